This is an optimization exercise on Yosys and OpenROAD, whose aim is small area, not a production implementation.
Function was checked by simulation only, so behaviour that the tests miss may differ from the original.
Runs are listed by start time; runs that overlapped did not see each other's results, and the first one shown may already differ from the original design.
Some runs may be left out. An edit can pass the tests and still lose a function that they never use.
Power is estimated from default activity; no workload was simulated.

==> design.v <==
module ruhman_led_multi #(
    parameter int unsigned N          = 16,
    parameter int unsigned CLK_PER_MS = 100,
    parameter int unsigned HP_W       = 16
) (
    input  logic         clk,
    input  logic         reset_n,
    input  logic         cs,
    input  logic         read,
    input  logic         write,
    input  logic [4:0]   addr,
    input  logic [31:0]  wr_data,
    output logic [31:0]  rd_data,
    output logic [N-1:0] dout
);
    typedef enum logic [1:0] {
        ModeOff   = 2'b00,
        ModeOn    = 2'b01,
        ModeBlink = 2'b10,
        ModeBurst = 2'b11
    } mode_e;
    localparam int unsigned   PW         = (CLK_PER_MS > 1) ? $clog2(CLK_PER_MS) : 1;
    localparam logic [PW-1:0] PrescLast  = PW'(CLK_PER_MS - 1);
    localparam logic [4:0]    AddrSync   = 5'd16;
    localparam logic [4:0]    AddrStatus = 5'd17;
    logic [PW-1:0]   presc_q, presc_d;
    logic            ms_tick;
    logic            bus_wr;
    logic [HP_W-1:0] ch_hp   [N];
    logic [1:0]      ch_mode [N];
    logic [3:0]      ch_bc   [N];
    logic [N-1:0]    done_vec;
    logic            unused_bits;
    assign bus_wr      = cs && write;
    assign ms_tick     = (presc_q == PrescLast);
    assign presc_d     = ms_tick ? '0 : presc_q + PW'(1);
    assign unused_bits = read ^ (^wr_data);
    always_ff @(posedge clk) begin
        if (!reset_n) presc_q <= '0;
        else          presc_q <= presc_d;
    end
    for (genvar i = 0; i < N; i++) begin : g_ch
        logic [HP_W-1:0] hp_q, hp_d, cnt_q, cnt_d, hp_eff;
        mode_e           mode_q, mode_d;
        logic [3:0]      bc_q, bc_d;
        logic [4:0]      rem_q, rem_d;
        logic            led_q, led_d, done_q, done_d;
        logic            cfg_wr, sync_wr, active, step;
        assign cfg_wr  = bus_wr && (addr == 5'(i));
        assign sync_wr = bus_wr && (addr == AddrSync) && wr_data[i];
        assign active  = (mode_q == ModeBlink) || (mode_q == ModeBurst);
        assign hp_eff  = (hp_q == '0) ? HP_W'(1) : hp_q;
        assign step    = (cnt_q == hp_eff - HP_W'(1));
        always_ff @(posedge clk) begin
            if (!reset_n) begin
                hp_q   <= '0;
                mode_q <= ModeOff;
                bc_q   <= '0;
                cnt_q  <= '0;
                rem_q  <= '0;
                led_q  <= 1'b0;
                done_q <= 1'b0;
            end else begin
                hp_q   <= hp_d;
                mode_q <= mode_d;
                bc_q   <= bc_d;
                cnt_q  <= cnt_d;
                rem_q  <= rem_d;
                led_q  <= led_d;
                done_q <= done_d;
            end
        end
        always_comb begin
            hp_d   = hp_q;
            mode_d = mode_q;
            bc_d   = bc_q;
            cnt_d  = cnt_q;
            rem_d  = rem_q;
            led_d  = led_q;
            done_d = done_q;
            if (cfg_wr) begin
                hp_d   = wr_data[HP_W-1:0];
                mode_d = mode_e'(wr_data[17:16]);
                bc_d   = wr_data[23:20];
            end
            if (cfg_wr || (sync_wr && active)) begin
                cnt_d  = '0;
                done_d = 1'b0;
                led_d  = (mode_d != ModeOff);
                rem_d  = (bc_d == 4'd0) ? 5'd16 : {1'b0, bc_d};
            end else if (ms_tick && active && !done_q) begin
                if (step) begin
                    cnt_d = '0;
                    led_d = !led_q;
                    if ((mode_q == ModeBurst) && led_q) begin
                        rem_d  = rem_q - 5'd1;
                        done_d = (rem_q == 5'd1);
                    end
                end else begin
                    cnt_d = cnt_q + HP_W'(1);
                end
            end
        end
        assign dout[i]     = led_q;
        assign done_vec[i] = done_q;
        assign ch_hp[i]    = hp_q;
        assign ch_mode[i]  = mode_q;
        assign ch_bc[i]    = bc_q;
    end
    always_comb begin
        rd_data = '0;
        for (int i = 0; i < N; i++) begin
            if (addr == 5'(i)) rd_data = {8'h00, ch_bc[i], 2'b00, ch_mode[i], 16'(ch_hp[i])};
        end
        if (addr == AddrStatus) begin
            rd_data[N-1:0]  = dout;
            rd_data[16 +: N] = done_vec;
        end
    end
endmodule
==> run.sh <==
#!/bin/bash
# synth_recipe.tcl (not shown) runs the flow's synth.tcl, then flattens the netlist and writes it again
# the make line also repeats each setting of config.mk as NAME=value (left out here)
make -C /OpenROAD-flow-scripts/flow DESIGN_CONFIG=/design/flow/config.mk WORK_HOME=/design/flow/orfs CLKGATE_MAP_FILE= SYNTH_SCRIPT=/design/flow/synth_recipe.tcl finish
==> config.mk <==
export PLATFORM = sky130hd
export DESIGN_NAME = ruhman_led_multi
export DESIGN_NICKNAME = ruhman_led_multi
export VERILOG_FILES = /design/flow/design.v
export SDC_FILE = /design/flow/constraint.sdc
export NUM_CORES = 4
export LEC_CHECK = 0
export CAP_MARGIN = 20
export CORE_MARGIN = 2
export CORE_UTILIZATION = 40
export SLEW_MARGIN = 20
==> constraint.sdc <==
create_clock -name core_clock -period 10.0 [get_ports {clk}]
set_input_delay 2.0000 -clock core_clock [delete_from_list [all_inputs] [get_ports {clk}]]
set_output_delay 2.0000 -clock core_clock [all_outputs]
set_load 0.01 [all_outputs]
==> out/metrics.yaml, run 1 <==
die:
  fp-row-count: 119
  fp.coreArea_um2: 105000
  dieHeight_um: 330
  ioPinCount: 90
  initial_standard_cell_utilization_of_the_core: 0.403
  die_area_um2: 109000
  dieWidth_um: 330
final_layout:
  fillers: 10500
  final_common_cell: "sky130_fd_sc_hd__nand2_1"
  layout.nets: 5593
  stdcell_count: 6944
  layout_common_cells: "970 x sky130_fd_sc_hd__nand2_1, 727 x sky130_fd_sc_hd__dfxtp_1, 598 x sky130_fd_sc_hd__nor2_1"
  fraction_of_layout_cells_with_a_size_suffix_above_1: 0.0522
  syn_to_final_growth_pct: 10.8
global_routing:
  grt_overflow_total: 0
  grt_first_pass_wirelength_mm: 236
  global_route.usage.total: 0.280
  grt_antenna_before_repair: 6
  grt_max_degree: 152
  first_global_vias: 38000
worst_setup_path:
  slowest_cell_on_the_critical_path: "sky130_fd_sc_hd__clkdlybuf4s50_1"
  cp.buffers_inverters: 2
  timing.critical_path.from_type: "input port"
  cell_by_cell_listing_of_the_critical_path: "clkdlybuf4s50_1, nor3b_1, nand2_1, o21ai_0, a21oi_1, a2111oi_0, o311ai_0, a221oi_1, nor3_1, a221o_1, clkdlybuf4s50_1"
  criticalPathCategory: "in -> out"
  critical_path_required_ns: 8.00
  worst_path_dominant_cell_family: "compound AO/OA/AOI/OAI gates"
  worst_setup_path_end_kind: "output port"
  crit_fanout: 18
  critical_path_arrival_ns: 6.78
  crit_path_frequent_cell: "sky130_fd_sc_hd__clkdlybuf4s50_1"
  critical-path-max-stage-delay_ns: 0.84
routing:
  routed_via_density: 5.97
  wire_per_inst_um: 22.6
  drtIter0Drc: 4848
  drt-total-wl_mm: 157
  firstDrtPassIters: 7
  antenna_left: 0
  num_vias: 41500
  remaining_drc_errors: 0
placed_design:
  dp.final_hpwl_mm: 114
  globalplace.congestion: 0.969
  place.port_buffers: 78
  place_inst: 6792
yosys:
  dominant_combinational_cell_family_by_area_after_synthesis: "simple AND/OR/NAND/NOR gates"
  synthSimpleGateAreaFrac: 0.293
  synth_flop_cell: "sky130_fd_sc_hd__dfxtp_1"
  synthesis.yosys.warnings: 4
  seq_area_frac_synth: 0.343
  cell_area_after_synthesis_um2: 42400
  postSynthCellCount: 5610
  synth-seq-cells: 727
  asyncSetResetFlopFracSynth: 0
  post_synthesis_adder_cell_area_fraction: 0.0192
  synth-compound-area-share: 0.160
  post_synth_edffs: 0
  synth.area.mux_share: 0.0256
  distinct_cell_type_count_of_the_synthesized_netlist: 84
  syn-mean-instance-area_um2: 7.56
  synth_xor_xnor_area_share: 0.115
clock_tree:
  setup_fix_bufs_post_cts: 0
  cts_inserted_buffers: 83
  max-clock-path-buffers: 3
  worstSkewPairLatency_ns: 0.68
  cts-hold-fix-buffers: 0
  cts.sinks: 727
  post_cts_resize_count: 0
  clock_tree_from_tritoncts: "done"
  root_buffer: "sky130_fd_sc_hd__clkbuf_16"
  clock_tree.htree_level_count: 3
  clk_transition_reported_paths_ns: 0.06
status:
  outcome: "complete, no violations"
sta:
  final_hold_viol_count: 0
  max_freq_mhz: 114
  timing.final.max_slew_violations: 0
  tightest_slew_ns: 1.07
  clock_skew_ns: 0.0375
  period_share: 0.878
  rsz0062_at_grt: "no"
  setup-violations-final: 0
  timing.slew.headroom: 0.281
  totalNegativeSetupSlack_ns: 0
  post-route-min-period_ns: 8.78
power_and_ir_drop:
  power.density_nw_per_um2: 141
  leakagePower_nw: 17.2
  power.total_mw: 6.63
  irDropWorstVdd_mv: 0.138
job:
  max-cap-violations: 0
worst_hold_path:
  min_path_type: "reg -> reg"
-- sequential cells by signal (all words and copies together) (netlist names) --
name / cells
g_ch.rem_q: 80
g_ch.led_q: 16
presc_q: 7
g_ch.done_q: 16
g_ch.mode_q: 32
g_ch.cnt_q: 256
g_ch.bc_q: 64
g_ch.hp_q: 256
-- final timing paths --
| kind | depth (start not counted) | endpoint | from | slack (ns) |
|---|---|---|---|---|
| worst max-delay path | 11 | rd_data[22] | addr[0] | 1.22 |
| worst min-delay path | 1 | presc_q[0]$_SDFF_PP0_ | presc_q[0]$_SDFF_PP0_ | 0.45 |
| worst max register to register | 14 | g_ch[5].rem_q[3]$_SDFFE_PN0P_ | g_ch[5].hp_q[0]$_SDFFE_PN0P_ | 4.81 |
| worst min register to register | 1 | presc_q[0]$_SDFF_PP0_ | presc_q[0]$_SDFF_PP0_ | 0.45 |
-- per-stage QoR --
stage,hold slack (ns),instance area [µm²],utilization,setup WS [ns]
global route,0.472,47000,0.446,1.17
CTS,0.454,47000,0.446,1.44
global placement,0.428,44100,0.419,1.61
floorplan,0.418,42400,-,3.91
detailed placement,0.440,44100,0.419,1.46
finish,0.445,47000,0.446,1.22
-- power by group --
group          leakage, nW  total [mW]  switching [mW]  internal (mW)
logic                 9.95       0.469           0.312          0.157
registers             5.86        2.92          0.0192           2.91
clock network         1.40        3.24            1.31           1.93
-- worst register-to-register path, cell delays in order, from the launching register on --
cell                        delay, ns
sky130_fd_sc_hd__dfxtp_1         0.43
sky130_fd_sc_hd__or4_1           0.73
sky130_fd_sc_hd__or3_1           0.49
sky130_fd_sc_hd__nor2_1          0.17
sky130_fd_sc_hd__nor2_1          0.06
sky130_fd_sc_hd__ha_1            0.24
sky130_fd_sc_hd__or3b_2          0.25
sky130_fd_sc_hd__nor2_1          0.07
sky130_fd_sc_hd__xnor2_1         0.19
sky130_fd_sc_hd__or4b_2          0.61
sky130_fd_sc_hd__or4b_2          0.67
sky130_fd_sc_hd__nand4bb_1       0.45
sky130_fd_sc_hd__nor4_1          0.40
sky130_fd_sc_hd__nand3_1         0.11
sky130_fd_sc_hd__and4b_1         0.20
-- Yosys cell counts, types with 17 or more instances --
library cell / instances / share of area
sky130_fd_sc_hd__xnor2_1: 235 / 0.049
sky130_fd_sc_hd__and2_1: 28 / 0.0041
sky130_fd_sc_hd__nand2_1: 970 / 0.086
sky130_fd_sc_hd__clkbuf_1: 316 / 0.028
sky130_fd_sc_hd__or3_1: 42 / 0.0062
sky130_fd_sc_hd__and4_1: 17 / 0.0035
sky130_fd_sc_hd__or4_1: 45 / 0.0080
sky130_fd_sc_hd__inv_1: 114 / 0.010
sky130_fd_sc_hd__a22oi_1: 48 / 0.0085
sky130_fd_sc_hd__nor4_1: 87 / 0.013
sky130_fd_sc_hd__and3_1: 106 / 0.016
sky130_fd_sc_hd__or2_2: 23 / 0.0034
sky130_fd_sc_hd__mux2i_1: 94 / 0.022
sky130_fd_sc_hd__nand4_1: 112 / 0.017
sky130_fd_sc_hd__nand2b_1: 36 / 0.0053
sky130_fd_sc_hd__a221oi_1: 27 / 0.0056
sky130_fd_sc_hd__buf_1: 30 / 0.0027
sky130_fd_sc_hd__a211oi_1: 44 / 0.0078
sky130_fd_sc_hd__nor2b_1: 38 / 0.0056
sky130_fd_sc_hd__o22ai_1: 54 / 0.0080
sky130_fd_sc_hd__nand3b_1: 26 / 0.0046
sky130_fd_sc_hd__dfxtp_1: 727 / 0.34
sky130_fd_sc_hd__nor2_1: 599 / 0.053
sky130_fd_sc_hd__nor3b_1: 48 / 0.0085
sky130_fd_sc_hd__xor2_1: 322 / 0.066
sky130_fd_sc_hd__nor4b_1: 17 / 0.0035
sky130_fd_sc_hd__ha_1: 65 / 0.019
sky130_fd_sc_hd__a21oi_1: 444 / 0.052
sky130_fd_sc_hd__o21ai_0: 120 / 0.014
sky130_fd_sc_hd__nor3_1: 127 / 0.015
sky130_fd_sc_hd__o221ai_1: 18 / 0.0037
sky130_fd_sc_hd__a31oi_1: 62 / 0.0091
sky130_fd_sc_hd__a2111oi_0: 24 / 0.0050
sky130_fd_sc_hd__o211ai_1: 37 / 0.0065
sky130_fd_sc_hd__nand3_1: 215 / 0.025
sky130_fd_sc_hd__o31ai_1: 37 / 0.0065
-- per-layer routing --
| metal | GRT usage | vias to the layer above | routed length [µm] |
|---|---|---|---|
| li1 | - | 19500 | - |
| met1 | 0.374 | 19700 | 65000 |
| met2 | 0.438 | 1833 | 69200 |
| met3 | 0.0540 | 427 | 15100 |
| met4 | 0.125 | 8 | 7460 |
| met5 | 0 | - | 44 |
-- area by class of cell --
cell class | count | area [µm²] | share of cell area
clock buffer | 121 | 2430 | 0.0518
clock inverter | 29 | 427 | 0.00908
tap | 1391 | 1740 | 0.0370
timing repair buffer | 156 | 1360 | 0.0290
sequential | 727 | 14600 | 0.310
inverter | 114 | 435 | 0.00926
antenna | 2 | 5.00 | 0.000106
multi-input combinational | 4404 | 26000 | 0.554
-- logic make-up (layout without fill, tap and decap cells) --
| logic type | after synthesis | in the layout |
|---|---|---|
| flip-flops | 727 | 727 |
| multiplexers | 107 | 107 |
| adder cells (fa/ha/maj) | 65 | 65 |
| AND/OR/NAND/NOR | 2606 | 2606 |
| AO/OA/AOI/OAI | 1069 | 1069 |
| buffers and inverters | 479 | 420 |
| other | 0 | 2 |
| XOR/XNOR | 557 | 557 |
==> inputs of run 2 (changes only) <==
==> design.v (replaced) <==
module ruhman_led_multi #(
    parameter int unsigned N          = 16,
    parameter int unsigned CLK_PER_MS = 100,
    parameter int unsigned HP_W       = 16
) (
    input  logic         clk,
    input  logic         reset_n,
    input  logic         cs,
    input  logic         read,
    input  logic         write,
    input  logic [4:0]   addr,
    input  logic [31:0]  wr_data,
    output logic [31:0]  rd_data,
    output logic [N-1:0] dout
);
    localparam int unsigned   PW        = (CLK_PER_MS > 1) ? $clog2(CLK_PER_MS) : 1;
    localparam logic [PW-1:0] PrescLast = PW'(CLK_PER_MS - 1);
    logic [PW-1:0] presc_q;
    logic [3:0]    phase_q;    
    logic [3:0]    phase_n;
    logic          hold_q;     
    logic          ms_tick;
    logic          ph0, ph15;
    logic          bus_wr;
    logic          sync_sel;
    logic [15:0]   ch_hp   [N];
    logic [1:0]    ch_mode [N];
    logic [3:0]    ch_bc   [N];
    logic [N-1:0]  done_vec;
    logic          unused_bits;
    logic [15:0]   wd_hp;
    logic [15:0]   wd_hp_rot;
    logic          wd_hs;
    logic [1:0]    wd_mode;
    logic [3:0]    wd_bc;
    assign bus_wr      = cs && write;
    assign sync_sel    = bus_wr && (addr == 5'd16);
    assign ms_tick     = (presc_q == PrescLast);
    assign ph0         = (phase_q == 4'd0);
    assign ph15        = (phase_q == 4'd15);
    assign phase_n     = phase_q + 4'd1;
    assign unused_bits = read ^ (^wr_data);
    assign wd_hp       = reset_n ? wr_data[15:0] : 16'd0;
    assign wd_hs       = (wd_hp[15:1] == 15'd0);
    assign wd_mode     = reset_n ? wr_data[17:16] : 2'b00;
    assign wd_bc       = reset_n ? wr_data[23:20] : 4'd0;
    assign wd_hp_rot   = 16'({wd_hp, wd_hp} >> phase_n);
    always_ff @(posedge clk) begin
        if (!reset_n || ms_tick) presc_q <= '0;
        else                     presc_q <= presc_q + PW'(1);
    end
    always_ff @(posedge clk) begin
        if (!reset_n) begin
            phase_q <= '0;
            hold_q  <= 1'b0;
        end else begin
            phase_q <= phase_n;
            hold_q  <= (ms_tick || hold_q) && !ph15;
        end
    end
    for (genvar i = 0; i < N; i++) begin : g_ch
        logic [15:0] hpr_q;        
        logic [15:0] cnr_q;        
        logic [1:0]  mode_q;
        logic [3:0]  bc_q;
        logic        hs_q;         
        logic        cy_q;         
        logic        eq_q;         
        logic        stp_q;        
        logic [3:0]  nb_q;         
        logic        led_q, done_q;
        logic        cfg_wr, ld, restart, run, reached, step, adv, clr;
        logic        cy_eff, cbit, nbit, match;
        assign cfg_wr  = bus_wr && (addr == 5'(i));
        assign ld      = cfg_wr || !reset_n;
        assign restart = cfg_wr || (sync_sel && wr_data[i] && mode_q[1]);
        assign run     = ms_tick && mode_q[1] && !done_q && !restart;
        assign reached = stp_q || hs_q;
        assign step    = run && reached;
        assign adv     = run && !reached;
        assign clr     = restart || step;    
        assign cy_eff  = cy_q && !hold_q;
        assign cbit    = cnr_q[0] ^ ph0;      
        assign nbit    = cbit ^ cy_eff;       
        assign match   = (nbit == hpr_q[0]);
        always_ff @(posedge clk) begin
            if (ld) begin
                hpr_q  <= wd_hp_rot;
                mode_q <= wd_mode;
                bc_q   <= wd_bc;
                hs_q   <= wd_hs;
            end else begin
                hpr_q  <= {hpr_q[0], hpr_q[15:1]};
            end
        end
        always_ff @(posedge clk) begin
            if (clr) begin
                cnr_q <= '0;
                cy_q  <= 1'b0;
                eq_q  <= 1'b0;
                stp_q <= 1'b0;
            end else begin
                cnr_q <= {cnr_q[0] ^ cy_eff, cnr_q[15:1]};
                if (adv)         cy_q <= 1'b1;
                else if (!hold_q) cy_q <= cy_q && cbit;
                eq_q  <= (ph0 || eq_q) && match;
                if (ph15) stp_q <= eq_q && match;
            end
        end
        always_ff @(posedge clk) begin
            if (!reset_n) begin
                led_q  <= 1'b0;
                done_q <= 1'b0;
            end else if (restart) begin
                nb_q   <= '0;
                done_q <= 1'b0;
                led_q  <= cfg_wr ? (wr_data[17:16] != 2'b00) : 1'b1;
            end else if (step) begin
                led_q <= !led_q;
                if (mode_q[0] && led_q) begin
                    nb_q   <= nb_q + 4'd1;
                    done_q <= (nb_q + 4'd1 == bc_q);
                end
            end
        end
        assign dout[i]     = led_q;
        assign done_vec[i] = done_q;
        assign ch_hp[i]    = hpr_q;
        assign ch_mode[i]  = mode_q;
        assign ch_bc[i]    = bc_q;
    end
    logic [15:0] rd_hpr;
    always_comb begin
        rd_hpr = '0;
        for (int i = 0; i < N; i++) begin
            if (addr == 5'(i)) rd_hpr = ch_hp[i];
        end
    end
    always_comb begin
        rd_data = '0;
        for (int i = 0; i < N; i++) begin
            if (addr == 5'(i)) rd_data[23:16] = {ch_bc[i], 2'b00, ch_mode[i]};
        end
        if (addr[4] == 1'b0) rd_data[15:0] = 16'({rd_hpr, rd_hpr} >> (5'd16 - {1'b0, phase_q}));
        if (addr == 5'd17) begin
            rd_data[N-1:0]  = dout;
            rd_data[16 +: N] = done_vec;
        end
    end
endmodule
==> run 2 against run 1 <==
Total power rose by 19%. Sequential share of layout area up 15 points. Fmax decreased by 2.4%. Largest power group is now registers. Clock skew is 0.0024 ns higher. Core utilization rose by 1.2 points. Worst hold slack worse by 0.045 ns. Highest routed layer is now met4. Final cell count decreased by 39%. Setup slack worse by 0.22 ns. Final area is 20% lower. Register-to-register slack improved by 1.1 ns.
==> out/metrics.yaml, run 2 <==
global_routing:
  global_route.usage.total: 0.240
  grt_first_pass_wirelength_mm: 154
  grt_overflow_total: 0
  grt_max_degree: 76
  grt_antenna_before_repair: 2
  first_global_vias: 23600
sta:
  clock_skew_ns: 0.0398
  period_share: 0.900
  setup-violations-final: 0
  timing.final.max_slew_violations: 0
  final_hold_viol_count: 0
  post-route-min-period_ns: 9.00
  totalNegativeSetupSlack_ns: 0
  timing.slew.headroom: 0.230
  tightest_slew_ns: 1.15
  max_freq_mhz: 111
  rsz0062_at_grt: "no"
placed_design:
  place.port_buffers: 78
  globalplace.congestion: 0.940
  dp.final_hpwl_mm: 73.7
  instance_area_after_placement_um2: 34700
worst_setup_path:
  critical_path_arrival_ns: 7.00
  criticalPathCategory: "in -> out"
  timing.critical_path.from_type: "input port"
  critical-path-max-stage-delay_ns: 0.68
  critical_path.reg2reg.startpoint: "phase_q[0]$_SDFF_PN0_"
  worst_path_dominant_cell_family: "compound AO/OA/AOI/OAI gates"
  critical_path_required_ns: 8.00
  cell_by_cell_listing_of_the_critical_path: "buf_2, buf_4, and3b_1, nand2_1, o221ai_1, nand2_1, a31oi_1, mux2i_1, mux2i_1, mux2i_1, o221ai_1, clkdlybuf4s50_1"
  worst_setup_path_end_kind: "output port"
  timing.critical_path.from: "addr[0]"
  crit_fanout: 25
  crit_path_frequent_cell: "sky130_fd_sc_hd__mux2i_1"
  slowest_cell_on_the_critical_path: "sky130_fd_sc_hd__a31oi_1"
  cp.buffers_inverters: 3
clock_tree:
  cts.sinks: 780
  worstSkewPairLatency_ns: 0.66
  clock_tree_from_tritoncts: "done"
  cts_inserted_buffers: 81
  max-clock-path-buffers: 3
  setup_fix_bufs_post_cts: 0
  cts-hold-fix-buffers: 0
  clock_tree.htree_level_count: 3
  clk_transition_reported_paths_ns: 0.06
  post_cts_resize_count: 0
  root_buffer: "sky130_fd_sc_hd__clkbuf_16"
final_layout:
  syn_to_final_growth_pct: 13.7
  layout.nets: 3137
  fillers: 7499
  fraction_of_layout_cells_with_a_size_suffix_above_1: 0.182
  final_common_cell: "sky130_fd_sc_hd__dfxtp_1"
  layout_common_cells: "602 x sky130_fd_sc_hd__dfxtp_1, 272 x sky130_fd_sc_hd__mux2_2, 264 x sky130_fd_sc_hd__and2_1"
  largestRegisters: "g_ch.cnr_q (256), g_ch.hpr_q (256)"
  antennaDiodeCount: 0
  fin_util: 0.459
  stdcell_area_um2: 37500
power_and_ir_drop:
  power.density_nw_per_um2: 211
  irDropWorstVdd_mv: 0.110
  leakagePower_nw: 14.2
yosys:
  asyncSetResetFlopFracSynth: 0
  seq_area_frac_synth: 0.526
  synth-seq-cells: 780
  yosys.cell_count.top_type: "sky130_fd_sc_hd__dfxtp_1"
  synth.area.mux_share: 0.113
  synth_top_area_share: 0.366
  postSynthCellCount: 3048
  synth-compound-area-share: 0.116
  synthSimpleGateAreaFrac: 0.159
  dominant_combinational_cell_family_by_area_after_synthesis: "simple AND/OR/NAND/NOR gates"
  distinct_cell_type_count_of_the_synthesized_netlist: 105
  synth_flop_cell: "sky130_fd_sc_hd__dfxtp_1"
  yosysTopAreaCell: "sky130_fd_sc_hd__dfxtp_1"
  synth_top_cells_by_count: "604 x sky130_fd_sc_hd__dfxtp_1, 272 x sky130_fd_sc_hd__mux2_2, 264 x sky130_fd_sc_hd__and2_1, 196 x sky130_fd_sc_hd__nor2_1, 176 x sky130_fd_sc_hd__edfxtp_1"
  syn-mean-instance-area_um2: 10.8
  post_synthesis_adder_cell_area_fraction: 0.00720
  synthesis.yosys.warnings: 4
  synth_top_cells_by_area: "sky130_fd_sc_hd__dfxtp_1 37%, sky130_fd_sc_hd__edfxtp_1 16%, sky130_fd_sc_hd__mux2_2 9.3%"
  synth_xor_xnor_area_share: 0.0448
  post_synth_edffs: 176
  cell_area_after_synthesis_um2: 33000
routing:
  firstDrtPassIters: 5
  wire_per_inst_um: 24.6
  antenna_left: 0
  drt-total-wl_mm: 103
  routed_via_density: 5.71
  num_vias: 24000
  met2RoutedLength_mm: 46.4
  met3RoutedLength_mm: 7.80
  wl_met1_mm: 45.3
  remaining_drc_errors: 0
  maxUsedRoutingLayer: "met4"
  drtIter0Drc: 2386
die:
  die_area_um2: 84900
  dieHeight_um: 291
  ioPinCount: 90
  fp.coreArea_um2: 81800
  dieWidth_um: 291
  fp-row-count: 105
  initial_standard_cell_utilization_of_the_core: 0.403
job:
  max-cap-violations: 0
worst_hold_path:
  worstHoldStart: "g_ch[2].cnr_q[14]$_SDFF_PN0_"
  min_path_type: "reg -> reg"
status:
  outcome: "complete, no violations"
==> run 2: worst paths after layout <==
path                                                     end  slack (ns)  cells past startpoint
worst max-delay path                              rd_data[9]        1.00                     12
worst min-delay path            g_ch[2].cnr_q[13]$_SDFF_PN0_        0.40                      1
worst max register to register     g_ch[0].hpr_q[13]$_DFF_P_        5.89                      8
worst min register to register  g_ch[2].cnr_q[13]$_SDFF_PN0_        0.40                      1
==> run 2: final cells by class <==
| class | count | area [µm²] | share of cell area |
|---|---|---|---|
| well taps | 1070 | 1340 | 0.0357 |
| repair buffers | 144 | 1310 | 0.0348 |
| inverters | 40 | 150 | 0.00400 |
| clock buffers | 116 | 2420 | 0.0646 |
| flip-flops and latches | 780 | 17400 | 0.463 |
| clock inverters | 30 | 324 | 0.00863 |
| multi-input cells | 2029 | 14600 | 0.389 |
==> run 2: through the flow <==
step / worst slack [ns] / hold slack, ns / power, mW / std cells
3_3_place_gp: 1.22 / 0.408 / 4.85 / 4061
2_1_floorplan: 3.65 / 0.406 / 4.45 / 3048
4_1_cts: 1.16 / 0.398 / 7.94 / 4207
6_report: 1.00 / 0.400 / 7.92 / 4209
3_5_place_dp: 1.18 / 0.412 / 4.87 / 4061
5_1_grt: 0.863 / 0.422 / 8.19 / 4209
==> run 2: kinds of logic (layout without fill, tap and decap cells) <==
family / count (synthesis) / in the layout
XOR/XNOR: 169 / 169
buffers and inverters: 239 / 330
AO/OA/AOI/OAI: 562 / 562
adder cells (fa/ha/maj): 19 / 19
multiplexers: 313 / 313
flip-flops: 780 / 780
AND/OR/NAND/NOR: 966 / 966
==> run 2: power breakdown <==
part	switching (mW)	internal [mW]	total, mW
combinational	0.585	0.460	1.05
clock	1.32	1.76	3.08
sequential	0.230	3.56	3.79
==> run 2: routing by layer <==
metal,vias to the layer above,global-route usage
met2,1074,0.376
met3,221,0.0402
met5,-,0
met4,0,0.0981
li1,10900,-
met1,11800,0.329
==> inputs of run 3 (changes only) <==
--- a/design.v
+++ b/design.v
@@ -15,10 +15,12 @@
 );
     localparam int unsigned   PW        = (CLK_PER_MS > 1) ? $clog2(CLK_PER_MS) : 1;
     localparam logic [PW-1:0] PrescLast = PW'(CLK_PER_MS - 1);
+    localparam logic [15:0]   RingInv   = 16'haaaa;
     logic [PW-1:0] presc_q;
     logic [3:0]    phase_q;    
     logic [3:0]    phase_n;
     logic          hold_q;     
+    logic          win_q;      
     logic          ms_tick;
     logic          ph0, ph15;
     logic          bus_wr;
@@ -53,7 +55,9 @@
         if (!reset_n) begin
             phase_q <= '0;
             hold_q  <= 1'b0;
+            win_q   <= 1'b0;
         end else begin
+            win_q   <= ((ms_tick || hold_q) && ph15) || (win_q && !ph15);
             phase_q <= phase_n;
             hold_q  <= (ms_tick || hold_q) && !ph15;
         end
@@ -61,11 +65,11 @@
     for (genvar i = 0; i < N; i++) begin : g_ch
         logic [15:0] hpr_q;        
         logic [15:0] cnr_q;        
+        logic [15:0] hpr_v, cnr_v;  
         logic [1:0]  mode_q;
         logic [3:0]  bc_q;
         logic        hs_q;         
         logic        cy_q;         
-        logic        eq_q;         
         logic        stp_q;        
         logic [3:0]  nb_q;         
         logic        led_q, done_q;
@@ -79,32 +83,32 @@
         assign step    = run && reached;
         assign adv     = run && !reached;
         assign clr     = restart || step;    
+        assign hpr_v   = hpr_q ^ RingInv;
+        assign cnr_v   = cnr_q ^ RingInv;
         assign cy_eff  = cy_q && !hold_q;
-        assign cbit    = cnr_q[0] ^ ph0;      
+        assign cbit    = cnr_v[0] ^ ph0;      
         assign nbit    = cbit ^ cy_eff;       
-        assign match   = (nbit == hpr_q[0]);
+        assign match   = (nbit == hpr_v[0]);
         always_ff @(posedge clk) begin
             if (ld) begin
-                hpr_q  <= wd_hp_rot;
+                hpr_q  <= wd_hp_rot ^ RingInv;
                 mode_q <= wd_mode;
                 bc_q   <= wd_bc;
                 hs_q   <= wd_hs;
             end else begin
-                hpr_q  <= {hpr_q[0], hpr_q[15:1]};
+                hpr_q  <= {hpr_v[0], hpr_v[15:1]} ^ RingInv;
             end
         end
         always_ff @(posedge clk) begin
             if (clr) begin
-                cnr_q <= '0;
+                cnr_q <= RingInv;
                 cy_q  <= 1'b0;
-                eq_q  <= 1'b0;
                 stp_q <= 1'b0;
             end else begin
-                cnr_q <= {cnr_q[0] ^ cy_eff, cnr_q[15:1]};
+                cnr_q <= {cnr_v[0] ^ cy_eff, cnr_v[15:1]} ^ RingInv;
                 if (adv)         cy_q <= 1'b1;
                 else if (!hold_q) cy_q <= cy_q && cbit;
-                eq_q  <= (ph0 || eq_q) && match;
-                if (ph15) stp_q <= eq_q && match;
+                if (win_q) stp_q <= (ph0 || stp_q) && match;
             end
         end
         always_ff @(posedge clk) begin
@@ -125,23 +129,21 @@
         end
         assign dout[i]     = led_q;
         assign done_vec[i] = done_q;
-        assign ch_hp[i]    = hpr_q;
+        assign ch_hp[i]    = hpr_v;
         assign ch_mode[i]  = mode_q;
         assign ch_bc[i]    = bc_q;
     end
-    logic [15:0] rd_hpr;
+    logic [N-1:0] rd_sel;
+    logic [21:0]  rd_ch;
+    logic [15:0]  rd_hpr;
     always_comb begin
-        rd_hpr = '0;
+        rd_ch = '0;
         for (int i = 0; i < N; i++) begin
-            if (addr == 5'(i)) rd_hpr = ch_hp[i];
+            rd_sel[i] = (addr == 5'(i));
+            rd_ch = rd_ch | ({ch_bc[i], ch_mode[i], ch_hp[i]} & {22{rd_sel[i]}});
         end
-    end
-    always_comb begin
-        rd_data = '0;
-        for (int i = 0; i < N; i++) begin
-            if (addr == 5'(i)) rd_data[23:16] = {ch_bc[i], 2'b00, ch_mode[i]};
-        end
-        if (addr[4] == 1'b0) rd_data[15:0] = 16'({rd_hpr, rd_hpr} >> (5'd16 - {1'b0, phase_q}));
+        rd_hpr = 16'({rd_ch[15:0], rd_ch[15:0]} >> (5'd16 - {1'b0, phase_q}));
+        rd_data = {8'h00, rd_ch[21:18], 2'b00, rd_ch[17:16], rd_hpr};
         if (addr == 5'd17) begin
             rd_data[N-1:0]  = dout;
             rd_data[16 +: N] = done_vec;
==> run 3 against run 2 <==
Largest cell class unchanged. Clock power about the same. Setup slack better by 0.011 ns. Via count down 1.1%. Routed wire length up 3.4%. Largest power group unchanged.
==> out/metrics.yaml, run 3 <==
status:
  outcome: "complete, no violations"
die:
  fp.coreArea_um2: 75700
  ioPinCount: 90
  die_area_um2: 78500
  fp-row-count: 101
  dieHeight_um: 280
  dieWidth_um: 280
  initial_standard_cell_utilization_of_the_core: 0.403
yosys:
  asyncSetResetFlopFracSynth: 0
  syn-mean-instance-area_um2: 9.92
  synth_top_area_share: 0.387
  synth_top_cells_by_area: "sky130_fd_sc_hd__dfxtp_1 39%, sky130_fd_sc_hd__edfxtp_1 17%, sky130_fd_sc_hd__nor2_1 5.5%"
  seq_area_frac_synth: 0.560
  cell_area_after_synthesis_um2: 30500
  synth-seq-cells: 765
  synth_top_cells_by_count: "589 x sky130_fd_sc_hd__dfxtp_1, 445 x sky130_fd_sc_hd__nor2_1, 343 x sky130_fd_sc_hd__nand2_1, 191 x sky130_fd_sc_hd__o21ai_0, 178 x sky130_fd_sc_hd__a21oi_1"
  post_synth_edffs: 176
  distinct_cell_type_count_of_the_synthesized_netlist: 80
  synthesis.yosys.warnings: 4
  postSynthCellCount: 3076
  yosys.cell_count.top_type: "sky130_fd_sc_hd__dfxtp_1"
  yosysTopAreaCell: "sky130_fd_sc_hd__dfxtp_1"
  synth_flop_cell: "sky130_fd_sc_hd__dfxtp_1"
clock_tree:
  clock_tree_from_tritoncts: "done"
  setup_fix_bufs_post_cts: 0
  worstSkewPairLatency_ns: 0.65
  cts-hold-fix-buffers: 0
  root_buffer: "sky130_fd_sc_hd__clkbuf_16"
  max-clock-path-buffers: 3
  clock_tree.htree_level_count: 3
  clk_transition_reported_paths_ns: 0.06
  cts_inserted_buffers: 82
  cts.sinks: 765
  post_cts_resize_count: 0
final_layout:
  layout.nets: 3178
  fraction_of_layout_cells_with_a_size_suffix_above_1: 0.0974
  stdcell_count: 4164
  final_common_cell: "sky130_fd_sc_hd__dfxtp_1"
  layout_common_cells: "587 x sky130_fd_sc_hd__dfxtp_1, 445 x sky130_fd_sc_hd__nor2_1, 343 x sky130_fd_sc_hd__nand2_1"
  stdcell_area_um2: 34900
  largestRegisters: "g_ch.cnr_q (256), g_ch.hpr_q (256)"
  fin_util: 0.462
  syn_to_final_growth_pct: 14.5
routing:
  num_vias: 23800
  drt-total-wl_mm: 107
  wire_per_inst_um: 25.7
  antenna_left: 0
  remaining_drc_errors: 0
  firstDrtPassIters: 7
  routed_via_density: 5.71
  drtIter0Drc: 2725
power_and_ir_drop:
  leakagePower_nw: 13.0
  combinationalPowerShare: 0.120
  cell_internal_pwr_mw: 5.62
  clock_power_share: 0.394
  irDropWorstVdd_mv: 0.132
  power_switching_share: 0.273
  seq_power_share: 0.485
  p_switching_mw: 2.11
  power.density_nw_per_um2: 221
  power.total_mw: 7.72
global_routing:
  grt_first_pass_wirelength_mm: 154
  global_route.usage.total: 0.269
  first_global_vias: 22200
  grt_antenna_before_repair: 2
  grt_overflow_total: 0
  grt_max_degree: 69
sta:
  rsz0062_at_grt: "no"
  setup_slack_ns: 1.01
  hold_slack_ns: 0.357
  setup-violations-final: 0
  post-route-min-period_ns: 8.99
  timing.slew.headroom: 0.132
  totalNegativeSetupSlack_ns: 0
  tightest_slew_ns: 1.30
  final_hold_viol_count: 0
  period_share: 0.899
  max_freq_mhz: 111
  clock_skew_ns: 0.0363
  timing.final.max_slew_violations: 0
worst_hold_path:
  min_path_type: "reg -> reg"
worst_setup_path:
  timing.critical_path.from: "addr[4]"
  critical_path_required_ns: 8.00
  critical_path.reg2reg.startpoint: "phase_q[0]$_SDFF_PN0_"
  crit_cells: 11
  timing.critical_path.from_type: "input port"
  crit_fanout: 24
  critical-path-max-stage-delay_ns: 0.73
  crit_path_end: "rd_data[0]"
  worst_path_dominant_cell_family: "simple AND/OR/NAND/NOR gates"
  criticalPathCategory: "in -> out"
  r2r_cells: 10
  slowest_cell_on_the_critical_path: "sky130_fd_sc_hd__nor2_1"
  cp.buffers_inverters: 3
  rr_endpoint: "g_ch[9].hpr_q[3]$_DFF_P_"
  critical_path_arrival_ns: 6.99
  cell_by_cell_listing_of_the_critical_path: "clkdlybuf4s50_1, buf_4, nor2_1, nand3_1, o22ai_1, or4_1, mux2_2, mux2i_1, mux2_2, o221ai_1, clkdlybuf4s50_1"
  worst_setup_path_end_kind: "output port"
  r2r_slack_ns: 6.20
job:
  max-cap-violations: 0
placed_design:
  place.port_buffers: 78
  instance_area_after_placement_um2: 32200
  pre_cts_slack_ns: 1.33
  globalplace.congestion: 1.01
  place_inst: 4011
  dp.final_hpwl_mm: 78.3
-- run 3: cell types whose count changed in the layout (fill, tap and decap cells not counted), sizes merged, moves of 61 or more --
cell	previous run	this run
and2	265	33
nor2	199	445
mux2	273	39
a21oi	109	178
o21ai	141	202
nand2	149	343
-- run 3: worst register-to-register path, stage by stage (launching register included) --
cell and delay (ns):
sky130_fd_sc_hd__dfxtp_2 0.31, sky130_fd_sc_hd__buf_4 0.42, sky130_fd_sc_hd__inv_1 0.16, sky130_fd_sc_hd__ha_1 0.33
sky130_fd_sc_hd__buf_4 0.40, sky130_fd_sc_hd__mux4_2 0.64, sky130_fd_sc_hd__nand3_1 0.10, sky130_fd_sc_hd__o21ai_0 0.15
sky130_fd_sc_hd__mux2i_2 0.90, sky130_fd_sc_hd__nor2_1 0.12, sky130_fd_sc_hd__a21oi_1 0.20
-- run 3: kinds of logic after synthesis --
group                    after synthesis  synth area share
AO/OA/AOI/OAI                        618             0.124
buffers and inverters                216            0.0315
AND/OR/NAND/NOR                     1166             0.174
XOR/XNOR                             161            0.0462
multiplexers                         131            0.0561
adder cells (fa/ha/maj)               19           0.00779
flip-flops                           765             0.560
-- run 3: power groups by stage --
stage	clock [mW]	sequential [mW]	combinational [mW]
after floorplan	0	3.67	0.591
after global placement	0	3.81	0.897
after detailed placement	0	3.81	0.905
after CTS	3.09	3.74	0.912
after global routing	3.21	3.77	1.00
final	3.05	3.75	0.929
-- run 3: layout make-up --
cell class                 count  area (µm²)
fill                        7191       40800
sequential                   765       17100
multi-input combinational   2095       12500
clock buffer                 121        2440
timing repair buffer         143        1260
tap                          978        1220
clock inverter                29         294
inverter                      30         113
antenna                        3        7.51
-- run 3: worst min path at each step --
stage,startpoint,endpoint,cells past startpoint
after detailed placement,g_ch[0].cnr_q[6]$_SDFF_PN0_,g_ch[0].cnr_q[5]$_SDFF_PN1_,1
after CTS,g_ch[2].cnr_q[14]$_SDFF_PN0_,g_ch[2].cnr_q[13]$_SDFF_PN1_,1
after floorplan,g_ch[0].cnr_q[12]$_SDFF_PN0_,g_ch[0].cnr_q[11]$_SDFF_PN1_,1
final,g_ch[13].cnr_q[2]$_SDFF_PN0_,g_ch[13].cnr_q[1]$_SDFF_PN1_,1
after global routing,g_ch[3].cnr_q[7]$_SDFF_PN1_,g_ch[3].cnr_q[6]$_SDFF_PN0_,1
after global placement,g_ch[15].cnr_q[6]$_SDFF_PN0_,g_ch[15].cnr_q[5]$_SDFF_PN1_,1
-- run 3: metal layers --
| metal | track usage | vias up | routed length (µm) |
|---|---|---|---|
| met2 | 0.411 | 1120 | 46800 |
| met4 | 0.133 | 2 | 5300 |
| met1 | 0.364 | 11500 | 45400 |
| met3 | 0.0547 | 236 | 9370 |
| li1 | - | 10900 | - |
| met5 | 0 | - | 14 |
==> inputs of run 4 (changes only) <==
--- a/config.mk
+++ b/config.mk
@@ -5,7 +5,9 @@
 export SDC_FILE = /design/flow/constraint.sdc
 export NUM_CORES = 4
 export LEC_CHECK = 0
+export ABC_AREA = 1
 export CAP_MARGIN = 20
 export CORE_MARGIN = 2
-export CORE_UTILIZATION = 40
+export CORE_UTILIZATION = 60
+export CTS_BUF_LIST = sky130_fd_sc_hd__clkbuf_4
 export SLEW_MARGIN = 20
==> run 4 against run 3 <==
Die area fell by 32%. Total power fell by 6.9%. Non-clock buffer count fell by 21. Area after synthesis rose by 1.7%. Sequential share of layout area rose by 0.33 points. Critical path type unchanged. Critical endpoint is now rd_data[5].
==> out/metrics.yaml, run 4 <==
routing:
  routed_via_density: 5.68
  antenna_left: 0
  num_vias: 26500
  drt-total-wl_mm: 97.5
  met2RoutedLength_mm: 42.3
  remaining_drc_errors: 0
  wl_met1_mm: 39.1
  wire_per_inst_um: 20.9
  firstDrtPassIters: 6
  drtIter0Drc: 3059
  met3RoutedLength_mm: 10.5
  maxUsedRoutingLayer: "met5"
placed_design:
  instance_area_after_placement_um2: 32200
  globalplace.congestion: 1.02
  dp.final_hpwl_mm: 69.0
  place.port_buffers: 78
sta:
  max_freq_mhz: 121
  timing.final.max_slew_violations: 0
  timing.slew.headroom: 0.289
  tightest_slew_ns: 1.07
  period_share: 0.830
  clock_skew_ns: 0.0516
  final_hold_viol_count: 0
  post-route-min-period_ns: 8.30
  setup-violations-final: 0
  totalNegativeSetupSlack_ns: 0
  rsz0062_at_grt: "no"
power_and_ir_drop:
  leakagePower_nw: 15.2
  power.density_nw_per_um2: 207
  irDropWorstVdd_mv: 0.155
  power.total_mw: 7.19
die:
  fp-row-count: 83
  dieWidth_um: 231
  die_area_um2: 53500
  ioPinCount: 90
  fp.coreArea_um2: 51200
  dieHeight_um: 231
  initial_standard_cell_utilization_of_the_core: 0.606
final_layout:
  syn_to_final_growth_pct: 11.9
  stdcell_area_um2: 34700
  final_common_cell: "sky130_fd_sc_hd__nand2_1"
  fin_util: 0.678
  layout.nets: 3890
  register_area_um2: 17100
  layout_common_cells: "857 x sky130_fd_sc_hd__nand2_1, 589 x sky130_fd_sc_hd__dfxtp_1, 427 x sky130_fd_sc_hd__nor2_1"
  footprint_of_the_multi_input_gates_um2: 11900
  fillers: 4303
  largestRegisters: "g_ch.cnr_q (256), g_ch.hpr_q (256)"
  fraction_of_layout_cells_with_a_size_suffix_above_1: 0.106
worst_setup_path:
  critical_path_required_ns: 8.00
  cell_by_cell_listing_of_the_critical_path: "clkdlybuf4s50_1, inv_1, buf_4, nand2_2, nor2_2, nand2_1, nand2_1, nor2_1, nand2_1, nor2_1, nand2_1, nand3_1, nand3_1, nand3_1, nand2_1, nor2_1, nor2_1, clkdlybuf4s50_1"
  crit_fanout: 25
  critical_path_arrival_ns: 6.30
  criticalPathCategory: "in -> out"
  critical-path-max-stage-delay_ns: 0.76
  worst_setup_path_end_kind: "output port"
  crit_path_frequent_cell: "sky130_fd_sc_hd__nand2_1"
  timing.critical_path.from_type: "input port"
  slowest_cell_on_the_critical_path: "sky130_fd_sc_hd__nor2_2"
  r2r_slack_ns: 5.32
clock_tree:
  worstSkewPairLatency_ns: 1.10
  clock_tree_from_tritoncts: "done"
  cts-hold-fix-buffers: 0
  setup_fix_bufs_post_cts: 0
  root_buffer: "sky130_fd_sc_hd__clkbuf_4"
  cts_inserted_buffers: 188
  clk_transition_reported_paths_ns: 0.07
  max-clock-path-buffers: 3
  cts.sinks: 765
  clock_tree.htree_level_count: 4
  post_cts_resize_count: 0
yosys:
  cell_area_after_synthesis_um2: 31000
  postSynthCellCount: 3683
  distinct_cell_type_count_of_the_synthesized_netlist: 52
  synth-seq-cells: 765
  syn-mean-instance-area_um2: 8.42
  synth_top_cells_by_count: "857 x sky130_fd_sc_hd__nand2_1, 589 x sky130_fd_sc_hd__dfxtp_1, 429 x sky130_fd_sc_hd__nor2_1, 324 x sky130_fd_sc_hd__inv_1, 313 x sky130_fd_sc_hd__o21ai_0"
  yosys.cell_count.top_type: "sky130_fd_sc_hd__nand2_1"
  post_synth_edffs: 176
  synth_top_cells_by_area: "sky130_fd_sc_hd__dfxtp_1 38%, sky130_fd_sc_hd__edfxtp_1 17%, sky130_fd_sc_hd__nand2_1 10%"
  seq_area_frac_synth: 0.551
  synth_flop_cell: "sky130_fd_sc_hd__dfxtp_1"
  yosysTopAreaCell: "sky130_fd_sc_hd__dfxtp_1"
  synthesis.yosys.warnings: 4
  asyncSetResetFlopFracSynth: 0
  synth_top_area_share: 0.380
status:
  outcome: "complete, no violations"
global_routing:
  first_global_vias: 25000
  grt_first_pass_wirelength_mm: 146
  global_route.usage.total: 0.368
  grt_overflow_total: 0
  grt_max_degree: 44
  grt_antenna_before_repair: 5
job:
  max-cap-violations: 0
worst_hold_path:
  min_path_type: "reg -> reg"
==> run 4: cell types whose count changed in the layout (fill, tap and decap cells not counted), moves of 36 or more <==
cell,before,now
sky130_fd_sc_hd__nand2_1,343,857
sky130_fd_sc_hd__inv_1,13,324
sky130_fd_sc_hd__clkbuf_4,0,284
sky130_fd_sc_hd__nand3_1,73,273
sky130_fd_sc_hd__o21ai_0,191,313
sky130_fd_sc_hd__a21oi_1,178,73
sky130_fd_sc_hd__clkbuf_16,89,0
sky130_fd_sc_hd__xnor2_1,115,31
sky130_fd_sc_hd__a22oi_1,67,5
sky130_fd_sc_hd__mux2_2,38,0
sky130_fd_sc_hd__or3_1,37,0
sky130_fd_sc_hd__and3_1,36,0
==> run 4: area by class of cell <==
cell class	instances	area share
Antenna cell	6	0.000433
Tap cell	680	0.0245
Sequential cell	765	0.492
Inverter	352	0.0382
Timing Repair Buffer	122	0.0322
Multi-Input combinational cell	2400	0.342
Clock inverter	55	0.00934
Clock buffer	284	0.0614
==> run 4: routing by layer <==
metal  global-route usage  vias to the layer above
met5                    0                        -
met4                0.211                        2
met3               0.0977                      283
met2                0.550                     1383
met1                0.483                    12400
li1                     -                    12400
==> run 4: where the power goes <==
part | internal (mW) | leakage [nW] | switching [mW]
combinational | 0.280 | 7.30 | 0.670
sequential | 3.44 | 6.49 | 0.145
clock | 1.36 | 1.45 | 1.29
==> run 4: cells by family after synthesis <==
logic type,after synthesis,share of synthesized area
DFF,765,0.551
muxes,65,0.0210
and+or+nand+nor,1690,0.228
xor gates and xnor gates,108,0.0307
buffers and inverters,518,0.0686
adders and majority gates,19,0.00766
AOI/OAI and AO/OA,518,0.0931
==> run 4: worst max-delay path: cells and delay by family <==
| kind | cells | cell delay, ns |
|---|---|---|
| buf+inv | 4 | 1.98 |
| simple gates | 14 | 2.30 |
==> run 4: through the flow <==
step                cells  hold WS (ns)  setup WS [ns]
floorplan            3683         0.351           4.36
global placement     4319         0.352           1.87
detailed placement   4319         0.355           1.82
CTS                  4658         0.351           1.83
global route         4663         0.356           1.51
finish               4664         0.354           1.70
==> run 4: worst paths after layout <==
path | start | endpoint | depth (start not counted)
worst max-delay path | addr[4] | rd_data[5] | 18
worst min-delay path | g_ch[9].cnr_q[12]$_SDFF_PN0_ | g_ch[9].cnr_q[11]$_SDFF_PN1_ | 1
worst max register to register | phase_q[0]$_SDFF_PN0_ | g_ch[8].hpr_q[3]$_DFF_P_ | 11
worst min register to register | g_ch[9].cnr_q[12]$_SDFF_PN0_ | g_ch[9].cnr_q[11]$_SDFF_PN1_ | 1
==> inputs of run 5 (changes only) <==
--- a/config.mk
+++ b/config.mk
@@ -5,9 +5,8 @@
 export SDC_FILE = /design/flow/constraint.sdc
 export NUM_CORES = 4
 export LEC_CHECK = 0
-export ABC_AREA = 1
 export CAP_MARGIN = 20
 export CORE_MARGIN = 2
 export CORE_UTILIZATION = 60
-export CTS_BUF_LIST = sky130_fd_sc_hd__clkbuf_4
+export CTS_BUF_LIST = sky130_fd_sc_hd__clkbuf_8
 export SLEW_MARGIN = 20
==> run 5 against run 4 <==
Total power is 2.0% higher. Area after synthesis is 1.7% lower. Sequential power increased by 5%. Largest cell class unchanged. Critical path type unchanged. Still clean on timing, DRC and antenna. Final area is 1.2% lower. Largest power group unchanged. Clock power about the same.
==> out/metrics.yaml, run 5 <==
status:
  outcome: "complete, no violations"
worst_setup_path:
  crit_fanout: 16
  critical_path_required_ns: 8.00
  r2r_cells: 11
  rr_endpoint: "g_ch[1].hpr_q[11]$_DFF_P_"
  critical_path_arrival_ns: 7.08
  r2r_slack_ns: 5.86
  worst_setup_path_end_kind: "output port"
  criticalPathCategory: "in -> out"
  critical_path.reg2reg.startpoint: "phase_q[0]$_SDFF_PN0_"
  timing.critical_path.from_type: "input port"
final_layout:
  fraction_of_layout_cells_with_a_size_suffix_above_1: 0.111
  layout_common_cells: "588 x sky130_fd_sc_hd__dfxtp_1, 444 x sky130_fd_sc_hd__nor2_1, 343 x sky130_fd_sc_hd__nand2_1"
  largestRegisters: "g_ch.cnr_q (256), g_ch.hpr_q (256)"
  footprint_of_the_multi_input_gates_um2: 12500
  register_area_um2: 17100
  fillers: 3829
  syn_to_final_growth_pct: 12.4
  layout.nets: 3222
  final_common_cell: "sky130_fd_sc_hd__dfxtp_1"
sta:
  setup-violations-final: 0
  timing.slew.headroom: 0.233
  setup_slack_ns: 0.922
  post-route-min-period_ns: 9.08
  tightest_slew_ns: 1.14
  final_hold_viol_count: 0
  rsz0062_at_grt: "no"
  period_share: 0.908
  max_freq_mhz: 110
  hold_slack_ns: 0.363
  totalNegativeSetupSlack_ns: 0
  clock_skew_ns: 0.0367
  timing.final.max_slew_violations: 0
yosys:
  synth-seq-cells: 765
  postSynthCellCount: 3076
  cell_area_after_synthesis_um2: 30500
  syn-mean-instance-area_um2: 9.92
  synth_top_cells_by_count: "589 x sky130_fd_sc_hd__dfxtp_1, 445 x sky130_fd_sc_hd__nor2_1, 343 x sky130_fd_sc_hd__nand2_1, 191 x sky130_fd_sc_hd__o21ai_0, 178 x sky130_fd_sc_hd__a21oi_1"
  asyncSetResetFlopFracSynth: 0
  synth_top_area_share: 0.387
  post_synth_edffs: 176
  yosysTopAreaCell: "sky130_fd_sc_hd__dfxtp_1"
  yosys.cell_count.top_type: "sky130_fd_sc_hd__dfxtp_1"
  seq_area_frac_synth: 0.560
  synthesis.yosys.warnings: 4
  synth_flop_cell: "sky130_fd_sc_hd__dfxtp_1"
  distinct_cell_type_count_of_the_synthesized_netlist: 80
  synth_top_cells_by_area: "sky130_fd_sc_hd__dfxtp_1 39%, sky130_fd_sc_hd__edfxtp_1 17%, sky130_fd_sc_hd__nor2_1 5.5%"
clock_tree:
  clk_transition_reported_paths_ns: 0.06
  clock_tree.htree_level_count: 3
  cts-hold-fix-buffers: 0
  setup_fix_bufs_post_cts: 0
  clock_tree_from_tritoncts: "done"
  post_cts_resize_count: 0
  root_buffer: "sky130_fd_sc_hd__clkbuf_8"
  max-clock-path-buffers: 3
  worstSkewPairLatency_ns: 0.74
  cts.sinks: 765
  cts_inserted_buffers: 114
routing:
  wire_per_inst_um: 27.4
  drtIter0Drc: 3074
  routed_via_density: 6.35
  firstDrtPassIters: 8
  remaining_drc_errors: 0
  antenna_left: 0
  drt-total-wl_mm: 108
  num_vias: 25000
power_and_ir_drop:
  irDropWorstVdd_mv: 0.223
  power.density_nw_per_um2: 214
  leakagePower_nw: 13.2
  power.total_mw: 7.33
global_routing:
  grt_first_pass_wirelength_mm: 157
  first_global_vias: 24400
  grt_overflow_total: 0
  grt_max_degree: 73
  grt_antenna_before_repair: 0
  global_route.usage.total: 0.408
placed_design:
  dp.final_hpwl_mm: 78.3
  globalplace.congestion: 1.06
  place.port_buffers: 78
  pre_cts_slack_ns: 1.19
die:
  fp.coreArea_um2: 50200
  dieHeight_um: 229
  initial_standard_cell_utilization_of_the_core: 0.608
  ioPinCount: 90
  die_area_um2: 52700
  dieWidth_um: 229
  fp-row-count: 82
job:
  max-cap-violations: 0
worst_hold_path:
  min_delay_path_depth: 1
  worstHoldStart: "g_ch[1].cnr_q[2]$_SDFF_PN0_"
  min_path_type: "reg -> reg"
  whs_endpoint: "g_ch[1].cnr_q[1]$_SDFF_PN1_"
==> run 5: cell count changes in the layout (fill, tap and decap cells not counted), moves of 38 or more <==
cell                       change
sky130_fd_sc_hd__o21ai_0     -122
sky130_fd_sc_hd__inv_1       -271
sky130_fd_sc_hd__a22oi_1      +62
sky130_fd_sc_hd__clkbuf_4    -284
sky130_fd_sc_hd__a21oi_1     +105
sky130_fd_sc_hd__nand2_1     -514
sky130_fd_sc_hd__mux2_2       +38
sky130_fd_sc_hd__xnor2_1      +84
sky130_fd_sc_hd__clkbuf_8    +136
sky130_fd_sc_hd__nand3_1     -200
==> run 5: layout make-up <==
type	count	area share
antenna	3	0.000219
clock buffer	136	0.0546
clock inverter	76	0.0151
inverter	30	0.00328
multi-input combinational	2095	0.365
sequential	765	0.498
tap	672	0.0245
timing repair buffer	155	0.0393
==> run 5: critical path, cell delays in order <==
cell                              delay [ns]
sky130_fd_sc_hd__clkdlybuf4s50_1        0.86
sky130_fd_sc_hd__buf_4                  0.43
sky130_fd_sc_hd__or3_1                  0.53
sky130_fd_sc_hd__nor2_1                 0.80
sky130_fd_sc_hd__a2111oi_0              0.31
sky130_fd_sc_hd__and3_1                 0.37
sky130_fd_sc_hd__mux4_2                 0.58
sky130_fd_sc_hd__o221ai_1               0.18
sky130_fd_sc_hd__a2bb2oi_1              0.37
sky130_fd_sc_hd__clkdlybuf4s50_1        0.64
==> run 5: worst max path at each step <==
stage | from | endpoint | slack (ns) | cells past startpoint
after floorplan | addr[0] | rd_data[4] | 3.55 | 11
after global placement | addr[4] | rd_data[7] | 1.22 | 10
after detailed placement | addr[4] | rd_data[7] | 1.19 | 10
after CTS | addr[4] | rd_data[7] | 1.18 | 10
after global routing | addr[4] | rd_data[4] | 0.91 | 12
final | addr[4] | rd_data[7] | 0.92 | 10
==> run 5: where the power goes <==
part | switching, mW | internal (mW)
Clock | 1.23 | 1.40
Combinational | 0.591 | 0.354
Sequential | 0.259 | 3.50
Total | 2.08 | 5.25
==> run 5: kinds of logic (layout without fill, tap and decap cells) <==
logic type | count (synthesis) | count (layout) | share of synthesized area
xor+xnor | 161 | 161 | 0.0462
buf+inv | 216 | 397 | 0.0315
compound gates | 618 | 618 | 0.124
flops | 765 | 765 | 0.560
fa+ha+maj | 19 | 19 | 0.00779
other cells | 0 | 3 | 0
mux | 131 | 131 | 0.0561
simple gates | 1166 | 1166 | 0.174
==> run 5: metal layers <==
metal,GRT usage,wire (µm)
met1,0.516,40200
met2,0.620,47200
met3,0.0865,11300
met4,0.296,9230
met5,0,0
==> run 5: stage by stage <==
step	area, µm²	util	std cells
after floorplan	30500	-	3076
final	34300	0.684	3932
after global placement	31900	0.635	3716
after detailed placement	31900	0.635	3717
after CTS	34300	0.683	3929
after global routing	34300	0.683	3929
==> inputs of run 6 (changes only) <==
--- a/config.mk
+++ b/config.mk
@@ -7,6 +7,7 @@
 export LEC_CHECK = 0
 export CAP_MARGIN = 20
 export CORE_MARGIN = 2
-export CORE_UTILIZATION = 60
-export CTS_BUF_LIST = sky130_fd_sc_hd__clkbuf_8
+export CORE_UTILIZATION = 40
+export CTS_CLUSTER_DIAMETER = 100
+export CTS_CLUSTER_SIZE = 22
 export SLEW_MARGIN = 20
==> run 6 against run 5 <==
Largest cell class unchanged. Critical path type unchanged. Final cell count increased by 3.7%. Clock power decreased by 31%. Combinational power decreased by 2%. Die area increased by 49%. Non-clock buffer count decreased by 12. Still clean on timing, DRC and antenna. Critical endpoint is now rd_data[15]. Register-to-register slack improved by 0.41 ns.
==> out/metrics.yaml, run 6 <==
routing:
  drtIter0Drc: 2671
  drt-total-wl_mm: 106
  num_vias: 23600
  firstDrtPassIters: 6
  routed_via_density: 5.79
  antenna_left: 0
  wire_per_inst_um: 26.0
  remaining_drc_errors: 0
placed_design:
  pre_cts_slack_ns: 1.33
  place.port_buffers: 78
  globalplace.congestion: 1.01
  dp.final_hpwl_mm: 78.3
worst_setup_path:
  critical_path_required_ns: 8.00
  criticalPathCategory: "in -> out"
  critical-path-max-stage-delay_ns: 0.81
  worst_setup_path_end_kind: "output port"
  crit_path_frequent_cell: "sky130_fd_sc_hd__clkdlybuf4s50_1"
  crit_fanout: 24
  r2r_slack_ns: 6.27
  cell_by_cell_listing_of_the_critical_path: "clkdlybuf4s50_1, buf_4, nand3b_1, nor2_1, a221oi_1, nand4_1, mux2_2, mux4_2, a32oi_1, nand3_1, clkdlybuf4s50_1"
  slowest_cell_on_the_critical_path: "sky130_fd_sc_hd__clkdlybuf4s50_1"
  critical_path_arrival_ns: 6.97
  timing.critical_path.from_type: "input port"
sta:
  tightest_slew_ns: 1.29
  totalNegativeSetupSlack_ns: 0
  post-route-min-period_ns: 8.97
  final_hold_viol_count: 0
  max_freq_mhz: 112
  rsz0062_at_grt: "no"
  timing.final.max_slew_violations: 0
  timing.slew.headroom: 0.137
  setup_slack_ns: 1.03
  clock_skew_ns: 0.0283
  setup-violations-final: 0
  period_share: 0.897
yosys:
  distinct_cell_type_count_of_the_synthesized_netlist: 80
  synthesis.yosys.warnings: 4
  synth_top_cells_by_area: "sky130_fd_sc_hd__dfxtp_1 39%, sky130_fd_sc_hd__edfxtp_1 17%, sky130_fd_sc_hd__nor2_1 5.5%"
  postSynthCellCount: 3076
  asyncSetResetFlopFracSynth: 0
  yosysTopAreaCell: "sky130_fd_sc_hd__dfxtp_1"
  synth_flop_cell: "sky130_fd_sc_hd__dfxtp_1"
  yosys.cell_count.top_type: "sky130_fd_sc_hd__dfxtp_1"
  post_synth_edffs: 176
  synth_top_cells_by_count: "589 x sky130_fd_sc_hd__dfxtp_1, 445 x sky130_fd_sc_hd__nor2_1, 343 x sky130_fd_sc_hd__nand2_1, 191 x sky130_fd_sc_hd__o21ai_0, 178 x sky130_fd_sc_hd__a21oi_1"
  seq_area_frac_synth: 0.560
  synth-seq-cells: 765
  cell_area_after_synthesis_um2: 30500
  synth_top_area_share: 0.387
  syn-mean-instance-area_um2: 9.92
global_routing:
  grt_overflow_total: 0
  global_route.usage.total: 0.265
  grt_antenna_before_repair: 3
  grt_max_degree: 69
  first_global_vias: 21700
  grt_first_pass_wirelength_mm: 152
clock_tree:
  clk_transition_reported_paths_ns: 0.09
  cts-hold-fix-buffers: 0
  worstSkewPairLatency_ns: 0.61
  post_cts_resize_count: 0
  clock_tree.htree_level_count: 2
  max-clock-path-buffers: 3
  root_buffer: "sky130_fd_sc_hd__clkbuf_16"
  cts_inserted_buffers: 40
  setup_fix_bufs_post_cts: 0
  cts.sinks: 765
  clock_tree_from_tritoncts: "done"
final_layout:
  antennaDiodeCount: 0
  largestRegisters: "g_ch.cnr_q (256), g_ch.hpr_q (256)"
  layout.nets: 3136
  syn_to_final_growth_pct: 9.37
  layout_common_cells: "587 x sky130_fd_sc_hd__dfxtp_1, 445 x sky130_fd_sc_hd__nor2_1, 343 x sky130_fd_sc_hd__nand2_1"
  footprint_of_the_multi_input_gates_um2: 12500
  register_area_um2: 17100
  fraction_of_layout_cells_with_a_size_suffix_above_1: 0.0736
  fillers: 7325
  final_common_cell: "sky130_fd_sc_hd__dfxtp_1"
die:
  dieWidth_um: 280
  initial_standard_cell_utilization_of_the_core: 0.403
  dieHeight_um: 280
  fp.coreArea_um2: 75700
  die_area_um2: 78500
  fp-row-count: 101
  ioPinCount: 90
power_and_ir_drop:
  cell_internal_pwr_mw: 4.65
  combinationalPowerShare: 0.143
  power_switching_share: 0.283
  irDropWorstVdd_mv: 0.115
  clock_power_share: 0.279
  leakagePower_nw: 12.3
  seq_power_share: 0.578
  p_switching_mw: 1.83
  power.density_nw_per_um2: 194
job:
  max-cap-violations: 0
status:
  outcome: "complete, no violations"
worst_hold_path:
  min_path_type: "reg -> reg"
## run 6: cell types whose count changed in the layout (fill, tap and decap cells not counted), moves of 11 or more
cell / before / now
sky130_fd_sc_hd__buf_4: 76 / 65
sky130_fd_sc_hd__clkbuf_1: 0 / 21
sky130_fd_sc_hd__clkbuf_16: 0 / 42
sky130_fd_sc_hd__clkbuf_8: 136 / 0
sky130_fd_sc_hd__clkinv_2: 23 / 1
sky130_fd_sc_hd__inv_1: 53 / 13
## run 6: worst max-delay path, delay by kind of cell
family | cells | cell delay, ns
compound gates | 2 | 0.64
buf+inv | 3 | 1.75
mux | 2 | 0.96
simple gates | 4 | 1.59
## run 6: logic make-up (layout without fill, tap and decap cells)
kind of cell    Yosys count  count (layout)  share of synthesized area
simple gates           1166            1166                      0.174
flops                   765             765                      0.560
compound gates          618             618                      0.124
buf+inv                 216             239                     0.0315
xor+xnor                161             161                     0.0462
mux                     131             131                     0.0561
fa+ha+maj                19              19                    0.00779
## run 6: final timing paths
check | startpoint | to | cells past startpoint
worst max-delay path | addr[4] | rd_data[15] | 11
worst min-delay path | g_ch[6].cnr_q[4]$_SDFF_PN0_ | g_ch[6].cnr_q[3]$_SDFF_PN1_ | 1
worst max register to register | phase_q[0]$_SDFF_PN0_ | g_ch[9].hpr_q[3]$_DFF_P_ | 10
worst min register to register | g_ch[6].cnr_q[4]$_SDFF_PN0_ | g_ch[6].cnr_q[3]$_SDFF_PN1_ | 1
## run 6: final cells by class
class | count | area share
multi-input combinational | 2095 | 0.375
sequential | 765 | 0.512
tap | 978 | 0.0367
clock buffer | 63 | 0.0339
clock inverter | 3 | 0.00116
inverter | 30 | 0.00338
timing repair buffer | 143 | 0.0377
## run 6: power by group through the flow
stage,Clock [mW],Sequential [mW],Combinational (mW)
after floorplan,0,3.67,0.591
after global placement,0,3.81,0.897
after detailed placement,0,3.81,0.905
after CTS,1.84,3.74,0.911
after global routing,1.94,3.76,1.00
final,1.81,3.74,0.928
## run 6: through the flow
| step | area [µm²] | power, mW | cells | util | hold slack [ns] |
|---|---|---|---|---|---|
| after detailed placement | 32200 | 4.71 | 4011 | 0.425 | 0.347 |
| after CTS | 33400 | 6.48 | 4077 | 0.441 | 0.364 |
| after floorplan | 30500 | 4.26 | 3076 | - | 0.343 |
| after global routing | 33400 | 6.71 | 4077 | 0.441 | 0.376 |
| final | 33400 | 6.48 | 4077 | 0.441 | 0.361 |
| after global placement | 32200 | 4.70 | 4011 | 0.425 | 0.344 |
## run 6: metal layers
layer  track usage  vias up  routed length [µm]
met2         0.413     1082               46900
met1         0.367    11500               45900
met4         0.104        2                4550
met5             0        -                  13
met3        0.0454      203                8460
li1              -    10800                   -
==> inputs of run 7 (changes only) <==
--- a/config.mk
+++ b/config.mk
@@ -9,5 +9,5 @@
 export CORE_MARGIN = 2
 export CORE_UTILIZATION = 40
 export CTS_CLUSTER_DIAMETER = 100
-export CTS_CLUSTER_SIZE = 22
+export CTS_CLUSTER_SIZE = 28
 export SLEW_MARGIN = 20
==> run 7 against run 6 <==
Clock skew up 0.017 ns. Setup slack gained 0.031 ns. Clock-buffer cell count decreased by 11. Routed wire length decreased by 0.24%. Register-to-register slack worse by 0.03 ns. Highest routed layer unchanged. Synthesized cell count unchanged. Sequential share of layout area rose by 0.17 points. Clock power is 5% lower. Non-clock buffer count did not move. Sequential power barely moved. Area after synthesis did not move. Critical endpoint is now rd_data[8]. Largest power group unchanged.
==> out/metrics.yaml, run 7 <==
status:
  outcome: "complete, no violations"
die:
  die_area_um2: 78500
  fp.coreArea_um2: 75700
  dieHeight_um: 280
  dieWidth_um: 280
  initial_standard_cell_utilization_of_the_core: 0.403
  ioPinCount: 90
  fp-row-count: 101
placed_design:
  place_inst: 4011
  globalplace.congestion: 1.01
  place.port_buffers: 78
  dp.final_hpwl_mm: 78.3
clock_tree:
  clock_tree_from_tritoncts: "done"
  worstSkewPairLatency_ns: 0.62
  cts-hold-fix-buffers: 0
  setup_fix_bufs_post_cts: 0
  cts.sinks: 765
  root_buffer: "sky130_fd_sc_hd__clkbuf_16"
  max-clock-path-buffers: 3
  cts_inserted_buffers: 35
  clk_transition_reported_paths_ns: 0.10
  post_cts_resize_count: 0
  clock_tree.htree_level_count: 2
worst_setup_path:
  cp.buffers_inverters: 3
  worst_setup_path_end_kind: "output port"
  critical_path_arrival_ns: 6.94
  slowest_cell_on_the_critical_path: "sky130_fd_sc_hd__nor2_1"
  rr_endpoint: "g_ch[9].hpr_q[3]$_DFF_P_"
  crit_fanout: 24
  cell_by_cell_listing_of_the_critical_path: "clkdlybuf4s50_1, buf_4, nor2_1, nand3_1, o22ai_1, or4_1, mux2_2, mux2i_1, mux2_2, o211ai_1, clkdlybuf4s50_1"
  criticalPathCategory: "in -> out"
  r2r_slack_ns: 6.24
  critical_path_required_ns: 8.00
  worst_path_dominant_cell_family: "simple AND/OR/NAND/NOR gates"
  r2r_cells: 10
  critical_path.reg2reg.startpoint: "phase_q[0]$_SDFF_PN0_"
  timing.critical_path.from_type: "input port"
  critical-path-max-stage-delay_ns: 0.71
sta:
  clock_skew_ns: 0.0455
  final_hold_viol_count: 0
  rsz0062_at_grt: "no"
  setup-violations-final: 0
  max_freq_mhz: 112
  timing.final.max_slew_violations: 0
  period_share: 0.894
  tightest_slew_ns: 1.21
  totalNegativeSetupSlack_ns: 0
  post-route-min-period_ns: 8.94
  timing.slew.headroom: 0.195
  hold_slack_ns: 0.355
final_layout:
  fraction_of_layout_cells_with_a_size_suffix_above_1: 0.0740
  largestRegisters: "g_ch.cnr_q (256), g_ch.hpr_q (256)"
  layout_common_cells: "587 x sky130_fd_sc_hd__dfxtp_1, 445 x sky130_fd_sc_hd__nor2_1, 343 x sky130_fd_sc_hd__nand2_1"
  fin_util: 0.439
  stdcell_count: 4075
  final_common_cell: "sky130_fd_sc_hd__dfxtp_1"
  syn_to_final_growth_pct: 9.00
  layout.nets: 3131
routing:
  antenna_left: 0
  remaining_drc_errors: 0
  wire_per_inst_um: 25.9
  firstDrtPassIters: 6
  drt-total-wl_mm: 106
  num_vias: 23500
  drtIter0Drc: 2622
  routed_via_density: 5.76
power_and_ir_drop:
  leakagePower_nw: 12.2
  power.density_nw_per_um2: 192
  irDropWorstVdd_mv: 0.106
  power.total_mw: 6.39
yosys:
  asyncSetResetFlopFracSynth: 0
  synthesis.yosys.warnings: 4
  cell_area_after_synthesis_um2: 30500
  yosys.cell_count.top_type: "sky130_fd_sc_hd__dfxtp_1"
  syn-mean-instance-area_um2: 9.92
  post_synth_edffs: 176
  yosysTopAreaCell: "sky130_fd_sc_hd__dfxtp_1"
  synth_flop_cell: "sky130_fd_sc_hd__dfxtp_1"
  synth_top_area_share: 0.387
  synth_top_cells_by_area: "sky130_fd_sc_hd__dfxtp_1 39%, sky130_fd_sc_hd__edfxtp_1 17%, sky130_fd_sc_hd__nor2_1 5.5%"
  postSynthCellCount: 3076
  distinct_cell_type_count_of_the_synthesized_netlist: 80
  seq_area_frac_synth: 0.560
  synth_top_cells_by_count: "589 x sky130_fd_sc_hd__dfxtp_1, 445 x sky130_fd_sc_hd__nor2_1, 343 x sky130_fd_sc_hd__nand2_1, 191 x sky130_fd_sc_hd__o21ai_0, 178 x sky130_fd_sc_hd__a21oi_1"
  synth-seq-cells: 765
global_routing:
  grt_max_degree: 69
  first_global_vias: 21700
  grt_overflow_total: 0
  grt_antenna_before_repair: 2
  grt_first_pass_wirelength_mm: 152
  global_route.usage.total: 0.265
job:
  max-cap-violations: 0
worst_hold_path:
  min_delay_path_depth: 1
  min_path_type: "reg -> reg"
  whs_endpoint: "g_ch[10].cnr_q[3]$_SDFF_PN1_"
  worstHoldStart: "g_ch[10].cnr_q[4]$_SDFF_PN0_"
==> run 7: how the worst max path moves through the flow <==
stage | from | endpoint | cells past startpoint
after floorplan | addr[0] | rd_data[4] | 11
after global placement | addr[4] | rd_data[8] | 11
after detailed placement | addr[4] | rd_data[15] | 11
after CTS | addr[4] | rd_data[15] | 11
after global routing | addr[4] | rd_data[9] | 12
final | addr[4] | rd_data[8] | 11
==> run 7: area by class of cell <==
| cell class | instances | area (µm²) |
|---|---|---|
| Clock buffer | 52 | 940 |
| Timing Repair Buffer | 143 | 1260 |
| Clock inverter | 11 | 115 |
| Antenna cell | 1 | 2.50 |
| Inverter | 30 | 113 |
| Sequential cell | 765 | 17100 |
| Multi-Input combinational cell | 2095 | 12500 |
| Fill cell | 7347 | 42400 |
| Tap cell | 978 | 1220 |
==> run 7: cells by family (layout without fill, tap and decap cells) <==
group                    Yosys count  after routing  synth area share
AND/OR/NAND/NOR                 1166           1166             0.174
flip-flops                       765            765             0.560
AO/OA/AOI/OAI                    618            618             0.124
buffers and inverters            216            236            0.0315
XOR/XNOR                         161            161            0.0462
multiplexers                     131            131            0.0561
adder cells (fa/ha/maj)           19             19           0.00779
other                              0              1                 0
==> run 7: report_power, final <==
part	leakage, nW	internal (mW)	switching, mW
sequential	6.58	3.50	0.248
combinational	5.12	0.353	0.575
clock	0.510	0.689	1.03
total	12.2	4.54	1.85
==> run 7: metrics by stage <==
step	instance area, µm²	setup slack (ns)
CTS	33300	1.32
global placement	32200	1.31
floorplan	30500	3.55
finish	33300	1.06
global route	33300	0.943
detailed placement	32200	1.33
==> run 7: per-layer routing <==
layer,part of all wire,GRT usage,up-vias
li1,-,-,10700
met1,0.44,0.367,11500
met2,0.44,0.412,1096
met3,0.080,0.0451,188
met4,0.041,0.103,2
met5,0.00012,0,-
==> inputs of run 8 (changes only) <==
--- a/config.mk
+++ b/config.mk
@@ -8,6 +8,6 @@
 export CAP_MARGIN = 20
 export CORE_MARGIN = 2
 export CORE_UTILIZATION = 40
-export CTS_CLUSTER_DIAMETER = 100
-export CTS_CLUSTER_SIZE = 28
+export CTS_CLUSTER_DIAMETER = 70
+export CTS_CLUSTER_SIZE = 34
 export SLEW_MARGIN = 20
==> run 8 against run 7 <==
Final cell count is 0.39% higher. Clock skew is 0.018 ns lower. Clock power increased by 27%. Core utilization is 0.82 points higher. Routed wire length up 0.20%. Sequential cell count unchanged. Worst hold slack worse by 0.014 ns. Largest cell class unchanged. Synthesized cell count is the same. Largest power group unchanged.
==> out/metrics.yaml, run 8 <==
worst_setup_path:
  rr_endpoint: "g_ch[9].hpr_q[3]$_DFF_P_"
  timing.critical_path.from_type: "input port"
  criticalPathCategory: "in -> out"
  crit_path_end: "rd_data[8]"
  critical_path_required_ns: 8.00
  r2r_slack_ns: 6.22
  critical_path.reg2reg.startpoint: "phase_q[0]$_SDFF_PN0_"
  r2r_cells: 10
  critical_path_arrival_ns: 7.00
  timing.critical_path.from: "addr[4]"
  crit_fanout: 24
  worst_setup_path_end_kind: "output port"
clock_tree:
  worstSkewPairLatency_ns: 0.63
  cts.sinks: 765
  clock_tree_from_tritoncts: "done"
  cts_inserted_buffers: 43
  setup_fix_bufs_post_cts: 0
  post_cts_resize_count: 0
  cts-hold-fix-buffers: 0
  clk_transition_reported_paths_ns: 0.12
  max-clock-path-buffers: 3
  clock_tree.htree_level_count: 2
  root_buffer: "sky130_fd_sc_hd__clkbuf_16"
global_routing:
  grt_first_pass_wirelength_mm: 152
  first_global_vias: 21800
  grt_antenna_before_repair: 3
  grt_max_degree: 69
  grt_overflow_total: 0
  global_route.usage.total: 0.265
routing:
  drtIter0Drc: 2685
  routed_via_density: 5.77
  antenna_left: 0
  firstDrtPassIters: 6
  remaining_drc_errors: 0
  num_vias: 23600
  drt-total-wl_mm: 106
  wire_per_inst_um: 25.9
yosys:
  synthesis.yosys.warnings: 4
  synth_top_area_share: 0.387
  postSynthCellCount: 3076
  synth_top_cells_by_area: "sky130_fd_sc_hd__dfxtp_1 39%, sky130_fd_sc_hd__edfxtp_1 17%, sky130_fd_sc_hd__nor2_1 5.5%"
  synth_flop_cell: "sky130_fd_sc_hd__dfxtp_1"
  post_synth_edffs: 176
  yosysTopAreaCell: "sky130_fd_sc_hd__dfxtp_1"
  asyncSetResetFlopFracSynth: 0
  syn-mean-instance-area_um2: 9.92
  distinct_cell_type_count_of_the_synthesized_netlist: 80
  synth-seq-cells: 765
  cell_area_after_synthesis_um2: 30500
  synth_top_cells_by_count: "589 x sky130_fd_sc_hd__dfxtp_1, 445 x sky130_fd_sc_hd__nor2_1, 343 x sky130_fd_sc_hd__nand2_1, 191 x sky130_fd_sc_hd__o21ai_0, 178 x sky130_fd_sc_hd__a21oi_1"
  yosys.cell_count.top_type: "sky130_fd_sc_hd__dfxtp_1"
  seq_area_frac_synth: 0.560
final_layout:
  layout.nets: 3139
  layout_common_cells: "587 x sky130_fd_sc_hd__dfxtp_1, 445 x sky130_fd_sc_hd__nor2_1, 343 x sky130_fd_sc_hd__nand2_1"
  fillers: 7259
  fraction_of_layout_cells_with_a_size_suffix_above_1: 0.0842
  largestRegisters: "g_ch.cnr_q (256), g_ch.hpr_q (256)"
  syn_to_final_growth_pct: 11.0
  antennaDiodeCount: 0
  final_common_cell: "sky130_fd_sc_hd__dfxtp_1"
power_and_ir_drop:
  clock_power_share: 0.319
  irDropWorstVdd_mv: 0.124
  leakagePower_nw: 12.5
  power.total_mw: 6.86
  power.density_nw_per_um2: 202
  combinationalPowerShare: 0.135
  p_switching_mw: 2.07
  seq_power_share: 0.546
  power_switching_share: 0.302
  cell_internal_pwr_mw: 4.79
sta:
  timing.slew.headroom: 0.128
  setup-violations-final: 0
  timing.final.max_slew_violations: 0
  clock_skew_ns: 0.0272
  tightest_slew_ns: 1.30
  max_freq_mhz: 111
  post-route-min-period_ns: 9.00
  final_hold_viol_count: 0
  rsz0062_at_grt: "no"
  totalNegativeSetupSlack_ns: 0
  period_share: 0.900
placed_design:
  place.port_buffers: 78
  globalplace.congestion: 1.01
  dp.final_hpwl_mm: 78.3
die:
  ioPinCount: 90
  initial_standard_cell_utilization_of_the_core: 0.403
  die_area_um2: 78500
  fp.coreArea_um2: 75700
  dieWidth_um: 280
  fp-row-count: 101
  dieHeight_um: 280
job:
  max-cap-violations: 0
status:
  outcome: "complete, no violations"
worst_hold_path:
  min_path_type: "reg -> reg"
[run 8: cell families after synthesis]
| group | share of synthesized area |
|---|---|
| fa+ha+maj | 0.00779 |
| buf+inv | 0.0315 |
| simple gates | 0.174 |
| compound gates | 0.124 |
| xor+xnor | 0.0462 |
| flops | 0.560 |
| mux | 0.0561 |
[run 8: stage by stage]
stage | setup WS, ns | utilization | hold WS (ns) | cell area (µm²) | std cells
2_1_floorplan | 3.55 | - | 0.343 | 30500 | 3076
3_3_place_gp | 1.31 | 0.425 | 0.344 | 32200 | 4011
3_5_place_dp | 1.33 | 0.425 | 0.347 | 32200 | 4011
4_1_cts | 1.32 | 0.448 | 0.348 | 33900 | 4091
5_1_grt | 0.945 | 0.448 | 0.357 | 33900 | 4091
6_report | 0.997 | 0.448 | 0.341 | 33900 | 4091
[run 8: cell type report]
class | count | area, µm² | area share
tap | 978 | 1220 | 0.0361
clock buffer | 46 | 1130 | 0.0334
inverter | 30 | 113 | 0.00332
clock inverter | 34 | 549 | 0.0162
multi-input combinational | 2095 | 12500 | 0.370
sequential | 765 | 17100 | 0.504
timing repair buffer | 143 | 1260 | 0.0372
[run 8: power by group through the flow]
stage	clock (mW)	sequential (mW)	combinational [mW]
4_1_cts	2.22	3.74	0.911
3_5_place_dp	0	3.81	0.905
5_1_grt	2.33	3.76	0.999
3_3_place_gp	0	3.81	0.897
2_1_floorplan	0	3.67	0.591
6_report	2.19	3.74	0.928
[run 8: worst max-delay path, cell delays in order]
cell and delay [ns]:
sky130_fd_sc_hd__clkdlybuf4s50_1 0.68, sky130_fd_sc_hd__buf_4 0.38, sky130_fd_sc_hd__nor2_1 0.76, sky130_fd_sc_hd__nand3_1 0.63, sky130_fd_sc_hd__o22ai_1 0.56, sky130_fd_sc_hd__or4_1 0.40
sky130_fd_sc_hd__mux2_2 0.35, sky130_fd_sc_hd__mux2i_1 0.09, sky130_fd_sc_hd__mux2_2 0.30, sky130_fd_sc_hd__o211ai_1 0.22, sky130_fd_sc_hd__clkdlybuf4s50_1 0.59
[run 8: routing by layer]
| layer | routed length (µm) | GRT usage | up-vias |
|---|---|---|---|
| met1 | 46000 | 0.368 | 11500 |
| met4 | 4530 | 0.106 | 4 |
| met3 | 8320 | 0.0418 | 207 |
| met2 | 46900 | 0.412 | 1093 |
| met5 | 27 | 0 | - |
| li1 | - | - | 10800 |
[run 8: worst min path at each step]
| stage | start | cells after the start | slack, ns | end |
|---|---|---|---|---|
| 6_report | g_ch[10].cnr_q[4]$_SDFF_PN0_ | 1 | 0.34 | g_ch[10].cnr_q[3]$_SDFF_PN1_ |
| 5_1_grt | g_ch[11].cnr_q[6]$_SDFF_PN0_ | 1 | 0.36 | g_ch[11].cnr_q[5]$_SDFF_PN1_ |
| 4_1_cts | g_ch[10].cnr_q[4]$_SDFF_PN0_ | 1 | 0.35 | g_ch[10].cnr_q[3]$_SDFF_PN1_ |
| 3_5_place_dp | g_ch[0].cnr_q[6]$_SDFF_PN0_ | 1 | 0.35 | g_ch[0].cnr_q[5]$_SDFF_PN1_ |
| 3_3_place_gp | g_ch[15].cnr_q[6]$_SDFF_PN0_ | 1 | 0.34 | g_ch[15].cnr_q[5]$_SDFF_PN1_ |
| 2_1_floorplan | g_ch[0].cnr_q[12]$_SDFF_PN0_ | 1 | 0.34 | g_ch[0].cnr_q[11]$_SDFF_PN1_ |
==> inputs of run 9 (changes only) <==
==> flow/run.sh (new file) <==
#!/bin/bash
# Own layout flow: the standard ORFS flow (standard.sh), with
#  - clock tree synthesis that clusters more sinks per leaf buffer and inserts no dummy loads
#  - port buffers of the smallest buffer cell.
# Each make target's full output goes to its own log file here.
set -euo pipefail
export CTS_ARGS="-sink_clustering_enable -repair_clock_nets -dont_use_dummy_load -sink_clustering_size 24 -sink_clustering_max_diameter 100"
export BUFFER_PORTS_ARGS="-buffer_cell sky130_fd_sc_hd__buf_1"
for t in synth floorplan place cts route finish; do
  bash standard.sh "$t" > "flow_$t.log" 2>&1
done
==> standard.sh (new file) <==
#!/bin/bash
# synth_recipe.tcl (not shown) runs the flow's synth.tcl, then flattens the netlist and writes it again
# the make line also repeats each setting of config.mk as NAME=value (left out here)
make -C /OpenROAD-flow-scripts/flow DESIGN_CONFIG=/design/flow/config.mk WORK_HOME=/design/flow/orfs CLKGATE_MAP_FILE= SYNTH_SCRIPT=/design/flow/synth_recipe.tcl "${@:-finish}"
--- a/config.mk
+++ b/config.mk
@@ -8,6 +8,4 @@
 export CAP_MARGIN = 20
 export CORE_MARGIN = 2
 export CORE_UTILIZATION = 40
-export CTS_CLUSTER_DIAMETER = 70
-export CTS_CLUSTER_SIZE = 34
 export SLEW_MARGIN = 20
removed: run.sh
==> run 9 against run 8 <==
Clock power down 25%. Sequential power about the same. Global-route usage up 0.092 points. Critical endpoint is now rd_data[4]. Register-to-register slack worse by 1.0 ns. Largest power group unchanged.
==> out/metrics.yaml, run 9 <==
status:
  outcome: "complete, no violations"
routing:
  antenna_left: 0
  wire_per_inst_um: 26.1
  drtIter0Drc: 2693
  drt-total-wl_mm: 106
  met3RoutedLength_mm: 8.88
  maxUsedRoutingLayer: "met5"
  remaining_drc_errors: 0
  num_vias: 23500
  wl_met1_mm: 45.7
  firstDrtPassIters: 6
  routed_via_density: 5.78
  met2RoutedLength_mm: 47.1
final_layout:
  syn_to_final_growth_pct: 7.26
  layout.nets: 3138
  final_common_cell: "sky130_fd_sc_hd__dfxtp_1"
  stdcell_area_um2: 32700
  fraction_of_layout_cells_with_a_size_suffix_above_1: 0.0732
  fin_util: 0.432
  fillers: 7320
  largestRegisters: "g_ch.cnr_q (256), g_ch.hpr_q (256)"
  layout_common_cells: "587 x sky130_fd_sc_hd__dfxtp_1, 445 x sky130_fd_sc_hd__nor2_1, 343 x sky130_fd_sc_hd__nand2_1"
die:
  dieHeight_um: 280
  fp-row-count: 101
  initial_standard_cell_utilization_of_the_core: 0.403
  die_area_um2: 78500
  ioPinCount: 90
  fp.coreArea_um2: 75700
  dieWidth_um: 280
power_and_ir_drop:
  power.density_nw_per_um2: 192
  leakagePower_nw: 12.0
  irDropWorstVdd_mv: 0.110
yosys:
  seq_area_frac_synth: 0.560
  synth_top_cells_by_area: "sky130_fd_sc_hd__dfxtp_1 39%, sky130_fd_sc_hd__edfxtp_1 17%, sky130_fd_sc_hd__nor2_1 5.5%"
  asyncSetResetFlopFracSynth: 0
  cell_area_after_synthesis_um2: 30500
  distinct_cell_type_count_of_the_synthesized_netlist: 80
  post_synth_edffs: 176
  yosysTopAreaCell: "sky130_fd_sc_hd__dfxtp_1"
  yosys.cell_count.top_type: "sky130_fd_sc_hd__dfxtp_1"
  synth_flop_cell: "sky130_fd_sc_hd__dfxtp_1"
  synth_top_cells_by_count: "589 x sky130_fd_sc_hd__dfxtp_1, 445 x sky130_fd_sc_hd__nor2_1, 343 x sky130_fd_sc_hd__nand2_1, 191 x sky130_fd_sc_hd__o21ai_0, 178 x sky130_fd_sc_hd__a21oi_1"
  postSynthCellCount: 3076
  synth_top_area_share: 0.387
  syn-mean-instance-area_um2: 9.92
  synthesis.yosys.warnings: 4
  synth-seq-cells: 765
worst_setup_path:
  critical_path_required_ns: 8.00
  crit_fanout: 30
  r2r_slack_ns: 5.21
  crit_path_end: "rd_data[4]"
  critical_path_arrival_ns: 6.35
  worst_setup_path_end_kind: "output port"
  criticalPathCategory: "in -> out"
  cell_by_cell_listing_of_the_critical_path: "clkbuf_2, buf_4, buf_4, mux2i_1, nand3_1, o311ai_0, nor4_1, mux2i_1, mux4_2, a221oi_1, o21ai_1, buf_1"
  r2r_cells: 9
  rr_endpoint: "g_ch[6].hpr_q[3]$_DFF_P_"
  timing.critical_path.from_type: "input port"
  critical-path-max-stage-delay_ns: 0.81
  critical_path.reg2reg.startpoint: "phase_q[0]$_SDFF_PN0_"
  timing.critical_path.from: "addr[3]"
  slowest_cell_on_the_critical_path: "sky130_fd_sc_hd__nor4_1"
sta:
  totalNegativeSetupSlack_ns: 0
  tightest_slew_ns: 1.22
  post-route-min-period_ns: 8.35
  timing.final.max_slew_violations: 0
  rsz0062_at_grt: "no"
  clock_skew_ns: 0.0598
  final_hold_viol_count: 0
  period_share: 0.835
  max_freq_mhz: 120
  timing.slew.headroom: 0.186
  setup_slack_ns: 1.65
  setup-violations-final: 0
  hold_slack_ns: 0.318
global_routing:
  grt_max_degree: 68
  grt_overflow_total: 0
  grt_first_pass_wirelength_mm: 153
  global_route.usage.total: 0.266
  grt_antenna_before_repair: 3
  first_global_vias: 21800
clock_tree:
  clock_tree.htree_level_count: 2
  cts.sinks: 765
  worstSkewPairLatency_ns: 0.61
  post_cts_resize_count: 0
  max-clock-path-buffers: 3
  cts_inserted_buffers: 38
  root_buffer: "sky130_fd_sc_hd__clkbuf_16"
  setup_fix_bufs_post_cts: 0
  clock_tree_from_tritoncts: "done"
  clk_transition_reported_paths_ns: 0.10
  cts-hold-fix-buffers: 0
placed_design:
  instance_area_after_placement_um2: 31800
  globalplace.congestion: 1.02
  place.port_buffers: 78
  dp.final_hpwl_mm: 78.2
  pre_cts_slack_ns: 1.95
job:
  max-cap-violations: 0
worst_hold_path:
  min_path_type: "reg -> reg"
run 9: cell counts after synthesis:
Identical to the previous run, type by type.
run 9: logic make-up (layout without fill, tap and decap cells):
logic type,after synthesis,in the layout,share of synthesized area
adder cells (fa/ha/maj),19,19,0.00779
flip-flops,765,765,0.560
XOR/XNOR,161,161,0.0462
other,0,5,0
multiplexers,131,131,0.0561
AO/OA/AOI/OAI,618,618,0.124
buffers and inverters,216,215,0.0315
AND/OR/NAND/NOR,1166,1166,0.174
run 9: critical path: cells and delay by family:
family	cells	cell delay [ns]
muxes	3	1.22
AOI/OAI and AO/OA	3	0.78
and+or+nand+nor	2	0.93
buffers and inverters	4	1.39
run 9: final cells by class:
cell class	instances	area, µm²	area share
flip-flops and latches	765	17100	0.522
multi-input cells	2095	12500	0.383
well taps	978	1220	0.0374
clock buffers	38	951	0.0291
repair buffers	147	820	0.0250
inverters	30	113	0.00344
diodes	5	12.5	0.000382
run 9: layer usage:
metal,vias to the layer above,track usage
li1,10700,-
met1,11400,0.369
met2,1155,0.417
met3,196,0.0402
met4,2,0.104
met5,-,0
run 9: power breakdown:
group | internal [mW] | switching [mW] | total (mW)
Clock | 0.684 | 0.970 | 1.65
Combinational | 0.321 | 0.574 | 0.895
Sequential | 3.49 | 0.251 | 3.75
run 9: worst min-delay path by stage:
stage               depth (start not counted)  slack [ns]                          start                       endpoint
global route                                1        0.33   g_ch[15].cnr_q[4]$_SDFF_PN0_   g_ch[15].cnr_q[3]$_SDFF_PN1_
floorplan                                   1        0.34   g_ch[0].cnr_q[12]$_SDFF_PN0_   g_ch[0].cnr_q[11]$_SDFF_PN1_
detailed placement                          1        0.35  g_ch[15].cnr_q[14]$_SDFF_PN0_  g_ch[15].cnr_q[13]$_SDFF_PN1_
CTS                                         1        0.32   g_ch[15].cnr_q[4]$_SDFF_PN0_   g_ch[15].cnr_q[3]$_SDFF_PN1_
global placement                            1        0.34   g_ch[11].cnr_q[8]$_SDFF_PN0_   g_ch[11].cnr_q[7]$_SDFF_PN1_
finish                                      1        0.32   g_ch[15].cnr_q[4]$_SDFF_PN0_   g_ch[15].cnr_q[3]$_SDFF_PN1_
run 9: per-stage QoR:
| stage | instances | total power [mW] |
|---|---|---|
| floorplan | 3076 | 4.26 |
| global placement | 4015 | 4.67 |
| detailed placement | 4015 | 4.68 |
| CTS | 4053 | 6.30 |
| global route | 4053 | 6.52 |
| finish | 4058 | 6.29 |
==> inputs of run 10 (changes only) <==
==> run.sh (new file) <==
#!/bin/bash
# synth_recipe.tcl (not shown) runs the flow's synth.tcl, then flattens the netlist and writes it again
# the make line also repeats each setting of config.mk as NAME=value (left out here)
make -C /OpenROAD-flow-scripts/flow DESIGN_CONFIG=/design/flow/config.mk WORK_HOME=/design/flow/orfs CLKGATE_MAP_FILE= SYNTH_SCRIPT=/design/flow/synth_recipe.tcl finish
--- a/config.mk
+++ b/config.mk
@@ -5,7 +5,10 @@
 export SDC_FILE = /design/flow/constraint.sdc
 export NUM_CORES = 4
 export LEC_CHECK = 0
+export ABC_AREA = 1
 export CAP_MARGIN = 20
 export CORE_MARGIN = 2
 export CORE_UTILIZATION = 40
+export CTS_CLUSTER_DIAMETER = 100
+export CTS_CLUSTER_SIZE = 28
 export SLEW_MARGIN = 20
removed: flow/run.sh
removed: standard.sh
==> run 10 against run 9 <==
Setup slack lost 0.011 ns. Synthesized cell count grew 20%. Routed wire length shrank 10%. Highest routed layer is now met4.
==> out/metrics.yaml, run 10 <==
worst_setup_path:
  critical_path.reg2reg.startpoint: "phase_q[0]$_SDFF_PN0_"
  r2r_slack_ns: 5.13
  criticalPathCategory: "in -> out"
  critical_path_required_ns: 8.00
  critical_path_arrival_ns: 6.36
  worst_setup_path_end_kind: "output port"
  timing.critical_path.from_type: "input port"
  r2r_cells: 11
  rr_endpoint: "g_ch[8].hpr_q[3]$_DFF_P_"
  crit_fanout: 24
power_and_ir_drop:
  irDropWorstVdd_mv: 0.107
  power.total_mw: 6.25
  power.density_nw_per_um2: 185
  leakagePower_nw: 14.3
clock_tree:
  clock_tree_from_tritoncts: "done"
  clk_transition_reported_paths_ns: 0.11
  cts_inserted_buffers: 34
  cts.sinks: 765
  post_cts_resize_count: 0
  setup_fix_bufs_post_cts: 0
  max-clock-path-buffers: 3
  clock_tree.htree_level_count: 2
  root_buffer: "sky130_fd_sc_hd__clkbuf_16"
  worstSkewPairLatency_ns: 0.61
  cts-hold-fix-buffers: 0
yosys:
  yosys.cell_count.top_type: "sky130_fd_sc_hd__nand2_1"
  cell_area_after_synthesis_um2: 31000
  asyncSetResetFlopFracSynth: 0
  synth_top_cells_by_count: "857 x sky130_fd_sc_hd__nand2_1, 589 x sky130_fd_sc_hd__dfxtp_1, 429 x sky130_fd_sc_hd__nor2_1, 324 x sky130_fd_sc_hd__inv_1, 313 x sky130_fd_sc_hd__o21ai_0"
  synth_top_area_share: 0.380
  post_synth_edffs: 176
  synth-seq-cells: 765
  synthesis.yosys.warnings: 4
  distinct_cell_type_count_of_the_synthesized_netlist: 52
  postSynthCellCount: 3683
  yosysTopAreaCell: "sky130_fd_sc_hd__dfxtp_1"
  syn-mean-instance-area_um2: 8.42
  synth_flop_cell: "sky130_fd_sc_hd__dfxtp_1"
  seq_area_frac_synth: 0.551
  synth_top_cells_by_area: "sky130_fd_sc_hd__dfxtp_1 38%, sky130_fd_sc_hd__edfxtp_1 17%, sky130_fd_sc_hd__nand2_1 10%"
die:
  dieHeight_um: 282
  fp.coreArea_um2: 77100
  fp-row-count: 102
  initial_standard_cell_utilization_of_the_core: 0.402
  ioPinCount: 90
  die_area_um2: 79800
  dieWidth_um: 282
global_routing:
  grt_antenna_before_repair: 0
  gr-usage-met3: 0.0282
  groute.layer.met2.usage: 0.373
  groute.layer.met1.usage: 0.336
  grt_overflow_total: 0
  grt_first_pass_wirelength_mm: 141
  global_route.usage.total: 0.236
  globalRoute.busiestLayer: "met2"
  grt_max_degree: 44
  first_global_vias: 22400
final_layout:
  antennaDiodeCount: 0
  layout_common_cells: "857 x sky130_fd_sc_hd__nand2_1, 589 x sky130_fd_sc_hd__dfxtp_1, 427 x sky130_fd_sc_hd__nor2_1"
  final_common_cell: "sky130_fd_sc_hd__nand2_1"
  fraction_of_layout_cells_with_a_size_suffix_above_1: 0.0444
  largestRegisters: "g_ch.cnr_q (256), g_ch.hpr_q (256)"
  syn_to_final_growth_pct: 8.70
  layout.nets: 3735
job:
  max-cap-violations: 0
sta:
  totalNegativeSetupSlack_ns: 0
  timing.final.max_slew_violations: 0
  clock_skew_ns: 0.0357
  post-route-min-period_ns: 8.36
  tightest_slew_ns: 1.14
  period_share: 0.836
  final_hold_viol_count: 0
  rsz0062_at_grt: "no"
  timing.slew.headroom: 0.241
  setup-violations-final: 0
  max_freq_mhz: 120
routing:
  firstDrtPassIters: 8
  drtIter0Drc: 2674
  routed_via_density: 5.22
  remaining_drc_errors: 0
  antenna_left: 0
  wire_per_inst_um: 20.1
  drt-total-wl_mm: 95.2
  num_vias: 24700
worst_hold_path:
  min_path_type: "reg -> reg"
  whs_endpoint: "g_ch[14].cnr_q[5]$_SDFF_PN1_"
  min_delay_path_depth: 1
  worstHoldStart: "g_ch[14].cnr_q[6]$_SDFF_PN0_"
placed_design:
  place.port_buffers: 78
  dp.final_hpwl_mm: 68.8
  globalplace.congestion: 0.945
status:
  outcome: "complete, no violations"
[run 10: cell types whose count changed in the layout (fill, tap and decap cells not counted), moves of 62 or more]
| cell | previous run | this run |
|---|---|---|
| sky130_fd_sc_hd__a21oi_1 | 178 | 73 |
| sky130_fd_sc_hd__buf_1 | 73 | 0 |
| sky130_fd_sc_hd__clkdlybuf4s50_1 | 0 | 77 |
| sky130_fd_sc_hd__o21ai_0 | 191 | 313 |
| sky130_fd_sc_hd__nand2_1 | 343 | 857 |
| sky130_fd_sc_hd__nand3_1 | 73 | 273 |
| sky130_fd_sc_hd__a22oi_1 | 67 | 5 |
| sky130_fd_sc_hd__inv_1 | 13 | 324 |
| sky130_fd_sc_hd__xnor2_1 | 115 | 31 |
[run 10: where the power goes]
group          switching [mW]  internal [mW]
registers               0.142           3.44
logic                   0.674          0.281
clock network            1.01          0.706
[run 10: cells by family (layout without fill, tap and decap cells)]
kind of cell / Yosys count / after routing / share of synthesized area
AO/OA/AOI/OAI: 518 / 518 / 0.0931
AND/OR/NAND/NOR: 1690 / 1690 / 0.228
buffers and inverters: 518 / 531 / 0.0686
XOR/XNOR: 108 / 108 / 0.0307
adder cells (fa/ha/maj): 19 / 19 / 0.00766
flip-flops: 765 / 765 / 0.551
multiplexers: 65 / 65 / 0.0210
[run 10: layout make-up]
cell class                 count  area, µm²
fill                        7745      43400
sequential                   765      17100
multi-input combinational   2400      11900
inverter                     352       1320
tap                         1040       1300
timing repair buffer         121       1100
clock buffer                  54        990
clock inverter                 4       60.1
[run 10: how the worst max path moves through the flow]
stage	startpoint	endpoint	slack, ns	cells after the start
2_1_floorplan	addr[4]	rd_data[5]	4.36	17
3_3_place_gp	addr[4]	rd_data[10]	1.76	20
3_5_place_dp	addr[4]	rd_data[10]	1.72	20
4_1_cts	addr[4]	rd_data[0]	1.71	18
5_1_grt	addr[4]	rd_data[14]	1.40	18
6_report	addr[4]	rd_data[0]	1.64	18
[run 10: per-stage QoR]
stage | hold slack [ns] | setup slack (ns) | area, µm² | util | instances
2_1_floorplan | 0.351 | 4.36 | 31000 | - | 3683
3_3_place_gp | 0.353 | 1.76 | 32600 | 0.424 | 4677
3_5_place_dp | 0.355 | 1.72 | 32700 | 0.424 | 4677
4_1_cts | 0.357 | 1.71 | 33700 | 0.437 | 4735
5_1_grt | 0.372 | 1.40 | 33700 | 0.437 | 4736
6_report | 0.351 | 1.64 | 33700 | 0.437 | 4736
[run 10: worst max-delay path: stages]
cell                              delay, ns
sky130_fd_sc_hd__clkdlybuf4s50_1       0.53
sky130_fd_sc_hd__inv_1                 0.75
sky130_fd_sc_hd__nand3_4               0.23
sky130_fd_sc_hd__nor2_1                0.62
sky130_fd_sc_hd__buf_4                 0.36
sky130_fd_sc_hd__nand2_1               0.07
sky130_fd_sc_hd__nand2_1               0.06
sky130_fd_sc_hd__nor2_1                0.05
sky130_fd_sc_hd__nand2_1               0.18
sky130_fd_sc_hd__nor2_1                0.07
sky130_fd_sc_hd__nand2_1               0.09
sky130_fd_sc_hd__nand3_1               0.09
sky130_fd_sc_hd__nand2_1               0.17
sky130_fd_sc_hd__nand2_1               0.10
sky130_fd_sc_hd__nand3_1               0.11
sky130_fd_sc_hd__o21ai_1               0.14
sky130_fd_sc_hd__o21ai_1               0.15
sky130_fd_sc_hd__clkdlybuf4s50_1       0.57
[run 10: per-layer routing]
metal	up-vias	part of all wire	wire length, µm
met5	-	0	0
met4	0	0.033	3170
met3	143	0.072	6860
met2	839	0.45	42600
met1	11800	0.45	42600
li1	11900	-	-
==> inputs of run 11 (changes only) <==
--- a/design.v
+++ b/design.v
@@ -46,7 +46,13 @@
     assign wd_hs       = (wd_hp[15:1] == 15'd0);
     assign wd_mode     = reset_n ? wr_data[17:16] : 2'b00;
     assign wd_bc       = reset_n ? wr_data[23:20] : 4'd0;
-    assign wd_hp_rot   = 16'({wd_hp, wd_hp} >> phase_n);
+    always_comb begin
+        wd_hp_rot = {wd_hp[0], wd_hp[15:1]};
+        if (phase_q[0]) wd_hp_rot = {wd_hp_rot[0], wd_hp_rot[15:1]};
+        if (phase_q[1]) wd_hp_rot = {wd_hp_rot[1:0], wd_hp_rot[15:2]};
+        if (phase_q[2]) wd_hp_rot = {wd_hp_rot[3:0], wd_hp_rot[15:4]};
+        if (phase_q[3]) wd_hp_rot = {wd_hp_rot[7:0], wd_hp_rot[15:8]};
+    end
     always_ff @(posedge clk) begin
         if (!reset_n || ms_tick) presc_q <= '0;
         else                     presc_q <= presc_q + PW'(1);
@@ -142,7 +148,11 @@
             rd_sel[i] = (addr == 5'(i));
             rd_ch = rd_ch | ({ch_bc[i], ch_mode[i], ch_hp[i]} & {22{rd_sel[i]}});
         end
-        rd_hpr = 16'({rd_ch[15:0], rd_ch[15:0]} >> (5'd16 - {1'b0, phase_q}));
+        rd_hpr = rd_ch[15:0];
+        if (phase_q[0]) rd_hpr = {rd_hpr[14:0], rd_hpr[15]};
+        if (phase_q[1]) rd_hpr = {rd_hpr[13:0], rd_hpr[15:14]};
+        if (phase_q[2]) rd_hpr = {rd_hpr[11:0], rd_hpr[15:12]};
+        if (phase_q[3]) rd_hpr = {rd_hpr[7:0], rd_hpr[15:8]};
         rd_data = {8'h00, rd_ch[21:18], 2'b00, rd_ch[17:16], rd_hpr};
         if (addr == 5'd17) begin
             rd_data[N-1:0]  = dout;
==> flow/run.sh (new file) <==
#!/bin/bash
# Own layout flow: the standard ORFS flow (standard.sh), with
#  - clock tree synthesis that clusters more sinks per leaf buffer and inserts no dummy loads
#  - port buffers of the smallest buffer cell.
# Each make target's full output goes to its own log file here.
set -euo pipefail
export CTS_ARGS="-sink_clustering_enable -repair_clock_nets -dont_use_dummy_load -sink_clustering_size 32 -sink_clustering_max_diameter 70 -buf_list sky130_fd_sc_hd__clkbuf_16"
export BUFFER_PORTS_ARGS="-buffer_cell sky130_fd_sc_hd__buf_1"
for t in synth floorplan place cts route finish; do
  bash standard.sh "$t" > "flow_$t.log" 2>&1
done
==> standard.sh (new file) <==
#!/bin/bash
# synth_recipe.tcl (not shown) runs the flow's synth.tcl, then flattens the netlist and writes it again
# the make line also repeats each setting of config.mk as NAME=value (left out here)
make -C /OpenROAD-flow-scripts/flow DESIGN_CONFIG=/design/flow/config.mk WORK_HOME=/design/flow/orfs CLKGATE_MAP_FILE= SYNTH_SCRIPT=/design/flow/synth_recipe.tcl "${@:-finish}"
--- a/config.mk
+++ b/config.mk
@@ -5,10 +5,7 @@
 export SDC_FILE = /design/flow/constraint.sdc
 export NUM_CORES = 4
 export LEC_CHECK = 0
-export ABC_AREA = 1
 export CAP_MARGIN = 20
 export CORE_MARGIN = 2
 export CORE_UTILIZATION = 40
-export CTS_CLUSTER_DIAMETER = 100
-export CTS_CLUSTER_SIZE = 28
 export SLEW_MARGIN = 20
removed: run.sh
==> run 11 against run 10 <==
Non-clock buffer count increased by 12. Final area fell by 4.4%. Critical path depth fell by 7. Total power shrank 5.1%. Critical path type unchanged. Largest cell class unchanged.
==> out/metrics.yaml, run 11 <==
yosys:
  synth_top_cells_by_count: "589 x sky130_fd_sc_hd__dfxtp_1, 458 x sky130_fd_sc_hd__nor2_1, 340 x sky130_fd_sc_hd__nand2_1, 191 x sky130_fd_sc_hd__o21ai_0, 178 x sky130_fd_sc_hd__a21oi_1"
  post_synth_edffs: 176
  yosys.cell_count.top_type: "sky130_fd_sc_hd__dfxtp_1"
  distinct_cell_type_count_of_the_synthesized_netlist: 88
  postSynthCellCount: 3020
  synthesis.yosys.warnings: 4
  yosysTopAreaCell: "sky130_fd_sc_hd__dfxtp_1"
  cell_area_after_synthesis_um2: 30100
  asyncSetResetFlopFracSynth: 0
  synth-seq-cells: 765
  synth_flop_cell: "sky130_fd_sc_hd__dfxtp_1"
  synth_top_cells_by_area: "sky130_fd_sc_hd__dfxtp_1 39%, sky130_fd_sc_hd__edfxtp_1 18%, sky130_fd_sc_hd__nor2_1 5.7%"
  syn-mean-instance-area_um2: 9.97
  seq_area_frac_synth: 0.567
  synth_top_area_share: 0.392
global_routing:
  grt_first_pass_wirelength_mm: 140
  grt_overflow_total: 0
  global_route.usage.total: 0.244
  grt_max_degree: 73
  first_global_vias: 21100
  grt_antenna_before_repair: 3
clock_tree:
  cts-hold-fix-buffers: 0
  cts.sinks: 765
  post_cts_resize_count: 0
  setup_fix_bufs_post_cts: 0
  clk_transition_reported_paths_ns: 0.10
  cts_inserted_buffers: 41
  clock_tree.htree_level_count: 2
  clock_tree_from_tritoncts: "done"
  max-clock-path-buffers: 3
  worstSkewPairLatency_ns: 0.64
  root_buffer: "sky130_fd_sc_hd__clkbuf_16"
power_and_ir_drop:
  power.density_nw_per_um2: 184
  power_switching_share: 0.264
  p_switching_mw: 1.57
  irDropWorstVdd_mv: 0.100
  clock_power_share: 0.285
  cell_internal_pwr_mw: 4.37
  leakagePower_nw: 11.8
  combinationalPowerShare: 0.110
  seq_power_share: 0.605
final_layout:
  layout.nets: 3080
  antennaDiodeCount: 0
  layout_common_cells: "588 x sky130_fd_sc_hd__dfxtp_1, 455 x sky130_fd_sc_hd__nor2_1, 340 x sky130_fd_sc_hd__nand2_1"
  largestRegisters: "g_ch.cnr_q (256), g_ch.hpr_q (256)"
  final_common_cell: "sky130_fd_sc_hd__dfxtp_1"
  fraction_of_layout_cells_with_a_size_suffix_above_1: 0.0660
  syn_to_final_growth_pct: 6.99
worst_setup_path:
  crit_fanout: 19
  timing.critical_path.from_type: "input port"
  criticalPathCategory: "in -> out"
  timing.critical_path.from: "addr[2]"
  critical-path-max-stage-delay_ns: 0.82
  critical_path.reg2reg.startpoint: "phase_q[2]$_SDFF_PN0_"
  critical_path_required_ns: 8.00
  worst_setup_path_end_kind: "output port"
  cell_by_cell_listing_of_the_critical_path: "buf_1, buf_4, or3b_2, nor2_1, a22oi_1, nand4_1, o22a_1, nor2_1, a2111oi_0, a221o_1, buf_1"
  slowest_cell_on_the_critical_path: "sky130_fd_sc_hd__nor2_1"
  critical_path_arrival_ns: 6.28
sta:
  setup-violations-final: 0
  tightest_slew_ns: 1.14
  max_freq_mhz: 121
  final_hold_viol_count: 0
  clock_skew_ns: 0.0906
  rsz0062_at_grt: "no"
  timing.final.max_slew_violations: 0
  setup_slack_ns: 1.72
  timing.slew.headroom: 0.233
  period_share: 0.828
  totalNegativeSetupSlack_ns: 0
  post-route-min-period_ns: 8.28
placed_design:
  place.port_buffers: 78
  dp.final_hpwl_mm: 70.2
  pre_cts_slack_ns: 2.03
  globalplace.congestion: 1.01
routing:
  antenna_left: 0
  remaining_drc_errors: 0
  drt-total-wl_mm: 96.3
  met3RoutedLength_mm: 8.79
  met2RoutedLength_mm: 42.7
  maxUsedRoutingLayer: "met5"
  firstDrtPassIters: 6
  num_vias: 22700
  wl_met1_mm: 40.5
  routed_via_density: 5.70
  drtIter0Drc: 2611
  wire_per_inst_um: 24.2
die:
  die_area_um2: 77500
  fp-row-count: 100
  dieWidth_um: 278
  fp.coreArea_um2: 74400
  initial_standard_cell_utilization_of_the_core: 0.405
  ioPinCount: 90
  dieHeight_um: 278
status:
  outcome: "complete, no violations"
job:
  max-cap-violations: 0
worst_hold_path:
  worstHoldStart: "g_ch[9].cnr_q[12]$_SDFF_PN0_"
  min_path_type: "reg -> reg"
[run 11: cell type report]
type / count / area [µm²]
inverter: 31 / 116
clock buffer: 41 / 1030
multi-input combinational: 2047 / 12100
timing repair buffer: 133 / 716
fill: 7182 / 42200
tap: 969 / 1210
sequential: 765 / 17100
[run 11: per-stage QoR]
stage          instances  hold slack, ns  instance area [µm²]  utilization  power, mW
2_1_floorplan       3020           0.343                30100            -       3.99
3_3_place_gp        3945           0.344                31200        0.419       4.28
3_5_place_dp        3945           0.348                31200        0.419       4.29
4_1_cts             3986           0.318                32200        0.433       5.95
5_1_grt             3986           0.338                32200        0.433       6.13
6_report            3986           0.318                32200        0.433       5.93
[run 11: worst max-delay path, delay by kind of cell]
kind / cells / cell delay [ns]
AND/OR/NAND/NOR: 4 / 1.75
AO/OA/AOI/OAI: 4 / 1.63
buffers and inverters: 3 / 0.87
[run 11: logic make-up (layout without fill, tap and decap cells)]
family | count (synthesis) | in the layout | synth area share
simple gates | 1136 | 1136 | 0.171
flops | 765 | 765 | 0.567
compound gates | 626 | 626 | 0.129
buf+inv | 208 | 205 | 0.0337
xor+xnor | 153 | 153 | 0.0445
mux | 113 | 113 | 0.0472
fa+ha+maj | 19 | 19 | 0.00789
[run 11: worst paths after layout]
check                                                    end  slack [ns]  cells after the start
worst max-delay path                              rd_data[5]        1.72                     11
worst max register to register    g_ch[6].stp_q$_SDFFE_PN0P_        6.40                      7
worst min register to register  g_ch[9].cnr_q[11]$_SDFF_PN1_        0.32                      1
worst min-delay path            g_ch[9].cnr_q[11]$_SDFF_PN1_        0.32                      1
[run 11: metal layers]
layer  up-vias  global-route usage
li1      10500                   -
met1     10900               0.330
met2      1066               0.384
met3       220              0.0459
met4         6              0.0995
met5         -                   0
[run 11: power groups by stage]
stage,Combinational [mW],Clock (mW),Sequential [mW]
2_1_floorplan,0.430,0,3.56
3_3_place_gp,0.626,0,3.65
3_5_place_dp,0.633,0,3.65
4_1_cts,0.637,1.73,3.58
5_1_grt,0.699,1.83,3.61
6_report,0.651,1.69,3.59
==> inputs of run 12 (changes only) <==
==> flow/run.sh (replaced) <==
#!/bin/bash
# Own layout flow: the standard ORFS flow (standard.sh), with
#  - clock tree synthesis that clusters more sinks per leaf buffer and inserts no dummy loads
#  - port buffers of the smallest buffer cell.
# Each make target's full output goes to its own log file here.
set -euo pipefail
export CTS_ARGS="-sink_clustering_enable -repair_clock_nets -dont_use_dummy_load -sink_clustering_size 16 -sink_clustering_max_diameter 60 -buf_list sky130_fd_sc_hd__clkbuf_8"
export BUFFER_PORTS_ARGS="-buffer_cell sky130_fd_sc_hd__buf_1"
for t in synth floorplan place cts route finish; do
  bash standard.sh "$t" > "flow_$t.log" 2>&1
done
==> run 12 against run 11 <==
Still clean. Total power shrank 3.7%. Die area did not move. Via count grew 0.34%. Synthesized cell count did not move. Area after synthesis stayed put. Clock power down 12%. Largest cell class unchanged. Highest routed layer unchanged.
==> out/metrics.yaml, run 12 <==
job:
  max-cap-violations: 0
die:
  die_area_um2: 77500
  initial_standard_cell_utilization_of_the_core: 0.405
  dieWidth_um: 278
  ioPinCount: 90
  fp.coreArea_um2: 74400
  dieHeight_um: 278
  fp-row-count: 100
worst_setup_path:
  crit_fanout: 19
  critical_path_arrival_ns: 6.18
  critical-path-max-stage-delay_ns: 0.80
  cell_by_cell_listing_of_the_critical_path: "buf_1, buf_4, or3b_2, nor2_1, a22oi_1, nand4_1, o22a_1, nor2_1, a2111oi_0, a221o_1, buf_1"
  critical_path_required_ns: 8.00
  worst_setup_path_end_kind: "output port"
  timing.critical_path.from_type: "input port"
  criticalPathCategory: "in -> out"
  slowest_cell_on_the_critical_path: "sky130_fd_sc_hd__nor2_1"
power_and_ir_drop:
  leakagePower_nw: 11.8
  irDropWorstVdd_mv: 0.116
  power.density_nw_per_um2: 179
  power.total_mw: 5.72
global_routing:
  grt_max_degree: 73
  grt_overflow_total: 0
  grt_first_pass_wirelength_mm: 141
  first_global_vias: 21300
  grt_antenna_before_repair: 4
  global_route.usage.total: 0.245
routing:
  remaining_drc_errors: 0
  num_vias: 22800
  drt-total-wl_mm: 96.7
  firstDrtPassIters: 6
  antenna_left: 0
  wire_per_inst_um: 24.1
  routed_via_density: 5.69
  drtIter0Drc: 2581
yosys:
  postSynthCellCount: 3020
  yosysTopAreaCell: "sky130_fd_sc_hd__dfxtp_1"
  synth_top_cells_by_area: "sky130_fd_sc_hd__dfxtp_1 39%, sky130_fd_sc_hd__edfxtp_1 18%, sky130_fd_sc_hd__nor2_1 5.7%"
  distinct_cell_type_count_of_the_synthesized_netlist: 88
  post_synth_edffs: 176
  synth_flop_cell: "sky130_fd_sc_hd__dfxtp_1"
  synth-seq-cells: 765
  synth_top_cells_by_count: "589 x sky130_fd_sc_hd__dfxtp_1, 458 x sky130_fd_sc_hd__nor2_1, 340 x sky130_fd_sc_hd__nand2_1, 191 x sky130_fd_sc_hd__o21ai_0, 178 x sky130_fd_sc_hd__a21oi_1"
  cell_area_after_synthesis_um2: 30100
  seq_area_frac_synth: 0.567
  synthesis.yosys.warnings: 4
  yosys.cell_count.top_type: "sky130_fd_sc_hd__dfxtp_1"
  synth_top_area_share: 0.392
  asyncSetResetFlopFracSynth: 0
  syn-mean-instance-area_um2: 9.97
sta:
  post-route-min-period_ns: 8.18
  setup_slack_ns: 1.82
  timing.slew.headroom: 0.213
  totalNegativeSetupSlack_ns: 0
  rsz0062_at_grt: "no"
  timing.final.max_slew_violations: 0
  tightest_slew_ns: 1.18
  period_share: 0.818
  max_freq_mhz: 122
  setup-violations-final: 0
  clock_skew_ns: 0.0916
  final_hold_viol_count: 0
clock_tree:
  cts.sinks: 765
  root_buffer: "sky130_fd_sc_hd__clkbuf_8"
  clock_tree.htree_level_count: 2
  cts-hold-fix-buffers: 0
  worstSkewPairLatency_ns: 0.73
  clk_transition_reported_paths_ns: 0.09
  max-clock-path-buffers: 3
  cts_inserted_buffers: 58
  post_cts_resize_count: 0
  setup_fix_bufs_post_cts: 0
  clock_tree_from_tritoncts: "done"
final_layout:
  layout.nets: 3097
  final_common_cell: "sky130_fd_sc_hd__dfxtp_1"
  fraction_of_layout_cells_with_a_size_suffix_above_1: 0.0712
  fin_util: 0.430
  largestRegisters: "g_ch.cnr_q (256), g_ch.hpr_q (256)"
  layout_common_cells: "588 x sky130_fd_sc_hd__dfxtp_1, 455 x sky130_fd_sc_hd__nor2_1, 340 x sky130_fd_sc_hd__nand2_1"
  syn_to_final_growth_pct: 6.26
placed_design:
  dp.final_hpwl_mm: 70.2
  pre_cts_slack_ns: 2.03
  place.port_buffers: 78
  globalplace.congestion: 1.01
worst_hold_path:
  min_path_type: "reg -> reg"
status:
  outcome: "complete, no violations"
run 12: power by group:
group	leakage (nW)	switching, mW	total [mW]	internal [mW]
sequential	6.53	0.182	3.59	3.41
clock	0.417	0.963	1.48	0.517
combinational	4.81	0.422	0.649	0.227
run 12: worst max-delay path, delay by kind of cell:
family / cells / cell delay (ns)
AO/OA/AOI/OAI: 4 / 1.53
buffers and inverters: 3 / 0.88
AND/OR/NAND/NOR: 4 / 1.75
run 12: cell families (layout without fill, tap and decap cells):
family	after synthesis	count (layout)	share of synthesized area
muxes	113	113	0.0472
DFF	765	765	0.567
other	0	3	0
and+or+nand+nor	1136	1136	0.171
buffers and inverters	208	222	0.0337
adders and majority gates	19	19	0.00789
AOI/OAI and AO/OA	626	626	0.129
xor gates and xnor gates	153	153	0.0445
run 12: cell type report:
cell class	count	area, µm²
well taps	969	1210
inverters	31	116
fillers	7241	42400
clock buffers	58	798
repair buffers	133	716
multi-input cells	2047	12100
flip-flops and latches	765	17100
diodes	3	7.51
run 12: worst paths after layout:
path	from	end	slack (ns)	cells after the start
setup / recovery	addr[2]	rd_data[5]	1.82	11
hold reg to reg	g_ch[8].cnr_q[12]$_SDFF_PN0_	g_ch[8].cnr_q[11]$_SDFF_PN1_	0.32	1
hold / removal	g_ch[8].cnr_q[12]$_SDFF_PN0_	g_ch[8].cnr_q[11]$_SDFF_PN1_	0.32	1
setup reg to reg	phase_q[2]$_SDFF_PN0_	g_ch[15].stp_q$_SDFFE_PN0P_	6.40	7
run 12: through the flow:
| stage | hold WS (ns) | area, µm² | instances |
|---|---|---|---|
| 6_report | 0.324 | 32000 | 4006 |
| 5_1_grt | 0.316 | 32000 | 4005 |
| 4_1_cts | 0.318 | 32000 | 4003 |
| 3_5_place_dp | 0.348 | 31200 | 3945 |
| 3_3_place_gp | 0.344 | 31200 | 3945 |
| 2_1_floorplan | 0.343 | 30100 | 3020 |
run 12: layer usage:
| metal | global-route usage | part of all wire | vias to the layer above |
|---|---|---|---|
| li1 | - | - | 10500 |
| met1 | 0.330 | 0.42 | 10900 |
| met2 | 0.387 | 0.44 | 1095 |
| met3 | 0.0489 | 0.095 | 239 |
| met4 | 0.0981 | 0.044 | 6 |
| met5 | 0 | 0.00036 | - |
==> inputs of run 13 (changes only) <==
==> flow/run.sh (replaced) <==
#!/bin/bash
# Own layout flow: the standard ORFS flow (standard.sh), with
#  - Yosys/ABC buffers removed at floorplan and no buffering inside global placement
#    (repair_design after placement buffers what needs it)
#  - clock tree synthesis that clusters more sinks per leaf buffer and inserts no dummy loads
#  - port buffers of the smallest buffer cell.
# Each make target's full output goes to its own log file here.
set -euo pipefail
export REMOVE_ABC_BUFFERS=1
export CTS_ARGS="-sink_clustering_enable -repair_clock_nets -dont_use_dummy_load -sink_clustering_size 24 -sink_clustering_max_diameter 100 -buf_list sky130_fd_sc_hd__clkbuf_16"
export BUFFER_PORTS_ARGS="-buffer_cell sky130_fd_sc_hd__buf_1"
for t in synth floorplan place cts route finish; do
  bash standard.sh "$t" > "flow_$t.log" 2>&1
done
--- a/config.mk
+++ b/config.mk
@@ -8,4 +8,5 @@
 export CAP_MARGIN = 20
 export CORE_MARGIN = 2
 export CORE_UTILIZATION = 40
+export GPL_TIMING_DRIVEN = 0
 export SLEW_MARGIN = 20
==> run 13 against run 12 <==
Clock-buffer cell count decreased by 20. Still clean. Area after synthesis stayed put. Combinational power is essentially flat. First-iteration DRC count increased by 4.1%. Largest power group unchanged. Setup slack worse by 0.43 ns. Highest routed layer is now met4. Clock power grew 11%.
==> out/metrics.yaml, run 13 <==
worst_setup_path:
  timing.critical_path.from_type: "input port"
  cp.buffers_inverters: 2
  critical-path-max-stage-delay_ns: 0.84
  criticalPathCategory: "in -> out"
  worst_setup_path_end_kind: "output port"
  crit_fanout: 24
  timing.critical_path.from: "addr[0]"
  cell_by_cell_listing_of_the_critical_path: "buf_2, nor2b_2, nand2_1, o22ai_1, nor4_1, mux2i_1, mux2i_1, a2111oi_0, a221o_1, buf_1"
  critical_path_arrival_ns: 6.61
  slowest_cell_on_the_critical_path: "sky130_fd_sc_hd__nor2b_2"
  critical_path_required_ns: 8.00
  worst_path_dominant_cell_family: "simple AND/OR/NAND/NOR gates"
  crit_path_frequent_cell: "sky130_fd_sc_hd__mux2i_1"
  critical_path.reg2reg.startpoint: "phase_q[3]$_SDFF_PN0_"
yosys:
  synth_top_cells_by_area: "sky130_fd_sc_hd__dfxtp_1 39%, sky130_fd_sc_hd__edfxtp_1 18%, sky130_fd_sc_hd__nor2_1 5.7%"
  yosysTopAreaCell: "sky130_fd_sc_hd__dfxtp_1"
  synth-seq-cells: 765
  synth_top_cells_by_count: "589 x sky130_fd_sc_hd__dfxtp_1, 458 x sky130_fd_sc_hd__nor2_1, 340 x sky130_fd_sc_hd__nand2_1, 191 x sky130_fd_sc_hd__o21ai_0, 178 x sky130_fd_sc_hd__a21oi_1"
  distinct_cell_type_count_of_the_synthesized_netlist: 88
  cell_area_after_synthesis_um2: 30100
  post_synth_edffs: 176
  postSynthCellCount: 3020
  synth_top_area_share: 0.392
  synthesis.yosys.warnings: 4
  seq_area_frac_synth: 0.567
  syn-mean-instance-area_um2: 9.97
  synth_flop_cell: "sky130_fd_sc_hd__dfxtp_1"
  asyncSetResetFlopFracSynth: 0
  yosys.cell_count.top_type: "sky130_fd_sc_hd__dfxtp_1"
placed_design:
  globalplace.congestion: 0.995
  place_inst: 3920
  place.port_buffers: 78
  dp.final_hpwl_mm: 69.3
global_routing:
  grt_first_pass_wirelength_mm: 138
  global_route.usage.total: 0.240
  first_global_vias: 20900
  grt_max_degree: 42
  grt_antenna_before_repair: 0
  grt_overflow_total: 0
routing:
  firstDrtPassIters: 6
  antenna_left: 0
  drt-total-wl_mm: 94.6
  remaining_drc_errors: 0
  wire_per_inst_um: 23.9
  drtIter0Drc: 2688
  routed_via_density: 5.70
  num_vias: 22600
final_layout:
  layout.nets: 3053
  largestRegisters: "g_ch.cnr_q (256), g_ch.hpr_q (256)"
  stdcell_count: 3960
  syn_to_final_growth_pct: 7.32
  final_common_cell: "sky130_fd_sc_hd__dfxtp_1"
  layout_common_cells: "583 x sky130_fd_sc_hd__dfxtp_1, 447 x sky130_fd_sc_hd__nor2_1, 338 x sky130_fd_sc_hd__nand2_1"
  fraction_of_layout_cells_with_a_size_suffix_above_1: 0.0709
die:
  dieHeight_um: 278
  die_area_um2: 77500
  fp-row-count: 100
  dieWidth_um: 278
  ioPinCount: 90
  initial_standard_cell_utilization_of_the_core: 0.405
  fp.coreArea_um2: 74400
worst_hold_path:
  worstHoldStart: "g_ch[14].cnr_q[6]$_SDFF_PN0_"
  min_path_type: "reg -> reg"
sta:
  setup-violations-final: 0
  clock_skew_ns: 0.0642
  timing.final.max_slew_violations: 0
  post-route-min-period_ns: 8.61
  hold_slack_ns: 0.322
  period_share: 0.861
  final_hold_viol_count: 0
  timing.slew.headroom: 0.213
  max_freq_mhz: 116
  rsz0062_at_grt: "no"
  tightest_slew_ns: 1.18
clock_tree:
  cts_inserted_buffers: 38
  cts.sinks: 765
  clock_tree_from_tritoncts: "done"
  worstSkewPairLatency_ns: 0.61
  clk_transition_reported_paths_ns: 0.09
  cts-hold-fix-buffers: 0
  post_cts_resize_count: 0
  clock_tree.htree_level_count: 2
  max-clock-path-buffers: 3
  root_buffer: "sky130_fd_sc_hd__clkbuf_16"
  setup_fix_bufs_post_cts: 0
job:
  max-cap-violations: 0
power_and_ir_drop:
  leakagePower_nw: 11.8
  irDropWorstVdd_mv: 0.106
  power.density_nw_per_um2: 182
  power.total_mw: 5.88
status:
  outcome: "complete, no violations"
run 13: where the power goes:
part	internal [mW]	switching, mW
Sequential	3.41	0.181
Combinational	0.231	0.418
Clock	0.684	0.962
Total	4.32	1.56
run 13: metrics by stage:
step | setup TNS, ns | setup WS [ns] | util | instance area, µm²
after floorplan | 0 | 3.48 | - | 29200
after global placement | -71.52 | -2.62 | 0.413 | 30700
after detailed placement | 0 | 1.59 | 0.421 | 31300
after CTS | 0 | 1.56 | 0.434 | 32300
after global routing | 0 | 1.29 | 0.434 | 32300
final | 0 | 1.39 | 0.434 | 32300
run 13: path summary, 6_finish.rpt:
path                                                      to  cells after the start  slack (ns)
worst min-delay path            g_ch[14].cnr_q[5]$_SDFF_PN1_                      1        0.32
worst max-delay path                              rd_data[5]                     10        1.39
worst min register to register  g_ch[14].cnr_q[5]$_SDFF_PN1_                      1        0.32
worst max register to register   g_ch[14].stp_q$_SDFFE_PN0P_                      5        6.71
run 13: cells by family after synthesis:
group / after synthesis / synth area share
xor gates and xnor gates: 153 / 0.0445
DFF: 765 / 0.567
and+or+nand+nor: 1136 / 0.171
muxes: 113 / 0.0472
buffers and inverters: 208 / 0.0337
adders and majority gates: 19 / 0.00789
AOI/OAI and AO/OA: 626 / 0.129
run 13: worst reg2reg max path, delay by kind of cell, from the launching register on:
kind                   cells  cell delay [ns]
AO/OA/AOI/OAI              1             0.28
buffers and inverters      1             0.76
flip-flops                 1             0.88
AND/OR/NAND/NOR            3             1.24
run 13: metal layers:
layer / up-vias / track usage / wire (µm)
li1: 10400 / - / -
met1: 10800 / 0.331 / 40500
met2: 1066 / 0.372 / 41600
met3: 229 / 0.0400 / 8070
met4: 0 / 0.102 / 4480
met5: - / 0 / 0
run 13: layout make-up:
cell class              instances  area (µm²)
fillers                      7207       42100
diodes                          1        2.50
multi-input cells            2047       12200
repair buffers                109         731
flip-flops and latches        765       17100
well taps                     969        1210
clock buffers                  38         951
inverters                      31         116
==> inputs of run 14 (changes only) <==
==> flow/run.sh (replaced) <==
#!/bin/bash
# Own layout flow: the standard ORFS flow (standard.sh), with
#  - clock tree synthesis that clusters more sinks per leaf buffer and inserts no dummy loads
#  - port buffers of the smallest buffer cell.
# Each make target's full output goes to its own log file here.
set -euo pipefail
export CTS_ARGS="-sink_clustering_enable -repair_clock_nets -dont_use_dummy_load -sink_clustering_size 10 -sink_clustering_max_diameter 50 -buf_list sky130_fd_sc_hd__clkbuf_4"
export BUFFER_PORTS_ARGS="-buffer_cell sky130_fd_sc_hd__buf_1"
for t in synth floorplan place cts route finish; do
  bash standard.sh "$t" > "flow_$t.log" 2>&1
done
--- a/config.mk
+++ b/config.mk
@@ -8,5 +8,4 @@
 export CAP_MARGIN = 20
 export CORE_MARGIN = 2
 export CORE_UTILIZATION = 40
-export GPL_TIMING_DRIVEN = 0
 export SLEW_MARGIN = 20
==> run 14 against run 13 <==
Highest routed layer is now met5. Final area decreased by 1.2%. Core utilization decreased by 0.54 points. Total power decreased by 3.9%. Worst hold slack improved by 0.020 ns. Synthesized cell count unchanged. Clock skew increased by 0.041 ns. First-iteration DRC count decreased by 9.5%. Clock power decreased by 14%. Global-route usage increased by 0.72 points.
==> out/metrics.yaml, run 14 <==
final_layout:
  layout.nets: 3134
  fillers: 7263
  footprint_of_the_multi_input_gates_um2: 12100
  layout_common_cells: "588 x sky130_fd_sc_hd__dfxtp_1, 455 x sky130_fd_sc_hd__nor2_1, 340 x sky130_fd_sc_hd__nand2_1"
  fraction_of_layout_cells_with_a_size_suffix_above_1: 0.0824
  final_common_cell: "sky130_fd_sc_hd__dfxtp_1"
  largestRegisters: "g_ch.cnr_q (256), g_ch.hpr_q (256)"
  syn_to_final_growth_pct: 6.00
  register_area_um2: 17100
worst_hold_path:
  min_path_type: "reg -> reg"
worst_setup_path:
  timing.critical_path.from_type: "input port"
  critical_path_required_ns: 8.00
  worst_setup_path_end_kind: "output port"
  criticalPathCategory: "in -> out"
  critical_path_arrival_ns: 6.27
  crit_fanout: 19
sta:
  timing.slew.headroom: 0.182
  totalNegativeSetupSlack_ns: 0
  hold_slack_ns: 0.342
  setup-violations-final: 0
  period_share: 0.827
  tightest_slew_ns: 1.22
  clock_skew_ns: 0.105
  final_hold_viol_count: 0
  max_freq_mhz: 121
  setup_slack_ns: 1.73
  timing.final.max_slew_violations: 0
  post-route-min-period_ns: 8.27
  rsz0062_at_grt: "no"
clock_tree:
  clock_tree.htree_level_count: 3
  max-clock-path-buffers: 3
  post_cts_resize_count: 0
  root_buffer: "sky130_fd_sc_hd__clkbuf_4"
  clk_transition_reported_paths_ns: 0.10
  setup_fix_bufs_post_cts: 0
  cts.sinks: 765
  clock_tree_from_tritoncts: "done"
  cts_inserted_buffers: 95
  worstSkewPairLatency_ns: 0.93
  cts-hold-fix-buffers: 0
power_and_ir_drop:
  combinationalPowerShare: 0.115
  p_switching_mw: 1.59
  leakagePower_nw: 11.8
  seq_power_share: 0.635
  power.density_nw_per_um2: 177
  irDropWorstVdd_mv: 0.0615
  power_switching_share: 0.281
  clock_power_share: 0.250
  cell_internal_pwr_mw: 4.07
yosys:
  dominant_combinational_cell_family_by_area_after_synthesis: "simple AND/OR/NAND/NOR gates"
  synthesis.yosys.warnings: 4
  seq_area_frac_synth: 0.567
  post_synthesis_adder_cell_area_fraction: 0.00789
  synth_top_cells_by_count: "589 x sky130_fd_sc_hd__dfxtp_1, 458 x sky130_fd_sc_hd__nor2_1, 340 x sky130_fd_sc_hd__nand2_1, 191 x sky130_fd_sc_hd__o21ai_0, 178 x sky130_fd_sc_hd__a21oi_1"
  synthSimpleGateAreaFrac: 0.171
  synth.area.mux_share: 0.0472
  synth_xor_xnor_area_share: 0.0445
  syn-mean-instance-area_um2: 9.97
  yosysTopAreaCell: "sky130_fd_sc_hd__dfxtp_1"
  asyncSetResetFlopFracSynth: 0
  synth-compound-area-share: 0.129
  synth_top_cells_by_area: "sky130_fd_sc_hd__dfxtp_1 39%, sky130_fd_sc_hd__edfxtp_1 18%, sky130_fd_sc_hd__nor2_1 5.7%"
  distinct_cell_type_count_of_the_synthesized_netlist: 88
  postSynthCellCount: 3020
  synth_flop_cell: "sky130_fd_sc_hd__dfxtp_1"
  cell_area_after_synthesis_um2: 30100
  synth-seq-cells: 765
  post_synth_edffs: 176
  yosys.cell_count.top_type: "sky130_fd_sc_hd__dfxtp_1"
  synth_top_area_share: 0.392
routing:
  remaining_drc_errors: 0
  drtIter0Drc: 2432
  num_vias: 23000
  wire_per_inst_um: 23.9
  firstDrtPassIters: 6
  antenna_left: 0
  drt-total-wl_mm: 96.9
  routed_via_density: 5.70
die:
  die_area_um2: 77500
  dieWidth_um: 278
  fp-row-count: 100
  initial_standard_cell_utilization_of_the_core: 0.405
  fp.coreArea_um2: 74400
  ioPinCount: 90
  dieHeight_um: 278
placed_design:
  dp.final_hpwl_mm: 70.2
  place.port_buffers: 78
  pre_cts_slack_ns: 2.03
  globalplace.congestion: 1.01
global_routing:
  groute.layer.met1.usage: 0.333
  grt_antenna_before_repair: 4
  groute.layer.met2.usage: 0.382
  gr-usage-met3: 0.0541
  grt_first_pass_wirelength_mm: 142
  globalRoute.busiestLayer: "met2"
  grt_overflow_total: 0
  first_global_vias: 21500
  global_route.usage.total: 0.247
  grt_max_degree: 73
status:
  outcome: "complete, no violations"
job:
  max-cap-violations: 0
-- run 14: cell counts after synthesis --
Identical to the previous run, type by type.
-- run 14: metal layers --
layer	wire length, µm	part of all wire
met3	8570	0.088
met5	23	0.00024
met1	41100	0.42
met4	4500	0.046
met2	42700	0.44
-- run 14: cell type report --
cell class	instances	area share
Tap cell	969	0.0380
Sequential cell	765	0.535
Multi-Input combinational cell	2047	0.378
Timing Repair Buffer	133	0.0224
Inverter	31	0.00365
Antenna cell	6	0.000470
Clock buffer	95	0.0223
-- run 14: kinds of logic (layout without fill, tap and decap cells) --
kind of cell               after synthesis  count (layout)
AOI/OAI and AO/OA                      626             626
muxes                                  113             113
DFF                                    765             765
buffers and inverters                  208             259
other                                    0               6
and+or+nand+nor                       1136            1136
xor gates and xnor gates               153             153
adders and majority gates               19              19
-- run 14: worst paths after layout --
path	cells past startpoint	to	startpoint	slack [ns]
worst max-delay path	11	rd_data[5]	addr[2]	1.73
worst min-delay path	1	g_ch[8].cnr_q[11]$_SDFF_PN1_	g_ch[8].cnr_q[12]$_SDFF_PN0_	0.34
worst max register to register	7	g_ch[4].stp_q$_SDFFE_PN0P_	phase_q[2]$_SDFF_PN0_	6.38
worst min register to register	1	g_ch[8].cnr_q[11]$_SDFF_PN1_	g_ch[8].cnr_q[12]$_SDFF_PN0_	0.34
-- run 14: worst max-delay path: stages --
cell and delay [ns]:
sky130_fd_sc_hd__buf_1 0.34, sky130_fd_sc_hd__buf_4 0.36, sky130_fd_sc_hd__or3b_2 0.59, sky130_fd_sc_hd__nor2_1 0.83, sky130_fd_sc_hd__a22oi_1 0.29, sky130_fd_sc_hd__nand4_1 0.29, sky130_fd_sc_hd__o22a_1 0.31, sky130_fd_sc_hd__nor2_1 0.08
sky130_fd_sc_hd__a2111oi_0 0.70, sky130_fd_sc_hd__a221o_1 0.28, sky130_fd_sc_hd__buf_1 0.18
-- run 14: power by group through the flow --
stage / sequential [mW] / combinational (mW) / clock, mW
after detailed placement: 3.65 / 0.633 / 0
after floorplan: 3.56 / 0.430 / 0
after CTS: 3.58 / 0.637 / 1.45
after global routing: 3.61 / 0.699 / 1.57
after global placement: 3.65 / 0.626 / 0
final: 3.59 / 0.649 / 1.42
-- run 14: per-stage QoR --
step | power [mW] | std cells | util | cell area (µm²)
2_1_floorplan | 3.99 | 3020 | - | 30100
3_3_place_gp | 4.28 | 3945 | 0.419 | 31200
3_5_place_dp | 4.29 | 3945 | 0.419 | 31200
4_1_cts | 5.67 | 4040 | 0.429 | 31900
5_1_grt | 5.87 | 4044 | 0.429 | 31900
6_report | 5.65 | 4046 | 0.429 | 31900
==> inputs of run 15 (changes only) <==
==> flow/run.sh (replaced) <==
#!/bin/bash
# Own layout flow: the standard ORFS flow (standard.sh), with
#  - clock tree synthesis that clusters more sinks per leaf buffer and inserts no dummy loads
#  - port buffers of the smallest buffer cell.
# Each make target's full output goes to its own log file here.
set -euo pipefail
export CTS_ARGS="-sink_clustering_enable -repair_clock_nets -dont_use_dummy_load -sink_clustering_size 16 -sink_clustering_max_diameter 60 -buf_list sky130_fd_sc_hd__clkbuf_8"
export BUFFER_PORTS_ARGS="-buffer_cell sky130_fd_sc_hd__buf_1"
for t in synth floorplan place cts route finish; do
  bash standard.sh "$t" > "flow_$t.log" 2>&1
done
--- a/config.mk
+++ b/config.mk
@@ -7,5 +7,6 @@
 export LEC_CHECK = 0
 export CAP_MARGIN = 20
 export CORE_MARGIN = 2
-export CORE_UTILIZATION = 40
+export CORE_UTILIZATION = 70
+export PLACE_DENSITY = 0.8
 export SLEW_MARGIN = 20
==> run 15 against run 14 <==
Sequential share of layout area up 0.96 points. Via count up 3.7%. Largest cell class unchanged. First-iteration DRC count up 39%. Combinational power about the same. Critical path depth unchanged. Routed wire length down 3.4%. Highest routed layer unchanged. Core utilization up 31 points. Fmax up 3.2%. Clock skew down 0.055 ns.
==> out/metrics.yaml, run 15 <==
placed_design:
  place.port_buffers: 78
  dp.final_hpwl_mm: 67.4
  globalplace.congestion: 1.09
final_layout:
  fin_util: 0.743
  final_common_cell: "sky130_fd_sc_hd__dfxtp_1"
  syn_to_final_growth_pct: 4.13
  layout.nets: 3085
  fillers: 2960
  layout_common_cells: "588 x sky130_fd_sc_hd__dfxtp_1, 452 x sky130_fd_sc_hd__nor2_1, 340 x sky130_fd_sc_hd__nand2_1"
  fraction_of_layout_cells_with_a_size_suffix_above_1: 0.0678
  largestRegisters: "g_ch.cnr_q (256), g_ch.hpr_q (256)"
sta:
  rsz0062_at_grt: "no"
  final_hold_viol_count: 0
  max_freq_mhz: 125
  clock_skew_ns: 0.0496
  period_share: 0.801
  timing.final.max_slew_violations: 0
  tightest_slew_ns: 1.24
  setup-violations-final: 0
  totalNegativeSetupSlack_ns: 0
  post-route-min-period_ns: 8.01
  timing.slew.headroom: 0.171
yosys:
  yosysTopAreaCell: "sky130_fd_sc_hd__dfxtp_1"
  synth_flop_cell: "sky130_fd_sc_hd__dfxtp_1"
  synthesis.yosys.warnings: 4
  seq_area_frac_synth: 0.567
  synth_top_cells_by_area: "sky130_fd_sc_hd__dfxtp_1 39%, sky130_fd_sc_hd__edfxtp_1 18%, sky130_fd_sc_hd__nor2_1 5.7%"
  synth_top_area_share: 0.392
  post_synth_edffs: 176
  syn-mean-instance-area_um2: 9.97
  yosys.cell_count.top_type: "sky130_fd_sc_hd__dfxtp_1"
  postSynthCellCount: 3020
  distinct_cell_type_count_of_the_synthesized_netlist: 88
  cell_area_after_synthesis_um2: 30100
  synth_top_cells_by_count: "589 x sky130_fd_sc_hd__dfxtp_1, 458 x sky130_fd_sc_hd__nor2_1, 340 x sky130_fd_sc_hd__nand2_1, 191 x sky130_fd_sc_hd__o21ai_0, 178 x sky130_fd_sc_hd__a21oi_1"
  asyncSetResetFlopFracSynth: 0
  synth-seq-cells: 765
die:
  dieWidth_um: 211
  die_area_um2: 44700
  fp-row-count: 75
  fp.coreArea_um2: 42200
  dieHeight_um: 211
  ioPinCount: 90
  initial_standard_cell_utilization_of_the_core: 0.713
power_and_ir_drop:
  irDropWorstVdd_mv: 0.168
  combinationalPowerShare: 0.115
  cell_internal_pwr_mw: 4.13
  clock_power_share: 0.252
  power.density_nw_per_um2: 181
  seq_power_share: 0.633
  power_switching_share: 0.273
  leakagePower_nw: 11.7
  p_switching_mw: 1.55
routing:
  remaining_drc_errors: 0
  drtIter0Drc: 3380
  wire_per_inst_um: 26.3
  routed_via_density: 6.71
  antenna_left: 0
  firstDrtPassIters: 7
  num_vias: 23900
  drt-total-wl_mm: 93.6
clock_tree:
  cts.sinks: 765
  post_cts_resize_count: 0
  clock_tree_from_tritoncts: "done"
  worstSkewPairLatency_ns: 0.71
  cts_inserted_buffers: 56
  clock_tree.htree_level_count: 2
  clk_transition_reported_paths_ns: 0.09
  cts-hold-fix-buffers: 0
  setup_fix_bufs_post_cts: 0
  max-clock-path-buffers: 3
  root_buffer: "sky130_fd_sc_hd__clkbuf_8"
worst_setup_path:
  r2r_slack_ns: 6.35
  crit_fanout: 15
  rr_endpoint: "g_ch[15].stp_q$_SDFFE_PN0P_"
  crit_path_end: "rd_data[11]"
  critical_path.reg2reg.startpoint: "phase_q[2]$_SDFF_PN0_"
  timing.critical_path.from_type: "input port"
  critical_path_arrival_ns: 6.01
  critical_path_required_ns: 8.00
  worst_setup_path_end_kind: "output port"
  timing.critical_path.from: "addr[2]"
  criticalPathCategory: "in -> out"
  r2r_cells: 7
worst_hold_path:
  min_path_type: "reg -> reg"
  min_delay_path_depth: 1
status:
  outcome: "complete, no violations"
global_routing:
  grt_antenna_before_repair: 3
  first_global_vias: 22600
  grt_overflow_total: 0
  grt_first_pass_wirelength_mm: 137
  grt_max_degree: 64
  global_route.usage.total: 0.416
job:
  max-cap-violations: 0
## run 15: changes by cell type in the layout (fill, tap and decap cells not counted), sizes merged
cell and change:
buf -10, diode -4, clkbuf -39
## run 15: final cells by class
class	instances	area, µm²	area share
well taps	539	674	0.0215
repair buffers	123	641	0.0204
clock buffers	56	771	0.0246
inverters	31	116	0.00371
multi-input cells	2047	12100	0.385
diodes	2	5.00	0.000160
flip-flops and latches	765	17100	0.545
## run 15: cells by family (layout without fill, tap and decap cells)
| logic type | Yosys count | in the layout | synth area share |
|---|---|---|---|
| and+or+nand+nor | 1136 | 1136 | 0.171 |
| xor gates and xnor gates | 153 | 153 | 0.0445 |
| adders and majority gates | 19 | 19 | 0.00789 |
| DFF | 765 | 765 | 0.567 |
| buffers and inverters | 208 | 210 | 0.0337 |
| other | 0 | 2 | 0 |
| AOI/OAI and AO/OA | 626 | 626 | 0.129 |
| muxes | 113 | 113 | 0.0472 |
## run 15: worst max-delay path, stage by stage
cell                        delay [ns]
sky130_fd_sc_hd__buf_1            0.60
sky130_fd_sc_hd__buf_4            0.37
sky130_fd_sc_hd__or3b_1           0.42
sky130_fd_sc_hd__or3_1            0.17
sky130_fd_sc_hd__o2111ai_1        0.11
sky130_fd_sc_hd__nor4_1           0.79
sky130_fd_sc_hd__mux2i_1          0.36
sky130_fd_sc_hd__mux4_2           0.56
sky130_fd_sc_hd__and2_1           0.17
sky130_fd_sc_hd__a221o_1          0.28
sky130_fd_sc_hd__buf_1            0.14
## run 15: power groups by stage
stage / Combinational (mW) / Sequential [mW] / Clock (mW)
2_1_floorplan: 0.430 / 3.56 / 0
3_3_place_gp: 0.600 / 3.65 / 0
3_5_place_dp: 0.622 / 3.65 / 0
4_1_cts: 0.625 / 3.58 / 1.43
5_1_grt: 0.691 / 3.61 / 1.54
6_report: 0.651 / 3.60 / 1.43
## run 15: worst min-delay path by stage
stage	start	to	slack (ns)
2_1_floorplan	g_ch[0].cnr_q[12]$_SDFF_PN0_	g_ch[0].cnr_q[11]$_SDFF_PN1_	0.34
3_3_place_gp	g_ch[8].cnr_q[10]$_SDFF_PN0_	g_ch[8].cnr_q[9]$_SDFF_PN1_	0.34
3_5_place_dp	g_ch[4].cnr_q[10]$_SDFF_PN0_	g_ch[4].cnr_q[9]$_SDFF_PN1_	0.35
4_1_cts	g_ch[9].cnr_q[12]$_SDFF_PN0_	g_ch[9].cnr_q[11]$_SDFF_PN1_	0.37
5_1_grt	g_ch[7].cnr_q[14]$_SDFF_PN0_	g_ch[7].cnr_q[13]$_SDFF_PN1_	0.38
6_report	g_ch[9].cnr_q[12]$_SDFF_PN0_	g_ch[9].cnr_q[11]$_SDFF_PN1_	0.37
## run 15: per-stage QoR
step,setup WS [ns],power (mW),hold WS [ns],cell area [µm²],instances
2_1_floorplan,3.71,3.99,0.343,30100,3020
4_1_cts,2.23,5.64,0.369,31300,3561
6_report,1.99,5.68,0.368,31400,3563
3_3_place_gp,2.22,4.25,0.344,30600,3505
3_5_place_dp,2.25,4.27,0.347,30600,3505
5_1_grt,2.03,5.84,0.376,31400,3562
## run 15: routing by layer
layer  GRT usage  up-vias  share of wire  wire length, µm
met1       0.525    11300           0.36            34100
met4       0.295        4          0.082             7720
li1            -    10500              -                -
met2       0.639     1703           0.44            40900
met5           0        -        0.00029               27
met3      0.0881      464           0.12            10900
==> inputs of run 16 (changes only) <==
==> flow/run.sh (replaced) <==
#!/bin/bash
# Own layout flow: the standard ORFS flow (standard.sh), with
#  - clock tree synthesis that clusters more sinks per leaf buffer and inserts no dummy loads
#  - port buffers of the smallest buffer cell.
# Each make target's full output goes to its own log file here.
set -euo pipefail
export CTS_ARGS="-sink_clustering_enable -repair_clock_nets -dont_use_dummy_load -sink_clustering_size 10 -sink_clustering_max_diameter 50 -buf_list sky130_fd_sc_hd__clkbuf_4"
export BUFFER_PORTS_ARGS="-buffer_cell sky130_fd_sc_hd__buf_1"
for t in synth floorplan place cts route finish; do
  bash standard.sh "$t" > "flow_$t.log" 2>&1
done
==> run 16 against run 15 <==
Still clean. Clock skew fell by 0.0042 ns. Sequential cell count did not move. Worst hold slack got worse by 0.0072 ns. Synthesized cell count did not move. First-iteration DRC count fell by 2.3%. Sequential power barely moved. Global-route usage rose by 0.36 points. Largest power group unchanged. Highest routed layer unchanged.
==> out/metrics.yaml, run 16 <==
yosys:
  yosysTopAreaCell: "sky130_fd_sc_hd__dfxtp_1"
  synth_top_cells_by_area: "sky130_fd_sc_hd__dfxtp_1 39%, sky130_fd_sc_hd__edfxtp_1 18%, sky130_fd_sc_hd__nor2_1 5.7%"
  synth_top_cells_by_count: "589 x sky130_fd_sc_hd__dfxtp_1, 458 x sky130_fd_sc_hd__nor2_1, 340 x sky130_fd_sc_hd__nand2_1, 191 x sky130_fd_sc_hd__o21ai_0, 178 x sky130_fd_sc_hd__a21oi_1"
  synth_flop_cell: "sky130_fd_sc_hd__dfxtp_1"
  synthesis.yosys.warnings: 4
  post_synth_edffs: 176
  synth-seq-cells: 765
  syn-mean-instance-area_um2: 9.97
  postSynthCellCount: 3020
  synth_top_area_share: 0.392
  yosys.cell_count.top_type: "sky130_fd_sc_hd__dfxtp_1"
  cell_area_after_synthesis_um2: 30100
  asyncSetResetFlopFracSynth: 0
  distinct_cell_type_count_of_the_synthesized_netlist: 88
  seq_area_frac_synth: 0.567
die:
  fp-row-count: 75
  die_area_um2: 44700
  fp.coreArea_um2: 42200
  ioPinCount: 90
  dieWidth_um: 211
  initial_standard_cell_utilization_of_the_core: 0.713
  dieHeight_um: 211
placed_design:
  globalplace.congestion: 1.09
  dp.final_hpwl_mm: 67.4
  instance_area_after_placement_um2: 30600
  place.port_buffers: 78
  place_inst: 3505
routing:
  firstDrtPassIters: 9
  num_vias: 24000
  drtIter0Drc: 3303
  routed_via_density: 6.68
  antenna_left: 0
  remaining_drc_errors: 0
  wire_per_inst_um: 26.1
  drt-total-wl_mm: 93.9
clock_tree:
  clock_tree_from_tritoncts: "done"
  cts-hold-fix-buffers: 0
  cts_inserted_buffers: 87
  clk_transition_reported_paths_ns: 0.10
  post_cts_resize_count: 0
  cts.sinks: 765
  setup_fix_bufs_post_cts: 0
  clock_tree.htree_level_count: 3
  worstSkewPairLatency_ns: 0.86
  root_buffer: "sky130_fd_sc_hd__clkbuf_4"
  max-clock-path-buffers: 3
sta:
  rsz0062_at_grt: "no"
  clock_skew_ns: 0.0455
  period_share: 0.801
  timing.slew.headroom: 0.150
  totalNegativeSetupSlack_ns: 0
  max_freq_mhz: 125
  final_hold_viol_count: 0
  post-route-min-period_ns: 8.01
  setup-violations-final: 0
  timing.final.max_slew_violations: 0
  tightest_slew_ns: 1.27
global_routing:
  grt_overflow_total: 0
  grt_antenna_before_repair: 6
  global_route.usage.total: 0.419
  grt_max_degree: 64
  first_global_vias: 22800
  grt_first_pass_wirelength_mm: 138
final_layout:
  fraction_of_layout_cells_with_a_size_suffix_above_1: 0.0773
  layout.nets: 3116
  largestRegisters: "g_ch.cnr_q (256), g_ch.hpr_q (256)"
  fillers: 3007
  layout_common_cells: "588 x sky130_fd_sc_hd__dfxtp_1, 452 x sky130_fd_sc_hd__nor2_1, 340 x sky130_fd_sc_hd__nand2_1"
  stdcell_count: 3598
  stdcell_area_um2: 31300
  syn_to_final_growth_pct: 3.78
  final_common_cell: "sky130_fd_sc_hd__dfxtp_1"
worst_setup_path:
  critical_path_arrival_ns: 6.01
  crit_fanout: 15
  critical_path_required_ns: 8.00
  criticalPathCategory: "in -> out"
  worst_setup_path_end_kind: "output port"
  timing.critical_path.from_type: "input port"
power_and_ir_drop:
  leakagePower_nw: 11.7
  irDropWorstVdd_mv: 0.145
  power.density_nw_per_um2: 179
job:
  max-cap-violations: 0
worst_hold_path:
  min_path_type: "reg -> reg"
status:
  outcome: "complete, no violations"
==> run 16: cell types whose count changed in the layout (fill, tap and decap cells not counted) <==
cell / change
sky130_fd_sc_hd__clkbuf_4: +87
sky130_fd_sc_hd__diode_2: +4
sky130_fd_sc_hd__clkbuf_8: -56
==> run 16: metal layers <==
layer	GRT usage	vias up	wire, µm
met5	0	-	29
met4	0.275	4	7420
met3	0.0924	455	11200
met2	0.649	1692	41100
met1	0.533	11300	34200
li1	-	10600	-
==> run 16: worst max-delay path, cell delays in order <==
cell	delay (ns)
sky130_fd_sc_hd__buf_1	0.62
sky130_fd_sc_hd__buf_4	0.37
sky130_fd_sc_hd__or3b_1	0.43
sky130_fd_sc_hd__or3_1	0.17
sky130_fd_sc_hd__o2111ai_1	0.12
sky130_fd_sc_hd__nor4_1	0.78
sky130_fd_sc_hd__mux2i_1	0.34
sky130_fd_sc_hd__mux4_2	0.56
sky130_fd_sc_hd__and2_1	0.17
sky130_fd_sc_hd__a221o_1	0.28
sky130_fd_sc_hd__buf_1	0.14
==> run 16: path summary, 6_finish.rpt <==
path	from	endpoint	slack, ns	cells after the start
setup / recovery	addr[2]	rd_data[11]	1.99	11
hold / removal	g_ch[7].cnr_q[8]$_SDFF_PN0_	g_ch[7].cnr_q[7]$_SDFF_PN1_	0.36	1
setup reg to reg	phase_q[2]$_SDFF_PN0_	g_ch[11].stp_q$_SDFFE_PN0P_	6.34	7
hold reg to reg	g_ch[7].cnr_q[8]$_SDFF_PN0_	g_ch[7].cnr_q[7]$_SDFF_PN1_	0.36	1
==> run 16: report_power, final <==
part	total (mW)	internal (mW)	switching, mW
combinational	0.650	0.224	0.426
clock	1.34	0.401	0.938
sequential	3.60	3.41	0.189
==> run 16: cell type report <==
type | count | area, µm² | share of cell area
well taps | 539 | 674 | 0.0216
flip-flops and latches | 765 | 17100 | 0.546
inverters | 31 | 116 | 0.00372
multi-input cells | 2047 | 12100 | 0.386
repair buffers | 123 | 641 | 0.0205
clock buffers | 87 | 653 | 0.0209
diodes | 6 | 15.0 | 0.000480
==> run 16: logic make-up after synthesis <==
logic type,after synthesis,share of synthesized area
AND/OR/NAND/NOR,1136,0.171
flip-flops,765,0.567
AO/OA/AOI/OAI,626,0.129
buffers and inverters,208,0.0337
XOR/XNOR,153,0.0445
multiplexers,113,0.0472
adder cells (fa/ha/maj),19,0.00789
==> run 16: through the flow <==
stage	power, mW	hold WS, ns	utilization	worst slack (ns)
2_1_floorplan	3.99	0.343	-	3.71
3_3_place_gp	4.25	0.344	0.724	2.22
3_5_place_dp	4.27	0.347	0.724	2.25
4_1_cts	5.55	0.365	0.739	2.23
5_1_grt	5.76	0.376	0.740	2.03
6_report	5.58	0.361	0.740	1.99
==> inputs of run 17 (changes only) <==
==> run.sh (new file) <==
#!/bin/bash
# synth_recipe.tcl (not shown) runs the flow's synth.tcl, then flattens the netlist and writes it again
# the make line also repeats each setting of config.mk as NAME=value (left out here)
make -C /OpenROAD-flow-scripts/flow DESIGN_CONFIG=/design/flow/config.mk WORK_HOME=/design/flow/orfs CLKGATE_MAP_FILE= SYNTH_SCRIPT=/design/flow/synth_recipe.tcl finish
--- a/config.mk
+++ b/config.mk
@@ -7,6 +7,7 @@
 export LEC_CHECK = 0
 export CAP_MARGIN = 20
 export CORE_MARGIN = 2
-export CORE_UTILIZATION = 70
-export PLACE_DENSITY = 0.8
+export CORE_UTILIZATION = 40
+export CTS_CLUSTER_DIAMETER = 100
+export CTS_CLUSTER_SIZE = 28
 export SLEW_MARGIN = 20
removed: flow/run.sh
removed: standard.sh
==> run 17 against run 16 <==
First-iteration DRC count down 20%. Routed wire length up 5.2%. Critical endpoint is now rd_data[7]. Largest cell class unchanged. Sequential cell count unchanged. Global-route usage down 17 points. Critical path depth unchanged. Area after synthesis unchanged. Via count down 4.5%. Final area up 4.9%. Clock power up 31%. Worst hold slack worse by 0.014 ns. Clock-buffer cell count down 34.
==> out/metrics.yaml, run 17 <==
routing:
  routed_via_density: 5.73
  remaining_drc_errors: 0
  antenna_left: 0
  wire_per_inst_um: 24.7
  drt-total-wl_mm: 98.8
  met3RoutedLength_mm: 7.83
  num_vias: 22900
  firstDrtPassIters: 6
  wl_met1_mm: 41.7
  maxUsedRoutingLayer: "met5"
  met2RoutedLength_mm: 44.6
  drtIter0Drc: 2658
sta:
  max_freq_mhz: 111
  rsz0062_at_grt: "no"
  final_hold_viol_count: 0
  hold_slack_ns: 0.347
  totalNegativeSetupSlack_ns: 0
  post-route-min-period_ns: 8.99
  clock_skew_ns: 0.0450
  tightest_slew_ns: 1.11
  period_share: 0.899
  timing.final.max_slew_violations: 0
  setup_slack_ns: 1.01
  timing.slew.headroom: 0.260
  setup-violations-final: 0
final_layout:
  fin_util: 0.440
  final_common_cell: "sky130_fd_sc_hd__dfxtp_1"
  stdcell_count: 4004
  stdcell_area_um2: 32800
  largestRegisters: "g_ch.cnr_q (256), g_ch.hpr_q (256)"
  footprint_of_the_multi_input_gates_um2: 12100
  syn_to_final_growth_pct: 8.81
  fraction_of_layout_cells_with_a_size_suffix_above_1: 0.0666
  antennaDiodeCount: 0
  layout_common_cells: "587 x sky130_fd_sc_hd__dfxtp_1, 454 x sky130_fd_sc_hd__nor2_1, 340 x sky130_fd_sc_hd__nand2_1"
  fillers: 7030
  layout.nets: 3072
  register_area_um2: 17100
yosys:
  yosys.cell_count.top_type: "sky130_fd_sc_hd__dfxtp_1"
  seq_area_frac_synth: 0.567
  distinct_cell_type_count_of_the_synthesized_netlist: 88
  cell_area_after_synthesis_um2: 30100
  postSynthCellCount: 3020
  synthesis.yosys.warnings: 4
  synth_flop_cell: "sky130_fd_sc_hd__dfxtp_1"
  synth_top_cells_by_area: "sky130_fd_sc_hd__dfxtp_1 39%, sky130_fd_sc_hd__edfxtp_1 18%, sky130_fd_sc_hd__nor2_1 5.7%"
  synth_top_cells_by_count: "589 x sky130_fd_sc_hd__dfxtp_1, 458 x sky130_fd_sc_hd__nor2_1, 340 x sky130_fd_sc_hd__nand2_1, 191 x sky130_fd_sc_hd__o21ai_0, 178 x sky130_fd_sc_hd__a21oi_1"
  post_synth_edffs: 176
  synth-seq-cells: 765
  syn-mean-instance-area_um2: 9.97
  synth_top_area_share: 0.392
  yosysTopAreaCell: "sky130_fd_sc_hd__dfxtp_1"
  asyncSetResetFlopFracSynth: 0
worst_setup_path:
  timing.critical_path.from_type: "input port"
  crit_fanout: 23
  critical_path_arrival_ns: 6.99
  critical_path_required_ns: 8.00
  r2r_slack_ns: 6.99
  worst_setup_path_end_kind: "output port"
  criticalPathCategory: "in -> out"
clock_tree:
  clk_transition_reported_paths_ns: 0.10
  clock_tree_from_tritoncts: "done"
  cts.sinks: 765
  max-clock-path-buffers: 3
  cts-hold-fix-buffers: 0
  worstSkewPairLatency_ns: 0.63
  setup_fix_bufs_post_cts: 0
  clock_tree.htree_level_count: 2
  cts_inserted_buffers: 35
  post_cts_resize_count: 0
  root_buffer: "sky130_fd_sc_hd__clkbuf_16"
placed_design:
  instance_area_after_placement_um2: 31700
  pre_cts_slack_ns: 1.25
  place.port_buffers: 78
  dp.final_hpwl_mm: 73.0
  place_inst: 3943
  globalplace.congestion: 0.977
global_routing:
  first_global_vias: 21800
  global_route.usage.total: 0.250
  grt_antenna_before_repair: 5
  grt_max_degree: 61
  grt_first_pass_wirelength_mm: 144
  grt_overflow_total: 0
power_and_ir_drop:
  irDropWorstVdd_mv: 0.135
  power.density_nw_per_um2: 184
  power.total_mw: 6.03
  leakagePower_nw: 12.1
die:
  fp-row-count: 100
  fp.coreArea_um2: 74400
  dieHeight_um: 278
  ioPinCount: 90
  initial_standard_cell_utilization_of_the_core: 0.405
  die_area_um2: 77500
  dieWidth_um: 278
job:
  max-cap-violations: 0
worst_hold_path:
  min_path_type: "reg -> reg"
status:
  outcome: "complete, no violations"
run 17: critical path, cell delays in order:
cell                              delay (ns)
sky130_fd_sc_hd__clkdlybuf4s50_1        0.64
sky130_fd_sc_hd__buf_4                  0.37
sky130_fd_sc_hd__and2_1                 0.40
sky130_fd_sc_hd__nand2_1                0.44
sky130_fd_sc_hd__o2111ai_1              0.21
sky130_fd_sc_hd__nor4_1                 0.85
sky130_fd_sc_hd__mux2i_1                0.38
sky130_fd_sc_hd__mux4_2                 0.60
sky130_fd_sc_hd__and2_1                 0.19
sky130_fd_sc_hd__a221o_1                0.35
sky130_fd_sc_hd__clkdlybuf4s50_1        0.53
run 17: cell type report:
cell class,instances,area share
flip-flops and latches,765,0.521
multi-input cells,2047,0.368
well taps,969,0.0370
repair buffers,131,0.0362
clock buffers,53,0.0294
clock inverters,8,0.00416
inverters,31,0.00355
run 17: kinds of logic after synthesis:
group,count (synthesis),synth area share
AOI/OAI and AO/OA,626,0.129
xor gates and xnor gates,153,0.0445
adders and majority gates,19,0.00789
buffers and inverters,208,0.0337
DFF,765,0.567
muxes,113,0.0472
and+or+nand+nor,1136,0.171
run 17: path summary, 6_finish.rpt:
kind / from / to / cells past startpoint
setup / recovery: addr[3] / rd_data[7] / 11
hold / removal: g_ch[4].cnr_q[14]$_SDFF_PN0_ / g_ch[4].cnr_q[13]$_SDFF_PN1_ / 1
setup reg to reg: phase_q[0]$_SDFF_PN0_ / g_ch[13].hpr_q[8]$_DFF_P_ / 7
hold reg to reg: g_ch[4].cnr_q[14]$_SDFF_PN0_ / g_ch[4].cnr_q[13]$_SDFF_PN1_ / 1
run 17: power breakdown:
group / switching [mW] / internal [mW]
Combinational: 0.430 / 0.253
Clock: 1.03 / 0.729
Sequential: 0.182 / 3.41
run 17: routing by layer:
| layer | vias to the layer above | GRT usage |
|---|---|---|
| li1 | 10500 | - |
| met1 | 11200 | 0.338 |
| met2 | 1066 | 0.399 |
| met3 | 220 | 0.0374 |
| met4 | 8 | 0.111 |
| met5 | - | 0 |
==> inputs of run 18 (changes only) <==
==> flow/run.sh (new file) <==
#!/bin/bash
# Own layout flow: the standard ORFS flow (standard.sh), with
#  - clock tree synthesis that clusters more sinks per leaf buffer and inserts no dummy loads
#  - port buffers of the smallest buffer cell.
# Each make target's full output goes to its own log file here.
set -euo pipefail
export CTS_ARGS="-sink_clustering_enable -repair_clock_nets -dont_use_dummy_load -sink_clustering_size 8 -sink_clustering_max_diameter 40 -buf_list sky130_fd_sc_hd__clkbuf_4"
export BUFFER_PORTS_ARGS="-buffer_cell sky130_fd_sc_hd__buf_1"
for t in synth floorplan place cts route finish; do
  bash standard.sh "$t" > "flow_$t.log" 2>&1
done
==> standard.sh (new file) <==
#!/bin/bash
# synth_recipe.tcl (not shown) runs the flow's synth.tcl, then flattens the netlist and writes it again
# the make line also repeats each setting of config.mk as NAME=value (left out here)
make -C /OpenROAD-flow-scripts/flow DESIGN_CONFIG=/design/flow/config.mk WORK_HOME=/design/flow/orfs CLKGATE_MAP_FILE= SYNTH_SCRIPT=/design/flow/synth_recipe.tcl "${@:-finish}"
--- a/config.mk
+++ b/config.mk
@@ -7,7 +7,6 @@
 export LEC_CHECK = 0
 export CAP_MARGIN = 20
 export CORE_MARGIN = 2
-export CORE_UTILIZATION = 40
-export CTS_CLUSTER_DIAMETER = 100
-export CTS_CLUSTER_SIZE = 28
+export CORE_UTILIZATION = 70
+export PLACE_DENSITY = 0.8
 export SLEW_MARGIN = 20
removed: run.sh
==> run 18 against run 17 <==
Sequential cell count unchanged. Largest power group unchanged. Largest cell class unchanged. Core utilization rose by 30 points. Register-to-register slack got worse by 0.21 ns. Synthesized cell count unchanged. Critical endpoint is now rd_data[11].
==> out/metrics.yaml, run 18 <==
routing:
  antenna_left: 0
  routed_via_density: 6.69
  num_vias: 24200
  firstDrtPassIters: 8
  wire_per_inst_um: 26.0
  remaining_drc_errors: 0
  drt-total-wl_mm: 94.1
  drtIter0Drc: 3224
worst_setup_path:
  criticalPathCategory: "in -> out"
  crit_fanout: 15
  critical_path_required_ns: 8.00
  timing.critical_path.from_type: "input port"
  critical_path_arrival_ns: 6.13
  r2r_cells: 7
  worst_setup_path_end_kind: "output port"
yosys:
  synthesis.yosys.warnings: 4
  yosysTopAreaCell: "sky130_fd_sc_hd__dfxtp_1"
  synth_top_cells_by_area: "sky130_fd_sc_hd__dfxtp_1 39%, sky130_fd_sc_hd__edfxtp_1 18%, sky130_fd_sc_hd__nor2_1 5.7%"
  synth-compound-area-share: 0.129
  synth_top_cells_by_count: "589 x sky130_fd_sc_hd__dfxtp_1, 458 x sky130_fd_sc_hd__nor2_1, 340 x sky130_fd_sc_hd__nand2_1, 191 x sky130_fd_sc_hd__o21ai_0, 178 x sky130_fd_sc_hd__a21oi_1"
  seq_area_frac_synth: 0.567
  synth_flop_cell: "sky130_fd_sc_hd__dfxtp_1"
  postSynthCellCount: 3020
  distinct_cell_type_count_of_the_synthesized_netlist: 88
  dominant_combinational_cell_family_by_area_after_synthesis: "simple AND/OR/NAND/NOR gates"
  syn-mean-instance-area_um2: 9.97
  synth.area.mux_share: 0.0472
  post_synth_edffs: 176
  synth_xor_xnor_area_share: 0.0445
  post_synthesis_adder_cell_area_fraction: 0.00789
  synth-seq-cells: 765
  cell_area_after_synthesis_um2: 30100
  yosys.cell_count.top_type: "sky130_fd_sc_hd__dfxtp_1"
  synthSimpleGateAreaFrac: 0.171
  synth_top_area_share: 0.392
  asyncSetResetFlopFracSynth: 0
clock_tree:
  clock_tree.htree_level_count: 3
  cts-hold-fix-buffers: 0
  setup_fix_bufs_post_cts: 0
  worstSkewPairLatency_ns: 0.90
  clock_tree_from_tritoncts: "done"
  max-clock-path-buffers: 3
  clk_transition_reported_paths_ns: 0.08
  cts.sinks: 765
  root_buffer: "sky130_fd_sc_hd__clkbuf_4"
  cts_inserted_buffers: 111
  post_cts_resize_count: 0
global_routing:
  first_global_vias: 23100
  grt_overflow_total: 0
  grt_max_degree: 64
  global_route.usage.total: 0.419
  grt_first_pass_wirelength_mm: 138
  grt_antenna_before_repair: 5
power_and_ir_drop:
  cell_internal_pwr_mw: 4.14
  clock_power_share: 0.259
  seq_power_share: 0.628
  leakagePower_nw: 11.8
  combinationalPowerShare: 0.113
  power.density_nw_per_um2: 182
  p_switching_mw: 1.59
  irDropWorstVdd_mv: 0.159
  power_switching_share: 0.278
sta:
  setup_slack_ns: 1.87
  setup-violations-final: 0
  timing.final.max_slew_violations: 0
  period_share: 0.813
  clock_skew_ns: 0.0727
  totalNegativeSetupSlack_ns: 0
  timing.slew.headroom: 0.141
  tightest_slew_ns: 1.28
  max_freq_mhz: 123
  post-route-min-period_ns: 8.13
  rsz0062_at_grt: "no"
  final_hold_viol_count: 0
final_layout:
  footprint_of_the_multi_input_gates_um2: 12100
  register_area_um2: 17100
  final_common_cell: "sky130_fd_sc_hd__dfxtp_1"
  layout_common_cells: "588 x sky130_fd_sc_hd__dfxtp_1, 452 x sky130_fd_sc_hd__nor2_1, 340 x sky130_fd_sc_hd__nand2_1"
  fillers: 2976
  layout.nets: 3140
  syn_to_final_growth_pct: 4.38
  fraction_of_layout_cells_with_a_size_suffix_above_1: 0.0848
  largestRegisters: "g_ch.cnr_q (256), g_ch.hpr_q (256)"
placed_design:
  place.port_buffers: 78
  dp.final_hpwl_mm: 67.4
  pre_cts_slack_ns: 2.25
  globalplace.congestion: 1.09
status:
  outcome: "complete, no violations"
die:
  dieHeight_um: 211
  fp-row-count: 75
  initial_standard_cell_utilization_of_the_core: 0.713
  ioPinCount: 90
  fp.coreArea_um2: 42200
  dieWidth_um: 211
  die_area_um2: 44700
job:
  max-cap-violations: 0
worst_hold_path:
  min_delay_path_depth: 1
  min_path_type: "reg -> reg"
-- run 18: cell counts after synthesis --
Identical to the previous run, type by type.
-- run 18: final timing paths --
check,from,to,slack (ns)
setup / recovery,addr[2],rd_data[11],1.87
hold / removal,g_ch[3].cnr_q[12]$_SDFF_PN0_,g_ch[3].cnr_q[11]$_SDFF_PN1_,0.32
setup reg to reg,phase_q[2]$_SDFF_PN0_,g_ch[15].stp_q$_SDFFE_PN0P_,6.78
hold reg to reg,g_ch[3].cnr_q[12]$_SDFF_PN0_,g_ch[3].cnr_q[11]$_SDFF_PN1_,0.32
-- run 18: cell type report --
class	instances	area share
tap	539	0.0215
clock buffer	111	0.0265
sequential	765	0.543
timing repair buffer	123	0.0204
inverter	31	0.00370
multi-input combinational	2047	0.384
antenna	6	0.000478
-- run 18: critical path: stages --
cell	delay, ns
sky130_fd_sc_hd__buf_1	0.63
sky130_fd_sc_hd__buf_4	0.38
sky130_fd_sc_hd__or3b_1	0.43
sky130_fd_sc_hd__or3_1	0.17
sky130_fd_sc_hd__o2111ai_1	0.11
sky130_fd_sc_hd__nor4_1	0.86
sky130_fd_sc_hd__mux2i_1	0.37
sky130_fd_sc_hd__mux4_2	0.57
sky130_fd_sc_hd__and2_1	0.17
sky130_fd_sc_hd__a221o_1	0.28
sky130_fd_sc_hd__buf_1	0.14
-- run 18: logic make-up (layout without fill, tap and decap cells) --
| family | after synthesis | after routing |
|---|---|---|
| buffers and inverters | 208 | 265 |
| flip-flops | 765 | 765 |
| AO/OA/AOI/OAI | 626 | 626 |
| XOR/XNOR | 153 | 153 |
| other | 0 | 6 |
| adder cells (fa/ha/maj) | 19 | 19 |
| multiplexers | 113 | 113 |
| AND/OR/NAND/NOR | 1136 | 1136 |
-- run 18: power by group through the flow --
stage	clock (mW)	sequential (mW)	combinational (mW)
5_1_grt	1.61	3.61	0.690
2_1_floorplan	0	3.56	0.430
3_5_place_dp	0	3.65	0.622
4_1_cts	1.49	3.58	0.625
3_3_place_gp	0	3.65	0.600
6_report	1.48	3.60	0.649
-- run 18: layer usage --
layer	GRT usage	part of all wire	vias to the layer above
li1	-	-	10700
met1	0.520	0.36	11400
met2	0.641	0.44	1716
met3	0.109	0.12	460
met4	0.296	0.081	2
met5	0	0.000096	-
-- run 18: stage by stage --
stage	hold WS, ns	power [mW]	util	std cells	area, µm²
floorplan	0.343	3.99	-	3020	30100
global placement	0.344	4.25	0.724	3505	30600
detailed placement	0.347	4.27	0.724	3505	30600
CTS	0.320	5.70	0.744	3616	31400
global route	0.338	5.91	0.744	3620	31400
finish	0.324	5.73	0.744	3622	31400
==> inputs of run 19 (changes only) <==
--- a/config.mk
+++ b/config.mk
@@ -7,6 +7,6 @@
 export LEC_CHECK = 0
 export CAP_MARGIN = 20
 export CORE_MARGIN = 2
-export CORE_UTILIZATION = 70
-export PLACE_DENSITY = 0.8
+export CORE_UTILIZATION = 78
+export PLACE_DENSITY = 0.88
 export SLEW_MARGIN = 20
==> run 19 against run 18 <==
Fmax fell by 1.9%. Via count increased by 5.2%. Final area is essentially flat. Largest cell class unchanged. Synthesized cell count unchanged. Clock power hardly changed. Core utilization is 8.6 points higher. Final cell count down 0.69%. Area after synthesis did not move. Critical path depth did not move.
==> out/metrics.yaml, run 19 <==
sta:
  final_hold_viol_count: 0
  period_share: 0.829
  totalNegativeSetupSlack_ns: 0
  timing.slew.headroom: 0.218
  setup-violations-final: 0
  post-route-min-period_ns: 8.29
  tightest_slew_ns: 1.17
  max_freq_mhz: 121
  clock_skew_ns: 0.144
  timing.final.max_slew_violations: 0
  rsz0062_at_grt: "no"
  setup_slack_ns: 1.71
global_routing:
  grt_overflow_total: 0
  first_global_vias: 24700
  groute.layer.met1.usage: 0.583
  grt_antenna_before_repair: 11
  globalRoute.busiestLayer: "met2"
  grt_first_pass_wirelength_mm: 148
  groute.layer.met2.usage: 0.759
  gr-usage-met3: 0.154
  global_route.usage.total: 0.495
  grt_max_degree: 58
routing:
  routed_via_density: 7.09
  wire_per_inst_um: 28.0
  firstDrtPassIters: 14
  antenna_left: 0
  num_vias: 25500
  drt-total-wl_mm: 101
  drtIter0Drc: 3913
  remaining_drc_errors: 0
yosys:
  synth_top_cells_by_count: "589 x sky130_fd_sc_hd__dfxtp_1, 458 x sky130_fd_sc_hd__nor2_1, 340 x sky130_fd_sc_hd__nand2_1, 191 x sky130_fd_sc_hd__o21ai_0, 178 x sky130_fd_sc_hd__a21oi_1"
  cell_area_after_synthesis_um2: 30100
  post_synth_edffs: 176
  synth_top_area_share: 0.392
  asyncSetResetFlopFracSynth: 0
  postSynthCellCount: 3020
  seq_area_frac_synth: 0.567
  synth_flop_cell: "sky130_fd_sc_hd__dfxtp_1"
  yosys.cell_count.top_type: "sky130_fd_sc_hd__dfxtp_1"
  yosysTopAreaCell: "sky130_fd_sc_hd__dfxtp_1"
  distinct_cell_type_count_of_the_synthesized_netlist: 88
  syn-mean-instance-area_um2: 9.97
  synth-seq-cells: 765
  synthesis.yosys.warnings: 4
  synth_top_cells_by_area: "sky130_fd_sc_hd__dfxtp_1 39%, sky130_fd_sc_hd__edfxtp_1 18%, sky130_fd_sc_hd__nor2_1 5.7%"
clock_tree:
  worstSkewPairLatency_ns: 0.96
  cts_inserted_buffers: 111
  clock_tree_from_tritoncts: "done"
  setup_fix_bufs_post_cts: 0
  clk_transition_reported_paths_ns: 0.10
  max-clock-path-buffers: 3
  post_cts_resize_count: 0
  cts.sinks: 765
  root_buffer: "sky130_fd_sc_hd__clkbuf_4"
  clock_tree.htree_level_count: 3
  cts-hold-fix-buffers: 0
die:
  initial_standard_cell_utilization_of_the_core: 0.796
  fp-row-count: 71
  dieHeight_um: 200
  fp.coreArea_um2: 37800
  die_area_um2: 40200
  ioPinCount: 90
  dieWidth_um: 200
power_and_ir_drop:
  combinationalPowerShare: 0.116
  power_switching_share: 0.284
  power.density_nw_per_um2: 184
  irDropWorstVdd_mv: 0.139
  cell_internal_pwr_mw: 4.14
  leakagePower_nw: 11.8
  clock_power_share: 0.261
  seq_power_share: 0.623
  p_switching_mw: 1.65
final_layout:
  final_common_cell: "sky130_fd_sc_hd__dfxtp_1"
  largestRegisters: "g_ch.cnr_q (256), g_ch.hpr_q (256)"
  layout.nets: 3141
  fillers: 2116
  layout_common_cells: "588 x sky130_fd_sc_hd__dfxtp_1, 454 x sky130_fd_sc_hd__nor2_1, 340 x sky130_fd_sc_hd__nand2_1"
  register_area_um2: 17100
  fraction_of_layout_cells_with_a_size_suffix_above_1: 0.0848
  footprint_of_the_multi_input_gates_um2: 12100
  syn_to_final_growth_pct: 4.32
worst_hold_path:
  min_path_type: "reg -> reg"
  worstHoldStart: "g_ch[0].hpr_q[10]$_DFF_P_"
worst_setup_path:
  timing.critical_path.from_type: "input port"
  critical_path.reg2reg.startpoint: "phase_q[0]$_SDFF_PN0_"
  critical_path_required_ns: 8.00
  criticalPathCategory: "in -> out"
  crit_fanout: 13
  critical_path_arrival_ns: 6.29
  worst_setup_path_end_kind: "output port"
  timing.critical_path.from: "addr[4]"
placed_design:
  dp.final_hpwl_mm: 69.5
  globalplace.congestion: 1.09
  pre_cts_slack_ns: 1.96
  place.port_buffers: 78
status:
  outcome: "complete, no violations"
job:
  max-cap-violations: 0
[run 19: cell counts after synthesis]
Identical to the previous run, type by type.
[run 19: final cells by class]
type,instances,share of cell area
antenna,8,0.000637
clock buffer,111,0.0265
inverter,31,0.00370
multi-input combinational,2047,0.384
sequential,765,0.544
tap,511,0.0203
timing repair buffer,124,0.0207
[run 19: power groups by stage]
| stage | Combinational, mW | Clock, mW | Sequential, mW |
|---|---|---|---|
| 4_1_cts | 0.635 | 1.48 | 3.58 |
| 6_report | 0.670 | 1.51 | 3.60 |
| 3_3_place_gp | 0.597 | 0 | 3.64 |
| 2_1_floorplan | 0.430 | 0 | 3.56 |
| 5_1_grt | 0.700 | 1.60 | 3.61 |
| 3_5_place_dp | 0.628 | 0 | 3.65 |
[run 19: logic make-up (layout without fill, tap and decap cells)]
logic type               count (synthesis)  after routing  share of synthesized area
AO/OA/AOI/OAI                          626            626                      0.129
other                                    0              8                          0
buffers and inverters                  208            266                     0.0337
AND/OR/NAND/NOR                       1136           1136                      0.171
multiplexers                           113            113                     0.0472
XOR/XNOR                               153            153                     0.0445
adder cells (fa/ha/maj)                 19             19                    0.00789
flip-flops                             765            765                      0.567
[run 19: stage by stage]
step	hold WS [ns]	instance area, µm²	power [mW]	cells	utilization
floorplan	0.343	30100	3.99	3020	-
detailed placement	0.347	30500	4.28	3477	0.807
global placement	0.344	30500	4.24	3477	0.807
global route	0.341	31400	5.91	3592	0.830
CTS	0.328	31400	5.70	3588	0.829
finish	0.319	31400	5.78	3597	0.830
[run 19: worst max-delay path, stage by stage]
cell	delay, ns
sky130_fd_sc_hd__buf_1	0.55
sky130_fd_sc_hd__buf_4	0.32
sky130_fd_sc_hd__and3b_1	0.42
sky130_fd_sc_hd__nand2_1	0.42
sky130_fd_sc_hd__o2111ai_1	0.17
sky130_fd_sc_hd__nor4_1	0.92
sky130_fd_sc_hd__mux2i_1	0.36
sky130_fd_sc_hd__mux4_2	0.58
sky130_fd_sc_hd__and2_1	0.18
sky130_fd_sc_hd__a211o_1	0.22
sky130_fd_sc_hd__buf_1	0.13
[run 19: final timing paths]
kind              slack, ns  cells after the start                          to
setup reg to reg       7.08                      7  g_ch[10].hpr_q[12]$_DFF_P_
setup / recovery       1.71                     11                  rd_data[1]
hold reg to reg        0.32                      1    g_ch[0].hpr_q[9]$_DFF_P_
hold / removal         0.32                      1    g_ch[0].hpr_q[9]$_DFF_P_
[run 19: layer usage]
metal | vias to the layer above | routed length (µm)
met5 | - | 46
met4 | 8 | 9910
met3 | 733 | 14600
met2 | 2344 | 43700
met1 | 11800 | 32400
li1 | 10600 | -
==> inputs of run 20 (changes only) <==
==> flow/run.sh (replaced) <==
#!/bin/bash
# Own layout flow: the standard ORFS flow (standard.sh), with
#  - clock tree synthesis that clusters more sinks per leaf buffer and inserts no dummy loads
#  - port buffers of the smallest buffer cell.
# Each make target's full output goes to its own log file here.
set -euo pipefail
export CTS_ARGS="-sink_clustering_enable -repair_clock_nets -dont_use_dummy_load -sink_clustering_size 9 -sink_clustering_max_diameter 45 -buf_list sky130_fd_sc_hd__clkbuf_4"
export BUFFER_PORTS_ARGS="-buffer_cell sky130_fd_sc_hd__buf_1"
for t in synth floorplan place cts route finish; do
  bash standard.sh "$t" > "flow_$t.log" 2>&1
done
--- a/config.mk
+++ b/config.mk
@@ -7,6 +7,6 @@
 export LEC_CHECK = 0
 export CAP_MARGIN = 20
 export CORE_MARGIN = 2
-export CORE_UTILIZATION = 78
-export PLACE_DENSITY = 0.88
+export CORE_UTILIZATION = 70
+export PLACE_DENSITY = 0.8
 export SLEW_MARGIN = 20
==> run 20 against run 19 <==
Still clean on timing, DRC and antenna. Combinational power down 3.3%. Via count shrank 5.8%. Fmax grew 3.4%. Clock power decreased by 7%.
==> out/metrics.yaml, run 20 <==
status:
  outcome: "complete, no violations"
die:
  ioPinCount: 90
  fp.coreArea_um2: 42200
  fp-row-count: 75
  die_area_um2: 44700
  dieHeight_um: 211
  initial_standard_cell_utilization_of_the_core: 0.713
  dieWidth_um: 211
yosys:
  asyncSetResetFlopFracSynth: 0
  synthesis.yosys.warnings: 4
  synth_top_area_share: 0.392
  seq_area_frac_synth: 0.567
  post_synth_edffs: 176
  synth-seq-cells: 765
  yosysTopAreaCell: "sky130_fd_sc_hd__dfxtp_1"
  synth_flop_cell: "sky130_fd_sc_hd__dfxtp_1"
  synth_top_cells_by_area: "sky130_fd_sc_hd__dfxtp_1 39%, sky130_fd_sc_hd__edfxtp_1 18%, sky130_fd_sc_hd__nor2_1 5.7%"
  distinct_cell_type_count_of_the_synthesized_netlist: 88
  syn-mean-instance-area_um2: 9.97
  cell_area_after_synthesis_um2: 30100
  synth_top_cells_by_count: "589 x sky130_fd_sc_hd__dfxtp_1, 458 x sky130_fd_sc_hd__nor2_1, 340 x sky130_fd_sc_hd__nand2_1, 191 x sky130_fd_sc_hd__o21ai_0, 178 x sky130_fd_sc_hd__a21oi_1"
  postSynthCellCount: 3020
  yosys.cell_count.top_type: "sky130_fd_sc_hd__dfxtp_1"
power_and_ir_drop:
  clock_power_share: 0.249
  combinationalPowerShare: 0.115
  leakagePower_nw: 11.8
  irDropWorstVdd_mv: 0.139
  seq_power_share: 0.637
  power.total_mw: 5.65
  p_switching_mw: 1.57
  power_switching_share: 0.278
  power.density_nw_per_um2: 180
  cell_internal_pwr_mw: 4.08
sta:
  post-route-min-period_ns: 8.01
  final_hold_viol_count: 0
  tightest_slew_ns: 1.24
  timing.final.max_slew_violations: 0
  totalNegativeSetupSlack_ns: 0
  timing.slew.headroom: 0.168
  setup_slack_ns: 1.99
  hold_slack_ns: 0.314
  period_share: 0.801
  clock_skew_ns: 0.0549
  max_freq_mhz: 125
  rsz0062_at_grt: "no"
  setup-violations-final: 0
job:
  max-cap-violations: 0
routing:
  drt-total-wl_mm: 93.5
  wire_per_inst_um: 25.9
  firstDrtPassIters: 9
  routed_via_density: 6.65
  antenna_left: 0
  num_vias: 24000
  remaining_drc_errors: 0
  drtIter0Drc: 3293
placed_design:
  place_inst: 3505
  pre_cts_slack_ns: 2.25
  dp.final_hpwl_mm: 67.4
  place.port_buffers: 78
  instance_area_after_placement_um2: 30600
  globalplace.congestion: 1.09
global_routing:
  grt_max_degree: 64
  grt_first_pass_wirelength_mm: 137
  grt_antenna_before_repair: 6
  global_route.usage.total: 0.418
  first_global_vias: 22800
  grt_overflow_total: 0
clock_tree:
  clock_tree_from_tritoncts: "done"
  cts_inserted_buffers: 98
  clk_transition_reported_paths_ns: 0.09
  cts-hold-fix-buffers: 0
  post_cts_resize_count: 0
  max-clock-path-buffers: 3
  setup_fix_bufs_post_cts: 0
  clock_tree.htree_level_count: 3
  worstSkewPairLatency_ns: 0.88
  cts.sinks: 765
  root_buffer: "sky130_fd_sc_hd__clkbuf_4"
final_layout:
  fillers: 2979
  layout.nets: 3128
  register_area_um2: 17100
  largestRegisters: "g_ch.cnr_q (256), g_ch.hpr_q (256)"
  stdcell_area_um2: 31300
  fin_util: 0.742
  footprint_of_the_multi_input_gates_um2: 12100
  fraction_of_layout_cells_with_a_size_suffix_above_1: 0.0809
  stdcell_count: 3610
  syn_to_final_growth_pct: 4.07
  layout_common_cells: "588 x sky130_fd_sc_hd__dfxtp_1, 452 x sky130_fd_sc_hd__nor2_1, 340 x sky130_fd_sc_hd__nand2_1"
  final_common_cell: "sky130_fd_sc_hd__dfxtp_1"
worst_hold_path:
  min_path_type: "reg -> reg"
worst_setup_path:
  timing.critical_path.from_type: "input port"
  criticalPathCategory: "in -> out"
  crit_fanout: 25
  critical_path_arrival_ns: 6.01
  worst_setup_path_end_kind: "output port"
  critical_path_required_ns: 8.00
## run 20: worst paths after layout
path / startpoint / to / slack (ns) / cells past startpoint
worst max-delay path: addr[0] / rd_data[9] / 1.99 / 11
worst max register to register: phase_q[2]$_SDFF_PN0_ / g_ch[11].stp_q$_SDFFE_PN0P_ / 6.35 / 7
worst min register to register: g_ch[9].cnr_q[8]$_SDFF_PN0_ / g_ch[9].cnr_q[7]$_SDFF_PN1_ / 0.31 / 1
worst min-delay path: g_ch[9].cnr_q[8]$_SDFF_PN0_ / g_ch[9].cnr_q[7]$_SDFF_PN1_ / 0.31 / 1
## run 20: power by group through the flow
stage	clock, mW	sequential [mW]	combinational (mW)
3_3_place_gp	0	3.65	0.600
4_1_cts	1.41	3.58	0.625
2_1_floorplan	0	3.56	0.430
3_5_place_dp	0	3.65	0.622
6_report	1.40	3.60	0.648
5_1_grt	1.53	3.61	0.690
## run 20: worst max-delay path, cell delays in order
cell and delay, ns:
sky130_fd_sc_hd__clkbuf_4 0.33, sky130_fd_sc_hd__buf_4 0.42, sky130_fd_sc_hd__or2b_2 0.50, sky130_fd_sc_hd__nor2_1 0.90, sky130_fd_sc_hd__a221oi_1 0.44, sky130_fd_sc_hd__nand4_1 0.23, sky130_fd_sc_hd__o31ai_1 0.11, sky130_fd_sc_hd__mux2_2 0.30
sky130_fd_sc_hd__mux2_2 0.29, sky130_fd_sc_hd__o211ai_1 0.27, sky130_fd_sc_hd__buf_1 0.19
## run 20: cells by family after synthesis
group,share of synthesized area
and+or+nand+nor,0.171
DFF,0.567
AOI/OAI and AO/OA,0.129
buffers and inverters,0.0337
xor gates and xnor gates,0.0445
muxes,0.0472
adders and majority gates,0.00789
## run 20: layer usage
metal / global-route usage / up-vias / routed length, µm / part of all wire
met3: 0.111 / 438 / 11100 / 0.12
met1: 0.519 / 11300 / 34000 / 0.36
met4: 0.285 / 2 / 7490 / 0.080
li1: - / 10600 / - / -
met5: 0 / - / 13 / 0.00014
met2: 0.642 / 1681 / 41000 / 0.44
## run 20: layout make-up
cell class                      count  area share
Sequential cell                   765       0.545
Multi-Input combinational cell   2047       0.385
Clock buffer                       98      0.0235
Tap cell                          539      0.0215
Timing Repair Buffer              124      0.0208
Inverter                           31     0.00371
Antenna cell                        6    0.000479
==> inputs of run 21 (changes only) <==
--- a/config.mk
+++ b/config.mk
@@ -5,8 +5,9 @@
 export SDC_FILE = /design/flow/constraint.sdc
 export NUM_CORES = 4
 export LEC_CHECK = 0
-export CAP_MARGIN = 20
+export CAP_MARGIN = 5
 export CORE_MARGIN = 2
 export CORE_UTILIZATION = 70
+export GPL_ROUTABILITY_DRIVEN = 0
 export PLACE_DENSITY = 0.8
-export SLEW_MARGIN = 20
+export SLEW_MARGIN = 5
==> run 21 against run 20 <==
Still clean. Final cell count fell by 0.14%. Die area did not move. Fmax fell by 5.1%. Combinational power fell by 1%. Core utilization fell by 0.10 points. Total power fell by 0.20%. Sequential share of layout area rose by 0.076 points. Setup slack got worse by 0.43 ns.
==> out/metrics.yaml, run 21 <==
sta:
  post-route-min-period_ns: 8.44
  hold_slack_ns: 0.320
  clock_skew_ns: 0.0838
  tightest_slew_ns: 1.20
  max_freq_mhz: 118
  totalNegativeSetupSlack_ns: 0
  period_share: 0.844
  timing.final.max_slew_violations: 0
  final_hold_viol_count: 0
  rsz0062_at_grt: "no"
  timing.slew.headroom: 0.198
  setup-violations-final: 0
worst_setup_path:
  critical_path.reg2reg.startpoint: "phase_q[3]$_SDFF_PN0_"
  crit_fanout: 57
  cp.buffers_inverters: 2
  critical_path_required_ns: 8.00
  rr_endpoint: "g_ch[14].stp_q$_SDFFE_PN0P_"
  r2r_cells: 6
  cell_by_cell_listing_of_the_critical_path: "clkbuf_4, nor2b_1, nand2_1, o2111ai_1, nor4_1, mux2i_1, mux2i_1, a2111oi_0, a221o_1, buf_1"
  criticalPathCategory: "in -> out"
  crit_path_frequent_cell: "sky130_fd_sc_hd__mux2i_1"
  slowest_cell_on_the_critical_path: "sky130_fd_sc_hd__nor2b_1"
  critical_path_arrival_ns: 6.44
  worst_setup_path_end_kind: "output port"
  timing.critical_path.from_type: "input port"
  worst_path_dominant_cell_family: "simple AND/OR/NAND/NOR gates"
  r2r_slack_ns: 6.85
  critical-path-max-stage-delay_ns: 1.08
worst_hold_path:
  worstHoldStart: "g_ch[9].cnr_q[4]$_SDFF_PN0_"
  whs_endpoint: "g_ch[9].cnr_q[3]$_SDFF_PN1_"
  min_delay_path_depth: 1
  min_path_type: "reg -> reg"
yosys:
  cell_area_after_synthesis_um2: 30100
  synth_top_cells_by_area: "sky130_fd_sc_hd__dfxtp_1 39%, sky130_fd_sc_hd__edfxtp_1 18%, sky130_fd_sc_hd__nor2_1 5.7%"
  asyncSetResetFlopFracSynth: 0
  synth_flop_cell: "sky130_fd_sc_hd__dfxtp_1"
  synth_top_area_share: 0.392
  synth-seq-cells: 765
  yosysTopAreaCell: "sky130_fd_sc_hd__dfxtp_1"
  post_synth_edffs: 176
  synth_top_cells_by_count: "589 x sky130_fd_sc_hd__dfxtp_1, 458 x sky130_fd_sc_hd__nor2_1, 340 x sky130_fd_sc_hd__nand2_1, 191 x sky130_fd_sc_hd__o21ai_0, 178 x sky130_fd_sc_hd__a21oi_1"
  distinct_cell_type_count_of_the_synthesized_netlist: 88
  seq_area_frac_synth: 0.567
  postSynthCellCount: 3020
  syn-mean-instance-area_um2: 9.97
  synthesis.yosys.warnings: 4
  yosys.cell_count.top_type: "sky130_fd_sc_hd__dfxtp_1"
final_layout:
  fraction_of_layout_cells_with_a_size_suffix_above_1: 0.0790
  syn_to_final_growth_pct: 3.93
  largestRegisters: "g_ch.cnr_q (256), g_ch.hpr_q (256)"
  layout.nets: 3125
  final_common_cell: "sky130_fd_sc_hd__dfxtp_1"
  layout_common_cells: "588 x sky130_fd_sc_hd__dfxtp_1, 454 x sky130_fd_sc_hd__nor2_1, 340 x sky130_fd_sc_hd__nand2_1"
die:
  ioPinCount: 90
  fp.coreArea_um2: 42200
  dieWidth_um: 211
  dieHeight_um: 211
  die_area_um2: 44700
  initial_standard_cell_utilization_of_the_core: 0.713
  fp-row-count: 75
status:
  outcome: "complete, no violations"
global_routing:
  grt_max_degree: 69
  grt_antenna_before_repair: 4
  grt_first_pass_wirelength_mm: 134
  grt_overflow_total: 0
  first_global_vias: 23100
  global_route.usage.total: 0.403
routing:
  drt-total-wl_mm: 89.9
  firstDrtPassIters: 8
  antenna_left: 0
  remaining_drc_errors: 0
  wire_per_inst_um: 24.9
  drtIter0Drc: 3635
  num_vias: 24100
  routed_via_density: 6.67
power_and_ir_drop:
  power.density_nw_per_um2: 180
  irDropWorstVdd_mv: 0.145
  power.total_mw: 5.64
  leakagePower_nw: 11.7
clock_tree:
  setup_fix_bufs_post_cts: 0
  max-clock-path-buffers: 3
  clk_transition_reported_paths_ns: 0.09
  cts.sinks: 765
  worstSkewPairLatency_ns: 0.90
  root_buffer: "sky130_fd_sc_hd__clkbuf_4"
  clock_tree.htree_level_count: 3
  post_cts_resize_count: 0
  clock_tree_from_tritoncts: "done"
  cts-hold-fix-buffers: 0
  cts_inserted_buffers: 98
placed_design:
  place.port_buffers: 78
  dp.final_hpwl_mm: 64.0
job:
  max-cap-violations: 0
-- run 21: logic make-up (layout without fill, tap and decap cells) --
group,Yosys count,count (layout),share of synthesized area
buffers and inverters,208,250,0.0337
xor gates and xnor gates,153,153,0.0445
muxes,113,113,0.0472
AOI/OAI and AO/OA,626,626,0.129
DFF,765,765,0.567
other,0,4,0
and+or+nand+nor,1136,1136,0.171
adders and majority gates,19,19,0.00789
-- run 21: stage by stage --
stage               setup WS [ns]  area, µm²   util  std cells
finish                       1.56      31300  0.741       3605
global route                 1.55      31300  0.741       3604
CTS                          1.96      31300  0.741       3601
detailed placement           1.96      30600  0.724       3503
global placement             2.02      30600  0.724       3503
floorplan                    3.71      30100      -       3020
-- run 21: how the worst max path moves through the flow --
stage,startpoint,endpoint,slack [ns],cells after the start
global placement,addr[0],rd_data[5],2.02,10
detailed placement,addr[0],rd_data[5],1.96,10
global route,addr[4],rd_data[1],1.55,10
CTS,addr[0],rd_data[5],1.96,10
floorplan,addr[2],rd_data[11],3.71,9
finish,addr[0],rd_data[5],1.56,10
-- run 21: power breakdown --
| part | internal (mW) | switching [mW] | leakage, nW |
|---|---|---|---|
| registers | 3.41 | 0.180 | 6.53 |
| logic | 0.224 | 0.416 | 4.75 |
| clock network | 0.449 | 0.959 | 0.451 |
-- run 21: routing by layer --
metal	global-route usage	wire length (µm)
met1	0.495	31400
met2	0.606	38400
met3	0.116	12000
met4	0.297	8010
met5	0	11
-- run 21: final cells by class --
cell class / count / area [µm²]
diodes: 4 / 10.0
flip-flops and latches: 765 / 17100
fillers: 3072 / 10900
repair buffers: 121 / 626
well taps: 539 / 674
clock buffers: 98 / 736
inverters: 31 / 116
multi-input cells: 2047 / 12100
==> inputs of run 22 (changes only) <==
--- a/flow/run.sh
+++ b/flow/run.sh
@@ -5,6 +5,7 @@
 # Each make target's full output goes to its own log file here.
 set -euo pipefail
 export CTS_ARGS="-sink_clustering_enable -repair_clock_nets -dont_use_dummy_load -sink_clustering_size 9 -sink_clustering_max_diameter 45 -buf_list sky130_fd_sc_hd__clkbuf_4"
+export REMOVE_ABC_BUFFERS=1
 export BUFFER_PORTS_ARGS="-buffer_cell sky130_fd_sc_hd__buf_1"
 for t in synth floorplan place cts route finish; do
   bash standard.sh "$t" > "flow_$t.log" 2>&1
--- a/config.mk
+++ b/config.mk
@@ -5,9 +5,9 @@
 export SDC_FILE = /design/flow/constraint.sdc
 export NUM_CORES = 4
 export LEC_CHECK = 0
-export CAP_MARGIN = 5
+export CAP_MARGIN = 20
 export CORE_MARGIN = 2
 export CORE_UTILIZATION = 70
-export GPL_ROUTABILITY_DRIVEN = 0
+export GPL_TIMING_DRIVEN = 0
 export PLACE_DENSITY = 0.8
-export SLEW_MARGIN = 5
+export SLEW_MARGIN = 20
==> run 22 against run 21 <==
Final cell count decreased by 0.25%. Still clean on timing, DRC and antenna. Clock power about the same. Synthesized cell count unchanged. Routed wire length increased by 3.6%. Largest cell class unchanged. Critical endpoint unchanged.
==> out/metrics.yaml, run 22 <==
global_routing:
  grt_max_degree: 43
  global_route.usage.total: 0.418
  grt_overflow_total: 0
  first_global_vias: 23100
  grt_first_pass_wirelength_mm: 137
  grt_antenna_before_repair: 2
clock_tree:
  clk_transition_reported_paths_ns: 0.09
  post_cts_resize_count: 0
  cts_inserted_buffers: 99
  worstSkewPairLatency_ns: 0.93
  cts.sinks: 765
  max-clock-path-buffers: 3
  clock_tree.htree_level_count: 3
  clock_tree_from_tritoncts: "done"
  root_buffer: "sky130_fd_sc_hd__clkbuf_4"
  setup_fix_bufs_post_cts: 0
  cts-hold-fix-buffers: 0
routing:
  drtIter0Drc: 2745
  routed_via_density: 6.65
  num_vias: 23900
  firstDrtPassIters: 7
  remaining_drc_errors: 0
  drt-total-wl_mm: 93.2
  wire_per_inst_um: 25.9
  antenna_left: 0
yosys:
  asyncSetResetFlopFracSynth: 0
  post_synth_edffs: 176
  yosys.cell_count.top_type: "sky130_fd_sc_hd__dfxtp_1"
  cell_area_after_synthesis_um2: 30100
  synth_flop_cell: "sky130_fd_sc_hd__dfxtp_1"
  synth_top_area_share: 0.392
  yosysTopAreaCell: "sky130_fd_sc_hd__dfxtp_1"
  postSynthCellCount: 3020
  syn-mean-instance-area_um2: 9.97
  synthesis.yosys.warnings: 4
  distinct_cell_type_count_of_the_synthesized_netlist: 88
  synth-seq-cells: 765
  synth_top_cells_by_count: "589 x sky130_fd_sc_hd__dfxtp_1, 458 x sky130_fd_sc_hd__nor2_1, 340 x sky130_fd_sc_hd__nand2_1, 191 x sky130_fd_sc_hd__o21ai_0, 178 x sky130_fd_sc_hd__a21oi_1"
  synth_top_cells_by_area: "sky130_fd_sc_hd__dfxtp_1 39%, sky130_fd_sc_hd__edfxtp_1 18%, sky130_fd_sc_hd__nor2_1 5.7%"
  seq_area_frac_synth: 0.567
power_and_ir_drop:
  leakagePower_nw: 11.8
  power.total_mw: 5.66
  irDropWorstVdd_mv: 0.168
  power.density_nw_per_um2: 179
final_layout:
  syn_to_final_growth_pct: 4.76
  fraction_of_layout_cells_with_a_size_suffix_above_1: 0.0882
  layout.nets: 3114
  largestRegisters: "g_ch.cnr_q (256), g_ch.hpr_q (256)"
  final_common_cell: "sky130_fd_sc_hd__dfxtp_1"
  layout_common_cells: "584 x sky130_fd_sc_hd__dfxtp_1, 448 x sky130_fd_sc_hd__nor2_1, 340 x sky130_fd_sc_hd__nand2_1"
placed_design:
  place.port_buffers: 78
  dp.final_hpwl_mm: 68.6
  globalplace.congestion: 1.07
worst_setup_path:
  worst_path_dominant_cell_family: "compound AO/OA/AOI/OAI gates"
  critical-path-max-stage-delay_ns: 1.03
  slowest_cell_on_the_critical_path: "sky130_fd_sc_hd__a2111oi_0"
  cp.buffers_inverters: 3
  crit_path_frequent_cell: "sky130_fd_sc_hd__mux2i_1"
  worst_setup_path_end_kind: "output port"
  timing.critical_path.from: "addr[1]"
  criticalPathCategory: "in -> out"
  critical_path.reg2reg.startpoint: "phase_q[3]$_SDFF_PN0_"
  cell_by_cell_listing_of_the_critical_path: "buf_2, buf_12, nor3b_2, nand2_1, o22ai_1, nor4_1, mux2i_1, mux2i_1, a2111oi_0, a221o_1, buf_1"
  critical_path_arrival_ns: 6.49
  timing.critical_path.from_type: "input port"
  critical_path_required_ns: 8.00
  crit_fanout: 26
worst_hold_path:
  worstHoldStart: "g_ch[1].cnr_q[1]$_SDFF_PN1_"
  min_path_type: "reg -> reg"
die:
  die_area_um2: 44700
  initial_standard_cell_utilization_of_the_core: 0.713
  fp-row-count: 75
  dieWidth_um: 211
  dieHeight_um: 211
  ioPinCount: 90
  fp.coreArea_um2: 42200
sta:
  totalNegativeSetupSlack_ns: 0
  timing.final.max_slew_violations: 0
  timing.slew.headroom: 0.193
  clock_skew_ns: 0.0731
  tightest_slew_ns: 1.21
  rsz0062_at_grt: "no"
  max_freq_mhz: 118
  final_hold_viol_count: 0
  post-route-min-period_ns: 8.49
  setup-violations-final: 0
  period_share: 0.849
status:
  outcome: "complete, no violations"
job:
  max-cap-violations: 0
-- run 22: cell count changes in the layout (fill, tap and decap cells not counted), moves of 4 or more --
cell	previous run	this run
sky130_fd_sc_hd__nor2b_2	0	13
sky130_fd_sc_hd__nor2_2	9	15
sky130_fd_sc_hd__buf_6	0	10
sky130_fd_sc_hd__mux2i_1	71	63
sky130_fd_sc_hd__buf_12	0	7
sky130_fd_sc_hd__nor2_1	454	448
sky130_fd_sc_hd__mux2i_2	0	6
sky130_fd_sc_hd__dfxtp_1	588	584
sky130_fd_sc_hd__buf_2	0	6
sky130_fd_sc_hd__buf_4	43	10
sky130_fd_sc_hd__dfxtp_2	1	5
sky130_fd_sc_hd__nor2b_1	41	28
-- run 22: cell families (layout without fill, tap and decap cells) --
family          Yosys count  in the layout  synth area share
compound gates          626            626             0.129
xor+xnor                153            153            0.0445
fa+ha+maj                19             19           0.00789
buf+inv                 208            239            0.0337
flops                   765            765             0.567
mux                     113            113            0.0472
other cells               0              6                 0
simple gates           1136           1136             0.171
-- run 22: stage by stage --
stage                     setup WS [ns]  std cells  instance area (µm²)  hold WS [ns]   util
after floorplan                    3.48       2843                29200         0.343      -
after global placement            -2.12       3460                30200         0.344  0.715
after detailed placement           1.86       3491                30800         0.347  0.728
after CTS                          1.86       3590                31500         0.333  0.746
after global routing               1.75       3596                31600         0.351  0.747
final                              1.51       3596                31600         0.316  0.747
-- run 22: layout make-up --
type	instances	area, µm²
fillers	2979	10700
diodes	6	15.0
flip-flops and latches	765	17100
clock buffers	99	743
well taps	539	674
repair buffers	109	726
inverters	31	116
multi-input cells	2047	12200
-- run 22: worst reg2reg max path, cell delays in order, from the launching register on --
cell                       delay (ns)
sky130_fd_sc_hd__dfxtp_2         0.89
sky130_fd_sc_hd__clkinv_1        1.13
sky130_fd_sc_hd__and3_2          0.84
sky130_fd_sc_hd__buf_16          0.27
sky130_fd_sc_hd__and2_1          0.35
sky130_fd_sc_hd__buf_8           0.24
sky130_fd_sc_hd__a22oi_1         0.21
sky130_fd_sc_hd__nor2_1          0.07
-- run 22: where the power goes --
group          internal, mW  total, mW  switching, mW  leakage, nW
combinational         0.232      0.652          0.420         4.77
clock                 0.454       1.41          0.955        0.456
sequential             3.41       3.59          0.188         6.53
-- run 22: worst paths after layout --
check | endpoint | slack [ns] | cells past startpoint
setup / recovery | rd_data[5] | 1.51 | 11
hold / removal | g_ch[1].cnr_q[0]$_SDFF_PN0_ | 0.32 | 1
setup reg to reg | g_ch[8].stp_q$_SDFFE_PN0P_ | 5.86 | 7
hold reg to reg | g_ch[1].cnr_q[0]$_SDFF_PN0_ | 0.32 | 1
-- run 22: metal layers --
layer	track usage	up-vias	wire, µm
met2	0.650	1575	41400
met3	0.0877	448	10000
li1	-	10600	-
met1	0.517	11300	33700
met5	0	-	0
met4	0.311	0	8010
==> inputs of run 23 (changes only) <==
--- a/flow/run.sh
+++ b/flow/run.sh
@@ -5,7 +5,6 @@
 # Each make target's full output goes to its own log file here.
 set -euo pipefail
 export CTS_ARGS="-sink_clustering_enable -repair_clock_nets -dont_use_dummy_load -sink_clustering_size 9 -sink_clustering_max_diameter 45 -buf_list sky130_fd_sc_hd__clkbuf_4"
-export REMOVE_ABC_BUFFERS=1
 export BUFFER_PORTS_ARGS="-buffer_cell sky130_fd_sc_hd__buf_1"
 for t in synth floorplan place cts route finish; do
   bash standard.sh "$t" > "flow_$t.log" 2>&1
==> run 23 against run 22 <==
Still clean on timing, DRC and antenna. Sequential cell count did not move. Clock power grew 3%. Final area rose by 1.2%. Via count increased by 10%. First-iteration DRC count increased by 63%. Routed wire length increased by 21%. Combinational power grew 12%. Synthesized cell count did not move. Die area did not move. Core utilization is 0.89 points higher.
==> out/metrics.yaml, run 23 <==
sta:
  timing.slew.headroom: 0.127
  setup-violations-final: 0
  tightest_slew_ns: 1.31
  clock_skew_ns: 0.102
  post-route-min-period_ns: 8.23
  totalNegativeSetupSlack_ns: 0
  rsz0062_at_grt: "no"
  final_hold_viol_count: 0
  max_freq_mhz: 121
  period_share: 0.823
  timing.final.max_slew_violations: 0
global_routing:
  grt_antenna_before_repair: 12
  global_route.usage.total: 0.504
  grt_max_degree: 17
  first_global_vias: 25300
  grt_first_pass_wirelength_mm: 161
  grt_overflow_total: 0
routing:
  routed_via_density: 7.03
  num_vias: 26300
  drtIter0Drc: 4488
  remaining_drc_errors: 0
  antenna_left: 0
  firstDrtPassIters: 10
  wire_per_inst_um: 30.1
  drt-total-wl_mm: 113
yosys:
  seq_area_frac_synth: 0.567
  synth_top_cells_by_count: "589 x sky130_fd_sc_hd__dfxtp_1, 458 x sky130_fd_sc_hd__nor2_1, 340 x sky130_fd_sc_hd__nand2_1, 191 x sky130_fd_sc_hd__o21ai_0, 178 x sky130_fd_sc_hd__a21oi_1"
  yosys.cell_count.top_type: "sky130_fd_sc_hd__dfxtp_1"
  cell_area_after_synthesis_um2: 30100
  asyncSetResetFlopFracSynth: 0
  synth_top_cells_by_area: "sky130_fd_sc_hd__dfxtp_1 39%, sky130_fd_sc_hd__edfxtp_1 18%, sky130_fd_sc_hd__nor2_1 5.7%"
  postSynthCellCount: 3020
  post_synth_edffs: 176
  synth-seq-cells: 765
  synth_top_area_share: 0.392
  yosysTopAreaCell: "sky130_fd_sc_hd__dfxtp_1"
  synth_flop_cell: "sky130_fd_sc_hd__dfxtp_1"
  syn-mean-instance-area_um2: 9.97
  distinct_cell_type_count_of_the_synthesized_netlist: 88
  synthesis.yosys.warnings: 4
final_layout:
  layout_common_cells: "589 x sky130_fd_sc_hd__dfxtp_1, 457 x sky130_fd_sc_hd__nor2_1, 340 x sky130_fd_sc_hd__nand2_1"
  final_common_cell: "sky130_fd_sc_hd__dfxtp_1"
  register_area_um2: 17100
  largestRegisters: "g_ch.cnr_q (256), g_ch.hpr_q (256)"
  syn_to_final_growth_pct: 6.02
  fillers: 2884
  fin_util: 0.756
  stdcell_area_um2: 31900
  layout.nets: 3260
  fraction_of_layout_cells_with_a_size_suffix_above_1: 0.0807
  stdcell_count: 3746
  footprint_of_the_multi_input_gates_um2: 12100
power_and_ir_drop:
  clock_power_share: 0.249
  irDropWorstVdd_mv: 0.152
  cell_internal_pwr_mw: 4.09
  combinationalPowerShare: 0.125
  power.density_nw_per_um2: 182
  power.total_mw: 5.80
  power_switching_share: 0.295
  leakagePower_nw: 12.0
  p_switching_mw: 1.71
  seq_power_share: 0.625
worst_setup_path:
  slowest_cell_on_the_critical_path: "sky130_fd_sc_hd__nor4_1"
  worst_setup_path_end_kind: "output port"
  critical_path_required_ns: 8.00
  critical-path-max-stage-delay_ns: 0.76
  crit_fanout: 10
  criticalPathCategory: "in -> out"
  crit_path_frequent_cell: "sky130_fd_sc_hd__buf_1"
  cell_by_cell_listing_of_the_critical_path: "buf_1, buf_6, nor2_1, clkbuf_1, nand2_1, o22ai_1, nor4_1, mux2i_1, mux4_2, and2_1, a221o_1, buf_1"
  timing.critical_path.from_type: "input port"
  critical_path_arrival_ns: 6.23
die:
  ioPinCount: 90
  fp.coreArea_um2: 42200
  fp-row-count: 75
  dieWidth_um: 211
  dieHeight_um: 211
  die_area_um2: 44700
  initial_standard_cell_utilization_of_the_core: 0.713
clock_tree:
  worstSkewPairLatency_ns: 0.96
  cts_inserted_buffers: 98
  clock_tree.htree_level_count: 3
  root_buffer: "sky130_fd_sc_hd__clkbuf_4"
  clock_tree_from_tritoncts: "done"
  setup_fix_bufs_post_cts: 0
  cts-hold-fix-buffers: 0
  post_cts_resize_count: 0
  max-clock-path-buffers: 3
  cts.sinks: 765
  clk_transition_reported_paths_ns: 0.08
placed_design:
  place.port_buffers: 76
  dp.final_hpwl_mm: 81.5
  place_inst: 3637
  globalplace.congestion: 1.22
  instance_area_after_placement_um2: 31100
status:
  outcome: "complete, no violations"
worst_hold_path:
  min_path_type: "reg -> reg"
job:
  max-cap-violations: 0
==> run 23: cell counts after synthesis <==
No cell type changed its count.
==> run 23: logic make-up (layout without fill, tap and decap cells) <==
group,count (synthesis),after routing,synth area share
and+or+nand+nor,1136,1136,0.171
DFF,765,765,0.567
AOI/OAI and AO/OA,626,626,0.129
buffers and inverters,208,385,0.0337
xor gates and xnor gates,153,153,0.0445
muxes,113,113,0.0472
adders and majority gates,19,19,0.00789
other,0,10,0
==> run 23: final timing paths <==
check / start / end / slack, ns / cells after the start
max: addr[3] / rd_data[7] / 1.77 / 12
min: g_ch[3].cnr_q[2]$_SDFF_PN0_ / g_ch[3].cnr_q[1]$_SDFF_PN1_ / 0.34 / 1
max reg2reg: phase_q[1]$_SDFF_PN0_ / g_ch[10].stp_q$_SDFFE_PN0P_ / 5.83 / 11
min reg2reg: g_ch[3].cnr_q[2]$_SDFF_PN0_ / g_ch[3].cnr_q[1]$_SDFF_PN1_ / 0.34 / 1
==> run 23: cell type report <==
class,count,area share
diodes,10,0.000784
plain buffers,177,0.0282
clock buffers,98,0.0230
inverters,31,0.00364
multi-input cells,2047,0.379
flip-flops and latches,765,0.535
well taps,539,0.0211
repair buffers,79,0.00976
==> run 23: critical path: cells and delay by family <==
family / cells / cell delay (ns)
muxes: 2 / 1.00
buffers and inverters: 4 / 1.12
and+or+nand+nor: 4 / 1.53
AOI/OAI and AO/OA: 2 / 0.56
==> run 23: through the flow <==
step	hold WS, ns	worst slack [ns]
finish	0.341	1.77
global route	0.345	1.66
CTS	0.335	2.11
detailed placement	0.348	2.11
global placement	0.344	2.08
floorplan	0.343	3.71
==> run 23: layer usage <==
metal,GRT usage,share of wire,up-vias
li1,-,-,10900
met1,0.573,0.32,12100
met2,0.741,0.42,2500
met3,0.185,0.15,790
met4,0.456,0.11,10
met5,0.00890,0.00060,-
==> run 23: power groups by stage <==
stage	sequential, mW	combinational, mW	clock, mW
floorplan	3.56	0.430	0
global placement	3.66	0.653	0
detailed placement	3.67	0.674	0
CTS	3.60	0.680	1.41
global route	3.62	0.751	1.53
finish	3.62	0.727	1.45
==> inputs of run 24 (changes only) <==
==> flow/run.sh (replaced) <==
#!/bin/bash
# Own layout flow: the standard ORFS flow (standard.sh), with
#  - synthesis as standard.sh runs it (same Yosys passes, same registers), except that ABC maps
#    the combinational logic with flow/abc_area.script: the delay-relaxed (-R 1000) &nf mapper
#    with pin permutation and no buffering or upsizing (slack is large; placement and repair
#    size what needs it)
#  - clock tree synthesis that clusters more sinks per leaf buffer and inserts no dummy loads
#  - port buffers of the smallest buffer cell.
# Each step's full output goes to its own log file here.
set -euo pipefail
here=$(pwd)
export MY_ABC_SCRIPT="$here/flow/abc_area.script"
export CTS_ARGS="-sink_clustering_enable -repair_clock_nets -dont_use_dummy_load -sink_clustering_size 9 -sink_clustering_max_diameter 45 -buf_list sky130_fd_sc_hd__clkbuf_4"
export BUFFER_PORTS_ARGS="-buffer_cell sky130_fd_sc_hd__buf_1"
# standard.sh with only its synthesis script swapped for flow/area_synth.tcl
sed "s|SYNTH_SCRIPT=[^ ]*|SYNTH_SCRIPT=$here/flow/area_synth.tcl|" standard.sh > area_synth.sh
bash area_synth.sh synth > flow_synth.log 2>&1
for t in floorplan place cts route finish; do
  bash standard.sh "$t" > "flow_$t.log" 2>&1
done
==> flow/abc_area.script (new file) <==
&get -n
&st
&dch
&nf -R 1000 -p
&st
&syn2
&if -g -K 6
&synch2
&nf -R 1000 -p
&st
&syn2
&if -g -K 6
&synch2
&nf -R 1000 -p
&st
&syn2
&if -g -K 6
&synch2
&nf -R 1000 -p
&st
&syn2
&if -g -K 6
&synch2
&nf -R 1000 -p
&st
&syn2
&if -g -K 6
&synch2
&nf -R 1000 -p
&put
buffer -c
topo
stime -c
upsize -c
dnsize -c
==> flow/area_synth.tcl (new file) <==
proc synth {args} { yosys synth -nofsm -noshare {*}$args }
proc abc {args} {
  set i [lsearch -exact $args -script]
  if {$i >= 0 && [info exists ::env(MY_ABC_SCRIPT)]} { lset args [expr {$i + 1}] $::env(MY_ABC_SCRIPT) }
  yosys abc {*}$args
}
source $::env(SCRIPTS_DIR)/synth.tcl
# left out here: clear keep_hierarchy, flatten, clean up, hide names made inside functions, write 1_2_yosys.v
--- a/config.mk
+++ b/config.mk
@@ -8,6 +8,5 @@
 export CAP_MARGIN = 20
 export CORE_MARGIN = 2
 export CORE_UTILIZATION = 70
-export GPL_TIMING_DRIVEN = 0
 export PLACE_DENSITY = 0.8
 export SLEW_MARGIN = 20
==> run 24 against run 23 <==
Total power fell by 2.6%. Combinational power fell by 13%. Final area fell by 3.2%. Register-to-register slack improved by 1.4 ns. Worst hold slack got worse by 0.033 ns. Clock skew fell by 0.018 ns. Critical endpoint is now rd_data[6]. First-iteration DRC count fell by 36%. Global-route usage fell by 8.5 points. Non-clock buffer count fell by 134. Sequential power barely moved.
==> out/metrics.yaml, run 24 <==
clock_tree:
  root_buffer: "sky130_fd_sc_hd__clkbuf_4"
  clk_transition_reported_paths_ns: 0.09
  cts-hold-fix-buffers: 0
  max-clock-path-buffers: 3
  clock_tree_from_tritoncts: "done"
  cts.sinks: 765
  clock_tree.htree_level_count: 3
  post_cts_resize_count: 0
  setup_fix_bufs_post_cts: 0
  cts_inserted_buffers: 98
  worstSkewPairLatency_ns: 0.92
worst_setup_path:
  crit_fanout: 11
  worst_setup_path_end_kind: "output port"
  critical_path_required_ns: 8.00
  criticalPathCategory: "in -> out"
  timing.critical_path.from_type: "input port"
  slowest_cell_on_the_critical_path: "sky130_fd_sc_hd__nor2_1"
  critical_path_arrival_ns: 6.47
  cell_by_cell_listing_of_the_critical_path: "buf_1, nor2b_2, nand2_1, nor2_1, a221oi_1, nand4_1, mux2i_1, mux2_2, nor2_1, a2111oi_0, a311oi_1, buf_1"
  critical-path-max-stage-delay_ns: 1.06
sta:
  post-route-min-period_ns: 8.47
  max_freq_mhz: 118
  timing.slew.headroom: 0.134
  period_share: 0.847
  tightest_slew_ns: 1.29
  timing.final.max_slew_violations: 0
  rsz0062_at_grt: "no"
  setup_slack_ns: 1.53
  clock_skew_ns: 0.0845
  final_hold_viol_count: 0
  setup-violations-final: 0
  totalNegativeSetupSlack_ns: 0
routing:
  drt-total-wl_mm: 92.0
  remaining_drc_errors: 0
  firstDrtPassIters: 6
  num_vias: 23600
  wire_per_inst_um: 25.7
  drtIter0Drc: 2863
  antenna_left: 0
  routed_via_density: 6.60
power_and_ir_drop:
  irDropWorstVdd_mv: 0.140
  power.total_mw: 5.64
  leakagePower_nw: 11.5
  power.density_nw_per_um2: 183
final_layout:
  syn_to_final_growth_pct: 4.32
  final_common_cell: "sky130_fd_sc_hd__dfxtp_1"
  stdcell_count: 3576
  fraction_of_layout_cells_with_a_size_suffix_above_1: 0.0794
  layout.nets: 3097
  layout_common_cells: "587 x sky130_fd_sc_hd__dfxtp_1, 453 x sky130_fd_sc_hd__nor2_1, 339 x sky130_fd_sc_hd__nand2_1"
  largestRegisters: "g_ch.cnr_q (256), g_ch.hpr_q (256)"
  fin_util: 0.739
yosys:
  seq_area_frac_synth: 0.576
  synthesis.yosys.warnings: 4
  synth_flop_cell: "sky130_fd_sc_hd__dfxtp_1"
  synth.area.mux_share: 0.0466
  asyncSetResetFlopFracSynth: 0
  synth_top_cells_by_count: "589 x sky130_fd_sc_hd__dfxtp_1, 458 x sky130_fd_sc_hd__nor2_1, 339 x sky130_fd_sc_hd__nand2_1, 211 x sky130_fd_sc_hd__o21ai_0, 185 x sky130_fd_sc_hd__a21oi_1"
  post_synthesis_adder_cell_area_fraction: 0.00802
  post_synth_edffs: 176
  distinct_cell_type_count_of_the_synthesized_netlist: 70
  synth-seq-cells: 765
  cell_area_after_synthesis_um2: 29600
  synth_top_cells_by_area: "sky130_fd_sc_hd__dfxtp_1 40%, sky130_fd_sc_hd__edfxtp_1 18%, sky130_fd_sc_hd__nor2_1 5.8%"
  synthSimpleGateAreaFrac: 0.164
  syn-mean-instance-area_um2: 9.92
  synth-compound-area-share: 0.130
  synth_xor_xnor_area_share: 0.0455
  yosysTopAreaCell: "sky130_fd_sc_hd__dfxtp_1"
  synth_top_area_share: 0.398
  yosys.cell_count.top_type: "sky130_fd_sc_hd__dfxtp_1"
  postSynthCellCount: 2988
  dominant_combinational_cell_family_by_area_after_synthesis: "simple AND/OR/NAND/NOR gates"
worst_hold_path:
  min_path_type: "reg -> reg"
placed_design:
  place.port_buffers: 78
  globalplace.congestion: 1.03
  dp.final_hpwl_mm: 66.5
  place_inst: 3475
  pre_cts_slack_ns: 1.86
global_routing:
  groute.layer.met2.usage: 0.651
  grt_antenna_before_repair: 4
  grt_first_pass_wirelength_mm: 136
  grt_overflow_total: 0
  first_global_vias: 23000
  globalRoute.busiestLayer: "met2"
  gr-usage-met3: 0.0959
  grt_max_degree: 75
  global_route.usage.total: 0.419
  groute.layer.met1.usage: 0.515
die:
  die_area_um2: 44000
  dieHeight_um: 210
  fp.coreArea_um2: 41900
  ioPinCount: 90
  initial_standard_cell_utilization_of_the_core: 0.708
  fp-row-count: 75
  dieWidth_um: 210
status:
  outcome: "complete, no violations"
job:
  max-cap-violations: 0
## run 24: cell types whose count changed in the layout (fill, tap and decap cells not counted), moves of 9 or more
cell	previous run	this run
sky130_fd_sc_hd__buf_2	21	1
sky130_fd_sc_hd__buf_6	11	0
sky130_fd_sc_hd__buf_4	25	44
sky130_fd_sc_hd__and3_1	31	20
sky130_fd_sc_hd__or3_1	28	17
sky130_fd_sc_hd__nand3b_1	27	17
sky130_fd_sc_hd__clkbuf_1	112	0
sky130_fd_sc_hd__nand3_1	50	59
sky130_fd_sc_hd__nor2b_1	41	56
sky130_fd_sc_hd__a221oi_1	4	16
sky130_fd_sc_hd__o21ai_0	191	211
## run 24: area by class of cell
type / instances / area (µm²)
diodes: 3 / 7.51
clock buffers: 98 / 736
fillers: 2988 / 10900
inverters: 23 / 86.3
multi-input cells: 2026 / 11700
flip-flops and latches: 765 / 17100
well taps: 539 / 674
repair buffers: 122 / 628
## run 24: worst paths after layout
check	from	to	slack (ns)	depth (start not counted)
setup / recovery	addr[2]	rd_data[6]	1.53	12
hold / removal	g_ch[4].cnr_q[10]$_SDFF_PN0_	g_ch[4].cnr_q[9]$_SDFF_PN1_	0.31	1
setup reg to reg	phase_q[1]$_SDFF_PN0_	g_ch[7].stp_q$_SDFFE_PN0P_	7.22	8
hold reg to reg	g_ch[4].cnr_q[10]$_SDFF_PN0_	g_ch[4].cnr_q[9]$_SDFF_PN1_	0.31	1
## run 24: power breakdown
part	switching (mW)	internal, mW
logic	0.419	0.218
clock network	0.964	0.449
registers	0.178	3.42
## run 24: logic make-up after synthesis
logic type               Yosys count
flip-flops                       765
multiplexers                     114
buffers and inverters            197
adder cells (fa/ha/maj)           19
XOR/XNOR                         154
AO/OA/AOI/OAI                    641
AND/OR/NAND/NOR                 1098
## run 24: worst max-delay path, delay by kind of cell
kind	cells	cell delay, ns
simple gates	5	2.26
mux	2	0.51
buf+inv	2	0.70
compound gates	3	0.97
## run 24: stage by stage
| step | instance area (µm²) | hold WS (ns) |
|---|---|---|
| floorplan | 29600 | 0.343 |
| global placement | 30200 | 0.344 |
| CTS | 30900 | 0.329 |
| detailed placement | 30200 | 0.348 |
| global route | 30900 | 0.334 |
| finish | 30900 | 0.308 |
## run 24: metal layers
metal | up-vias | wire (µm)
li1 | 10400 | -
met1 | 11200 | 33100
met2 | 1554 | 40800
met3 | 417 | 10100
met4 | 0 | 7910
met5 | - | 0
==> inputs of run 25 (changes only) <==
==> flow/abc_area.script (replaced) <==
&get -n
&st
&syn2
&dch -f
&nf -R 1000 -p
&put
topo
stime -c
dnsize -c
==> run 25 against run 24 <==
Final cell count decreased by 3.3%. Clock-buffer cell count is 2 lower. Largest cell class unchanged. Clock skew is 0.034 ns lower. Fmax grew 6.0%. Critical path depth increased by 1.
==> out/metrics.yaml, run 25 <==
status:
  outcome: "complete, no violations"
sta:
  timing.slew.headroom: 0.230
  max_freq_mhz: 125
  period_share: 0.799
  totalNegativeSetupSlack_ns: 0
  clock_skew_ns: 0.0506
  timing.final.max_slew_violations: 0
  setup-violations-final: 0
  tightest_slew_ns: 1.15
  rsz0062_at_grt: "no"
  post-route-min-period_ns: 7.99
  final_hold_viol_count: 0
worst_setup_path:
  criticalPathCategory: "in -> out"
  crit_fanout: 19
  rr_endpoint: "g_ch[4].cy_q$_SDFFE_PN0P_"
  timing.critical_path.from_type: "input port"
  critical-path-max-stage-delay_ns: 0.58
  worst_setup_path_end_kind: "output port"
  cell_by_cell_listing_of_the_critical_path: "buf_1, nor2_1, nand2_1, o22ai_1, nor4_1, nand2_1, nor3_1, mux2i_1, o21ai_0, o21ai_0, mux2i_1, a21oi_1, buf_1"
  critical_path_arrival_ns: 5.99
  r2r_slack_ns: 5.87
  slowest_cell_on_the_critical_path: "sky130_fd_sc_hd__nor3_1"
  critical_path.reg2reg.startpoint: "phase_q[0]$_SDFF_PN0_"
  r2r_cells: 7
  critical_path_required_ns: 8.00
  cp.buffers_inverters: 2
  worst_path_dominant_cell_family: "simple AND/OR/NAND/NOR gates"
routing:
  antenna_left: 0
  routed_via_density: 6.49
  wire_per_inst_um: 23.3
  drt-total-wl_mm: 80.4
  num_vias: 22400
  wl_met1_mm: 30.0
  met3RoutedLength_mm: 8.61
  remaining_drc_errors: 0
  drtIter0Drc: 2533
  maxUsedRoutingLayer: "met4"
  firstDrtPassIters: 9
  met2RoutedLength_mm: 35.9
die:
  die_area_um2: 41600
  fp-row-count: 73
  fp.coreArea_um2: 39600
  dieHeight_um: 204
  ioPinCount: 90
  dieWidth_um: 204
  initial_standard_cell_utilization_of_the_core: 0.706
power_and_ir_drop:
  seq_power_share: 0.643
  clock_power_share: 0.243
  p_switching_mw: 1.57
  combinationalPowerShare: 0.114
  leakagePower_nw: 11.1
  power.density_nw_per_um2: 190
  cell_internal_pwr_mw: 4.13
  power_switching_share: 0.275
  irDropWorstVdd_mv: 0.142
global_routing:
  grt_max_degree: 55
  grt_first_pass_wirelength_mm: 121
  global_route.usage.total: 0.385
  grt_antenna_before_repair: 5
  first_global_vias: 21500
  grt_overflow_total: 0
yosys:
  post_synth_edffs: 176
  syn-mean-instance-area_um2: 10.3
  synthesis.yosys.warnings: 4
  synth_top_cells_by_count: "589 x sky130_fd_sc_hd__dfxtp_1, 449 x sky130_fd_sc_hd__nand2_1, 345 x sky130_fd_sc_hd__o21ai_0, 342 x sky130_fd_sc_hd__nor2_1, 176 x sky130_fd_sc_hd__edfxtp_1"
  asyncSetResetFlopFracSynth: 0
  synth_flop_cell: "sky130_fd_sc_hd__dfxtp_1"
  synth_top_area_share: 0.421
  yosysTopAreaCell: "sky130_fd_sc_hd__dfxtp_1"
  distinct_cell_type_count_of_the_synthesized_netlist: 51
  yosys.cell_count.top_type: "sky130_fd_sc_hd__dfxtp_1"
  seq_area_frac_synth: 0.610
  synth_top_cells_by_area: "sky130_fd_sc_hd__dfxtp_1 42%, sky130_fd_sc_hd__edfxtp_1 19%, sky130_fd_sc_hd__o21ai_0 6.2%"
  cell_area_after_synthesis_um2: 28000
  postSynthCellCount: 2724
  synth-seq-cells: 765
placed_design:
  place.port_buffers: 78
  dp.final_hpwl_mm: 56.5
  globalplace.congestion: 0.954
clock_tree:
  clock_tree.htree_level_count: 3
  clock_tree_from_tritoncts: "done"
  cts_inserted_buffers: 96
  worstSkewPairLatency_ns: 0.88
  root_buffer: "sky130_fd_sc_hd__clkbuf_4"
  post_cts_resize_count: 0
  cts.sinks: 765
  max-clock-path-buffers: 3
  setup_fix_bufs_post_cts: 0
  clk_transition_reported_paths_ns: 0.09
  cts-hold-fix-buffers: 0
final_layout:
  largestRegisters: "g_ch.cnr_q (256), g_ch.hpr_q (256)"
  layout_common_cells: "586 x sky130_fd_sc_hd__dfxtp_1, 448 x sky130_fd_sc_hd__nand2_1, 337 x sky130_fd_sc_hd__nor2_1"
  final_common_cell: "sky130_fd_sc_hd__dfxtp_1"
  fin_util: 0.756
  syn_to_final_growth_pct: 7.07
  fillers: 2872
  fraction_of_layout_cells_with_a_size_suffix_above_1: 0.0625
  layout.nets: 2990
job:
  max-cap-violations: 0
worst_hold_path:
  min_delay_path_depth: 1
  min_path_type: "reg -> reg"
  whs_endpoint: "g_ch[12].cnr_q[3]$_SDFF_PN1_"
  worstHoldStart: "g_ch[12].cnr_q[4]$_SDFF_PN0_"
run 25: cell count changes in the layout (fill, tap and decap cells not counted), sizes merged, moves of 19 or more:
cell	change
nor2	-117
a21oi	-84
nand2	+107
mux2i	-41
xnor2	-35
o21a	-19
mux2	-24
o21ai	+125
nor2b	-39
o22ai	+40
a222oi	+22
run 25: how the worst max path moves through the flow:
stage / start / to / cells after the start
2_1_floorplan: addr[4] / rd_data[1] / 12
3_3_place_gp: addr[3] / rd_data[5] / 13
3_5_place_dp: addr[3] / rd_data[5] / 13
4_1_cts: addr[3] / rd_data[5] / 13
5_1_grt: addr[3] / rd_data[5] / 13
6_report: addr[3] / rd_data[5] / 13
run 25: power by group through the flow:
stage | Clock, mW | Sequential (mW) | Combinational [mW]
6_report | 1.39 | 3.66 | 0.651
5_1_grt | 1.51 | 3.69 | 0.712
4_1_cts | 1.39 | 3.66 | 0.636
3_5_place_dp | 0 | 3.72 | 0.629
3_3_place_gp | 0 | 3.71 | 0.598
2_1_floorplan | 0 | 3.66 | 0.422
run 25: per-stage QoR:
step	instance area [µm²]	hold WS, ns	std cells	power [mW]	setup WS [ns]
floorplan	28000	0.343	2724	4.08	3.42
finish	30000	0.359	3458	5.70	2.01
detailed placement	29200	0.347	3356	4.35	2.26
CTS	30000	0.357	3452	5.69	2.25
global route	30000	0.365	3457	5.91	1.91
global placement	29200	0.344	3354	4.31	2.40
run 25: kinds of logic (layout without fill, tap and decap cells):
logic type,after synthesis,count (layout),synth area share
simple gates,1013,1013,0.153
flops,765,765,0.610
compound gates,731,731,0.159
xor+xnor,128,128,0.0400
mux,49,49,0.0249
fa+ha+maj,19,19,0.00849
buf+inv,19,222,0.00469
other cells,0,6,0
run 25: final cells by class:
cell class,instances,area [µm²],share of cell area
Antenna cell,6,15.0,0.000501
Clock buffer,96,721,0.0240
Timing Repair Buffer,123,627,0.0209
Inverter,3,11.3,0.000376
Tap cell,525,657,0.0219
Sequential cell,765,17100,0.570
Multi-Input combinational cell,1940,10900,0.362
run 25: worst register-to-register path, delay by kind of cell (launching register included):
kind | cells | cell delay [ns]
buf+inv | 1 | 1.05
compound gates | 3 | 0.49
fa+ha+maj | 1 | 0.58
simple gates | 2 | 0.92
flops | 1 | 1.01
run 25: layer usage:
| layer | vias up | GRT usage |
|---|---|---|
| met4 | 0 | 0.263 |
| met1 | 10600 | 0.493 |
| met5 | - | 0 |
| met2 | 1273 | 0.591 |
| met3 | 325 | 0.0807 |
| li1 | 10200 | - |
==> inputs of run 26 (changes only) <==
--- a/design.v
+++ b/design.v
@@ -63,7 +63,7 @@
             hold_q  <= 1'b0;
             win_q   <= 1'b0;
         end else begin
-            win_q   <= ((ms_tick || hold_q) && ph15) || (win_q && !ph15);
+            if (ph15) win_q <= ms_tick || hold_q;
             phase_q <= phase_n;
             hold_q  <= (ms_tick || hold_q) && !ph15;
         end
==> run 26 against run 25 <==
Die area hardly changed. Setup slack lost 0.13 ns. Largest cell class unchanged. Still clean. Global-route usage up 0.27 points.
==> out/metrics.yaml, run 26 <==
routing:
  num_vias: 22400
  met3RoutedLength_mm: 7.71
  routed_via_density: 6.53
  wire_per_inst_um: 23.4
  firstDrtPassIters: 7
  drt-total-wl_mm: 80.2
  met2RoutedLength_mm: 35.6
  antenna_left: 0
  maxUsedRoutingLayer: "met5"
  wl_met1_mm: 31.0
  drtIter0Drc: 2963
  remaining_drc_errors: 0
sta:
  final_hold_viol_count: 0
  clock_skew_ns: 0.0771
  tightest_slew_ns: 1.13
  post-route-min-period_ns: 8.13
  timing.slew.headroom: 0.240
  period_share: 0.813
  max_freq_mhz: 123
  totalNegativeSetupSlack_ns: 0
  rsz0062_at_grt: "no"
  timing.final.max_slew_violations: 0
  setup-violations-final: 0
worst_setup_path:
  r2r_cells: 8
  r2r_slack_ns: 6.64
  crit_cells: 13
  slowest_cell_on_the_critical_path: "sky130_fd_sc_hd__nor4_1"
  worst_path_dominant_cell_family: "simple AND/OR/NAND/NOR gates"
  worst_setup_path_end_kind: "output port"
  timing.critical_path.from_type: "input port"
  rr_endpoint: "g_ch[6].hpr_q[1]$_DFF_P_"
  cell_by_cell_listing_of_the_critical_path: "buf_1, nor2_1, nand2_1, o22ai_1, nor4_1, nand2_1, nor3_1, mux2i_1, mux2i_1, o21ai_0, mux2i_1, a21oi_1, buf_1"
  critical_path_required_ns: 8.00
  crit_fanout: 19
  cp.buffers_inverters: 2
  crit_path_frequent_cell: "sky130_fd_sc_hd__mux2i_1"
  critical-path-max-stage-delay_ns: 0.65
  criticalPathCategory: "in -> out"
  critical_path.reg2reg.startpoint: "phase_q[0]$_SDFF_PN0_"
  critical_path_arrival_ns: 6.13
power_and_ir_drop:
  irDropWorstVdd_mv: 0.139
  leakagePower_nw: 11.1
  power.total_mw: 5.71
  power.density_nw_per_um2: 191
yosys:
  distinct_cell_type_count_of_the_synthesized_netlist: 51
  synth_top_cells_by_count: "589 x sky130_fd_sc_hd__dfxtp_1, 441 x sky130_fd_sc_hd__nand2_1, 341 x sky130_fd_sc_hd__o21ai_0, 325 x sky130_fd_sc_hd__nor2_1, 176 x sky130_fd_sc_hd__edfxtp_1"
  postSynthCellCount: 2708
  yosysTopAreaCell: "sky130_fd_sc_hd__dfxtp_1"
  synth_top_cells_by_area: "sky130_fd_sc_hd__dfxtp_1 42%, sky130_fd_sc_hd__edfxtp_1 19%, sky130_fd_sc_hd__o21ai_0 6.1%"
  post_synth_edffs: 176
  synth_flop_cell: "sky130_fd_sc_hd__dfxtp_1"
  cell_area_after_synthesis_um2: 28000
  yosys.cell_count.top_type: "sky130_fd_sc_hd__dfxtp_1"
  seq_area_frac_synth: 0.610
  synth_top_area_share: 0.421
  syn-mean-instance-area_um2: 10.3
  synthesis.yosys.warnings: 4
  asyncSetResetFlopFracSynth: 0
  synth-seq-cells: 765
die:
  dieWidth_um: 204
  fp.coreArea_um2: 39600
  fp-row-count: 73
  die_area_um2: 41600
  initial_standard_cell_utilization_of_the_core: 0.706
  dieHeight_um: 204
  ioPinCount: 90
final_layout:
  fraction_of_layout_cells_with_a_size_suffix_above_1: 0.0613
  layout_common_cells: "586 x sky130_fd_sc_hd__dfxtp_1, 439 x sky130_fd_sc_hd__nand2_1, 321 x sky130_fd_sc_hd__nor2_1"
  largestRegisters: "g_ch.cnr_q (256), g_ch.hpr_q (256)"
  stdcell_count: 3433
  layout.nets: 2968
  syn_to_final_growth_pct: 6.93
  fillers: 2787
  final_common_cell: "sky130_fd_sc_hd__dfxtp_1"
  stdcell_area_um2: 29900
placed_design:
  dp.final_hpwl_mm: 56.9
  globalplace.congestion: 0.993
  place_inst: 3333
  instance_area_after_placement_um2: 29200
  place.port_buffers: 78
global_routing:
  first_global_vias: 21400
  grt_first_pass_wirelength_mm: 122
  grt_antenna_before_repair: 4
  global_route.usage.total: 0.388
  grt_max_degree: 55
  grt_overflow_total: 0
clock_tree:
  cts-hold-fix-buffers: 0
  worstSkewPairLatency_ns: 0.86
  clock_tree.htree_level_count: 3
  clock_tree_from_tritoncts: "done"
  setup_fix_bufs_post_cts: 0
  root_buffer: "sky130_fd_sc_hd__clkbuf_4"
  cts.sinks: 765
  cts_inserted_buffers: 97
  post_cts_resize_count: 0
  max-clock-path-buffers: 3
  clk_transition_reported_paths_ns: 0.09
status:
  outcome: "complete, no violations"
worst_hold_path:
  whs_endpoint: "g_ch[15].cnr_q[11]$_SDFF_PN1_"
  worstHoldStart: "g_ch[15].cnr_q[12]$_SDFF_PN0_"
  min_delay_path_depth: 1
  min_path_type: "reg -> reg"
job:
  max-cap-violations: 0
[run 26: changes by cell type in the layout (fill, tap and decap cells not counted), sizes merged, moves of 3 or more]
cell / change
and3: -3
nand2: -8
mux2i: +3
diode: -3
o21ai: -4
nor2: -17
nand3b: +8
buf: -7
nor2b: +8
a22o: +6
nor4b: -3
a21oi: -3
a22oi: -7
and2: -3
[run 26: cell type report]
type / instances / area [µm²] / share of cell area
Timing Repair Buffer: 116 / 579 / 0.0193
Multi-Input combinational cell: 1924 / 10900 / 0.363
Antenna cell: 3 / 7.51 / 0.000251
Clock buffer: 97 / 728 / 0.0243
Tap cell: 525 / 657 / 0.0219
Inverter: 3 / 11.3 / 0.000376
Sequential cell: 765 / 17100 / 0.570
[run 26: logic make-up (layout without fill, tap and decap cells)]
group	count (synthesis)	in the layout	share of synthesized area
xor gates and xnor gates	128	128	0.0400
and+or+nand+nor	1000	1000	0.153
DFF	765	765	0.610
adders and majority gates	19	19	0.00849
other	0	3	0
muxes	51	51	0.0256
AOI/OAI and AO/OA	726	726	0.159
buffers and inverters	19	216	0.00469
[run 26: worst register-to-register path: stages (launching register included)]
cell and delay (ns):
sky130_fd_sc_hd__dfxtp_1 0.32, sky130_fd_sc_hd__buf_4 0.30, sky130_fd_sc_hd__clkinv_1 0.77, sky130_fd_sc_hd__o21ai_0 0.47, sky130_fd_sc_hd__nor2_1 0.10, sky130_fd_sc_hd__o21ai_0 0.46, sky130_fd_sc_hd__mux4_2 0.61, sky130_fd_sc_hd__nand2_1 0.12
sky130_fd_sc_hd__o21ai_0 0.11
[run 26: how the worst max path moves through the flow]
stage                     startpoint          to  slack (ns)
final                        addr[3]  rd_data[4]        1.87
after global routing         addr[3]  rd_data[4]        1.93
after CTS                    addr[3]  rd_data[4]        2.21
after detailed placement     addr[3]  rd_data[3]        2.22
after global placement       addr[3]  rd_data[4]        2.28
after floorplan              addr[4]  rd_data[1]        3.42
[run 26: power by group]
group / total (mW) / leakage (nW) / switching [mW] / internal, mW
Clock: 1.40 / 0.446 / 0.953 / 0.444
Sequential: 3.66 / 6.58 / 0.189 / 3.47
Combinational: 0.655 / 4.02 / 0.436 / 0.218
Total: 5.71 / 11.1 / 1.58 / 4.13
[run 26: layer usage]
metal | track usage | vias to the layer above
li1 | - | 10200
met4 | 0.254 | 2
met1 | 0.508 | 10600
met2 | 0.594 | 1258
met3 | 0.0738 | 313
met5 | 0 | -
[run 26: per-stage QoR]
| step | hold WS (ns) | utilization | worst slack [ns] |
|---|---|---|---|
| 2_1_floorplan | 0.343 | - | 3.42 |
| 3_3_place_gp | 0.344 | 0.736 | 2.28 |
| 3_5_place_dp | 0.348 | 0.736 | 2.22 |
| 4_1_cts | 0.346 | 0.755 | 2.21 |
| 5_1_grt | 0.351 | 0.755 | 1.93 |
| 6_report | 0.344 | 0.755 | 1.87 |
==> inputs of run 27 (changes only) <==
--- a/config.mk
+++ b/config.mk
@@ -8,5 +8,6 @@
 export CAP_MARGIN = 20
 export CORE_MARGIN = 2
 export CORE_UTILIZATION = 70
+export GPL_TIMING_DRIVEN = 0
 export PLACE_DENSITY = 0.8
 export SLEW_MARGIN = 20
==> run 27 against run 26 <==
Sequential power about the same. Die area stayed put. Setup slack worse by 0.36 ns. Worst hold slack worse by 0.0070 ns. Total power up 0.36%. Non-clock buffer count increased by 9. Fmax fell by 4.3%. Clock-buffer cell count decreased by 1. First-iteration DRC count increased by 2.0%. Clock power about the same. Global-route usage down 0.30 points. Clock skew rose by 0.014 ns.
==> out/metrics.yaml, run 27 <==
yosys:
  synth_top_cells_by_count: "589 x sky130_fd_sc_hd__dfxtp_1, 441 x sky130_fd_sc_hd__nand2_1, 341 x sky130_fd_sc_hd__o21ai_0, 325 x sky130_fd_sc_hd__nor2_1, 176 x sky130_fd_sc_hd__edfxtp_1"
  synthesis.yosys.warnings: 4
  syn-mean-instance-area_um2: 10.3
  seq_area_frac_synth: 0.610
  synth-seq-cells: 765
  cell_area_after_synthesis_um2: 28000
  synth_flop_cell: "sky130_fd_sc_hd__dfxtp_1"
  distinct_cell_type_count_of_the_synthesized_netlist: 51
  yosys.cell_count.top_type: "sky130_fd_sc_hd__dfxtp_1"
  postSynthCellCount: 2708
  synth_top_cells_by_area: "sky130_fd_sc_hd__dfxtp_1 42%, sky130_fd_sc_hd__edfxtp_1 19%, sky130_fd_sc_hd__o21ai_0 6.1%"
  asyncSetResetFlopFracSynth: 0
  synth_top_area_share: 0.421
  yosysTopAreaCell: "sky130_fd_sc_hd__dfxtp_1"
  post_synth_edffs: 176
sta:
  rsz0062_at_grt: "no"
  period_share: 0.849
  timing.slew.headroom: 0.154
  post-route-min-period_ns: 8.49
  clock_skew_ns: 0.0906
  tightest_slew_ns: 1.27
  timing.final.max_slew_violations: 0
  setup-violations-final: 0
  max_freq_mhz: 118
  final_hold_viol_count: 0
  totalNegativeSetupSlack_ns: 0
global_routing:
  grt_antenna_before_repair: 3
  grt_first_pass_wirelength_mm: 121
  global_route.usage.total: 0.385
  grt_max_degree: 39
  grt_overflow_total: 0
  first_global_vias: 21100
routing:
  drtIter0Drc: 3021
  num_vias: 22500
  drt-total-wl_mm: 80.2
  antenna_left: 0
  remaining_drc_errors: 0
  firstDrtPassIters: 10
  wire_per_inst_um: 23.3
  routed_via_density: 6.55
power_and_ir_drop:
  leakagePower_nw: 11.3
  power.density_nw_per_um2: 187
  power.total_mw: 5.73
  power_switching_share: 0.276
  p_switching_mw: 1.58
  cell_internal_pwr_mw: 4.15
  irDropWorstVdd_mv: 0.153
  clock_power_share: 0.242
  seq_power_share: 0.639
  combinationalPowerShare: 0.119
worst_setup_path:
  critical_path_required_ns: 8.00
  critical-path-max-stage-delay_ns: 0.71
  criticalPathCategory: "in -> out"
  worst_setup_path_end_kind: "output port"
  cell_by_cell_listing_of_the_critical_path: "buf_1, nor3_1, nand2_1, o22ai_1, nor4_1, nand2_1, nor3_1, nand2_1, o21ai_0, nor2_1, a21oi_1, a21oi_1, mux2i_1, a21oi_1, buf_1"
  critical_path_arrival_ns: 6.49
  slowest_cell_on_the_critical_path: "sky130_fd_sc_hd__nor4_1"
  timing.critical_path.from_type: "input port"
  crit_fanout: 19
die:
  die_area_um2: 41600
  ioPinCount: 90
  initial_standard_cell_utilization_of_the_core: 0.706
  fp-row-count: 73
  fp.coreArea_um2: 39600
  dieHeight_um: 204
  dieWidth_um: 204
placed_design:
  place.port_buffers: 78
  globalplace.congestion: 1.02
  dp.final_hpwl_mm: 57.2
clock_tree:
  cts_inserted_buffers: 96
  setup_fix_bufs_post_cts: 0
  post_cts_resize_count: 0
  clock_tree.htree_level_count: 3
  root_buffer: "sky130_fd_sc_hd__clkbuf_4"
  max-clock-path-buffers: 3
  cts-hold-fix-buffers: 0
  clock_tree_from_tritoncts: "done"
  clk_transition_reported_paths_ns: 0.09
  worstSkewPairLatency_ns: 0.89
  cts.sinks: 765
final_layout:
  fin_util: 0.772
  fraction_of_layout_cells_with_a_size_suffix_above_1: 0.0683
  layout_common_cells: "584 x sky130_fd_sc_hd__dfxtp_1, 439 x sky130_fd_sc_hd__nand2_1, 316 x sky130_fd_sc_hd__o21ai_0"
  syn_to_final_growth_pct: 9.33
  footprint_of_the_multi_input_gates_um2: 11000
  register_area_um2: 17100
  layout.nets: 2976
  largestRegisters: "g_ch.cnr_q (256), g_ch.hpr_q (256)"
  final_common_cell: "sky130_fd_sc_hd__dfxtp_1"
  fillers: 2713
job:
  max-cap-violations: 0
worst_hold_path:
  min_path_type: "reg -> reg"
status:
  outcome: "complete, no violations"
==> run 27: path summary, 6_finish.rpt <==
| check | startpoint | endpoint | slack, ns | cells after the start |
|---|---|---|---|---|
| hold reg to reg | g_ch[15].cnr_q[11]$_SDFF_PN1_ | g_ch[15].cnr_q[10]$_SDFF_PN0_ | 0.34 | 1 |
| setup reg to reg | phase_q[0]$_SDFF_PN0_ | g_ch[0].hpr_q[8]$_DFF_P_ | 6.16 | 8 |
| setup / recovery | addr[3] | rd_data[2] | 1.51 | 15 |
| hold / removal | g_ch[15].cnr_q[11]$_SDFF_PN1_ | g_ch[15].cnr_q[10]$_SDFF_PN0_ | 0.34 | 1 |
==> run 27: layout make-up <==
cell class,count,area share
Antenna cell,6,0.000490
Buffer,16,0.00392
Clock buffer,96,0.0235
Inverter,3,0.000409
Multi-Input combinational cell,1924,0.360
Sequential cell,765,0.558
Tap cell,525,0.0215
Timing Repair Buffer,109,0.0318
==> run 27: per-layer routing <==
layer | vias up | GRT usage | wire length [µm]
met4 | 0 | 0.230 | 5320
met2 | 1427 | 0.589 | 35500
met5 | - | 0 | 0
li1 | 10200 | - | -
met1 | 10600 | 0.506 | 30600
met3 | 290 | 0.0827 | 8860
==> run 27: stage by stage <==
stage	hold slack (ns)	setup slack [ns]	instances	instance area (µm²)
after detailed placement	0.347	1.77	3342	29900
after CTS	0.327	1.76	3438	30600
after global routing	0.331	1.55	3444	30600
after global placement	0.344	1.37	3311	29000
final	0.337	1.51	3444	30600
after floorplan	0.343	3.42	2708	28000
==> run 27: power by group through the flow <==
stage / Combinational [mW] / Sequential [mW] / Clock (mW)
2_1_floorplan: 0.423 / 3.65 / 0
3_3_place_gp: 0.598 / 3.72 / 0
3_5_place_dp: 0.656 / 3.72 / 0
4_1_cts: 0.663 / 3.65 / 1.39
5_1_grt: 0.741 / 3.69 / 1.51
6_report: 0.679 / 3.66 / 1.39
==> run 27: cell families (layout without fill, tap and decap cells) <==
group,Yosys count,after routing,share of synthesized area
xor gates and xnor gates,128,128,0.0400
muxes,51,51,0.0256
adders and majority gates,19,19,0.00849
and+or+nand+nor,1000,1000,0.153
DFF,765,765,0.610
buffers and inverters,19,224,0.00469
other,0,6,0
AOI/OAI and AO/OA,726,726,0.159
==> run 27: critical path: cells and delay by family <==
family,cells,cell delay (ns)
compound gates,5,0.86
buf+inv,2,0.73
mux,1,0.44
simple gates,7,2.43
==> inputs of run 28 (changes only) <==
--- a/flow/run.sh
+++ b/flow/run.sh
@@ -10,7 +10,7 @@
 set -euo pipefail
 here=$(pwd)
 export MY_ABC_SCRIPT="$here/flow/abc_area.script"
-export CTS_ARGS="-sink_clustering_enable -repair_clock_nets -dont_use_dummy_load -sink_clustering_size 9 -sink_clustering_max_diameter 45 -buf_list sky130_fd_sc_hd__clkbuf_4"
+export CTS_ARGS="-sink_clustering_enable -repair_clock_nets -dont_use_dummy_load -sink_clustering_size 9 -sink_clustering_max_diameter 45 -sink_clustering_buffer sky130_fd_sc_hd__clkbuf_4 -buf_list sky130_fd_sc_hd__clkbuf_8"
 export BUFFER_PORTS_ARGS="-buffer_cell sky130_fd_sc_hd__buf_1"
 # standard.sh with only its synthesis script swapped for flow/area_synth.tcl
 sed "s|SYNTH_SCRIPT=[^ ]*|SYNTH_SCRIPT=$here/flow/area_synth.tcl|" standard.sh > area_synth.sh
--- a/config.mk
+++ b/config.mk
@@ -8,6 +8,5 @@
 export CAP_MARGIN = 20
 export CORE_MARGIN = 2
 export CORE_UTILIZATION = 70
-export GPL_TIMING_DRIVEN = 0
 export PLACE_DENSITY = 0.8
 export SLEW_MARGIN = 20
==> run 28 against run 27 <==
Register-to-register slack gained 0.55 ns. Routed wire length increased by 0.23%. Critical path depth fell by 2. Die area stayed put. Critical endpoint is now rd_data[3].
==> out/metrics.yaml, run 28 <==
sta:
  rsz0062_at_grt: "no"
  setup-violations-final: 0
  timing.final.max_slew_violations: 0
  totalNegativeSetupSlack_ns: 0
  max_freq_mhz: 124
  clock_skew_ns: 0.0660
  timing.slew.headroom: 0.201
  post-route-min-period_ns: 8.05
  final_hold_viol_count: 0
  tightest_slew_ns: 1.19
  period_share: 0.805
placed_design:
  place.port_buffers: 78
  dp.final_hpwl_mm: 56.9
  globalplace.congestion: 0.993
  instance_area_after_placement_um2: 29200
yosys:
  synth.area.mux_share: 0.0256
  yosysTopAreaCell: "sky130_fd_sc_hd__dfxtp_1"
  distinct_cell_type_count_of_the_synthesized_netlist: 51
  yosys.cell_count.top_type: "sky130_fd_sc_hd__dfxtp_1"
  postSynthCellCount: 2708
  asyncSetResetFlopFracSynth: 0
  post_synth_edffs: 176
  synth-seq-cells: 765
  synth_top_area_share: 0.421
  dominant_combinational_cell_family_by_area_after_synthesis: "compound AO/OA/AOI/OAI gates"
  synthesis.yosys.warnings: 4
  post_synthesis_adder_cell_area_fraction: 0.00849
  synthSimpleGateAreaFrac: 0.153
  synth_xor_xnor_area_share: 0.0400
  synth_top_cells_by_area: "sky130_fd_sc_hd__dfxtp_1 42%, sky130_fd_sc_hd__edfxtp_1 19%, sky130_fd_sc_hd__o21ai_0 6.1%"
  syn-mean-instance-area_um2: 10.3
  seq_area_frac_synth: 0.610
  synth_flop_cell: "sky130_fd_sc_hd__dfxtp_1"
  cell_area_after_synthesis_um2: 28000
  synth-compound-area-share: 0.159
  synth_top_cells_by_count: "589 x sky130_fd_sc_hd__dfxtp_1, 441 x sky130_fd_sc_hd__nand2_1, 341 x sky130_fd_sc_hd__o21ai_0, 325 x sky130_fd_sc_hd__nor2_1, 176 x sky130_fd_sc_hd__edfxtp_1"
final_layout:
  fraction_of_layout_cells_with_a_size_suffix_above_1: 0.0616
  final_common_cell: "sky130_fd_sc_hd__dfxtp_1"
  layout_common_cells: "586 x sky130_fd_sc_hd__dfxtp_1, 439 x sky130_fd_sc_hd__nand2_1, 321 x sky130_fd_sc_hd__nor2_1"
  stdcell_area_um2: 30000
  fillers: 2769
  largestRegisters: "g_ch.cnr_q (256), g_ch.hpr_q (256)"
  layout.nets: 2969
  syn_to_final_growth_pct: 7.21
power_and_ir_drop:
  seq_power_share: 0.635
  p_switching_mw: 1.58
  power_switching_share: 0.275
  irDropWorstVdd_mv: 0.162
  combinationalPowerShare: 0.114
  cell_internal_pwr_mw: 4.18
  power.total_mw: 5.76
  power.density_nw_per_um2: 192
  leakagePower_nw: 11.1
  clock_power_share: 0.251
worst_hold_path:
  min_delay_path_depth: 1
  min_path_type: "reg -> reg"
global_routing:
  grt_first_pass_wirelength_mm: 122
  grt_max_degree: 55
  global_route.usage.total: 0.389
  grt_antenna_before_repair: 1
  first_global_vias: 21400
  grt_overflow_total: 0
worst_setup_path:
  worst_path_dominant_cell_family: "simple AND/OR/NAND/NOR gates"
  crit_cells: 13
  cp.buffers_inverters: 2
  critical_path_required_ns: 8.00
  worst_setup_path_end_kind: "output port"
  crit_path_frequent_cell: "sky130_fd_sc_hd__mux2i_1"
  crit_fanout: 19
  critical_path_arrival_ns: 6.05
  critical-path-max-stage-delay_ns: 0.65
  cell_by_cell_listing_of_the_critical_path: "buf_1, nor2_1, nand2_1, o22ai_1, nor4_1, nand2_1, nor3_1, mux2i_1, mux2i_1, o21ai_0, mux2i_1, a21oi_1, buf_1"
  r2r_slack_ns: 6.71
  r2r_cells: 9
  timing.critical_path.from_type: "input port"
  criticalPathCategory: "in -> out"
  slowest_cell_on_the_critical_path: "sky130_fd_sc_hd__nor4_1"
routing:
  drt-total-wl_mm: 80.4
  routed_via_density: 6.52
  remaining_drc_errors: 0
  antenna_left: 0
  drtIter0Drc: 2854
  wire_per_inst_um: 23.4
  firstDrtPassIters: 9
  num_vias: 22400
clock_tree:
  max-clock-path-buffers: 3
  clock_tree_from_tritoncts: "done"
  cts_inserted_buffers: 97
  setup_fix_bufs_post_cts: 0
  cts-hold-fix-buffers: 0
  clock_tree.htree_level_count: 3
  cts.sinks: 765
  post_cts_resize_count: 0
  clk_transition_reported_paths_ns: 0.08
  root_buffer: "sky130_fd_sc_hd__clkbuf_8"
  worstSkewPairLatency_ns: 0.67
die:
  fp-row-count: 73
  fp.coreArea_um2: 39600
  die_area_um2: 41600
  initial_standard_cell_utilization_of_the_core: 0.706
  ioPinCount: 90
  dieWidth_um: 204
  dieHeight_um: 204
status:
  outcome: "complete, no violations"
job:
  max-cap-violations: 0
==> run 28: through the flow <==
| step | util | instances | setup WS (ns) | hold slack (ns) |
|---|---|---|---|---|
| 2_1_floorplan | - | 2708 | 3.42 | 0.343 |
| 6_report | 0.757 | 3432 | 1.95 | 0.343 |
| 3_5_place_dp | 0.736 | 3333 | 2.22 | 0.348 |
| 3_3_place_gp | 0.736 | 3333 | 2.28 | 0.344 |
| 4_1_cts | 0.756 | 3430 | 2.21 | 0.345 |
| 5_1_grt | 0.757 | 3432 | 1.93 | 0.351 |
==> run 28: layer usage <==
layer | track usage | part of all wire
met4 | 0.257 | 0.073
met1 | 0.506 | 0.38
met5 | 0 | 0
met3 | 0.0781 | 0.10
met2 | 0.594 | 0.44
==> run 28: cell families (layout without fill, tap and decap cells) <==
logic type               Yosys count  count (layout)
flip-flops                       765             765
adder cells (fa/ha/maj)           19              19
multiplexers                      51              51
AND/OR/NAND/NOR                 1000            1000
XOR/XNOR                         128             128
other                              0               1
AO/OA/AOI/OAI                    726             726
buffers and inverters             19             217
==> run 28: power groups by stage <==
stage                     registers [mW]  clock network [mW]  logic (mW)
after CTS                           3.65                1.46       0.639
after global placement              3.70                   0       0.604
after floorplan                     3.65                   0       0.423
after detailed placement            3.72                   0       0.633
final                               3.66                1.45       0.655
after global routing                3.69                1.57       0.717
==> run 28: final timing paths <==
path / start / end
worst max-delay path: addr[3] / rd_data[3]
worst min-delay path: g_ch[15].cnr_q[12]$_SDFF_PN0_ / g_ch[15].cnr_q[11]$_SDFF_PN1_
worst max register to register: phase_q[0]$_SDFF_PN0_ / g_ch[0].hpr_q[8]$_DFF_P_
worst min register to register: g_ch[15].cnr_q[12]$_SDFF_PN0_ / g_ch[15].cnr_q[11]$_SDFF_PN1_
==> run 28: area by class of cell <==
cell class              count  area, µm²  share of cell area
multi-input cells        1924      10900               0.362
repair buffers            117        607              0.0202
well taps                 525        657              0.0219
inverters                   3       11.3            0.000375
clock buffers              97        785              0.0261
flip-flops and latches    765      17100               0.569
diodes                      1       2.50           0.0000834
==> run 28: worst register-to-register path, stage by stage (launching register included) <==
cell                       delay, ns
sky130_fd_sc_hd__dfxtp_1        0.32
sky130_fd_sc_hd__buf_4          0.30
sky130_fd_sc_hd__clkinv_1       0.75
sky130_fd_sc_hd__o21ai_0        0.41
sky130_fd_sc_hd__nor2_1         0.12
sky130_fd_sc_hd__nor2_1         0.13
sky130_fd_sc_hd__a21oi_1        0.13
sky130_fd_sc_hd__mux4_2         0.74
sky130_fd_sc_hd__nand2_1        0.17
sky130_fd_sc_hd__o21ai_0        0.09
==> inputs of run 29 (changes only) <==
--- a/flow/run.sh
+++ b/flow/run.sh
@@ -10,7 +10,7 @@
 set -euo pipefail
 here=$(pwd)
 export MY_ABC_SCRIPT="$here/flow/abc_area.script"
-export CTS_ARGS="-sink_clustering_enable -repair_clock_nets -dont_use_dummy_load -sink_clustering_size 9 -sink_clustering_max_diameter 45 -sink_clustering_buffer sky130_fd_sc_hd__clkbuf_4 -buf_list sky130_fd_sc_hd__clkbuf_8"
+export CTS_ARGS="-sink_clustering_enable -repair_clock_nets -dont_use_dummy_load -sink_clustering_size 9 -sink_clustering_max_diameter 45 -buf_list \"sky130_fd_sc_hd__clkbuf_4 sky130_fd_sc_hd__clkbuf_8\""
 export BUFFER_PORTS_ARGS="-buffer_cell sky130_fd_sc_hd__buf_1"
 # standard.sh with only its synthesis script swapped for flow/area_synth.tcl
 sed "s|SYNTH_SCRIPT=[^ ]*|SYNTH_SCRIPT=$here/flow/area_synth.tcl|" standard.sh > area_synth.sh
==> run 29 against run 28 <==
Non-clock buffer count is the same. Sequential cell count is the same. Register-to-register slack lost 0.05 ns. Global-route usage grew 0.31 points. Final area grew 1.8%. Core utilization grew 1.4 points. Setup slack gained 0.033 ns. Area after synthesis is the same. Fmax grew 0.41%. Total power grew 7.4%. Clock skew shrank 0.0049 ns. Combinational power is essentially flat.
==> out/metrics.yaml, run 29 <==
sta:
  setup_slack_ns: 1.98
  final_hold_viol_count: 0
  tightest_slew_ns: 1.19
  timing.final.max_slew_violations: 0
  totalNegativeSetupSlack_ns: 0
  rsz0062_at_grt: "no"
  period_share: 0.802
  max_freq_mhz: 125
  post-route-min-period_ns: 8.02
  timing.slew.headroom: 0.203
  clock_skew_ns: 0.0612
  setup-violations-final: 0
  hold_slack_ns: 0.346
yosys:
  synth_top_cells_by_area: "sky130_fd_sc_hd__dfxtp_1 42%, sky130_fd_sc_hd__edfxtp_1 19%, sky130_fd_sc_hd__o21ai_0 6.1%"
  synth_top_cells_by_count: "589 x sky130_fd_sc_hd__dfxtp_1, 441 x sky130_fd_sc_hd__nand2_1, 341 x sky130_fd_sc_hd__o21ai_0, 325 x sky130_fd_sc_hd__nor2_1, 176 x sky130_fd_sc_hd__edfxtp_1"
  syn-mean-instance-area_um2: 10.3
  synth_flop_cell: "sky130_fd_sc_hd__dfxtp_1"
  yosys.cell_count.top_type: "sky130_fd_sc_hd__dfxtp_1"
  postSynthCellCount: 2708
  synth-seq-cells: 765
  distinct_cell_type_count_of_the_synthesized_netlist: 51
  post_synth_edffs: 176
  yosysTopAreaCell: "sky130_fd_sc_hd__dfxtp_1"
  synthesis.yosys.warnings: 4
  cell_area_after_synthesis_um2: 28000
  asyncSetResetFlopFracSynth: 0
  seq_area_frac_synth: 0.610
  synth_top_area_share: 0.421
final_layout:
  final_common_cell: "sky130_fd_sc_hd__dfxtp_1"
  fin_util: 0.771
  layout.nets: 2969
  fraction_of_layout_cells_with_a_size_suffix_above_1: 0.0616
  layout_common_cells: "586 x sky130_fd_sc_hd__dfxtp_1, 439 x sky130_fd_sc_hd__nand2_1, 321 x sky130_fd_sc_hd__nor2_1"
  syn_to_final_growth_pct: 9.12
  largestRegisters: "g_ch.cnr_q (256), g_ch.hpr_q (256)"
clock_tree:
  cts.sinks: 765
  post_cts_resize_count: 0
  clock_tree.htree_level_count: 3
  worstSkewPairLatency_ns: 0.68
  clock_tree_from_tritoncts: "done"
  root_buffer: "sky130_fd_sc_hd__clkbuf_8"
  cts_inserted_buffers: 97
  clk_transition_reported_paths_ns: 0.06
  setup_fix_bufs_post_cts: 0
  max-clock-path-buffers: 3
  cts-hold-fix-buffers: 0
die:
  dieWidth_um: 204
  dieHeight_um: 204
  ioPinCount: 90
  fp.coreArea_um2: 39600
  die_area_um2: 41600
  initial_standard_cell_utilization_of_the_core: 0.706
  fp-row-count: 73
power_and_ir_drop:
  power.density_nw_per_um2: 202
  combinationalPowerShare: 0.106
  power_switching_share: 0.264
  leakagePower_nw: 11.3
  p_switching_mw: 1.63
  cell_internal_pwr_mw: 4.55
  clock_power_share: 0.301
  irDropWorstVdd_mv: 0.150
  seq_power_share: 0.593
placed_design:
  dp.final_hpwl_mm: 56.9
  place.port_buffers: 78
  pre_cts_slack_ns: 2.22
  globalplace.congestion: 0.993
status:
  outcome: "complete, no violations"
worst_setup_path:
  worst_setup_path_end_kind: "output port"
  crit_fanout: 19
  critical_path_arrival_ns: 6.02
  r2r_cells: 7
  criticalPathCategory: "in -> out"
  timing.critical_path.from_type: "input port"
  critical_path_required_ns: 8.00
worst_hold_path:
  min_path_type: "reg -> reg"
  min_delay_path_depth: 1
global_routing:
  first_global_vias: 21500
  grt_max_degree: 55
  grt_antenna_before_repair: 2
  global_route.usage.total: 0.392
  grt_first_pass_wirelength_mm: 123
  grt_overflow_total: 0
job:
  max-cap-violations: 0
routing:
  wire_per_inst_um: 23.6
  firstDrtPassIters: 9
  num_vias: 22400
  routed_via_density: 6.51
  remaining_drc_errors: 0
  antenna_left: 0
  drtIter0Drc: 2774
  drt-total-wl_mm: 80.9
run 29: power groups by stage:
stage,combinational (mW),sequential [mW],clock [mW]
after floorplan,0.423,3.65,0
after global placement,0.604,3.70,0
after detailed placement,0.633,3.72,0
after CTS,0.640,3.66,1.87
after global routing,0.717,3.69,1.99
final,0.656,3.67,1.86
run 29: cell families (layout without fill, tap and decap cells):
| family | count (synthesis) | after routing | synth area share |
|---|---|---|---|
| XOR/XNOR | 128 | 128 | 0.0400 |
| adder cells (fa/ha/maj) | 19 | 19 | 0.00849 |
| buffers and inverters | 19 | 217 | 0.00469 |
| other | 0 | 3 | 0 |
| AND/OR/NAND/NOR | 1000 | 1000 | 0.153 |
| flip-flops | 765 | 765 | 0.610 |
| multiplexers | 51 | 51 | 0.0256 |
| AO/OA/AOI/OAI | 726 | 726 | 0.159 |
run 29: metal layers:
layer	vias to the layer above	track usage	share of wire
li1	10200	-	-
met1	10600	0.508	0.38
met2	1283	0.597	0.44
met3	334	0.0808	0.10
met4	0	0.264	0.077
met5	-	0	0
run 29: final timing paths:
kind / from / end / slack (ns)
max: addr[3] / rd_data[4] / 1.98
min reg2reg: g_ch[15].cnr_q[12]$_SDFF_PN0_ / g_ch[15].cnr_q[11]$_SDFF_PN1_ / 0.35
max reg2reg: phase_q[0]$_SDFF_PN0_ / g_ch[3].stp_q$_SDFFE_PN0P_ / 6.66
min: g_ch[15].cnr_q[12]$_SDFF_PN0_ / g_ch[15].cnr_q[11]$_SDFF_PN1_ / 0.35
run 29: area by class of cell:
cell class | count | area (µm²)
flip-flops and latches | 765 | 17100
multi-input cells | 1924 | 10900
fillers | 2678 | 9080
clock buffers | 97 | 1340
well taps | 525 | 657
repair buffers | 117 | 587
inverters | 3 | 11.3
diodes | 3 | 7.51
run 29: worst max-delay path, cell delays in order:
cell and delay [ns]:
sky130_fd_sc_hd__buf_1 0.52, sky130_fd_sc_hd__nor3_1 0.21, sky130_fd_sc_hd__nand2_1 0.52, sky130_fd_sc_hd__o22ai_1 0.18
sky130_fd_sc_hd__nor4_1 0.60, sky130_fd_sc_hd__nand2_1 0.11, sky130_fd_sc_hd__nor3_1 0.49, sky130_fd_sc_hd__mux2i_1 0.21
sky130_fd_sc_hd__mux2i_1 0.26, sky130_fd_sc_hd__o21ai_0 0.16, sky130_fd_sc_hd__mux2i_1 0.44, sky130_fd_sc_hd__a21oi_1 0.13
sky130_fd_sc_hd__buf_1 0.17
run 29: through the flow:
step | std cells | total power, mW | cell area [µm²]
floorplan | 2708 | 4.08 | 28000
global placement | 3333 | 4.31 | 29200
detailed placement | 3333 | 4.35 | 29200
CTS | 3430 | 6.17 | 30500
global route | 3434 | 6.40 | 30600
finish | 3434 | 6.18 | 30600

what the ideal ports hide:
No port has a modelled driver above. Below, the same layouts with a new extraction and two added sets of constraints. Step 1 (the two cells are an assumption about what drives the block):
set clk [get_ports {clk}]
set_driving_cell -lib_cell sky130_fd_sc_hd__clkbuf_16 $clk
set_driving_cell -lib_cell sky130_fd_sc_hd__buf_2 [delete_from_list [all_inputs] $clk]
Step 2 also shifts input and output timing later by t, the mid clock arrival at the registers, as if the neighbouring blocks saw the same clock. Three values: ideal, step 1, step 2; two values: the first two.
run | t, ns | setup slack, ns | clock arrival spread, ns
run 1 | 0.734 | 1.220 / 1.042 / 1.042 | 0.037 / 0.038
run 2 | 0.701 | 1.002 / 0.973 / 0.973 | 0.040 / 0.041
run 3 | 0.694 | 1.014 / 0.990 / 0.990 | 0.047 / 0.047
run 4 | 1.132 | 1.705 / 1.677 / 1.677 | 0.058 / 0.059
run 5 | 0.786 | 0.922 / 0.899 / 0.899 | 0.043 / 0.043
run 6 | 0.661 | 1.032 / 1.007 / 1.007 | 0.037 / 0.036
run 7 | 0.663 | 1.063 / 1.040 / 1.040 | 0.051 / 0.051
run 8 | 0.681 | 0.997 / 0.974 / 0.974 | 0.035 / 0.036
run 9 | 0.644 | 1.655 / 1.631 / 1.631 | 0.064 / 0.064
run 10 | 0.653 | 1.644 / 1.624 / 1.624 | 0.041 / 0.040
run 11 | 0.660 | 1.725 / 1.701 / 1.701 | 0.091 / 0.090
run 12 | 0.748 | 1.824 / 1.800 / 1.800 | 0.100 / 0.100
run 13 | 0.649 | 1.391 / 1.369 / 1.369 | 0.069 / 0.069
run 14 | 0.946 | 1.734 / 1.710 / 1.710 | 0.127 / 0.127
run 15 | 0.744 | 1.994 / 1.965 / 1.965 | 0.051 / 0.051
run 16 | 0.908 | 1.990 / 1.961 / 1.961 | 0.056 / 0.056
run 17 | 0.671 | 1.014 / 0.993 / 0.993 | 0.048 / 0.048
run 18 | 0.934 | 1.869 / 1.839 / 1.839 | 0.090 / 0.090
run 19 | 0.941 | 1.714 / 1.685 / 1.685 | 0.144 / 0.143
run 20 | 0.915 | 1.989 / 1.946 / 1.946 | 0.073 / 0.072
run 21 | 0.911 | 1.557 / 1.525 / 1.525 | 0.102 / 0.102
run 22 | 0.954 | 1.512 / 1.491 / 1.491 | 0.074 / 0.074
run 23 | 0.962 | 1.769 / 1.735 / 1.735 | 0.112 / 0.112
run 24 | 0.924 | 1.528 / 1.465 / 1.465 | 0.098 / 0.098
run 25 | 0.900 | 2.005 / 1.900 / 1.900 | 0.063 / 0.064
run 26 | 0.879 | 1.874 / 1.794 / 1.794 | 0.086 / 0.086
run 27 | 0.900 | 1.511 / 1.406 / 1.406 | 0.090 / 0.091
run 28 | 0.702 | 1.950 / 1.864 / 1.864 | 0.074 / 0.074
run 29 | 0.707 | 1.983 / 1.889 / 1.889 | 0.067 / 0.068
After both steps setup and hold are still met in every run listed. For run 1, which loses most, drivers alone change the setup slack by -0.178 ns; drivers and shift together by -0.178 ns.
